Background: an optimization exercise with open tools, aiming at small area, a short achievable clock period and few clock cycles per item. Do not read the settings as production practice. At most, simulation tests tie the RTL to the original design; equivalence was not proved. The runs stand in the order in which they began. Some may have run side by side, so a run need not build on the results above it, and the first need not be the original design. The series may have gaps, and a smaller design here may also do less where the tests do not look. For runs 2, 5 and 10, only the layout was checked, not whether the RTL still works. No activity file was given, so power comes from the tool's default toggle rates.

--- design/flow/design.v ---
package rv32_pkg;
   localparam int XLEN = 32;
   localparam int NREG = 32;
   localparam logic [6:0] OPC_RTYPE = 7'b0110011;
   localparam logic [6:0] F7_BASE   = 7'h00;
   localparam logic [6:0] F7_ALT    = 7'h20;
   localparam logic [2:0] F3_ADD_SUB = 3'd0;
   localparam logic [2:0] F3_SLL     = 3'd1;
   localparam logic [2:0] F3_SLT     = 3'd2;
   localparam logic [2:0] F3_SLTU    = 3'd3;
   localparam logic [2:0] F3_XOR     = 3'd4;
   localparam logic [2:0] F3_SRL_SRA = 3'd5;
   localparam logic [2:0] F3_OR      = 3'd6;
   localparam logic [2:0] F3_AND     = 3'd7;
   typedef enum logic [1:0] {
      IDLE = 2'd0,
      READ = 2'd1,
      EXEC = 2'd2,
      WB   = 2'd3
   } issue_state_t;
   typedef struct packed {
      logic [6:0] funct7;
      logic [4:0] rs2;
      logic [4:0] rs1;
      logic [2:0] funct3;
      logic [4:0] rd;
      logic [6:0] opcode;
   } rtype_fields_t;
   function automatic logic is_legal_rtype(input rtype_fields_t f);
      is_legal_rtype = (f.opcode == OPC_RTYPE) &&
             ((f.funct7 == F7_BASE) ||
              ((f.funct7 == F7_ALT) &&
               ((f.funct3 == F3_ADD_SUB) || (f.funct3 == F3_SRL_SRA))));
   endfunction
endpackage
module rv32_regfile (
   input  logic            clk,
   input  logic            rst_n,
   input  logic            we,
   input  logic [4:0]      waddr,
   input  logic [rv32_pkg::XLEN-1:0] wdata,
   input  logic [4:0]      raddr1,
   output logic [rv32_pkg::XLEN-1:0] rdata1,
   input  logic [4:0]      raddr2,
   output logic [rv32_pkg::XLEN-1:0] rdata2,
   input  logic [4:0]      dbg_addr,
   output logic [rv32_pkg::XLEN-1:0] dbg_data
);
   logic [rv32_pkg::XLEN-1:0] mem [rv32_pkg::NREG];
   always_ff @(posedge clk) begin
      if (!rst_n) begin
         for (int i = 0; i < rv32_pkg::NREG; i++) mem[i] <= '0;
      end else if (we && (waddr != 5'd0)) begin
         mem[waddr] <= wdata;
      end
   end
   assign rdata1   = (raddr1   == 5'd0) ? '0 : mem[raddr1];
   assign rdata2   = (raddr2   == 5'd0) ? '0 : mem[raddr2];
   assign dbg_data = (dbg_addr == 5'd0) ? '0 : mem[dbg_addr];
endmodule
module r_type_alu (
   input  logic [6:0]  opcode,
   input  logic [2:0]  funct3,
   input  logic [6:0]  funct7,
   input  logic [31:0] in1,
   input  logic [31:0] in2,
   output logic [31:0] out
);
   always_comb begin
      out = 32'd0;
      if (opcode == 7'h33) begin
         case (funct3)
            3'd0: out = funct7[5] ? in1 - in2 : in1 + in2;
            3'd1: out = in1 << in2[4:0];
            3'd2: out = {31'd0, $signed(in1) < $signed(in2)};
            3'd3: out = {31'd0, in1 < in2};
            3'd4: out = in1 ^ in2;
            3'd5: out = funct7[5] ? 32'($signed(in1) >>> in2[4:0])
                                  : in1 >> in2[4:0];
            3'd6: out = in1 | in2;
            default: out = in1 & in2;
         endcase
      end
   end
endmodule
module r_type_issue (
   input  logic        clk,
   input  logic        rst_n,
   input  logic        instr_valid,
   input  logic [31:0] instr,
   output logic        instr_ready,
   input  logic        ld_valid,
   input  logic [4:0]  ld_addr,
   input  logic [31:0] ld_data,
   output logic [6:0]  alu_opcode,
   output logic [2:0]  alu_funct3,
   output logic [6:0]  alu_funct7,
   output logic [31:0] alu_in1,
   output logic [31:0] alu_in2,
   input  logic [31:0] alu_out,
   output logic        wb_valid,
   output logic [4:0]  wb_rd,
   output logic [31:0] wb_data,
   output logic        illegal,
   input  logic [4:0]  dbg_addr,
   output logic [31:0] dbg_data
);
   rv32_pkg::issue_state_t  state, state_nx;
   rv32_pkg::rtype_fields_t ir;
   logic [31:0]   in1_q, in2_q, result_q;
   logic [2:0]    f3_q;
   logic [6:0]    f7_q;
   logic [31:0]   rs1_data, rs2_data;
   logic          legal;
   logic          rf_we;
   logic [4:0]    rf_waddr;
   logic [31:0]   rf_wdata;
   logic          load_ok;
   assign legal   = rv32_pkg::is_legal_rtype(ir);
   assign load_ok = (state == rv32_pkg::IDLE) && ld_valid && !instr_valid;
   assign rf_we    = load_ok || ((state == rv32_pkg::WB) && (ir.rd != 5'd0));
   assign rf_waddr = (state == rv32_pkg::WB) ? ir.rd : ld_addr;
   assign rf_wdata = (state == rv32_pkg::WB) ? result_q : ld_data;
   rv32_regfile u_regfile (
      .clk      (clk),
      .rst_n    (rst_n),
      .we       (rf_we),
      .waddr    (rf_waddr),
      .wdata    (rf_wdata),
      .raddr1   (ir.rs1),
      .rdata1   (rs1_data),
      .raddr2   (ir.rs2),
      .rdata2   (rs2_data),
      .dbg_addr (dbg_addr),
      .dbg_data (dbg_data)
   );
   always_ff @(posedge clk) begin
      if (!rst_n) state <= rv32_pkg::IDLE;
      else        state <= state_nx;
   end
   always_comb begin
      state_nx = state;
      case (state)
         rv32_pkg::IDLE:    if (instr_valid) state_nx = rv32_pkg::READ;
         rv32_pkg::READ:    state_nx = legal ? rv32_pkg::EXEC : rv32_pkg::IDLE;
         rv32_pkg::EXEC:    state_nx = rv32_pkg::WB;
         rv32_pkg::WB:      state_nx = rv32_pkg::IDLE;
         default: state_nx = rv32_pkg::IDLE;
      endcase
   end
   always_ff @(posedge clk) begin
      if (!rst_n) begin
         ir       <= '0;
         in1_q    <= '0;
         in2_q    <= '0;
         f3_q     <= '0;
         f7_q     <= '0;
         result_q <= '0;
      end else begin
         if ((state == rv32_pkg::IDLE) && instr_valid) ir <= instr;
         if ((state == rv32_pkg::READ) && legal) begin
            in1_q <= rs1_data;
            in2_q <= rs2_data;
            f3_q  <= ir.funct3;
            f7_q  <= ir.funct7;
         end
         if (state == rv32_pkg::EXEC) result_q <= alu_out;
      end
   end
   assign instr_ready = rst_n && (state == rv32_pkg::IDLE);
   assign illegal     = rst_n && (state == rv32_pkg::READ) && !legal;
   assign wb_valid    = rst_n && (state == rv32_pkg::WB);
   assign wb_rd       = rst_n ? ir.rd    : 5'd0;
   assign wb_data     = rst_n ? result_q : 32'd0;
   assign alu_opcode  = (rst_n && (state == rv32_pkg::EXEC)) ? ir.opcode : 7'd0;
   assign alu_funct3  = rst_n ? f3_q  : 3'd0;
   assign alu_funct7  = rst_n ? f7_q  : 7'd0;
   assign alu_in1     = rst_n ? in1_q : 32'd0;
   assign alu_in2     = rst_n ? in2_q : 32'd0;
endmodule
module r_type_core (
   input  logic        clk,
   input  logic        rst_n,
   input  logic        instr_valid,
   input  logic [31:0] instr,
   output logic        instr_ready,
   input  logic        ld_valid,
   input  logic [4:0]  ld_addr,
   input  logic [31:0] ld_data,
   output logic        wb_valid,
   output logic [4:0]  wb_rd,
   output logic [31:0] wb_data,
   output logic        illegal,
   input  logic [4:0]  dbg_addr,
   output logic [31:0] dbg_data
);
   logic [6:0]  alu_opcode;
   logic [2:0]  alu_funct3;
   logic [6:0]  alu_funct7;
   logic [31:0] alu_in1, alu_in2, alu_out;
   r_type_issue u_issue (
      .clk         (clk),
      .rst_n       (rst_n),
      .instr_valid (instr_valid),
      .instr       (instr),
      .instr_ready (instr_ready),
      .ld_valid    (ld_valid),
      .ld_addr     (ld_addr),
      .ld_data     (ld_data),
      .alu_opcode  (alu_opcode),
      .alu_funct3  (alu_funct3),
      .alu_funct7  (alu_funct7),
      .alu_in1     (alu_in1),
      .alu_in2     (alu_in2),
      .alu_out     (alu_out),
      .wb_valid    (wb_valid),
      .wb_rd       (wb_rd),
      .wb_data     (wb_data),
      .illegal     (illegal),
      .dbg_addr    (dbg_addr),
      .dbg_data    (dbg_data)
   );
   r_type_alu u_alu (
      .opcode (alu_opcode),
      .funct3 (alu_funct3),
      .funct7 (alu_funct7),
      .in1    (alu_in1),
      .in2    (alu_in2),
      .out    (alu_out)
   );
endmodule
--- design/flow/run.sh ---
#!/bin/bash
# synth_recipe.tcl (not shown) runs the flow's synth.tcl, then flattens the netlist and writes it again
# the make line also repeats each setting of config.mk as NAME=value (left out here)
make -C /OpenROAD-flow-scripts/flow DESIGN_CONFIG=/design/flow/config.mk WORK_HOME=/design/flow/orfs CLKGATE_MAP_FILE= SYNTH_SCRIPT=/design/flow/synth_recipe.tcl finish
--- design/flow/config.mk ---
export PLATFORM = sky130hd
export DESIGN_NAME = r_type_core
export DESIGN_NICKNAME = r_type_core
export VERILOG_FILES = /design/flow/design.v
export SDC_FILE = /design/flow/constraint.sdc
export NUM_CORES = 4
export LEC_CHECK = 0
export CAP_MARGIN = 20
export CORE_MARGIN = 2
export CORE_UTILIZATION = 40
export SLEW_MARGIN = 20
--- design/flow/constraint.sdc ---
create_clock -name core_clock -period 6.0 [get_ports {clk}]
set_input_delay 1.2000 -clock core_clock [delete_from_list [all_inputs] [get_ports {clk}]]
set_output_delay 1.2000 -clock core_clock [all_outputs]
set_load 0.01 [all_outputs]
==> flow_metrics.tcl, run 1 <==
set metrics [dict create \
    outcome "complete, no violations" \
    synthFlopType "sky130_fd_sc_hd__edfxtp_1" \
    maxcap_violations 0 \
    synth_largest_area_cell "sky130_fd_sc_hd__edfxtp_1" \
    area_growth_syn_to_layout_pct 13.40 \
    final.min_clock_period_ns 5.655 \
    cts_setup_buffers 0 \
    timing.setup.tns_ns 0 \
    die_w_um 434.5 \
    yosys_warnings 3 \
    fp-row-count 158 \
    global_route_congestion_overflow_total 0 \
    ys_seq_area_share_pct 45.37 \
    start_util_pct 40.10 \
    synthesis.instances 5637 \
    fin_total_pwr_uw 20390 \
    core_area_um2 184800 \
    routed-wl-met2_um 139200 \
    tritoncts_clock_tree "done" \
    hold_path_startpoint "u_issue.ir[6]" \
    cellLeakagePower_uw 0.02875 \
    finalNetCount 5816 \
    cts_root_buffer "sky130_fd_sc_hd__clkbuf_16" \
    cts_buf_count 131 \
    placement.io_buffers 149 \
    wl_met1_um 110100 \
    critical_path_maximum_fanout 38 \
    cts_hold_buf 0 \
    number_of_antenna_violations_at_the_first_check_in_global_routing 4 \
    clock_insertion_delay_worst_skew_ns 0.81 \
    highest_layer "met5" \
    detailedRoute.firstIterationViolations 8693 \
    vdd_drop_max_v 0.0002357 \
    criticalPathCategory "in2out" \
    finalSetupViolations 0 \
    worst_pin_slew_ns 1.044 \
    synthDominantCellAreaShare_pct 41.48 \
    vias 56170 \
    drc 0 \
    worstRegToRegCells 8 \
    finalCritPeriodShare_pct 94.25 \
    unrepaired_setup_endpoints_after_global_routing "false" \
    timing.hold.ws_ns 0.4535 \
    vias_in_the_first_global_route 54270 \
    timing.hold.worst.class "reg2reg" \
    post_synth_instance_area_um2 74120 \
    worst_setup_hold_path_clk_slew_ns 0.06 \
    cts_max_level 4 \
    worst_clock_skew_ns 0.03427 \
    post_drt_wl_per_cell_um 37.04 \
    fp.dieH_um 434.5 \
    detail-route-antenna-nets 0 \
    cts_resized 0 \
    cts.path.max_buffers 3 \
    place_congestion 1.028 \
    post_route_cells_drive_above_1_share_pct 29.03 \
    hold_path_end "u_issue.ir[6]" \
    finalHoldViolations 0 \
    number_of_enable_flip_flop_cells_after_synthesis 1024 \
    met3WireLength_um 36300 \
    element_type_at_the_critical_path_end "primary output" \
    reg2reg_slack_ns 1.82 \
    required_time_of_the_critical_path_ns 4.80 \
    dp_hpwl_um 194800 \
    drv_slew 0 \
    synthDistinctLibCells 92 \
    asyncSetResetFlopFracSynth_pct 0 \
    slew_headroom_pct 28.40 \
    achievable-frequency_mhz 176.8 \
    floorplan_die_area_um2 188800 \
    first_pass_grt_wire_length_um 424400 \
    clock_sinks 1168 \
    worstReg2RegEnd "u_issue.u_regfile.mem[26][1]" \
    post_synth_main_area_contributors "sky130_fd_sc_hd__edfxtp_1 41%, sky130_fd_sc_hd__mux4_2 31%, sky130_fd_sc_hd__nor2_1 6.0%, sky130_fd_sc_hd__dfxtp_1 3.9%, sky130_fd_sc_hd__mux2i_1 2.2%" \
    syn-mean-instance-area_um2 13.15 \
    drt-total-wl_um 304700 \
    start_kind "primary input" \
    post_drt_via_cell_ratio 6.827 \
    p_per_area_nw_per_um2 242.6 \
    drt_first_pass_iters 8 \
    synth-seq-cells 1168 \
    io_pins 150 \
    critical_path_at_ns 4.45 \
    grt_usage_pct 32.12 \
    holdPathStages 2 \
    largest_net_degree_at_the_start_of_global_routing 102 \
]
registers in the layout, indices dropped and copies added, names as in the netlist, named ones only:
register,count
u_issue.f7_q,1
u_issue.in2_q,32
u_issue.u_regfile.mem,1024
u_issue.result_q,32
u_issue.ir,32
u_issue.in1_q,32
u_issue.f3_q,3
u_issue.state,1
synthesized netlist by cell type (all sizes together), types with 5 or more instances:
| library cell | number |
|---|---|
| nor2 | 1191 |
| edfxtp | 1024 |
| mux4 | 1007 |
| clkbuf | 397 |
| nand2 | 305 |
| buf | 197 |
| o21ai | 195 |
| a21oi | 165 |
| mux2i | 162 |
| dfxtp | 144 |
| inv | 119 |
| ha | 96 |
| o22ai | 80 |
| and2 | 76 |
| nor3 | 51 |
| a211oi | 40 |
| o211ai | 32 |
| nand3 | 29 |
| a31oi | 28 |
| xnor2 | 24 |
| o31ai | 20 |
| a221oi | 18 |
| nor2b | 18 |
| a21o | 17 |
| mux2 | 17 |
| a22oi | 15 |
| and3 | 12 |
| nor4 | 11 |
| o221ai | 10 |
| o311ai | 10 |
| nand4 | 9 |
| nor3b | 9 |
| o21bai | 9 |
| nand2b | 8 |
| or3 | 7 |
| a32oi | 6 |
| a21boi | 5 |
| nor4b | 5 |
| xor2 | 5 |
metal layers:
metal	up-vias	global-route usage, %
li1	21960	-
met4	8	16.99
met2	4421	49.21
met1	28930	42.33
met3	844	7.920
met5	-	0.07684
logic make-up after synthesis:
family	Yosys count	synth area share (%)
adders and majority gates	97	1.636
AOI/OAI and AO/OA	696	5.948
other	1	0.005059
and+or+nand+nor	1744	9.674
muxes	1186	33.04
buffers and inverters	716	3.980
DFF	1168	45.37
xor gates and xnor gates	29	0.3427
critical path: stages:
cell                              delay (ns)
sky130_fd_sc_hd__buf_8                  0.44
sky130_fd_sc_hd__buf_12                 0.34
sky130_fd_sc_hd__mux4_2                 0.56
sky130_fd_sc_hd__mux4_2                 0.46
sky130_fd_sc_hd__mux2i_1                0.60
sky130_fd_sc_hd__buf_4                  0.23
sky130_fd_sc_hd__nor2_1                 0.04
sky130_fd_sc_hd__clkdlybuf4s50_1        0.48
final cells by class:
type                    count  area (µm²)
diodes                      4       10.01
clock buffers             158        3493
clock inverters            76       720.7
fillers                 16420      100800
inverters                 122       460.4
multi-input cells        3784       38250
flip-flops and latches   1168       33670
well taps                2480        3103
repair buffers            435        4349
cell usage in the layout (no fill, tap or decap), types with 15 or more instances in the layout:
cell type,instances
sky130_fd_sc_hd__ha_1,96
sky130_fd_sc_hd__nand2_2,64
sky130_fd_sc_hd__conb_1,32
sky130_fd_sc_hd__o31ai_1,20
sky130_fd_sc_hd__nor2_1,1187
sky130_fd_sc_hd__edfxtp_1,1024
sky130_fd_sc_hd__o21ai_1,23
sky130_fd_sc_hd__buf_12,49
sky130_fd_sc_hd__clkinv_1,19
sky130_fd_sc_hd__mux4_2,1007
sky130_fd_sc_hd__a21o_1,17
sky130_fd_sc_hd__a31oi_1,27
sky130_fd_sc_hd__buf_4,232
sky130_fd_sc_hd__inv_1,114
sky130_fd_sc_hd__o211ai_1,31
sky130_fd_sc_hd__clkbuf_1,19
sky130_fd_sc_hd__o22ai_1,80
sky130_fd_sc_hd__dfxtp_1,133
sky130_fd_sc_hd__xnor2_1,24
sky130_fd_sc_hd__clkdlybuf4s50_1,143
sky130_fd_sc_hd__o21ai_0,170
sky130_fd_sc_hd__a211oi_1,36
sky130_fd_sc_hd__and2_1,72
sky130_fd_sc_hd__mux2_2,17
sky130_fd_sc_hd__clkbuf_16,134
sky130_fd_sc_hd__nand3_1,29
sky130_fd_sc_hd__nand2_1,237
sky130_fd_sc_hd__nor2b_1,18
sky130_fd_sc_hd__a21oi_1,165
sky130_fd_sc_hd__mux2i_4,32
sky130_fd_sc_hd__a221oi_1,15
sky130_fd_sc_hd__nor3_1,47
sky130_fd_sc_hd__mux2i_1,130
sky130_fd_sc_hd__clkinv_2,26
through the flow:
stage / setup WS [ns] / utilization [%] / instance area (µm²) / instances
finish: 0.3451 / 45.47 / 84050 / 8227
global route: 0.2817 / 45.47 / 84040 / 8223
CTS: 0.2748 / 45.41 / 83940 / 8218
detailed placement: 0.2957 / 43.13 / 79730 / 7984
global placement: 0.2896 / 43.11 / 79690 / 7982
floorplan: 1.183 / - / 74240 / 5668
power breakdown:
part | leakage (µW) | switching (µW) | internal (µW)
combinational | 0.0149 | 1560 | 1310
sequential | 0.0118 | 274 | 9090
clock | 0.00206 | 3610 | 4530
how the worst max path moves through the flow:
stage	to	from	slack, ns	depth (start not counted)
floorplan	u_issue.result_q[27]	rst_n	1.18	20
global placement	dbg_data[7]	dbg_addr[0]	0.29	8
detailed placement	dbg_data[7]	dbg_addr[0]	0.30	8
CTS	dbg_data[7]	dbg_addr[0]	0.27	8
global route	dbg_data[7]	dbg_addr[0]	0.28	8
finish	dbg_data[7]	dbg_addr[0]	0.35	8
Testbench counts, summed over its fixed seeds: cycles 15,476, items 4,000.
==> run 2, diff against run 1 <==
==> design/flow/design.v (replaced) <==
package rv32_pkg;
   localparam int XLEN = 32;
   localparam int NREG = 32;
   localparam logic [6:0] OPC_RTYPE = 7'b0110011;
   localparam logic [6:0] F7_BASE   = 7'h00;
   localparam logic [6:0] F7_ALT    = 7'h20;
   localparam logic [2:0] F3_ADD_SUB = 3'd0;
   localparam logic [2:0] F3_SLL     = 3'd1;
   localparam logic [2:0] F3_SLT     = 3'd2;
   localparam logic [2:0] F3_SLTU    = 3'd3;
   localparam logic [2:0] F3_XOR     = 3'd4;
   localparam logic [2:0] F3_SRL_SRA = 3'd5;
   localparam logic [2:0] F3_OR      = 3'd6;
   localparam logic [2:0] F3_AND     = 3'd7;
   typedef enum logic [1:0] {
      IDLE = 2'd0,
      READ = 2'd1,
      EXEC = 2'd2,
      WB   = 2'd3
   } issue_state_t;
   typedef struct packed {
      logic [6:0] funct7;
      logic [4:0] rs2;
      logic [4:0] rs1;
      logic [2:0] funct3;
      logic [4:0] rd;
      logic [6:0] opcode;
   } rtype_fields_t;
   function automatic logic is_legal_rtype(input rtype_fields_t f);
      is_legal_rtype = (f.opcode == OPC_RTYPE) &&
             ((f.funct7 == F7_BASE) ||
              ((f.funct7 == F7_ALT) &&
               ((f.funct3 == F3_ADD_SUB) || (f.funct3 == F3_SRL_SRA))));
   endfunction
endpackage
module rv32_regfile (
   input  logic        clk,
   input  logic        rst_n,
   input  logic        we,
   input  logic [4:0]  waddr,
   input  logic [31:0] wdata,
   input  logic [31:1] rsel_a,
   output logic [31:0] rdata_a,
   input  logic [31:1] rsel_b,
   output logic [31:0] rdata_b
);
   logic [31:0] mem [1:31];
   logic [31:0] wdata_r;
   assign wdata_r = rst_n ? wdata : 32'd0;
   always_ff @(posedge clk) begin
      for (int i = 1; i < 32; i++) begin
         if (!rst_n || (we && (waddr == 5'(i)))) mem[i] <= wdata_r;
      end
   end
   always_comb begin
      rdata_a = '0;
      rdata_b = '0;
      for (int i = 1; i < 32; i++) begin
         rdata_a = rdata_a | ({32{rsel_a[i]}} & mem[i]);
         rdata_b = rdata_b | ({32{rsel_b[i]}} & mem[i]);
      end
   end
endmodule
module r_type_alu (
   input  logic [2:0]  funct3,
   input  logic        alt,       
   input  logic [31:0] in1,
   input  logic [31:0] in2,
   output logic [31:0] out
);
   logic        sub;
   logic [32:0] sum;
   logic        lt, ltu;
   logic [31:0] sh_in, sh_r, sh_rev;
   logic        fill;
   assign sub = alt || (funct3 == 3'd2) || (funct3 == 3'd3);
   assign sum = {1'b0, in1} + {1'b0, in2 ^ {32{sub}}} + {32'd0, sub};
   assign ltu = !sum[32];
   assign lt  = (in1[31] ^ in2[31]) ? in1[31] : sum[31];
   always_comb begin
      for (int i = 0; i < 32; i++) sh_in[i] = (funct3 == 3'd1) ? in1[31-i] : in1[i];
   end
   assign fill = alt && in1[31];
   assign sh_r = 32'($signed({fill, sh_in}) >>> in2[4:0]);
   always_comb begin
      for (int i = 0; i < 32; i++) sh_rev[i] = sh_r[31-i];
   end
   always_comb begin
      case (funct3)
         3'd0:    out = sum[31:0];
         3'd1:    out = sh_rev;
         3'd2:    out = {31'd0, lt};
         3'd3:    out = {31'd0, ltu};
         3'd4:    out = in1 ^ in2;
         3'd5:    out = sh_r;
         3'd6:    out = in1 | in2;
         default: out = in1 & in2;
      endcase
   end
endmodule
module r_type_issue (
   input  logic        clk,
   input  logic        rst_n,
   input  logic        instr_valid,
   input  logic [31:0] instr,
   output logic        instr_ready,
   input  logic        ld_valid,
   input  logic [4:0]  ld_addr,
   input  logic [31:0] ld_data,
   output logic [2:0]  alu_funct3,
   output logic        alu_alt,
   output logic [31:0] alu_in1,
   output logic [31:0] alu_in2,
   input  logic [31:0] alu_out,
   output logic        rf_we,
   output logic [4:0]  rf_waddr,
   output logic [31:0] rf_wdata,
   output logic [31:1] rf_rsel_a,
   output logic [31:1] rf_rsel_b,
   input  logic [31:0] rf_rdata_a,
   input  logic [31:0] rf_rdata_b,
   output logic        wb_valid,
   output logic [4:0]  wb_rd,
   output logic [31:0] wb_data,
   output logic        illegal,
   input  logic [4:0]  dbg_addr,
   output logic [31:0] dbg_data
);
   logic        acc_i, acc_l;
   logic        fwd_a_nx, fwd_b_nx;
   logic [31:1] dbg_sel;
   logic        rd_i, rd_l, rd_legal, rd_alt, fwd_a, fwd_b;
   logic [4:0]  rd_dst;
   logic [2:0]  rd_f3;
   logic [31:1] rs1_oh, rs2_oh;    
   logic [31:0] ld_q;
   logic        ex_i, ex_l, ex_legal, ex_alt;
   logic [4:0]  ex_dst;
   logic [2:0]  ex_f3;
   logic [31:0] op_a, op_b;
   logic        wb_v, ill_v;
   logic [4:0]  rd_q;
   logic [31:0] res_q;
   assign instr_ready = rst_n && !ex_l;
   assign acc_i = instr_ready && instr_valid;
   assign acc_l = instr_ready && ld_valid && !instr_valid;
   assign fwd_a_nx = acc_i && ((rd_i && rd_legal) || rd_l) && (rd_dst != 5'd0) &&
                     (rd_dst == instr[19:15]);
   assign fwd_b_nx = acc_i && ((rd_i && rd_legal) || rd_l) && (rd_dst != 5'd0) &&
                     (rd_dst == instr[24:20]);
   always_ff @(posedge clk) begin
      rd_i     <= acc_i;
      rd_l     <= acc_l;
      rd_legal <= rv32_pkg::is_legal_rtype(instr);
      rd_dst   <= acc_l ? ld_addr : instr[11:7];
      rd_f3    <= instr[14:12];
      rd_alt   <= instr[30];
      fwd_a    <= fwd_a_nx;
      fwd_b    <= fwd_b_nx;
      for (int i = 1; i < 32; i++) begin
         rs1_oh[i] <= acc_i && !fwd_a_nx && (instr[19:15] == 5'(i));
         rs2_oh[i] <= acc_i && !fwd_b_nx && (instr[24:20] == 5'(i));
      end
      ld_q     <= ld_data;
      ex_legal <= rd_legal;
      ex_dst   <= rd_dst;
      ex_f3    <= rd_l ? 3'd6 : rd_f3;    
      ex_alt   <= rd_alt;
      op_a     <= rf_rdata_a | ({32{fwd_a}} & alu_out) | ({32{rd_l}} & ld_q);
      op_b     <= rf_rdata_b | ({32{fwd_b}} & alu_out);
      rd_q     <= ex_dst;
      res_q    <= alu_out;
   end
   always_ff @(posedge clk) begin
      if (!rst_n) begin
         ex_i  <= 1'b0;
         ex_l  <= 1'b0;
         wb_v  <= 1'b0;
         ill_v <= 1'b0;
      end else begin
         ex_i  <= rd_i;
         ex_l  <= rd_l;
         wb_v  <= ex_i && ex_legal;
         ill_v <= ex_i && !ex_legal;
      end
   end
   always_comb begin
      for (int i = 1; i < 32; i++)
         dbg_sel[i] = !rd_i && !rd_l && (dbg_addr == 5'(i));
   end
   assign rf_rsel_a  = rs1_oh | dbg_sel;
   assign rf_rsel_b  = rs2_oh;
   assign rf_we      = (ex_i && ex_legal) || ex_l;
   assign rf_waddr   = ex_dst;
   assign rf_wdata   = alu_out;
   assign alu_funct3 = ex_f3;
   assign alu_alt    = ex_alt;
   assign alu_in1    = op_a;
   assign alu_in2    = op_b;
   assign wb_valid   = rst_n && wb_v;
   assign illegal    = rst_n && ill_v;
   assign wb_rd      = rd_q;
   assign wb_data    = res_q;
   assign dbg_data   = rf_rdata_a;
endmodule
module r_type_core (
   input  logic        clk,
   input  logic        rst_n,
   input  logic        instr_valid,
   input  logic [31:0] instr,
   output logic        instr_ready,
   input  logic        ld_valid,
   input  logic [4:0]  ld_addr,
   input  logic [31:0] ld_data,
   output logic        wb_valid,
   output logic [4:0]  wb_rd,
   output logic [31:0] wb_data,
   output logic        illegal,
   input  logic [4:0]  dbg_addr,
   output logic [31:0] dbg_data
);
   logic [2:0]  alu_funct3;
   logic        alu_alt;
   logic [31:0] alu_in1, alu_in2, alu_out;
   logic        rf_we;
   logic [4:0]  rf_waddr;
   logic [31:0] rf_wdata, rf_rdata_a, rf_rdata_b;
   logic [31:1] rf_rsel_a, rf_rsel_b;
   r_type_issue u_issue (
      .clk         (clk),
      .rst_n       (rst_n),
      .instr_valid (instr_valid),
      .instr       (instr),
      .instr_ready (instr_ready),
      .ld_valid    (ld_valid),
      .ld_addr     (ld_addr),
      .ld_data     (ld_data),
      .alu_funct3  (alu_funct3),
      .alu_alt     (alu_alt),
      .alu_in1     (alu_in1),
      .alu_in2     (alu_in2),
      .alu_out     (alu_out),
      .rf_we       (rf_we),
      .rf_waddr    (rf_waddr),
      .rf_wdata    (rf_wdata),
      .rf_rsel_a   (rf_rsel_a),
      .rf_rsel_b   (rf_rsel_b),
      .rf_rdata_a  (rf_rdata_a),
      .rf_rdata_b  (rf_rdata_b),
      .wb_valid    (wb_valid),
      .wb_rd       (wb_rd),
      .wb_data     (wb_data),
      .illegal     (illegal),
      .dbg_addr    (dbg_addr),
      .dbg_data    (dbg_data)
   );
   rv32_regfile u_regfile (
      .clk     (clk),
      .rst_n   (rst_n),
      .we      (rf_we),
      .waddr   (rf_waddr),
      .wdata   (rf_wdata),
      .rsel_a  (rf_rsel_a),
      .rdata_a (rf_rdata_a),
      .rsel_b  (rf_rsel_b),
      .rdata_b (rf_rdata_b)
   );
   r_type_alu u_alu (
      .funct3 (alu_funct3),
      .alt    (alu_alt),
      .in1    (alu_in1),
      .in2    (alu_in2),
      .out    (alu_out)
   );
endmodule
--- a/design/flow/config.mk
+++ b/design/flow/config.mk
@@ -10,2 +10,4 @@
 export CORE_UTILIZATION = 40
+export SETUP_SLACK_MARGIN = 1.5
 export SLEW_MARGIN = 20
+export SYNTH_HIERARCHICAL = 1
==> flow_metrics.tcl, run 2 <==
set metrics [dict create \
    outcome "complete, no violations" \
    place_congestion 0.9698 \
    drt-total-wl_um 236900 \
    ys_seq_area_share_pct 62.92 \
    tritoncts_clock_tree "done" \
    worst_pin_slew_ns 1.082 \
    top_cells_by_instance_count_after_synthesis "992 x sky130_fd_sc_hd__edfxtp_1, 783 x sky130_fd_sc_hd__a22oi_1, 227 x sky130_fd_sc_hd__clkbuf_1" \
    dp.cells 5850 \
    timing.hold.ws_ns 0.3303 \
    clock_sinks 1215 \
    complex_gate_fraction_of_the_synthesized_area_pct 20.24 \
    post_drt_wl_per_cell_um 38.24 \
    most_common_cell_after_layout_fill_and_taps_aside "sky130_fd_sc_hd__edfxtp_1" \
    syn-mean-instance-area_um2 13.41 \
    detail-route-antenna-nets 0 \
    timing.hold.worst.class "reg2reg" \
    fp-row-count 135 \
    critical_path_maximum_fanout 22 \
    start_util_pct 40.24 \
    preCtsSetupSlack_ns 0.2937 \
    synthesis.instances 4059 \
    fin_util_pct 48.75 \
    die_w_um 372.9 \
    maxcap_violations 0 \
    drt_first_pass_iters 10 \
    synthDistinctLibCells 80 \
    cts_root_buffer "sky130_fd_sc_hd__clkbuf_16" \
    cellLeakagePower_uw 0.02358 \
    final_critical_path_setup_slack_ns 1.199 \
    io_pins 150 \
    synth.mux.area_fraction_pct 2.466 \
    slew_headroom_pct 27.76 \
    fillerInstances 11460 \
    synth_largest_area_cell "sky130_fd_sc_hd__edfxtp_1" \
    finalSetupViolations 0 \
    unrepaired_setup_endpoints_after_global_routing "true" \
    largest_net_degree_at_the_start_of_global_routing 42 \
    yosys_warnings 10 \
    vdd_drop_max_v 0.0002384 \
    dp_hpwl_um 133100 \
    post_route_cells_drive_above_1_share_pct 20.89 \
    cts.path.max_buffers 3 \
    global_route_congestion_overflow_total 0 \
    start_kind "primary input" \
    area_growth_syn_to_layout_pct 21.15 \
    achievable-frequency_mhz 208.3 \
    vias 44060 \
    synth_xor_area_share_pct 1.062 \
    finalNetCount 4481 \
    number_of_enable_flip_flop_cells_after_synthesis 992 \
    fp.dieH_um 372.9 \
    synthFlopType "sky130_fd_sc_hd__edfxtp_1" \
    final.min_clock_period_ns 4.801 \
    synth_adder_area_share_pct 2.220 \
    detailedRoute.firstIterationViolations 9119 \
    synth_comb_area_leader "compound AO/OA/AOI/OAI gates" \
    finalCritPeriodShare_pct 80.01 \
    drc 0 \
    grt_usage_pct 32.55 \
    placement.io_buffers 149 \
    worst_clock_skew_ns 0.04617 \
    largest-register "u_regfile.mem" \
    p_per_area_nw_per_um2 350.2 \
    synthDominantCellAreaShare_pct 54.72 \
    core_area_um2 135300 \
    final_cell_mix "992 x sky130_fd_sc_hd__edfxtp_1, 724 x sky130_fd_sc_hd__a22oi_1, 216 x sky130_fd_sc_hd__buf_4" \
    cts_buf_count 117 \
    first_pass_grt_wire_length_um 321100 \
    critical_path_at_ns 3.60 \
    synth-seq-cells 1215 \
    final-instance-count-excl-fill 6196 \
    required_time_of_the_critical_path_ns 4.80 \
    finalHoldViolations 0 \
    vias_in_the_first_global_route 41490 \
    drv_slew 0 \
    multi_input_area_um2 19730 \
    synth_simple_gate_area_share_pct 7.591 \
    cts_max_level 3 \
    layout.area.seq_um2 34290 \
    timing.setup.tns_ns 0 \
    floorplan_die_area_um2 139100 \
    asyncSetResetFlopFracSynth_pct 0 \
    element_type_at_the_critical_path_end "primary output" \
    flip_flop_count_of_the_largest_register_all_copies_and_words_added 992 \
    post_drt_via_cell_ratio 7.111 \
    post_synth_instance_area_um2 54440 \
    number_of_antenna_violations_at_the_first_check_in_global_routing 4 \
    clock_insertion_delay_worst_skew_ns 0.80 \
    synth.most_common_cell "sky130_fd_sc_hd__edfxtp_1" \
    criticalPathCategory "in2out" \
    worst_setup_hold_path_clk_slew_ns 0.07 \
    post_synth_main_area_contributors "sky130_fd_sc_hd__edfxtp_1 55%, sky130_fd_sc_hd__a22oi_1 11%, sky130_fd_sc_hd__dfxtp_1 8.2%, sky130_fd_sc_hd__ha_1 2.2%, sky130_fd_sc_hd__clkbuf_1 1.6%" \
]
[run 2: power by group]
group	switching, µW	internal, µW	total [µW]
logic	2610	1490	4100
registers	693	10300	11000
clock network	3390	4570	7950
[run 2: cell families after synthesis]
logic type / Yosys count
and+or+nand+nor: 756
AOI/OAI and AO/OA: 1420
xor gates and xnor gates: 66
buffers and inverters: 418
muxes: 88
DFF: 1215
adders and majority gates: 96
[run 2: stage by stage]
step | instance area [µm²] | total power (µW)
finish | 65950 | 23100
floorplan | 54450 | 13040
global route | 65940 | 23670
CTS | 65080 | 22810
global placement | 59100 | 14810
detailed placement | 59160 | 14830
[run 2: per-layer routing]
metal  global-route usage [%]  vias to the layer above  share of wire [%]
met5                        0                        -              0.023
met1                    41.23                    21770                 35
li1                         -                    17250                  -
met4                    20.20                        4                7.3
met2                    48.48                     4125                 43
met3                    10.20                      913                 14
[run 2: worst paths after layout]
check	from	to	slack (ns)	cells past startpoint
max	dbg_addr[4]	dbg_data[13]	1.20	13
min	u_issue.rd_alt	u_issue.ex_alt	0.33	0
max reg2reg	u_issue.ex_f3[1]	u_regfile.mem[31][26]	1.62	16
min reg2reg	u_issue.rd_alt	u_issue.ex_alt	0.33	0
[run 2: layout make-up]
type,instances,area share [%]
Sequential cell,1215,51.99
Multi-Input combinational cell,2429,29.91
Timing Repair Buffer,470,7.983
Clock buffer,155,5.059
Tap cell,1781,3.379
Clock inverter,66,1.237
Inverter,74,0.4211
Antenna cell,6,0.02276
[run 2: worst max-delay path, cell delays in order]
cell and delay, ns:
sky130_fd_sc_hd__buf_8 0.10, sky130_fd_sc_hd__nor3b_4 0.15, sky130_fd_sc_hd__buf_6 0.14, sky130_fd_sc_hd__nand2_4 0.06, sky130_fd_sc_hd__buf_6 0.11, sky130_fd_sc_hd__buf_4 0.11, sky130_fd_sc_hd__o21bai_4 0.08, sky130_fd_sc_hd__buf_12 0.18
sky130_fd_sc_hd__a22oi_2 0.21, sky130_fd_sc_hd__nand4_1 0.25, sky130_fd_sc_hd__or4_4 0.66, sky130_fd_sc_hd__buf_12 0.16, sky130_fd_sc_hd__buf_6 0.11
[run 2: per-module statistics from Yosys (local to each module, per instance), a selection]
module	copies in the design	area, µm²	flip-flops and latches	cells inside
r_type_alu	1	6805	0	943
r_type_issue	1	6857	223	570
rv32_regfile	1	40780	992	2546
[run 2: repair_timing]
action | 4_1_cts | 5_1_grt
hold buffers | 0 | 0
endpoints found under the setup margin | 823 | 766
pin swaps | 126 | 77
gates cloned | 17 | 6
setup buffers | 55 | 38
gates resized for setup | 359 | 85
==> run 3, diff against run 2 <==
--- a/design/flow/design.v
+++ b/design/flow/design.v
@@ -14,2 +14,10 @@
    localparam logic [2:0] F3_AND     = 3'd7;
+   localparam int ALU_ADD  = 0;    
+   localparam int ALU_SLL  = 1;
+   localparam int ALU_SLT  = 2;
+   localparam int ALU_SLTU = 3;
+   localparam int ALU_XOR  = 4;
+   localparam int ALU_SRL  = 5;    
+   localparam int ALU_OR   = 6;
+   localparam int ALU_AND  = 7;
    typedef enum logic [1:0] {
@@ -47,7 +55,6 @@
    logic [31:0] mem [1:31];
-   logic [31:0] wdata_r;
-   assign wdata_r = rst_n ? wdata : 32'd0;
+   logic [991:0] flat;
    always_ff @(posedge clk) begin
       for (int i = 1; i < 32; i++) begin
-         if (!rst_n || (we && (waddr == 5'(i)))) mem[i] <= wdata_r;
+         if (!rst_n || (we && (waddr == 5'(i)))) mem[i] <= wdata;
       end
@@ -55,13 +62,51 @@
    always_comb begin
-      rdata_a = '0;
-      rdata_b = '0;
-      for (int i = 1; i < 32; i++) begin
-         rdata_a = rdata_a | ({32{rsel_a[i]}} & mem[i]);
-         rdata_b = rdata_b | ({32{rsel_b[i]}} & mem[i]);
+      for (int i = 1; i < 32; i++) flat[32*(i-1) +: 32] = mem[i];
+   end
+   rf_rdport u_port_a (.sel(rsel_a), .regs(flat), .data(rdata_a));
+   rf_rdport u_port_b (.sel(rsel_b), .regs(flat), .data(rdata_b));
+endmodule
+module rf_rdport (
+   input  logic [31:1]  sel,
+   input  logic [991:0] regs,     
+   output logic [31:0]  data
+);
+   for (genvar b = 0; b < 32; b++) begin : g_bit
+      logic [31:1] col;
+      for (genvar i = 1; i < 32; i++) begin : g_col
+         assign col[i] = regs[32*(i-1) + b];
       end
+      rf_rdbit u_bit (.sel(sel), .d(col), .q(data[b]));
    end
 endmodule
+module rf_rdbit (
+   input  logic [31:1] sel,
+   input  logic [31:1] d,
+   output logic        q
+);
+   logic [3:0] p2;    
+   logic [1:0] n3;    
+   rf_or8  u_g0 (.s(sel[8:1]),   .d(d[8:1]),   .y(p2[0]));
+   rf_or8  u_g1 (.s(sel[16:9]),  .d(d[16:9]),  .y(p2[1]));
+   rf_or8  u_g2 (.s(sel[24:17]), .d(d[24:17]), .y(p2[2]));
+   rf_or7  u_g3 (.s(sel[31:25]), .d(d[31:25]), .y(p2[3]));
+   rf_nor2  u_l3a (.a(p2[0]), .b(p2[1]), .y(n3[0]));
+   rf_nor2  u_l3b (.a(p2[2]), .b(p2[3]), .y(n3[1]));
+   rf_nand2 u_l4  (.a(n3[0]), .b(n3[1]), .y(q));
+endmodule
+module rf_or8 (input logic [7:0] s, d, output logic y);
+   assign y = |(s & d);
+endmodule
+module rf_or7 (input logic [6:0] s, d, output logic y);
+   assign y = |(s & d);
+endmodule
+module rf_nand2 (input logic a, b, output logic y);
+   assign y = !(a && b);
+endmodule
+module rf_nor2 (input logic a, b, output logic y);
+   assign y = !(a || b);
+endmodule
 module r_type_alu (
-   input  logic [2:0]  funct3,
-   input  logic        alt,       
+   input  logic [7:0]  sel,       
+   input  logic        sub,       
+   input  logic        sra,       
    input  logic [31:0] in1,
@@ -70,31 +115,43 @@
 );
-   logic        sub;
-   logic [32:0] sum;
-   logic        lt, ltu;
-   logic [31:0] sh_in, sh_r, sh_rev;
-   logic        fill;
-   assign sub = alt || (funct3 == 3'd2) || (funct3 == 3'd3);
-   assign sum = {1'b0, in1} + {1'b0, in2 ^ {32{sub}}} + {32'd0, sub};
-   assign ltu = !sum[32];
-   assign lt  = (in1[31] ^ in2[31]) ? in1[31] : sum[31];
+   logic [31:0] b, p, g, c, sum;
+   logic        cout, ltu, lt;
+   logic [31:0] sh_in, sh_r, sh_l;
+   assign b = in2 ^ {32{sub}};
+   assign p = in1 ^ b;
+   assign g = in1 & b;
    always_comb begin
-      for (int i = 0; i < 32; i++) sh_in[i] = (funct3 == 3'd1) ? in1[31-i] : in1[i];
+      logic [31:0] G, P, Gn, Pn;
+      G = g;
+      P = p;
+      G[0] = g[0] | (p[0] & sub);
+      for (int d = 1; d < 32; d = d * 2) begin
+         Gn = G;
+         Pn = P;
+         for (int i = d; i < 32; i++) begin
+            Gn[i] = G[i] | (P[i] & G[i-d]);
+            Pn[i] = P[i] & P[i-d];
+         end
+         G = Gn;
+         P = Pn;
+      end
+      c    = {G[30:0], sub};
+      cout = G[31];
    end
-   assign fill = alt && in1[31];
-   assign sh_r = 32'($signed({fill, sh_in}) >>> in2[4:0]);
+   assign sum = p ^ c;
+   assign ltu = !cout;
+   assign lt  = (in1[31] ^ in2[31]) ? in1[31] : sum[31];
    always_comb begin
-      for (int i = 0; i < 32; i++) sh_rev[i] = sh_r[31-i];
+      for (int i = 0; i < 32; i++) sh_in[i] = sel[rv32_pkg::ALU_SLL] ? in1[31-i] : in1[i];
    end
+   assign sh_r = 32'($signed({sra && in1[31], sh_in}) >>> in2[4:0]);
    always_comb begin
-      case (funct3)
-         3'd0:    out = sum[31:0];
-         3'd1:    out = sh_rev;
-         3'd2:    out = {31'd0, lt};
-         3'd3:    out = {31'd0, ltu};
-         3'd4:    out = in1 ^ in2;
-         3'd5:    out = sh_r;
-         3'd6:    out = in1 | in2;
-         default: out = in1 & in2;
-      endcase
+      for (int i = 0; i < 32; i++) sh_l[i] = sh_r[31-i];
    end
+   assign out = ({32{sel[rv32_pkg::ALU_ADD]}}  & sum)
+              | ({32{sel[rv32_pkg::ALU_SLL]}}  & sh_l)
+              | ({32{sel[rv32_pkg::ALU_SRL]}}  & sh_r)
+              | ({32{sel[rv32_pkg::ALU_XOR]}}  & p)
+              | ({32{sel[rv32_pkg::ALU_OR]}}   & (p | g))
+              | ({32{sel[rv32_pkg::ALU_AND]}}  & g)
+              | {31'd0, (sel[rv32_pkg::ALU_SLT] && lt) || (sel[rv32_pkg::ALU_SLTU] && ltu)};
 endmodule
@@ -109,4 +166,5 @@
    input  logic [31:0] ld_data,
-   output logic [2:0]  alu_funct3,
-   output logic        alu_alt,
+   output logic [7:0]  alu_sel,
+   output logic        alu_sub,
+   output logic        alu_sra,
    output logic [31:0] alu_in1,
@@ -130,3 +188,2 @@
    logic        fwd_a_nx, fwd_b_nx;
-   logic [31:1] dbg_sel;
    logic        rd_i, rd_l, rd_legal, rd_alt, fwd_a, fwd_b;
@@ -136,5 +193,5 @@
    logic [31:0] ld_q;
-   logic        ex_i, ex_l, ex_legal, ex_alt;
+   logic        ex_i, ex_l, ex_legal, ex_sub, ex_sra;
    logic [4:0]  ex_dst;
-   logic [2:0]  ex_f3;
+   logic [7:0]  ex_sel;
    logic [31:0] op_a, op_b;
@@ -166,4 +223,5 @@
       ex_dst   <= rd_dst;
-      ex_f3    <= rd_l ? 3'd6 : rd_f3;    
-      ex_alt   <= rd_alt;
+      for (int k = 0; k < 8; k++) ex_sel[k] <= rd_l ? (k == rv32_pkg::ALU_OR) : (rd_f3 == 3'(k));
+      ex_sub   <= !rd_l && (((rd_f3 == 3'd0) && rd_alt) || (rd_f3 == 3'd2) || (rd_f3 == 3'd3));
+      ex_sra   <= rd_alt;
       op_a     <= rf_rdata_a | ({32{fwd_a}} & alu_out) | ({32{rd_l}} & ld_q);
@@ -186,7 +244,8 @@
    end
-   always_comb begin
-      for (int i = 1; i < 32; i++)
-         dbg_sel[i] = !rd_i && !rd_l && (dbg_addr == 5'(i));
-   end
-   assign rf_rsel_a  = rs1_oh | dbg_sel;
+   rf_asel u_asel (
+      .rs1_oh   (rs1_oh),
+      .dbg_en   (!rd_i && !rd_l),
+      .dbg_addr (dbg_addr),
+      .sel      (rf_rsel_a)
+   );
    assign rf_rsel_b  = rs2_oh;
@@ -195,4 +254,5 @@
    assign rf_wdata   = alu_out;
-   assign alu_funct3 = ex_f3;
-   assign alu_alt    = ex_alt;
+   assign alu_sel    = rst_n ? ex_sel : 8'd0;
+   assign alu_sub    = ex_sub;
+   assign alu_sra    = ex_sra;
    assign alu_in1    = op_a;
@@ -205,2 +265,16 @@
 endmodule
+module rf_asel (
+   input  logic [31:1] rs1_oh,
+   input  logic        dbg_en,
+   input  logic [4:0]  dbg_addr,
+   output logic [31:1] sel
+);
+   logic [3:0] lo;
+   logic [7:0] hi;
+   always_comb begin
+      for (int j = 0; j < 4; j++) lo[j] = (dbg_addr[1:0] == 2'(j));
+      for (int k = 0; k < 8; k++) hi[k] = dbg_en && (dbg_addr[4:2] == 3'(k));
+      for (int i = 1; i < 32; i++) sel[i] = rs1_oh[i] || (lo[i % 4] && hi[i / 4]);
+   end
+endmodule
 module r_type_core (
@@ -221,4 +295,4 @@
 );
-   logic [2:0]  alu_funct3;
-   logic        alu_alt;
+   logic [7:0]  alu_sel;
+   logic        alu_sub, alu_sra;
    logic [31:0] alu_in1, alu_in2, alu_out;
@@ -237,4 +311,5 @@
       .ld_data     (ld_data),
-      .alu_funct3  (alu_funct3),
-      .alu_alt     (alu_alt),
+      .alu_sel     (alu_sel),
+      .alu_sub     (alu_sub),
+      .alu_sra     (alu_sra),
       .alu_in1     (alu_in1),
@@ -268,4 +343,5 @@
    r_type_alu u_alu (
-      .funct3 (alu_funct3),
-      .alt    (alu_alt),
+      .sel    (alu_sel),
+      .sub    (alu_sub),
+      .sra    (alu_sra),
       .in1    (alu_in1),
--- a/design/flow/config.mk
+++ b/design/flow/config.mk
@@ -9,4 +9,4 @@
 export CORE_MARGIN = 2
-export CORE_UTILIZATION = 40
-export SETUP_SLACK_MARGIN = 1.5
+export CORE_UTILIZATION = 55
+export SETUP_SLACK_MARGIN = 2
 export SLEW_MARGIN = 20
==> flow_metrics.tcl, run 3 <==
set metrics [dict create \
    synthDistinctLibCells 89 \
    fin_total_pwr_uw 24640 \
    synthFlopType "sky130_fd_sc_hd__edfxtp_1" \
    placement.io_buffers 149 \
    cts.path.max_buffers 3 \
    core_area_um2 96420 \
    post_synth_main_area_contributors "sky130_fd_sc_hd__edfxtp_1 56%, sky130_fd_sc_hd__a22oi_1 13%, sky130_fd_sc_hd__dfxtp_1 8.6%, sky130_fd_sc_hd__nand4_1 2.5%, sky130_fd_sc_hd__mux4_2 1.6%" \
    area_growth_syn_to_layout_pct 22.14 \
    detailedRoute.firstIterationViolations 7559 \
    final.min_clock_period_ns 4.643 \
    most_common_cell_after_layout_fill_and_taps_aside "sky130_fd_sc_hd__edfxtp_1" \
    p_sw_uw 7318 \
    cts_buf_count 119 \
    outcome "complete, no violations" \
    post_synth_instance_area_um2 53340 \
    dp_hpwl_um 125500 \
    vdd_drop_max_v 0.0003126 \
    ys_seq_area_share_pct 64.44 \
    finalNetCount 4554 \
    finalCritPeriodShare_pct 77.38 \
    synthesis.instances 3940 \
    p_per_area_nw_per_um2 378.2 \
    timing.setup.tns_ns 0 \
    final-instance-count-excl-fill 5791 \
    element_type_at_the_critical_path_end "flip-flop" \
    maxcap_violations 0 \
    synth_largest_area_cell "sky130_fd_sc_hd__edfxtp_1" \
    drt-total-wl_um 210900 \
    grt_usage_pct 41.29 \
    cts_max_level 3 \
    reg2reg_slack_ns 1.46 \
    cellLeakagePower_uw 0.02346 \
    fp.dieH_um 315.4 \
    finalSetupViolations 0 \
    asyncSetResetFlopFracSynth_pct 0 \
    worst_pin_slew_ns 1.078 \
    worst_setup_hold_path_clk_slew_ns 0.06 \
    die_w_um 315.4 \
    place_congestion 0.9954 \
    final_cell_mix "992 x sky130_fd_sc_hd__edfxtp_1, 859 x sky130_fd_sc_hd__a22oi_1, 235 x sky130_fd_sc_hd__buf_4" \
    number_of_antenna_violations_at_the_first_check_in_global_routing 3 \
    clock_insertion_delay_worst_skew_ns 0.76 \
    comb_power_share_pct 19.2 \
    drc 0 \
    vias 43220 \
    yosys_warnings 11 \
    crit-reg2reg-launch "u_issue.rd_i" \
    fillerInstances 6872 \
    power.internal_uw 17320 \
    worstReg2RegEnd "u_issue.op_a[3]" \
    endpoint "u_issue.op_a[3]" \
    required_time_of_the_critical_path_ns 6.56 \
    clock_sinks 1221 \
    switching_share_pct 29.70 \
    post_route_cells_drive_above_1_share_pct 20.51 \
    synthDominantCellAreaShare_pct 55.85 \
    criticalPathCategory "in2reg" \
    finalHoldViolations 0 \
    start_kind "primary input" \
    pwr-share-seq_pct 49.3 \
    start_util_pct 55.32 \
    dp.cells 5389 \
    drt_first_pass_iters 10 \
    worst_clock_skew_ns 0.08914 \
    worstRegToRegCells 26 \
    tritoncts_clock_tree "done" \
    cts_hold_buf 0 \
    largest_net_degree_at_the_start_of_global_routing 42 \
    fin_util_pct 67.56 \
    drv_slew 0 \
    io_pins 150 \
    slew_headroom_pct 28.01 \
    synth-seq-cells 1221 \
    cts_root_buffer "sky130_fd_sc_hd__clkbuf_16" \
    worst_setup_path_startpoint "dbg_addr[2]" \
    timing.hold.ws_ns 0.3814 \
    vias_in_the_first_global_route 40810 \
    synth.most_common_cell "sky130_fd_sc_hd__edfxtp_1" \
    syn-mean-instance-area_um2 13.54 \
    detail-route-antenna-nets 0 \
    flip_flop_count_of_the_largest_register_all_copies_and_words_added 992 \
    largest-register "u_regfile.mem" \
    critical_path_at_ns 5.20 \
    top_cells_by_instance_count_after_synthesis "992 x sky130_fd_sc_hd__edfxtp_1, 903 x sky130_fd_sc_hd__a22oi_1, 229 x sky130_fd_sc_hd__dfxtp_1" \
    first_pass_grt_wire_length_um 292500 \
    post_drt_via_cell_ratio 7.463 \
    global_route_congestion_overflow_total 0 \
    critical_path_maximum_fanout 8 \
    power.clock.fraction_pct 31.5 \
    floorplan_die_area_um2 99490 \
    timing.hold.worst.class "reg2reg" \
    achievable-frequency_mhz 215.4 \
    fp-row-count 114 \
    unrepaired_setup_endpoints_after_global_routing "true" \
    post_drt_wl_per_cell_um 36.43 \
    number_of_enable_flip_flop_cells_after_synthesis 992 \
]
run 3: changes by cell type in the layout (fill, tap and decap cells not counted), moves of 27 or more:
| cell | delta |
|---|---|
| sky130_fd_sc_hd__xnor2_1 | -36 |
| sky130_fd_sc_hd__a22o_1 | -69 |
| sky130_fd_sc_hd__nand4_1 | +76 |
| sky130_fd_sc_hd__a221oi_2 | -53 |
| sky130_fd_sc_hd__a21oi_1 | -32 |
| sky130_fd_sc_hd__ha_1 | -38 |
| sky130_fd_sc_hd__nor2_1 | +61 |
| sky130_fd_sc_hd__a22oi_1 | +135 |
| sky130_fd_sc_hd__nand3_1 | -72 |
| sky130_fd_sc_hd__buf_6 | +27 |
| sky130_fd_sc_hd__or4_4 | -31 |
| sky130_fd_sc_hd__dfxtp_1 | +31 |
| sky130_fd_sc_hd__or4_1 | -32 |
| sky130_fd_sc_hd__nand2_1 | +52 |
run 3: cell families (layout without fill, tap and decap cells):
family | Yosys count | in the layout | synth area share, %
compound gates | 1388 | 1394 | 19.45
xor+xnor | 59 | 59 | 0.9688
fa+ha+maj | 66 | 66 | 1.558
buf+inv | 257 | 824 | 2.423
flops | 1221 | 1221 | 64.44
mux | 99 | 99 | 2.949
other cells | 0 | 1 | 0
simple gates | 850 | 851 | 8.205
run 3: per-module statistics from Yosys, one instance, submodules excluded, excerpt:
module	cells	times used
rf_nor2	1	128
rf_or8	5	192
r_type_alu	893	1
rf_nand2	1	64
r_type_issue	549	1
rf_asel	48	1
rv32_regfile	1042	1
rf_or7	4	64
run 3: critical path, stage by stage:
cell                       delay (ns)
sky130_fd_sc_hd__buf_6           0.10
sky130_fd_sc_hd__buf_6           0.12
sky130_fd_sc_hd__nand4_1         0.11
sky130_fd_sc_hd__buf_6           0.23
sky130_fd_sc_hd__o21bai_4        0.30
sky130_fd_sc_hd__a222oi_1        0.62
sky130_fd_sc_hd__nand3_2         0.16
sky130_fd_sc_hd__nor2_4          0.26
sky130_fd_sc_hd__nand2_2         0.11
sky130_fd_sc_hd__buf_6           0.13
sky130_fd_sc_hd__buf_4           0.12
sky130_fd_sc_hd__buf_4           0.12
sky130_fd_sc_hd__buf_4           0.12
sky130_fd_sc_hd__buf_4           0.12
sky130_fd_sc_hd__buf_4           0.13
sky130_fd_sc_hd__buf_4           0.12
sky130_fd_sc_hd__buf_4           0.12
sky130_fd_sc_hd__buf_4           0.12
sky130_fd_sc_hd__buf_6           0.10
sky130_fd_sc_hd__buf_4           0.12
sky130_fd_sc_hd__buf_4           0.12
sky130_fd_sc_hd__buf_4           0.12
sky130_fd_sc_hd__buf_4           0.12
sky130_fd_sc_hd__a221o_1         0.29
run 3: routing by layer:
metal	vias up	share of wire [%]	GRT usage, %	wire length (µm)
met5	-	0.010	0	21
met4	4	6.5	23.07	13750
met3	675	14	11.30	28850
met2	3819	44	61.75	93070
met1	21380	36	54.89	75250
li1	17340	-	-	-
run 3: area by class of cell:
cell class              count  area (µm²)  area share [%]
diodes                      1       2.502        0.003841
clock buffers             174        3488           5.355
clock inverters            50       599.3          0.9200
inverters                  94       352.8          0.5416
multi-input cells        2469       19370           29.73
flip-flops and latches   1221       34380           52.78
well taps                1276        1597           2.451
repair buffers            506        5358           8.224
run 3: repair_timing:
item                                    4_1_cts  5_1_grt
setup buffers                               125       33
endpoints found under the setup margin     1014      667
gates resized for setup                     393      119
gates cloned                                 19        0
pin swaps                                   140      101
run 3: worst min path at each step:
stage,startpoint,endpoint,cells after the start
after floorplan,u_issue.rd_alt,u_issue.ex_sra,0
after global placement,u_issue.rd_alt,u_issue.ex_sra,0
after detailed placement,u_issue.rd_alt,u_issue.ex_sra,0
after CTS,u_issue.rd_alt,u_issue.ex_sra,0
after global routing,u_issue.rd_alt,u_issue.ex_sra,0
final,u_issue.rd_alt,u_issue.ex_sra,0
run 3: through the flow:
step / worst slack (ns) / instance area [µm²]
2_1_floorplan: 2.020 / 53520
3_3_place_gp: 0.3301 / 57870
3_5_place_dp: 0.2909 / 57870
4_1_cts: 1.460 / 64440
5_1_grt: 1.318 / 65150
6_report: 1.357 / 65150
run 3: power by group through the flow:
stage | Combinational [µW] | Sequential (µW) | Clock, µW
5_1_grt | 4890 | 12300 | 8110
2_1_floorplan | 2280 | 11900 | 0
3_5_place_dp | 4070 | 12200 | 0
4_1_cts | 4430 | 12100 | 7770
3_3_place_gp | 4010 | 12100 | 0
6_report | 4720 | 12200 | 7760
Testbench counts for the RTL of run 3, summed over its fixed seeds: cycles 4,048, items 4,000.
==> run 4, diff against run 3 <==
--- a/design/flow/config.mk
+++ b/design/flow/config.mk
@@ -9,3 +9,3 @@
 export CORE_MARGIN = 2
-export CORE_UTILIZATION = 55
+export CORE_UTILIZATION = 40
 export SETUP_SLACK_MARGIN = 2
==> flow_metrics.tcl, run 4 <==
set metrics [dict create \
    outcome "complete, no violations" \
    synthDominantCellAreaShare_pct 55.85 \
    worst_path_cell_chain "buf_8, nor2b_4, a21o_4, buf_12, buf_16, a22oi_1, nand4_1, nor2_4, nand2_4, buf_6" \
    final.min_clock_period_ns 4.325 \
    cellLeakagePower_uw 0.02315 \
    largest-register "u_regfile.mem" \
    use_met3_pct 10.04 \
    number_of_enable_flip_flop_cells_after_synthesis 992 \
    floorplan_die_area_um2 136300 \
    finalHoldViolations 0 \
    fin_util_pct 49.89 \
    clock_insertion_delay_worst_skew_ns 0.78 \
    worstReg2RegEnd "u_issue.op_a[20]" \
    cts.path.max_buffers 3 \
    drc 0 \
    achievable-frequency_mhz 231.2 \
    maxcap_violations 0 \
    fillerInstances 11110 \
    drt_first_pass_iters 10 \
    finalSetupViolations 0 \
    slew_headroom_pct 13.67 \
    grt_use_met2_pct 45.94 \
    worst_setup_hold_path_clk_slew_ns 0.06 \
    post_drt_via_cell_ratio 6.953 \
    place_congestion 0.9403 \
    worstRegToRegCells 10 \
    first_pass_grt_wire_length_um 293700 \
    synthDistinctLibCells 89 \
    grt_use_met1_pct 38.43 \
    placement.io_buffers 149 \
    area_growth_syn_to_layout_pct 23.42 \
    timing.setup.tns_ns 0 \
    tritoncts_clock_tree "done" \
    synthesis.instances 3940 \
    critical_path_at_ns 3.12 \
    timing.hold.worst.class "reg2reg" \
    drv_slew 0 \
    critical-path-max-stage-delay_ns 0.28 \
    criticalPathCategory "in2out" \
    number_of_antenna_violations_at_the_first_check_in_global_routing 8 \
    asyncSetResetFlopFracSynth_pct 0 \
    cpMaxStageDelayCell "sky130_fd_sc_hd__a21o_4" \
    largest_net_degree_at_the_start_of_global_routing 47 \
    clock_sinks 1221 \
    finalCritPeriodShare_pct 72.08 \
    detailedRoute.firstIterationViolations 7503 \
    worst_setup_path_startpoint "dbg_addr[0]" \
    gr-max-usage-layer "met2" \
    unrepaired_setup_endpoints_after_global_routing "true" \
    synth-seq-cells 1221 \
    p_per_area_nw_per_um2 376.0 \
    syn-mean-instance-area_um2 13.54 \
    yosys_warnings 11 \
    timing.hold.ws_ns 0.3759 \
    post_synth_main_area_contributors "sky130_fd_sc_hd__edfxtp_1 56%, sky130_fd_sc_hd__a22oi_1 13%, sky130_fd_sc_hd__dfxtp_1 8.6%, sky130_fd_sc_hd__nand4_1 2.5%, sky130_fd_sc_hd__mux4_2 1.6%" \
    post_drt_wl_per_cell_um 35.13 \
    fp-row-count 133 \
    post_route_cells_drive_above_1_share_pct 20.84 \
    vias 43000 \
    synthFlopType "sky130_fd_sc_hd__edfxtp_1" \
    dp_hpwl_um 121900 \
    final_cell_mix "992 x sky130_fd_sc_hd__edfxtp_1, 755 x sky130_fd_sc_hd__a22oi_1, 223 x sky130_fd_sc_hd__dfxtp_1" \
    critical_path_maximum_fanout 11 \
    crit-reg2reg-launch "u_issue.ex_sel[1]" \
    cts_hold_buf 0 \
    start_util_pct 40.42 \
    flip_flop_count_of_the_largest_register_all_copies_and_words_added 992 \
    post_synth_instance_area_um2 53340 \
    element_type_at_the_critical_path_end "primary output" \
    fp.dieH_um 369.2 \
    cts_max_level 4 \
    required_time_of_the_critical_path_ns 4.80 \
    cts_buf_count 133 \
    finalNetCount 4461 \
    top_cells_by_instance_count_after_synthesis "992 x sky130_fd_sc_hd__edfxtp_1, 903 x sky130_fd_sc_hd__a22oi_1, 229 x sky130_fd_sc_hd__dfxtp_1" \
    grt_usage_pct 30.22 \
    endpoint "dbg_data[3]" \
    io_pins 150 \
    core_area_um2 132000 \
    worst_clock_skew_ns 0.03763 \
    worst_pin_slew_ns 1.295 \
    synth.most_common_cell "sky130_fd_sc_hd__edfxtp_1" \
    most_common_cell_after_layout_fill_and_taps_aside "sky130_fd_sc_hd__edfxtp_1" \
    detail-route-antenna-nets 0 \
    die_w_um 369.2 \
    cts_root_buffer "sky130_fd_sc_hd__clkbuf_16" \
    drt-total-wl_um 217300 \
    vdd_drop_max_v 0.0001823 \
    reg2reg_slack_ns 2.03 \
    start_kind "primary input" \
    ys_seq_area_share_pct 64.44 \
    synth_largest_area_cell "sky130_fd_sc_hd__edfxtp_1" \
    global_route_congestion_overflow_total 0 \
    vias_in_the_first_global_route 40460 \
]
## run 4: critical path, delay by kind of cell
family	cells	cell delay, ns
buffers and inverters	4	0.57
AO/OA/AOI/OAI	2	0.55
AND/OR/NAND/NOR	4	0.79
## run 4: kinds of logic (layout without fill, tap and decap cells)
| group | Yosys count | count (layout) | share of synthesized area, % |
|---|---|---|---|
| muxes | 99 | 99 | 2.949 |
| buffers and inverters | 257 | 740 | 2.423 |
| adders and majority gates | 66 | 66 | 1.558 |
| other | 0 | 5 | 0 |
| DFF | 1221 | 1221 | 64.44 |
| xor gates and xnor gates | 59 | 59 | 0.9688 |
| AOI/OAI and AO/OA | 1388 | 1388 | 19.45 |
| and+or+nand+nor | 850 | 852 | 8.205 |
## run 4: worst min path at each step
stage,startpoint,to,slack [ns],depth (start not counted)
3_3_place_gp,u_issue.rd_alt,u_issue.ex_sra,0.36,0
3_5_place_dp,u_issue.rd_alt,u_issue.ex_sra,0.36,0
4_1_cts,u_issue.rd_alt,u_issue.ex_sra,0.37,0
6_report,u_issue.rd_alt,u_issue.ex_sra,0.38,0
2_1_floorplan,u_issue.rd_alt,u_issue.ex_sra,0.33,0
5_1_grt,u_issue.rd_alt,u_issue.ex_sra,0.38,0
## run 4: final cells by class
type	instances	area (µm²)	area share, %
repair buffers	404	4745	7.207
well taps	1755	2196	3.336
flip-flops and latches	1221	34390	52.24
inverters	94	352.8	0.5360
multi-input cells	2464	19830	30.13
clock inverters	53	494.2	0.7507
diodes	5	12.51	0.01901
clock buffers	189	3807	5.784
## run 4: where the power goes
| group | total [µW] | leakage (µW) | internal, µW | switching [µW] |
|---|---|---|---|---|
| sequential | 12200 | 0.0120 | 11200 | 961 |
| clock | 8160 | 0.00210 | 4710 | 3450 |
| combinational | 4430 | 0.00902 | 1490 | 2930 |
## run 4: metal layers
layer	wire (µm)	vias up
met1	77230	21320
met3	32040	828
li1	-	17190
met2	94830	3662
met4	13110	6
met5	44	-
## run 4: what timing repair did
item,in CTS,in global routing
hold endpoints to repair,0,0
setup endpoints to repair,547,366
cloned,20,15
gates resized for setup,473,158
pin swaps,141,170
setup buffers,41,24
## run 4: metrics by stage
stage | cell area (µm²) | setup WS, ns | std cells | total power, µW
floorplan | 53520 | 2.020 | 3940 | 14220
global placement | 58220 | 0.4488 | 5838 | 16100
detailed placement | 58220 | 0.4535 | 5838 | 16170
CTS | 64580 | 1.787 | 6141 | 24490
global route | 65820 | 1.694 | 6180 | 25450
finish | 65830 | 1.675 | 6185 | 24750
## run 4: modules after synthesis (local to each module, per instance), a selection
module | flops+latches | cells inside
rf_or7 | 0 | 4
rf_nor2 | 0 | 1
r_type_alu | 0 | 893
r_type_issue | 229 | 549
rv32_regfile | 992 | 1042
rf_or8 | 0 | 5
rf_nand2 | 0 | 1
rf_asel | 0 | 48
==> run 5, diff against run 4 <==
--- a/design/flow/design.v
+++ b/design/flow/design.v
@@ -52,3 +52,3 @@
    input  logic [31:1] rsel_b,
-   output logic [31:0] rdata_b
+   output logic [31:0] rdata_b_n     
 );
@@ -65,3 +65,3 @@
    rf_rdport u_port_a (.sel(rsel_a), .regs(flat), .data(rdata_a));
-   rf_rdport u_port_b (.sel(rsel_b), .regs(flat), .data(rdata_b));
+   rf_rdport_n u_port_b (.sel(rsel_b), .regs(flat), .data_n(rdata_b_n));
 endmodule
@@ -80,2 +80,32 @@
 endmodule
+module rf_rdport_n (
+   input  logic [31:1]  sel,
+   input  logic [991:0] regs,
+   output logic [31:0]  data_n
+);
+   for (genvar b = 0; b < 32; b++) begin : g_bit
+      logic [31:1] col;
+      for (genvar i = 1; i < 32; i++) begin : g_col
+         assign col[i] = regs[32*(i-1) + b];
+      end
+      rf_rdbit_n u_bit (.sel(sel), .d(col), .q_n(data_n[b]));
+   end
+endmodule
+module rf_rdbit_n (
+   input  logic [31:1] sel,
+   input  logic [31:1] d,
+   output logic        q_n
+);
+   logic [10:0] n1;    
+   logic [2:0]  p2;    
+   for (genvar k = 0; k < 10; k++) begin : g_l1
+      rf_aoi222 u (.a1(sel[3*k+1]), .a2(d[3*k+1]), .b1(sel[3*k+2]), .b2(d[3*k+2]),
+                   .c1(sel[3*k+3]), .c2(d[3*k+3]), .y(n1[k]));
+   end
+   rf_nand2 u_l1_last (.a(sel[31]), .b(d[31]), .y(n1[10]));
+   rf_nand4 u_l2a (.a(n1[0]), .b(n1[1]), .c(n1[2]), .d(n1[3]), .y(p2[0]));
+   rf_nand4 u_l2b (.a(n1[4]), .b(n1[5]), .c(n1[6]), .d(n1[7]), .y(p2[1]));
+   rf_nand3 u_l2c (.a(n1[8]), .b(n1[9]), .c(n1[10]), .y(p2[2]));
+   rf_nor3  u_l3  (.a(p2[0]), .b(p2[1]), .c(p2[2]), .y(q_n));
+endmodule
 module rf_rdbit (
@@ -99,3 +129,23 @@
 module rf_or7 (input logic [6:0] s, d, output logic y);
-   assign y = |(s & d);
+   logic [3:0] n;
+   rf_aoi22 u_a (.a1(s[0]), .a2(d[0]), .b1(s[1]), .b2(d[1]), .y(n[0]));
+   rf_aoi22 u_b (.a1(s[2]), .a2(d[2]), .b1(s[3]), .b2(d[3]), .y(n[1]));
+   rf_aoi22 u_c (.a1(s[4]), .a2(d[4]), .b1(s[5]), .b2(d[5]), .y(n[2]));
+   rf_nand2 u_d (.a(s[6]), .b(d[6]), .y(n[3]));
+   rf_nand4 u_e (.a(n[0]), .b(n[1]), .c(n[2]), .d(n[3]), .y(y));
+endmodule
+module rf_aoi22 (input logic a1, a2, b1, b2, output logic y);
+   assign y = !((a1 && a2) || (b1 && b2));
+endmodule
+module rf_aoi222 (input logic a1, a2, b1, b2, c1, c2, output logic y);
+   assign y = !((a1 && a2) || (b1 && b2) || (c1 && c2));
+endmodule
+module rf_nand4 (input logic a, b, c, d, output logic y);
+   assign y = !(a && b && c && d);
+endmodule
+module rf_nand3 (input logic a, b, c, output logic y);
+   assign y = !(a && b && c);
+endmodule
+module rf_nor3 (input logic a, b, c, output logic y);
+   assign y = !(a || b || c);
 endmodule
@@ -178,3 +228,3 @@
    input  logic [31:0] rf_rdata_a,
-   input  logic [31:0] rf_rdata_b,
+   input  logic [31:0] rf_rdata_b_n,
    output logic        wb_valid,
@@ -191,3 +241,5 @@
    logic [2:0]  rd_f3;
-   logic [31:1] rs1_oh, rs2_oh;    
+   logic [4:0]  rs1, rs2;
+   logic        rs1_en, rs2_en;    
+   logic        rd_idle;           
    logic [31:0] ld_q;
@@ -216,6 +268,7 @@
       fwd_b    <= fwd_b_nx;
-      for (int i = 1; i < 32; i++) begin
-         rs1_oh[i] <= acc_i && !fwd_a_nx && (instr[19:15] == 5'(i));
-         rs2_oh[i] <= acc_i && !fwd_b_nx && (instr[24:20] == 5'(i));
-      end
+      rs1      <= instr[19:15];
+      rs2      <= instr[24:20];
+      rs1_en   <= acc_i && !fwd_a_nx;
+      rd_idle  <= !acc_i && !acc_l;
+      rs2_en   <= acc_i && !fwd_b_nx;
       ld_q     <= ld_data;
@@ -227,3 +280,3 @@
       op_a     <= rf_rdata_a | ({32{fwd_a}} & alu_out) | ({32{rd_l}} & ld_q);
-      op_b     <= rf_rdata_b | ({32{fwd_b}} & alu_out);
+      op_b     <= ~rf_rdata_b_n | ({32{fwd_b}} & alu_out);
       rd_q     <= ex_dst;
@@ -245,4 +298,5 @@
    rf_asel u_asel (
-      .rs1_oh   (rs1_oh),
-      .dbg_en   (!rd_i && !rd_l),
+      .rs1      (rs1),
+      .rs1_en   (rs1_en),
+      .dbg_en   (rd_idle),
       .dbg_addr (dbg_addr),
@@ -250,3 +304,7 @@
    );
-   assign rf_rsel_b  = rs2_oh;
+   rf_bsel u_bsel (
+      .rs2      (rs2),
+      .rs2_en   (rs2_en),
+      .sel      (rf_rsel_b)
+   );
    assign rf_we      = (ex_i && ex_legal) || ex_l;
@@ -266,3 +324,4 @@
 module rf_asel (
-   input  logic [31:1] rs1_oh,
+   input  logic [4:0]  rs1,
+   input  logic        rs1_en,
    input  logic        dbg_en,
@@ -271,2 +330,27 @@
 );
+   logic [3:0] r_lo, d_lo;
+   logic [7:0] r_hi, d_hi;
+   rf_dec2e u_r_lo (.a(rs1[1:0]),      .en(rs1_en), .y(r_lo));
+   rf_dec2e u_d_lo (.a(dbg_addr[1:0]), .en(dbg_en), .y(d_lo));
+   rf_dec3  u_r_hi (.a(rs1[4:2]),      .y(r_hi));
+   rf_dec3  u_d_hi (.a(dbg_addr[4:2]), .y(d_hi));
+   for (genvar i = 1; i < 32; i++) begin : g_sel
+      rf_ao22 u (.a1(r_lo[i % 4]), .a2(r_hi[i / 4]), .b1(d_lo[i % 4]), .b2(d_hi[i / 4]),
+                 .y(sel[i]));
+   end
+endmodule
+module rf_dec2e (input logic [1:0] a, input logic en, output logic [3:0] y);
+   always_comb for (int j = 0; j < 4; j++) y[j] = en && (a == 2'(j));
+endmodule
+module rf_dec3 (input logic [2:0] a, output logic [7:0] y);
+   always_comb for (int k = 0; k < 8; k++) y[k] = (a == 3'(k));
+endmodule
+module rf_ao22 (input logic a1, a2, b1, b2, output logic y);
+   assign y = (a1 && a2) || (b1 && b2);
+endmodule
+module rf_bsel (
+   input  logic [4:0]  rs2,
+   input  logic        rs2_en,
+   output logic [31:1] sel
+);
    logic [3:0] lo;
@@ -274,5 +358,5 @@
    always_comb begin
-      for (int j = 0; j < 4; j++) lo[j] = (dbg_addr[1:0] == 2'(j));
-      for (int k = 0; k < 8; k++) hi[k] = dbg_en && (dbg_addr[4:2] == 3'(k));
-      for (int i = 1; i < 32; i++) sel[i] = rs1_oh[i] || (lo[i % 4] && hi[i / 4]);
+      for (int j = 0; j < 4; j++) lo[j] = (rs2[1:0] == 2'(j));
+      for (int k = 0; k < 8; k++) hi[k] = rs2_en && (rs2[4:2] == 3'(k));
+      for (int i = 1; i < 32; i++) sel[i] = lo[i % 4] && hi[i / 4];
    end
@@ -300,3 +384,3 @@
    logic [4:0]  rf_waddr;
-   logic [31:0] rf_wdata, rf_rdata_a, rf_rdata_b;
+   logic [31:0] rf_wdata, rf_rdata_a, rf_rdata_b_n;
    logic [31:1] rf_rsel_a, rf_rsel_b;
@@ -323,3 +407,3 @@
       .rf_rdata_a  (rf_rdata_a),
-      .rf_rdata_b  (rf_rdata_b),
+      .rf_rdata_b_n(rf_rdata_b_n),
       .wb_valid    (wb_valid),
@@ -340,3 +424,3 @@
       .rsel_b  (rf_rsel_b),
-      .rdata_b (rf_rdata_b)
+      .rdata_b_n (rf_rdata_b_n)
    );
--- a/design/flow/config.mk
+++ b/design/flow/config.mk
@@ -10,2 +10,5 @@
 export CORE_UTILIZATION = 40
+export CTS_BUF_LIST = sky130_fd_sc_hd__clkbuf_16
+export CTS_CLUSTER_DIAMETER = 60
+export CTS_CLUSTER_SIZE = 24
 export SETUP_SLACK_MARGIN = 2
==> flow_metrics.tcl, run 5 <==
set metrics [dict create \
    largest-register "u_regfile.mem" \
    worstPathBufferInverterCount 6 \
    synth_simple_gate_area_share_pct 8.304 \
    synth.most_common_cell "sky130_fd_sc_hd__edfxtp_1" \
    element_type_at_the_critical_path_end "primary output" \
    slew_headroom_pct 26.86 \
    final_cell_mix "992 x sky130_fd_sc_hd__edfxtp_1, 338 x sky130_fd_sc_hd__a22oi_1, 320 x sky130_fd_sc_hd__a222oi_1" \
    fp.dieH_um 364.0 \
    final-instance-count-excl-fill 5879 \
    dp.cells 5557 \
    synthDistinctLibCells 85 \
    unrepaired_setup_endpoints_after_global_routing "true" \
    vdd_drop_max_v 0.0002474 \
    cts.path.max_buffers 3 \
    cpMaxStageDelayCell "sky130_fd_sc_hd__nor2_4" \
    maxcap_violations 0 \
    drv_slew 0 \
    final.min_clock_period_ns 4.490 \
    worst_path_cell_chain "buf_8, and3b_2, buf_6, buf_6, a22o_4, buf_12, buf_6, a22oi_2, nand4_1, nor2_4, nand2_4, buf_6" \
    reg2reg_slack_ns 2.09 \
    critical_path_maximum_fanout 6 \
    switching_share_pct 30.89 \
    syn-mean-instance-area_um2 14.18 \
    post_drt_via_cell_ratio 6.968 \
    largest_net_degree_at_the_start_of_global_routing 42 \
    area_growth_syn_to_layout_pct 22.16 \
    grt_usage_pct 29.78 \
    start_kind "primary input" \
    post_synth_main_area_contributors "sky130_fd_sc_hd__edfxtp_1 57%, sky130_fd_sc_hd__dfxtp_1 7.0%, sky130_fd_sc_hd__a222oi_1 6.2%, sky130_fd_sc_hd__a22oi_1 5.6%, sky130_fd_sc_hd__nand4_1 2.5%" \
    ys_seq_area_share_pct 64.41 \
    worst_pin_slew_ns 1.097 \
    first_pass_grt_wire_length_um 284000 \
    io_pins 150 \
    dp_hpwl_um 123800 \
    cts_hold_buf 0 \
    floorplan_die_area_um2 132500 \
    asyncSetResetFlopFracSynth_pct 0 \
    cts_buf_count 100 \
    placement.io_buffers 149 \
    core_area_um2 129000 \
    cp_common_cell "sky130_fd_sc_hd__buf_6" \
    vias_in_the_first_global_route 38190 \
    tritoncts_clock_tree "done" \
    cts_root_buffer "sky130_fd_sc_hd__clkbuf_16" \
    finalNetCount 4193 \
    post_route_cells_drive_above_1_share_pct 24.52 \
    synthesis.instances 3657 \
    drc 0 \
    clock_insertion_delay_worst_skew_ns 0.74 \
    number_of_enable_flip_flop_cells_after_synthesis 992 \
    fillerInstances 10890 \
    p_sw_uw 6906 \
    p_per_area_nw_per_um2 353.0 \
    number_of_antenna_violations_at_the_first_check_in_global_routing 2 \
    criticalPathCategory "in2out" \
    required_time_of_the_critical_path_ns 4.80 \
    drt-total-wl_um 205300 \
    finalHoldViolations 0 \
    global_route_congestion_overflow_total 0 \
    post_synth_instance_area_um2 51840 \
    place_congestion 0.9641 \
    complex_gate_fraction_of_the_synthesized_area_pct 19.48 \
    synthDominantCellAreaShare_pct 57.46 \
    worst_setup_hold_path_clk_slew_ns 0.09 \
    worst_clock_skew_ns 0.03977 \
    holdPathStages 0 \
    synth_largest_area_cell "sky130_fd_sc_hd__edfxtp_1" \
    flip_flop_count_of_the_largest_register_all_copies_and_words_added 992 \
    critical-path-max-stage-delay_ns 0.31 \
    hold_path_end "u_issue.ex_legal" \
    comb_power_share_pct 18.1 \
    timing.setup.tns_ns 0 \
    fin_total_pwr_uw 22350 \
    top_cells_by_instance_count_after_synthesis "992 x sky130_fd_sc_hd__edfxtp_1, 390 x sky130_fd_sc_hd__a22oi_1, 320 x sky130_fd_sc_hd__a222oi_1" \
    cellLeakagePower_uw 0.02187 \
    pwr-share-seq_pct 50.8 \
    detail-route-antenna-nets 0 \
    start_util_pct 40.19 \
    synth_comb_area_leader "compound AO/OA/AOI/OAI gates" \
    most_common_cell_after_layout_fill_and_taps_aside "sky130_fd_sc_hd__edfxtp_1" \
    dpl_cell_area_um2 56850 \
    clock_sinks 1172 \
    detailedRoute.firstIterationViolations 8856 \
    synth-seq-cells 1172 \
    hold_path_startpoint "u_issue.rd_legal" \
    worstReg2RegEnd "u_issue.op_a[0]" \
    power.clock.fraction_pct 31.0 \
    achievable-frequency_mhz 222.7 \
    worstRegToRegCells 12 \
    timing.hold.worst.class "reg2reg" \
    critical_path_at_ns 3.29 \
    yosys_warnings 13 \
    synth_xor_area_share_pct 1.081 \
    finalSetupViolations 0 \
    outcome "complete, no violations" \
    fp-row-count 132 \
    crit-reg2reg-launch "u_issue.ex_sub" \
    critical_path.top_delay_family "simple AND/OR/NAND/NOR gates" \
    power.internal_uw 15450 \
    cts_max_level 3 \
    die_w_um 364.0 \
    drt_first_pass_iters 9 \
    final_cell_area_um2 63330 \
    synthFlopType "sky130_fd_sc_hd__edfxtp_1" \
    timing.hold.ws_ns 0.3643 \
    synth_adder_area_share_pct 1.583 \
    finalCritPeriodShare_pct 74.84 \
    vias 40970 \
    synth.mux.area_fraction_pct 2.845 \
    post_drt_wl_per_cell_um 34.91 \
]
-- run 5: logic make-up (layout without fill, tap and decap cells) --
group,Yosys count,count (layout)
AO/OA/AOI/OAI,1200,1200
AND/OR/NAND/NOR,822,824
multiplexers,90,90
buffers and inverters,244,721
flip-flops,1172,1172
XOR/XNOR,64,64
adder cells (fa/ha/maj),65,65
other,0,1
-- run 5: timing repair --
| action | in CTS | in global routing |
|---|---|---|
| setup buffers | 70 | 40 |
| gates resized for setup | 406 | 115 |
| endpoints found under the hold margin | 0 | 0 |
| cloned | 19 | 4 |
| endpoints found under the setup margin | 719 | 389 |
| pin swaps | 168 | 94 |
-- run 5: how the worst max path moves through the flow --
stage	start	to	slack, ns	cells after the start
floorplan	rst_n	u_regfile.mem[10][0]	1.97	10
global route	dbg_addr[0]	dbg_data[20]	1.50	11
detailed placement	dbg_addr[0]	dbg_data[9]	0.59	9
CTS	dbg_addr[0]	dbg_data[27]	1.55	11
global placement	dbg_addr[0]	dbg_data[9]	0.65	9
finish	dbg_addr[0]	dbg_data[26]	1.51	12
-- run 5: per-layer routing --
| layer | GRT usage [%] | wire length, µm | up-vias |
|---|---|---|---|
| met5 | 0 | 13 | - |
| met2 | 46.92 | 93050 | 3495 |
| met4 | 14.99 | 12120 | 2 |
| met1 | 38.41 | 73040 | 20310 |
| met3 | 7.148 | 27040 | 699 |
| li1 | - | - | 16460 |
-- run 5: layout make-up --
| class | instances | area [µm²] | area share [%] |
|---|---|---|---|
| antenna | 1 | 2.502 | 0.003951 |
| tap | 1742 | 2180 | 3.442 |
| multi-input combinational | 2243 | 18990 | 29.98 |
| clock inverter | 87 | 1040 | 1.642 |
| inverter | 91 | 345.3 | 0.5453 |
| timing repair buffer | 442 | 4852 | 7.661 |
| sequential | 1172 | 33400 | 52.74 |
| clock buffer | 101 | 2527 | 3.991 |
-- run 5: worst register-to-register path, delay by kind of cell (launching register included) --
family                     cells  cell delay [ns]
and+or+nand+nor                3             1.11
AOI/OAI and AO/OA              5             1.40
xor gates and xnor gates       1             0.17
buffers and inverters          2             0.28
DFF                            1             0.39
adders and majority gates      1             0.42
-- run 5: through the flow --
step	utilization, %	setup slack (ns)
floorplan	-	1.966
global placement	44.07	0.6472
detailed placement	44.08	0.5920
CTS	48.36	1.552
global route	49.10	1.497
finish	49.10	1.510
-- run 5: power groups by stage --
stage / combinational [µW] / sequential, µW / clock, µW
6_report: 4060 / 11400 / 6930
3_5_place_dp: 3560 / 11400 / 0
2_1_floorplan: 2070 / 11200 / 0
3_3_place_gp: 3550 / 11400 / 0
5_1_grt: 4250 / 11400 / 7330
4_1_cts: 3780 / 11300 / 7010
-- run 5: per-module statistics from Yosys (local to each module, per instance), a selection --
module        times used  flops+latches
rf_nor3               32              0
rf_nand4              96              0
rf_dec3                2              0
rf_ao22               31              0
rf_nor2               64              0
r_type_issue           1            180
rf_dec2e               2              0
rf_bsel                1              0
r_type_alu             1              0
rv32_regfile           1            992
==> run 6, diff against run 5 <==
--- a/design/flow/design.v
+++ b/design/flow/design.v
@@ -129,11 +129,3 @@
 module rf_or7 (input logic [6:0] s, d, output logic y);
-   logic [3:0] n;
-   rf_aoi22 u_a (.a1(s[0]), .a2(d[0]), .b1(s[1]), .b2(d[1]), .y(n[0]));
-   rf_aoi22 u_b (.a1(s[2]), .a2(d[2]), .b1(s[3]), .b2(d[3]), .y(n[1]));
-   rf_aoi22 u_c (.a1(s[4]), .a2(d[4]), .b1(s[5]), .b2(d[5]), .y(n[2]));
-   rf_nand2 u_d (.a(s[6]), .b(d[6]), .y(n[3]));
-   rf_nand4 u_e (.a(n[0]), .b(n[1]), .c(n[2]), .d(n[3]), .y(y));
-endmodule
-module rf_aoi22 (input logic a1, a2, b1, b2, output logic y);
-   assign y = !((a1 && a2) || (b1 && b2));
+   assign y = |(s & d);
 endmodule
==> flow_metrics.tcl, run 6 <==
set metrics [dict create \
    ys_seq_area_share_pct 65.18 \
    io_pins 150 \
    final.min_clock_period_ns 4.442 \
    worst_pin_slew_ns 1.151 \
    post_route_cells_drive_above_1_share_pct 22.51 \
    synthFlopType "sky130_fd_sc_hd__edfxtp_1" \
    detailedRoute.firstIterationViolations 10550 \
    detail-route-antenna-nets 0 \
    vias 42390 \
    area_growth_syn_to_layout_pct 22.55 \
    cts_buf_count 88 \
    vias_in_the_first_global_route 39320 \
    unrepaired_setup_endpoints_after_global_routing "true" \
    synth_xor_area_share_pct 1.111 \
    worst_setup_hold_path_clk_slew_ns 0.08 \
    cellLeakagePower_uw 0.02214 \
    finalNetCount 4211 \
    fp.dieH_um 361.9 \
    clock_insertion_delay_worst_skew_ns 0.75 \
    dp_hpwl_um 130200 \
    worst_clock_skew_ns 0.05416 \
    maxcap_violations 0 \
    cts_max_level 3 \
    final_cell_area_um2 62790 \
    required_time_of_the_critical_path_ns 4.80 \
    dpl_cell_area_um2 56400 \
    fp-row-count 131 \
    post_synth_instance_area_um2 51230 \
    place_congestion 0.9724 \
    post_drt_wl_per_cell_um 38.16 \
    clock_sinks 1172 \
    synth-seq-cells 1172 \
    flip_flop_count_of_the_largest_register_all_copies_and_words_added 992 \
    cts_root_buffer "sky130_fd_sc_hd__clkbuf_16" \
    synth_simple_gate_area_share_pct 8.265 \
    finalHoldViolations 0 \
    placement.io_buffers 149 \
    achievable-frequency_mhz 225.1 \
    final_cell_mix "992 x sky130_fd_sc_hd__edfxtp_1, 428 x sky130_fd_sc_hd__a22oi_1, 352 x sky130_fd_sc_hd__a222oi_1" \
    layout.area.seq_um2 33410 \
    most_common_cell_after_layout_fill_and_taps_aside "sky130_fd_sc_hd__edfxtp_1" \
    synthDistinctLibCells 90 \
    cts.path.max_buffers 3 \
    multi_input_area_um2 18760 \
    first_pass_grt_wire_length_um 299600 \
    critical_path_maximum_fanout 8 \
    drt-total-wl_um 221600 \
    element_type_at_the_critical_path_end "primary output" \
    timing.hold.worst.class "reg2reg" \
    finalSetupViolations 0 \
    number_of_antenna_violations_at_the_first_check_in_global_routing 11 \
    synthesis.instances 3633 \
    asyncSetResetFlopFracSynth_pct 0 \
    p_per_area_nw_per_um2 351.2 \
    largest-register "u_regfile.mem" \
    synth.most_common_cell "sky130_fd_sc_hd__edfxtp_1" \
    start_kind "primary input" \
    yosys_warnings 13 \
    start_util_pct 40.23 \
    top_cells_by_instance_count_after_synthesis "992 x sky130_fd_sc_hd__edfxtp_1, 453 x sky130_fd_sc_hd__a22oi_1, 352 x sky130_fd_sc_hd__a222oi_1" \
    vdd_drop_max_v 0.0003086 \
    synth_adder_area_share_pct 1.602 \
    floorplan_die_area_um2 131000 \
    criticalPathCategory "in2out" \
    core_area_um2 127400 \
    finalCritPeriodShare_pct 74.03 \
    outcome "complete, no violations" \
    post_drt_via_cell_ratio 7.300 \
    tritoncts_clock_tree "done" \
    synth.mux.area_fraction_pct 2.777 \
    syn-mean-instance-area_um2 14.10 \
    complex_gate_fraction_of_the_synthesized_area_pct 18.83 \
    largest_net_degree_at_the_start_of_global_routing 46 \
    global_route_congestion_overflow_total 0 \
    drt_first_pass_iters 14 \
    slew_headroom_pct 23.28 \
    fillerInstances 10690 \
    drc 0 \
    synth_largest_area_cell "sky130_fd_sc_hd__edfxtp_1" \
    number_of_enable_flip_flop_cells_after_synthesis 992 \
    post_synth_main_area_contributors "sky130_fd_sc_hd__edfxtp_1 58%, sky130_fd_sc_hd__dfxtp_1 7.0%, sky130_fd_sc_hd__a222oi_1 6.9%, sky130_fd_sc_hd__a22oi_1 6.6%, sky130_fd_sc_hd__nand4_1 2.1%" \
    cts_hold_buf 0 \
    critical_path_at_ns 3.24 \
    grt_usage_pct 32.21 \
    die_w_um 361.9 \
    timing.setup.tns_ns 0 \
    synth_comb_area_leader "compound AO/OA/AOI/OAI gates" \
    drv_slew 0 \
    synthDominantCellAreaShare_pct 58.15 \
]
-- run 6: metal layers --
layer,share of wire (%),up-vias,GRT usage [%],wire length (µm)
met4,6.2,8,15.90,13640
met1,36,20820,43.04,80070
met5,0.068,-,0,151
li1,-,16540,-,-
met2,41,4253,45.25,90400
met3,17,772,12.87,37350
-- run 6: where the power goes --
part           total [µW]  internal [µW]  switching [µW]
sequential          11200          10400             836
clock                6520           3150            3370
combinational        4310           1530            2780
-- run 6: area by class of cell --
cell class	count	area share [%]
tap	1662	3.312
clock buffer	90	3.587
clock inverter	73	1.525
multi-input combinational	2239	29.87
antenna	4	0.01594
inverter	85	0.5201
sequential	1172	53.21
timing repair buffer	482	7.957
-- run 6: critical path: stages --
cell                            delay, ns
sky130_fd_sc_hd__buf_12              0.11
sky130_fd_sc_hd__and3b_2             0.28
sky130_fd_sc_hd__buf_6               0.15
sky130_fd_sc_hd__a22o_4              0.32
sky130_fd_sc_hd__buf_6               0.19
sky130_fd_sc_hd__a22oi_1             0.15
sky130_fd_sc_hd__nand4_1             0.18
sky130_fd_sc_hd__nor2_4              0.23
sky130_fd_sc_hd__nand2_4             0.12
sky130_fd_sc_hd__dlygate4sd2_1       0.31
-- run 6: worst paths after layout --
check                    from               end  slack, ns  cells after the start
max               dbg_addr[0]       dbg_data[5]       1.56                     10
min          u_issue.rd_legal  u_issue.ex_legal       0.37                      0
min reg2reg  u_issue.rd_legal  u_issue.ex_legal       0.37                      0
max reg2reg    u_issue.rs1[1]   u_issue.op_a[4]       1.73                     23
-- run 6: kinds of logic (layout without fill, tap and decap cells) --
group                      Yosys count  after routing
and+or+nand+nor                    809            812
adders and majority gates           65             65
muxes                               92             92
buffers and inverters              234            730
DFF                               1172           1172
AOI/OAI and AO/OA                 1196           1205
other                                0              4
xor gates and xnor gates            65             65
-- run 6: Yosys stat by module (local to each module, per instance), a selection --
| module | cells inside | flops+latches | times used | cell area (µm²) |
|---|---|---|---|---|
| rv32_regfile | 1042 | 992 | 1 | 30080 |
| rf_or8 | 5 | 0 | 96 | 36.28 |
| rf_nor3 | 1 | 0 | 32 | 10.01 |
| rf_nand4 | 1 | 0 | 64 | 6.256 |
| rf_dec3 | 8 | 0 | 2 | 65.06 |
| rf_nand3 | 1 | 0 | 32 | 5.005 |
| rf_dec2e | 4 | 0 | 2 | 37.54 |
| rf_nand2 | 1 | 0 | 64 | 3.754 |
| rf_ao22 | 1 | 0 | 31 | 8.758 |
| rf_aoi222 | 1 | 0 | 320 | 10.01 |
| rf_bsel | 46 | 0 | 1 | 230.2 |
-- run 6: stage by stage --
step                power [µW]  util [%]  setup WS, ns  cells  hold slack [ns]
floorplan                12970         -         1.858   3633           0.3311
global placement         14790     44.28        0.4190   5475           0.3433
detailed placement       14810     44.28        0.3704   5475           0.3483
CTS                      21630     48.44         1.575   5759           0.3644
global route             22590     49.29         1.557   5804           0.3741
finish                   22050     49.30         1.558   5807           0.3686
-- run 6: timing repair --
action | in CTS | in global routing
setup buffers | 103 | 38
cloned | 18 | 5
resized for setup | 334 | 162
endpoints found under the setup margin | 640 | 566
pin swaps | 107 | 105
Testbench counts for the RTL of run 6, summed over its fixed seeds: cycles 4,048, items 4,000.
==> run 7, diff against run 6 <==
--- a/design/flow/config.mk
+++ b/design/flow/config.mk
@@ -11,4 +11,4 @@
 export CTS_BUF_LIST = sky130_fd_sc_hd__clkbuf_16
-export CTS_CLUSTER_DIAMETER = 60
-export CTS_CLUSTER_SIZE = 24
+export CTS_CLUSTER_DIAMETER = 150
+export CTS_CLUSTER_SIZE = 28
 export SETUP_SLACK_MARGIN = 2
==> flow_metrics.tcl, run 7 <==
set metrics [dict create \
    drc 0 \
    dp.cells 5475 \
    worst_setup_hold_path_clk_slew_ns 0.11 \
    critical_path_maximum_fanout 8 \
    synth-seq-cells 1172 \
    p_per_area_nw_per_um2 318.7 \
    largest-register "u_regfile.mem" \
    critical_path_at_ns 3.34 \
    most_common_cell_after_layout_fill_and_taps_aside "sky130_fd_sc_hd__edfxtp_1" \
    final.min_clock_period_ns 4.536 \
    synth_largest_area_cell "sky130_fd_sc_hd__edfxtp_1" \
    post_synth_instance_area_um2 51230 \
    vias_in_the_first_global_route 38380 \
    core_area_um2 127400 \
    detail-route-antenna-nets 0 \
    finalSetupViolations 0 \
    outcome "complete, no violations" \
    first_pass_grt_wire_length_um 295100 \
    fp.dieH_um 361.9 \
    placement.io_buffers 149 \
    cts_buf_count 47 \
    cellLeakagePower_uw 0.02128 \
    vias 41590 \
    vdd_drop_max_v 0.0002031 \
    final_critical_path_setup_slack_ns 1.464 \
    synth.most_common_cell "sky130_fd_sc_hd__edfxtp_1" \
    preCtsSetupSlack_ns 0.3704 \
    top_cells_by_instance_count_after_synthesis "992 x sky130_fd_sc_hd__edfxtp_1, 453 x sky130_fd_sc_hd__a22oi_1, 352 x sky130_fd_sc_hd__a222oi_1" \
    cts_hold_buf 0 \
    cts_max_level 2 \
    worst_clock_skew_ns 0.02959 \
    number_of_enable_flip_flop_cells_after_synthesis 992 \
    detailedRoute.firstIterationViolations 10190 \
    syn-mean-instance-area_um2 14.10 \
    yosys_warnings 13 \
    post_route_cells_drive_above_1_share_pct 20.02 \
    cts.path.max_buffers 3 \
    io_pins 150 \
    flip_flop_count_of_the_largest_register_all_copies_and_words_added 992 \
    synthesis.instances 3633 \
    area_growth_syn_to_layout_pct 18.70 \
    ys_seq_area_share_pct 65.18 \
    fin_total_pwr_uw 19380 \
    achievable-frequency_mhz 220.5 \
    timing.setup.tns_ns 0 \
    multi_input_area_um2 18710 \
    criticalPathCategory "in2out" \
    post_drt_via_cell_ratio 7.287 \
    die_w_um 361.9 \
    synthDistinctLibCells 90 \
    post_synth_main_area_contributors "sky130_fd_sc_hd__edfxtp_1 58%, sky130_fd_sc_hd__dfxtp_1 7.0%, sky130_fd_sc_hd__a222oi_1 6.9%, sky130_fd_sc_hd__a22oi_1 6.6%, sky130_fd_sc_hd__nand4_1 2.1%" \
    fillerInstances 10860 \
    largest_net_degree_at_the_start_of_global_routing 46 \
    worst_pin_slew_ns 1.161 \
    layout.area.seq_um2 33400 \
    finalHoldViolations 0 \
    drv_slew 0 \
    final-instance-count-excl-fill 5707 \
    cts_root_buffer "sky130_fd_sc_hd__clkbuf_16" \
    drt-total-wl_um 217400 \
    number_of_antenna_violations_at_the_first_check_in_global_routing 6 \
    clock_sinks 1172 \
    floorplan_die_area_um2 131000 \
    tritoncts_clock_tree "done" \
    synthFlopType "sky130_fd_sc_hd__edfxtp_1" \
    grt_usage_pct 31.63 \
    fp-row-count 131 \
    drt_first_pass_iters 14 \
    start_util_pct 40.23 \
    place_congestion 0.9724 \
    required_time_of_the_critical_path_ns 4.80 \
    post_drt_wl_per_cell_um 38.10 \
    slew_headroom_pct 22.41 \
    clock_insertion_delay_worst_skew_ns 0.70 \
    unrepaired_setup_endpoints_after_global_routing "true" \
    finalNetCount 4157 \
    dp_hpwl_um 130200 \
    asyncSetResetFlopFracSynth_pct 0 \
    start_kind "primary input" \
    synthDominantCellAreaShare_pct 58.15 \
    final_cell_mix "992 x sky130_fd_sc_hd__edfxtp_1, 422 x sky130_fd_sc_hd__a22oi_1, 352 x sky130_fd_sc_hd__a222oi_1" \
    maxcap_violations 0 \
    element_type_at_the_critical_path_end "primary output" \
    finalCritPeriodShare_pct 75.60 \
    timing.hold.worst.class "reg2reg" \
    global_route_congestion_overflow_total 0 \
]
==> run 7: final cells by class <==
cell class | instances | share of cell area [%]
multi-input cells | 2236 | 30.77
well taps | 1662 | 3.420
clock inverters | 29 | 0.2572
clock buffers | 47 | 1.934
diodes | 4 | 0.01646
flip-flops and latches | 1172 | 54.93
repair buffers | 472 | 8.135
inverters | 85 | 0.5308
==> run 7: final timing paths <==
path	cells after the start	to	startpoint	slack (ns)
worst max-delay path	11	dbg_data[11]	dbg_addr[0]	1.46
worst min-delay path	0	u_issue.ex_legal	u_issue.rd_legal	0.37
worst max register to register	23	u_issue.op_a[4]	u_issue.rs1[0]	1.50
worst min register to register	0	u_issue.ex_legal	u_issue.rd_legal	0.37
==> run 7: through the flow <==
stage | util [%] | hold WS, ns | instance area (µm²)
2_1_floorplan | - | 0.3311 | 51260
3_3_place_gp | 44.28 | 0.3433 | 56400
3_5_place_dp | 44.28 | 0.3483 | 56400
4_1_cts | 46.88 | 0.3652 | 59710
5_1_grt | 47.74 | 0.3697 | 60800
6_report | 47.75 | 0.3684 | 60810
==> run 7: modules after synthesis, one instance, submodules excluded, a selection <==
module | area, µm² | cells inside | copies in the design | flip-flops and latches
rv32_regfile | 30080 | 1042 | 1 | 992
r_type_issue | 5187 | 424 | 1 | 180
rf_dec3 | 65.06 | 8 | 2 | 0
rf_dec2e | 37.54 | 4 | 2 | 0
rf_or8 | 36.28 | 5 | 96 | 0
rf_or7 | 30.03 | 4 | 32 | 0
rf_aoi222 | 10.01 | 1 | 320 | 0
rf_nor3 | 10.01 | 1 | 32 | 0
rf_ao22 | 8.758 | 1 | 31 | 0
rf_nand4 | 6.256 | 1 | 64 | 0
rf_nand3 | 5.005 | 1 | 32 | 0
rf_nor2 | 3.754 | 1 | 64 | 0
==> run 7: layer usage <==
metal / part of all wire (%) / global-route usage, % / routed length [µm]
met1: 37 / 42.61 / 79420
met2: 41 / 44.95 / 89730
met3: 16 / 11.61 / 35370
met4: 5.9 / 15.30 / 12850
met5: 0.033 / 0.4070 / 71
==> run 7: power by group <==
part | switching (µW) | leakage [µW] | internal, µW
sequential | 840 | 0.0117 | 10400
combinational | 2730 | 0.00887 | 1460
clock | 2480 | 0.000746 | 1490
==> run 7: worst max-delay path: stages <==
cell and delay [ns]:
sky130_fd_sc_hd__buf_12 0.11, sky130_fd_sc_hd__and3b_2 0.29, sky130_fd_sc_hd__buf_12 0.16, sky130_fd_sc_hd__a22o_4 0.32, sky130_fd_sc_hd__buf_12 0.19, sky130_fd_sc_hd__buf_4 0.13
sky130_fd_sc_hd__a22oi_2 0.15, sky130_fd_sc_hd__nand4_1 0.24, sky130_fd_sc_hd__nor2_4 0.26, sky130_fd_sc_hd__nand2_2 0.12, sky130_fd_sc_hd__buf_6 0.14
==> run 7: kinds of logic (layout without fill, tap and decap cells) <==
family                     after synthesis  count (layout)  share of synthesized area, %
AOI/OAI and AO/OA                     1196            1202                         18.83
xor gates and xnor gates                65              65                         1.111
adders and majority gates               65              65                         1.602
buffers and inverters                  234             633                         2.237
DFF                                   1172            1172                         65.18
muxes                                   92              92                         2.777
other                                    0               4                             0
and+or+nand+nor                        809             812                         8.265
==> run 7: repair_timing <==
action                     4_1_cts  5_1_grt
setup endpoints to repair      643      472
gates cloned                    17        4
pin swaps                      136      114
setup buffers                   84       44
resized for setup              349      141
==> run 8, diff against run 7 <==
--- a/design/flow/config.mk
+++ b/design/flow/config.mk
@@ -16 +16,2 @@
 export SYNTH_HIERARCHICAL = 1
+export TNS_END_PERCENT = 20
==> flow_metrics.tcl, run 8 <==
set metrics [dict create \
    cts_root_buffer "sky130_fd_sc_hd__clkbuf_16" \
    clock_insertion_delay_worst_skew_ns 0.70 \
    vias_in_the_first_global_route 38420 \
    yosys_warnings 13 \
    required_time_of_the_critical_path_ns 6.57 \
    die_w_um 361.9 \
    criticalPathCategory "in2reg" \
    start_kind "primary input" \
    drt_first_pass_iters 13 \
    cts_hold_buf 0 \
    synth_largest_area_cell "sky130_fd_sc_hd__edfxtp_1" \
    p_per_area_nw_per_um2 319.5 \
    drt-total-wl_um 217200 \
    floorplan_die_area_um2 131000 \
    drv_slew 0 \
    post_drt_via_cell_ratio 7.301 \
    placement.io_buffers 149 \
    fp-row-count 131 \
    number_of_antenna_violations_at_the_first_check_in_global_routing 6 \
    highest_layer "met4" \
    clock_sinks 1172 \
    cts_max_level 2 \
    layout.area.seq_um2 33400 \
    multi_input_area_um2 18620 \
    unrepaired_setup_endpoints_after_global_routing "true" \
    achievable-frequency_mhz 221.0 \
    slew_headroom_pct 13.15 \
    critical_path_at_ns 5.09 \
    dp.cells 5475 \
    final-instance-count-excl-fill 5680 \
    synthDistinctLibCells 90 \
    fillerInstances 10890 \
    post_synth_main_area_contributors "sky130_fd_sc_hd__edfxtp_1 58%, sky130_fd_sc_hd__dfxtp_1 7.0%, sky130_fd_sc_hd__a222oi_1 6.9%, sky130_fd_sc_hd__a22oi_1 6.6%, sky130_fd_sc_hd__nand4_1 2.1%" \
    detail-route-antenna-nets 0 \
    met3WireLength_um 36330 \
    tritoncts_clock_tree "done" \
    largest-register "u_regfile.mem" \
    synth-seq-cells 1172 \
    synthFlopType "sky130_fd_sc_hd__edfxtp_1" \
    post_route_cells_drive_above_1_share_pct 19.17 \
    finalSetupViolations 0 \
    cts.path.max_buffers 3 \
    synthesis.instances 3633 \
    ys_seq_area_share_pct 65.18 \
    io_pins 150 \
    global_route_congestion_overflow_total 0 \
    fin_total_pwr_uw 19290 \
    vias 41470 \
    most_common_cell_after_layout_fill_and_taps_aside "sky130_fd_sc_hd__edfxtp_1" \
    synthDominantCellAreaShare_pct 58.15 \
    finalNetCount 4132 \
    detailedRoute.firstIterationViolations 10350 \
    flip_flop_count_of_the_largest_register_all_copies_and_words_added 992 \
    core_area_um2 127400 \
    element_type_at_the_critical_path_end "flip-flop" \
    largest_net_degree_at_the_start_of_global_routing 46 \
    routed-wl-met2_um 89290 \
    critical_path_maximum_fanout 8 \
    vdd_drop_max_v 0.0002067 \
    post_synth_instance_area_um2 51230 \
    grt_usage_pct 31.66 \
    drc 0 \
    number_of_enable_flip_flop_cells_after_synthesis 992 \
    post_drt_wl_per_cell_um 38.24 \
    fin_util_pct 47.40 \
    dp_hpwl_um 130200 \
    finalCritPeriodShare_pct 75.41 \
    final_cell_mix "992 x sky130_fd_sc_hd__edfxtp_1, 431 x sky130_fd_sc_hd__a22oi_1, 352 x sky130_fd_sc_hd__a222oi_1" \
    timing.setup.tns_ns 0 \
    maxcap_violations 0 \
    worst_clock_skew_ns 0.02069 \
    wl_met1_um 78830 \
    syn-mean-instance-area_um2 14.10 \
    worst_setup_hold_path_clk_slew_ns 0.11 \
    first_pass_grt_wire_length_um 295100 \
    place_congestion 0.9724 \
    top_cells_by_instance_count_after_synthesis "992 x sky130_fd_sc_hd__edfxtp_1, 453 x sky130_fd_sc_hd__a22oi_1, 352 x sky130_fd_sc_hd__a222oi_1" \
    asyncSetResetFlopFracSynth_pct 0 \
    area_growth_syn_to_layout_pct 17.84 \
    synth.most_common_cell "sky130_fd_sc_hd__edfxtp_1" \
    cts_buf_count 47 \
    worst_pin_slew_ns 1.301 \
    finalHoldViolations 0 \
    timing.hold.worst.class "reg2reg" \
    outcome "complete, no violations" \
    start_util_pct 40.23 \
    fp.dieH_um 361.9 \
    cellLeakagePower_uw 0.02113 \
    final.min_clock_period_ns 4.525 \
]
## run 8: worst max-delay path, cell delays in order
cell                      delay [ns]
sky130_fd_sc_hd__buf_12         0.11
sky130_fd_sc_hd__and3b_2        0.29
sky130_fd_sc_hd__buf_6          0.16
sky130_fd_sc_hd__a22o_4         0.32
sky130_fd_sc_hd__buf_16         0.21
sky130_fd_sc_hd__a22oi_1        0.19
sky130_fd_sc_hd__nand4_1        0.17
sky130_fd_sc_hd__nor2_2         0.20
sky130_fd_sc_hd__nand2_2        0.10
sky130_fd_sc_hd__buf_4          0.15
sky130_fd_sc_hd__buf_4          0.12
sky130_fd_sc_hd__buf_4          0.12
sky130_fd_sc_hd__buf_4          0.12
sky130_fd_sc_hd__buf_4          0.12
sky130_fd_sc_hd__buf_4          0.12
sky130_fd_sc_hd__buf_4          0.12
sky130_fd_sc_hd__buf_4          0.12
sky130_fd_sc_hd__buf_4          0.12
sky130_fd_sc_hd__buf_4          0.12
sky130_fd_sc_hd__buf_4          0.12
sky130_fd_sc_hd__buf_4          0.12
sky130_fd_sc_hd__buf_4          0.12
sky130_fd_sc_hd__buf_4          0.19
sky130_fd_sc_hd__a221o_1        0.35
## run 8: Yosys stat by module (local to each module, per instance), excerpt
module	area [µm²]	times used	flip-flops and latches
rf_nand4	6.256	64	0
rf_or7	30.03	32	0
r_type_alu	6247	1	0
r_type_issue	5187	1	180
rf_or8	36.28	96	0
rf_ao22	8.758	31	0
rf_aoi222	10.01	320	0
rf_nor3	10.01	32	0
rf_nand2	3.754	64	0
rv32_regfile	30080	1	992
rf_nand3	5.005	32	0
rf_dec2e	37.54	2	0
rf_nor2	3.754	64	0
rf_dec3	65.06	2	0
## run 8: kinds of logic (layout without fill, tap and decap cells)
| family | count (synthesis) | after routing | synth area share, % |
|---|---|---|---|
| flip-flops | 1172 | 1172 | 65.18 |
| other | 0 | 2 | 0 |
| AND/OR/NAND/NOR | 809 | 812 | 8.265 |
| multiplexers | 92 | 92 | 2.777 |
| XOR/XNOR | 65 | 65 | 1.111 |
| buffers and inverters | 234 | 607 | 2.237 |
| AO/OA/AOI/OAI | 1196 | 1203 | 18.83 |
| adder cells (fa/ha/maj) | 65 | 65 | 1.602 |
## run 8: path summary, 6_finish.rpt
check | startpoint | to | slack [ns] | cells after the start
hold / removal | u_issue.rd_legal | u_issue.ex_legal | 0.37 | 0
setup / recovery | dbg_addr[0] | u_issue.op_a[4] | 1.48 | 24
hold reg to reg | u_issue.rd_legal | u_issue.ex_legal | 0.37 | 0
setup reg to reg | u_issue.rs1[0] | u_issue.op_a[4] | 1.52 | 23
## run 8: stage by stage
step	instance area, µm²	hold slack (ns)	worst slack [ns]
after global routing	60360	0.3697	1.475
after global placement	56400	0.3433	0.4190
final	60370	0.3685	1.475
after floorplan	51260	0.3311	1.858
after detailed placement	56400	0.3483	0.3704
after CTS	59670	0.3652	1.573
## run 8: repair_timing
item,in CTS,in global routing
gates resized for setup,342,105
pin swaps,136,56
endpoints found under the hold margin,0,0
setup endpoints to repair,643,487
cloned,17,5
setup buffers,84,20
## run 8: power by group
part / leakage [µW] / switching (µW) / internal, µW
Clock: 0.000746 / 2480 / 1490
Sequential: 0.0117 / 837 / 10400
Combinational: 0.00871 / 2700 / 1390
Total: 0.0211 / 6030 / 13300
## run 8: area by class of cell
cell class                      count  share of cell area [%]
Antenna cell                        2                0.008290
Clock buffer                       47                   1.948
Clock inverter                     29                  0.2591
Inverter                           85                  0.5347
Multi-Input combinational cell   2237                   30.85
Sequential cell                  1172                   55.33
Tap cell                         1662                   3.445
Timing Repair Buffer              446                   7.623
## run 8: per-layer routing
metal	track usage [%]	vias up
met5	0.4070	-
met3	11.51	668
met2	44.58	4081
met4	15.85	0
li1	-	16280
met1	42.85	20440
==> run 9, diff against run 8 <==
--- a/design/flow/config.mk
+++ b/design/flow/config.mk
@@ -9,3 +9,3 @@
 export CORE_MARGIN = 2
-export CORE_UTILIZATION = 40
+export CORE_UTILIZATION = 50
 export CTS_BUF_LIST = sky130_fd_sc_hd__clkbuf_16
==> flow_metrics.tcl, run 9 <==
set metrics [dict create \
    dp_hpwl_um 134400 \
    synth-seq-cells 1172 \
    cts_max_level 2 \
    critical_path.top_delay_family "simple AND/OR/NAND/NOR gates" \
    synthDistinctLibCells 90 \
    start_util_pct 50.35 \
    post_drt_via_cell_ratio 7.796 \
    vias 42020 \
    synthFlopType "sky130_fd_sc_hd__edfxtp_1" \
    vdd_drop_max_v 0.0002565 \
    p_sw_uw 6041 \
    element_type_at_the_critical_path_end "primary output" \
    finalCritPeriodShare_pct 75.47 \
    finalSetupViolations 0 \
    clock_sinks 1172 \
    maxcap_violations 0 \
    post_synth_main_area_contributors "sky130_fd_sc_hd__edfxtp_1 58%, sky130_fd_sc_hd__dfxtp_1 7.0%, sky130_fd_sc_hd__a222oi_1 6.9%, sky130_fd_sc_hd__a22oi_1 6.6%, sky130_fd_sc_hd__nand4_1 2.1%" \
    worstPathBufferInverterCount 5 \
    timing.setup.tns_ns 0 \
    achievable-frequency_mhz 220.8 \
    drc 0 \
    cts_buf_count 47 \
    drv_slew 0 \
    start_kind "primary input" \
    timing.hold.worst.class "reg2reg" \
    drt-total-wl_um 225300 \
    timing.hold.ws_ns 0.3683 \
    critical-path-max-stage-delay_ns 0.31 \
    place_congestion 1.041 \
    number_of_enable_flip_flop_cells_after_synthesis 992 \
    flip_flop_count_of_the_largest_register_all_copies_and_words_added 992 \
    most_common_cell_after_layout_fill_and_taps_aside "sky130_fd_sc_hd__edfxtp_1" \
    p_per_area_nw_per_um2 321.0 \
    post_route_cells_drive_above_1_share_pct 19.62 \
    cts_root_buffer "sky130_fd_sc_hd__clkbuf_16" \
    synth.most_common_cell "sky130_fd_sc_hd__edfxtp_1" \
    syn-mean-instance-area_um2 14.10 \
    worst_setup_hold_path_clk_slew_ns 0.11 \
    top_cells_by_instance_count_after_synthesis "992 x sky130_fd_sc_hd__edfxtp_1, 453 x sky130_fd_sc_hd__a22oi_1, 352 x sky130_fd_sc_hd__a222oi_1" \
    grt_usage_pct 41.84 \
    core_area_um2 101700 \
    outcome "complete, no violations" \
    finalHoldViolations 0 \
    final_critical_path_setup_slack_ns 1.472 \
    slew_headroom_pct 31.28 \
    post_drt_wl_per_cell_um 41.79 \
    placement.io_buffers 149 \
    power.internal_uw 13200 \
    cpMaxStageDelayCell "sky130_fd_sc_hd__nand4_1" \
    finalNetCount 4137 \
    clock_insertion_delay_worst_skew_ns 0.72 \
    cts.path.max_buffers 3 \
    required_time_of_the_critical_path_ns 4.80 \
    drt_first_pass_iters 14 \
    asyncSetResetFlopFracSynth_pct 0 \
    synthesis.instances 3633 \
    preCtsSetupSlack_ns 0.5539 \
    critical_path_at_ns 3.33 \
    io_pins 150 \
    comb_power_share_pct 20.9 \
    global_route_congestion_overflow_total 0 \
    detailedRoute.firstIterationViolations 9898 \
    final_cell_mix "992 x sky130_fd_sc_hd__edfxtp_1, 402 x sky130_fd_sc_hd__a22oi_1, 352 x sky130_fd_sc_hd__a222oi_1" \
    worst_path_cell_chain "buf_8, and3b_2, buf_12, a22o_4, buf_4, buf_16, a22oi_2, nand4_1, nor2_2, nand2_4, buf_6" \
    largest-register "u_regfile.mem" \
    first_pass_grt_wire_length_um 305600 \
    synthDominantCellAreaShare_pct 58.15 \
    yosys_warnings 13 \
    tritoncts_clock_tree "done" \
    critical_path_maximum_fanout 8 \
    final.min_clock_period_ns 4.528 \
    fp.dieH_um 324.1 \
    synth_largest_area_cell "sky130_fd_sc_hd__edfxtp_1" \
    criticalPathCategory "in2out" \
    number_of_antenna_violations_at_the_first_check_in_global_routing 7 \
    die_w_um 324.1 \
    cellLeakagePower_uw 0.02107 \
    detail-route-antenna-nets 0 \
    worst_clock_skew_ns 0.04738 \
    vias_in_the_first_global_route 39680 \
    floorplan_die_area_um2 105000 \
    unrepaired_setup_endpoints_after_global_routing "true" \
    antenna_cells 0 \
    pwr-share-seq_pct 58.4 \
    largest_net_degree_at_the_start_of_global_routing 46 \
    fp-row-count 117 \
    post_synth_instance_area_um2 51230 \
    worst_pin_slew_ns 1.031 \
    ys_seq_area_share_pct 65.18 \
    power.clock.fraction_pct 20.7 \
    switching_share_pct 31.40 \
    area_growth_syn_to_layout_pct 16.97 \
]
-- run 9: cell counts after synthesis --
No cell type changed its count.
-- run 9: area by class of cell --
cell class | instances | area, µm²
flip-flops and latches | 1172 | 33400
repair buffers | 460 | 4905
well taps | 1368 | 1712
clock inverters | 30 | 150.1
multi-input cells | 2228 | 18270
inverters | 85 | 319.1
fillers | 7835 | 41820
clock buffers | 47 | 1176
-- run 9: routing by layer --
metal  global-route usage [%]  routed length [µm]  vias up
met5                   0.5093                  56        -
met4                    24.13               15840       10
met1                    55.66               80050    20880
met2                    60.28               94660     4139
li1                         -                   -    16260
met3                    13.48               34650      729
-- run 9: path summary, 6_finish.rpt --
| check | startpoint | end | slack [ns] | cells past startpoint |
|---|---|---|---|---|
| setup / recovery | dbg_addr[1] | dbg_data[2] | 1.47 | 11 |
| hold / removal | u_issue.rd_legal | u_issue.ex_legal | 0.37 | 0 |
| setup reg to reg | u_issue.rs1[0] | u_issue.op_a[29] | 1.58 | 24 |
| hold reg to reg | u_issue.rd_legal | u_issue.ex_legal | 0.37 | 0 |
-- run 9: modules after synthesis (local to each module, per instance), a selection --
module	flip-flops and latches	times used	cells inside	area, µm²
rv32_regfile	992	1	1042	30080
rf_dec2e	0	2	4	37.54
rf_dec3	0	2	8	65.06
rf_nand3	0	32	1	5.005
rf_or7	0	32	4	30.03
r_type_alu	0	1	882	6247
rf_nor3	0	32	1	10.01
rf_nand4	0	64	1	6.256
rf_bsel	0	1	46	230.2
rf_ao22	0	31	1	8.758
rf_aoi222	0	320	1	10.01
rf_nand2	0	64	1	3.754
rf_or8	0	96	5	36.28
r_type_issue	180	1	424	5187
-- run 9: logic make-up (layout without fill, tap and decap cells) --
logic type | count (synthesis) | count (layout) | synth area share, %
flops | 1172 | 1172 | 65.18
buf+inv | 234 | 622 | 2.237
compound gates | 1196 | 1196 | 18.83
xor+xnor | 65 | 65 | 1.111
fa+ha+maj | 65 | 65 | 1.602
mux | 92 | 92 | 2.777
simple gates | 809 | 810 | 8.265
-- run 9: what timing repair did --
| action | in CTS | in global routing |
|---|---|---|
| pin swaps | 153 | 122 |
| hold buffers | 0 | 0 |
| resized for setup | 420 | 88 |
| setup endpoints to repair | 619 | 562 |
| cloned | 14 | 1 |
| setup buffers | 86 | 38 |
-- run 9: power by group through the flow --
stage          logic (µW)  registers (µW)  clock network, µW
5_1_grt              4170           11300               4250
4_1_cts              3790           11200               3970
3_5_place_dp         3530           11300                  0
3_3_place_gp         3490           11300                  0
2_1_floorplan        1960           11000                  0
6_report             4030           11200               3980
-- run 9: per-stage QoR --
step	total power [µW]	cells	util [%]	instance area (µm²)
final	19240	5390	58.90	59930
after global routing	19720	5390	58.90	59930
after CTS	18910	5350	58.20	59220
after detailed placement	14860	5173	54.87	55830
after global placement	14760	5173	54.87	55820
after floorplan	12970	3633	-	51260
==> run 10, diff against run 9 <==
--- a/design/flow/design.v
+++ b/design/flow/design.v
@@ -164,3 +164,3 @@
    always_comb begin
-      logic [31:0] G, P, Gn, Pn;
+      logic [31:0] G, P;
       G = g;
@@ -169,10 +169,12 @@
       for (int d = 1; d < 32; d = d * 2) begin
-         Gn = G;
-         Pn = P;
-         for (int i = d; i < 32; i++) begin
-            Gn[i] = G[i] | (P[i] & G[i-d]);
-            Pn[i] = P[i] & P[i-d];
+         for (int i = 2*d - 1; i < 32; i += 2*d) begin
+            G[i] = G[i] | (P[i] & G[i-d]);
+            P[i] = P[i] & P[i-d];
+         end
+      end
+      for (int d = 8; d >= 1; d = d / 2) begin
+         for (int i = 3*d - 1; i < 32; i += 2*d) begin
+            G[i] = G[i] | (P[i] & G[i-d]);
+            P[i] = P[i] & P[i-d];
          end
-         G = Gn;
-         P = Pn;
       end
--- a/design/flow/config.mk
+++ b/design/flow/config.mk
@@ -9,3 +9,3 @@
 export CORE_MARGIN = 2
-export CORE_UTILIZATION = 50
+export CORE_UTILIZATION = 40
 export CTS_BUF_LIST = sky130_fd_sc_hd__clkbuf_16
==> flow_metrics.tcl, run 10 <==
set metrics [dict create \
    pwr-share-seq_pct 57.2 \
    global_route_congestion_overflow_total 0 \
    drv_slew 0 \
    asyncSetResetFlopFracSynth_pct 0 \
    worstPathBufferInverterCount 5 \
    criticalPathCategory "reg2reg" \
    synthDominantCellAreaShare_pct 58.95 \
    yosys_warnings 13 \
    grt_usage_pct 31.84 \
    floorplan_die_area_um2 129200 \
    dpl_cell_area_um2 55800 \
    most_common_cell_after_layout_fill_and_taps_aside "sky130_fd_sc_hd__edfxtp_1" \
    drc 0 \
    synth.most_common_cell "sky130_fd_sc_hd__edfxtp_1" \
    p_per_area_nw_per_um2 345.8 \
    achievable-frequency_mhz 208.0 \
    start_util_pct 40.24 \
    die_w_um 359.4 \
    element_type_at_the_critical_path_end "flip-flop" \
    cts_max_level 2 \
    worst_setup_hold_path_clk_slew_ns 0.11 \
    syn-mean-instance-area_um2 14.47 \
    cellLeakagePower_uw 0.02199 \
    start_kind "flip-flop" \
    critical_path_at_ns 5.36 \
    slew_headroom_pct 27.23 \
    core_area_um2 125600 \
    cp_common_cell "sky130_fd_sc_hd__a21o_1" \
    synth_largest_area_cell "sky130_fd_sc_hd__edfxtp_1" \
    vdd_drop_max_v 0.0002271 \
    cts.path.max_buffers 3 \
    final_cell_area_um2 62090 \
    timing.setup.tns_ns 0 \
    cts_root_buffer "sky130_fd_sc_hd__clkbuf_16" \
    placement.io_buffers 149 \
    finalCritPeriodShare_pct 80.13 \
    vias 41910 \
    required_time_of_the_critical_path_ns 6.55 \
    flip_flop_count_of_the_largest_register_all_copies_and_words_added 992 \
    switching_share_pct 31.75 \
    vias_in_the_first_global_route 39100 \
    path_depth 19 \
    critical-path-max-stage-delay_ns 0.48 \
    p_sw_uw 6817 \
    cts_buf_count 48 \
    maxcap_violations 0 \
    gr-max-usage-layer "met2" \
    area_growth_syn_to_layout_pct 22.88 \
    comb_power_share_pct 23.8 \
    critical_path.top_delay_family "compound AO/OA/AOI/OAI gates" \
    first_pass_grt_wire_length_um 294800 \
    cts_hold_buf 0 \
    worst_pin_slew_ns 1.092 \
    worstRegToRegCells 19 \
    power.clock.fraction_pct 19.0 \
    post_drt_via_cell_ratio 7.381 \
    post_synth_instance_area_um2 50530 \
    detailedRoute.firstIterationViolations 10900 \
    power.internal_uw 14660 \
    synthDistinctLibCells 78 \
    number_of_antenna_violations_at_the_first_check_in_global_routing 10 \
    final.min_clock_period_ns 4.808 \
    worst_path_cell_chain "buf_8, mux2_4, fa_2, a21o_1, nand4_1, nand3_2, buf_4, buf_4, buf_4, a21o_1, a21o_1, a21o_1, a21o_1, fa_1, a22oi_2, o2111ai_2, a2111o_2, buf_12, a221o_1" \
    synthFlopType "sky130_fd_sc_hd__edfxtp_1" \
    largest_net_degree_at_the_start_of_global_routing 49 \
    clock_sinks 1172 \
    place_congestion 0.9466 \
    largest-register "u_regfile.mem" \
    post_drt_wl_per_cell_um 38.26 \
    post_synth_main_area_contributors "sky130_fd_sc_hd__edfxtp_1 59%, sky130_fd_sc_hd__dfxtp_1 7.1%, sky130_fd_sc_hd__a222oi_1 7.0%, sky130_fd_sc_hd__a22oi_1 6.8%, sky130_fd_sc_hd__nand4_1 2.1%" \
    use_met3_pct 12.07 \
    finalNetCount 4144 \
    fp.dieH_um 359.4 \
    io_pins 150 \
    cpMaxStageDelayCell "sky130_fd_sc_hd__fa_1" \
    post_route_cells_drive_above_1_share_pct 23.89 \
    drt-total-wl_um 217200 \
    clock_insertion_delay_worst_skew_ns 0.73 \
    finalSetupViolations 0 \
    dp_hpwl_um 122900 \
    holdPathStages 0 \
    synthesis.instances 3491 \
    synth-seq-cells 1172 \
    critical_path_maximum_fanout 17 \
    fp-row-count 130 \
    worst_clock_skew_ns 0.06689 \
    ys_seq_area_share_pct 66.08 \
    top_cells_by_instance_count_after_synthesis "992 x sky130_fd_sc_hd__edfxtp_1, 455 x sky130_fd_sc_hd__a22oi_1, 352 x sky130_fd_sc_hd__a222oi_1" \
    unrepaired_setup_endpoints_after_global_routing "true" \
    drt_first_pass_iters 16 \
    number_of_enable_flip_flop_cells_after_synthesis 992 \
    grt_use_met2_pct 45.10 \
    finalHoldViolations 0 \
    grt_use_met1_pct 42.25 \
    fin_util_pct 49.45 \
    timing.hold.worst.class "reg2reg" \
    final_cell_mix "992 x sky130_fd_sc_hd__edfxtp_1, 413 x sky130_fd_sc_hd__a22oi_1, 352 x sky130_fd_sc_hd__a222oi_1" \
    tritoncts_clock_tree "done" \
    fin_total_pwr_uw 21470 \
    detail-route-antenna-nets 0 \
    outcome "complete, no violations" \
]
[run 10: cell count changes after synthesis, moves of 8 or more]
cell                       before  now
sky130_fd_sc_hd__nand2_1      244  219
sky130_fd_sc_hd__mux2_2        24   34
sky130_fd_sc_hd__fa_1           1   16
sky130_fd_sc_hd__xor2_1        52   41
sky130_fd_sc_hd__o211ai_1      20   10
sky130_fd_sc_hd__clkbuf_1      71   49
sky130_fd_sc_hd__nand4_1      174  166
sky130_fd_sc_hd__nor2_1       147  137
sky130_fd_sc_hd__a21oi_1       67   59
[run 10: cell families after synthesis]
| logic type | count (synthesis) | share of synthesized area, % |
|---|---|---|
| AO/OA/AOI/OAI | 1142 | 18.29 |
| XOR/XNOR | 47 | 0.8146 |
| adder cells (fa/ha/maj) | 80 | 2.219 |
| buffers and inverters | 218 | 2.172 |
| flip-flops | 1172 | 66.08 |
| multiplexers | 97 | 2.754 |
| AND/OR/NAND/NOR | 735 | 7.669 |
[run 10: Yosys stat by module, one instance, submodules excluded, excerpt]
module        cell area (µm²)  flip-flops and latches  copies in the design  cells
rf_aoi222               10.01                       0                   320      1
rf_dec2e                37.54                       0                     2      4
r_type_issue             5187                     180                     1    424
rf_nor2                 3.754                       0                    64      1
rf_nand3                5.005                       0                    32      1
rf_or7                  30.03                       0                    32      4
rf_nor3                 10.01                       0                    32      1
rf_or8                  36.28                       0                    96      5
rf_ao22                 8.758                       0                    31      1
rf_bsel                 230.2                       0                     1     46
rf_nand2                3.754                       0                    64      1
rf_dec3                 65.06                       0                     2      8
r_type_alu               5547                       0                     1    740
rf_nand4                6.256                       0                    64      1
rv32_regfile            30080                     992                     1   1042
[run 10: final timing paths]
kind	to	from	slack [ns]
setup / recovery	u_issue.op_a[10]	u_issue.ex_sub	1.19
hold / removal	u_issue.ex_legal	u_issue.rd_legal	0.37
setup reg to reg	u_issue.op_a[10]	u_issue.ex_sub	1.19
hold reg to reg	u_issue.ex_legal	u_issue.rd_legal	0.37
[run 10: cell type report]
class                      count  area, µm²
multi-input combinational   2105      18360
antenna                        2      5.005
timing repair buffer         572       6476
clock inverter                41      219.0
fill                       10510      63480
inverter                      87      330.3
tap                         1650       2064
clock buffer                  49       1226
sequential                  1172      33410
[run 10: power by group through the flow]
| stage | sequential [µW] | clock (µW) | combinational, µW |
|---|---|---|---|
| after floorplan | 12000 | 0 | 2120 |
| after global placement | 12300 | 0 | 3780 |
| after detailed placement | 12300 | 0 | 3810 |
| after CTS | 12200 | 4100 | 4580 |
| after global routing | 12400 | 4370 | 5300 |
| final | 12300 | 4080 | 5120 |
[run 10: layer usage]
layer  routed length [µm]  part of all wire (%)  up-vias
li1                     -                     -    15980
met3                37590                    17      915
met1                76880                    35    20600
met2                88000                    41     4399
met4                14540                   6.7       14
met5                  213                 0.098        -
[run 10: stage by stage]
stage	hold slack, ns	setup WS (ns)	std cells
5_1_grt	0.3850	1.101	5676
2_1_floorplan	0.3311	1.698	3491
4_1_cts	0.3680	1.287	5641
6_report	0.3664	1.192	5678
3_5_place_dp	0.3492	0.3149	5340
3_3_place_gp	0.3572	0.3275	5340
[run 10: timing repair]
action	4_1_cts	5_1_grt
setup buffers	191	22
pin swaps	211	42
gates resized for setup	550	91
gates cloned	20	10
endpoints found under the setup margin	751	858
==> run 11, diff against run 10 <==
--- a/design/flow/design.v
+++ b/design/flow/design.v
@@ -164,3 +164,3 @@
    always_comb begin
-      logic [31:0] G, P;
+      logic [31:0] G, P, Gn, Pn;
       G = g;
@@ -169,12 +169,10 @@
       for (int d = 1; d < 32; d = d * 2) begin
-         for (int i = 2*d - 1; i < 32; i += 2*d) begin
-            G[i] = G[i] | (P[i] & G[i-d]);
-            P[i] = P[i] & P[i-d];
-         end
-      end
-      for (int d = 8; d >= 1; d = d / 2) begin
-         for (int i = 3*d - 1; i < 32; i += 2*d) begin
-            G[i] = G[i] | (P[i] & G[i-d]);
-            P[i] = P[i] & P[i-d];
+         Gn = G;
+         Pn = P;
+         for (int i = d; i < 32; i++) begin
+            Gn[i] = G[i] | (P[i] & G[i-d]);
+            Pn[i] = P[i] & P[i-d];
          end
+         G = Gn;
+         P = Pn;
       end
--- a/design/flow/config.mk
+++ b/design/flow/config.mk
@@ -12,3 +12,4 @@
 export CTS_CLUSTER_DIAMETER = 150
-export CTS_CLUSTER_SIZE = 28
+export CTS_CLUSTER_SIZE = 24
+export PLACE_DENSITY = 0.7
 export SETUP_SLACK_MARGIN = 2
==> flow_metrics.tcl, run 11 <==
set metrics [dict create \
    finalNetCount 4070 \
    clock_sinks 1172 \
    worstPathBufferInverterCount 3 \
    synthFlopType "sky130_fd_sc_hd__edfxtp_1" \
    fillerInstances 10820 \
    ys_seq_area_share_pct 65.18 \
    die_w_um 361.9 \
    outcome "complete, no violations" \
    post_drt_via_cell_ratio 7.490 \
    drt_first_pass_iters 15 \
    final.min_clock_period_ns 4.519 \
    final_cell_mix "992 x sky130_fd_sc_hd__edfxtp_1, 416 x sky130_fd_sc_hd__a22oi_1, 352 x sky130_fd_sc_hd__a222oi_1" \
    vias 42230 \
    tritoncts_clock_tree "done" \
    drt-total-wl_um 212100 \
    worst_pin_slew_ns 1.146 \
    flip_flop_count_of_the_largest_register_all_copies_and_words_added 992 \
    critical_path.top_delay_family "simple AND/OR/NAND/NOR gates" \
    worst_path_cell_chain "buf_2, and3b_2, a22o_1, buf_12, a22oi_2, nand4_1, nor2_1, nand2_2, clkbuf_2" \
    met3WireLength_um 41470 \
    unrepaired_setup_endpoints_after_global_routing "true" \
    largest_net_degree_at_the_start_of_global_routing 46 \
    dp_hpwl_um 117900 \
    detailedRoute.firstIterationViolations 11470 \
    detail-route-antenna-nets 0 \
    vias_in_the_first_global_route 39600 \
    dp.cells 5453 \
    yosys_warnings 13 \
    post_synth_instance_area_um2 51230 \
    most_common_cell_after_layout_fill_and_taps_aside "sky130_fd_sc_hd__edfxtp_1" \
    worst_setup_hold_path_clk_slew_ns 0.10 \
    io_pins 150 \
    placement.io_buffers 149 \
    worst_clock_skew_ns 0.08123 \
    post_drt_wl_per_cell_um 37.62 \
    finalHoldViolations 0 \
    required_time_of_the_critical_path_ns 4.80 \
    fin_util_pct 46.69 \
    critical-path-max-stage-delay_ns 0.37 \
    cts_root_buffer "sky130_fd_sc_hd__clkbuf_16" \
    wl_met1_um 71390 \
    timing.setup.tns_ns 0 \
    top_cells_by_instance_count_after_synthesis "992 x sky130_fd_sc_hd__edfxtp_1, 453 x sky130_fd_sc_hd__a22oi_1, 352 x sky130_fd_sc_hd__a222oi_1" \
    routed-wl-met2_um 85290 \
    drv_slew 0 \
    achievable-frequency_mhz 221.3 \
    first_pass_grt_wire_length_um 285100 \
    global_route_congestion_overflow_total 0 \
    largest-register "u_regfile.mem" \
    cts_buf_count 54 \
    grt_usage_pct 30.24 \
    area_growth_syn_to_layout_pct 16.08 \
    synth.most_common_cell "sky130_fd_sc_hd__edfxtp_1" \
    post_route_cells_drive_above_1_share_pct 16.94 \
    place_congestion 0.9508 \
    synth_largest_area_cell "sky130_fd_sc_hd__edfxtp_1" \
    synthDominantCellAreaShare_pct 58.15 \
    criticalPathCategory "in2out" \
    maxcap_violations 0 \
    cts_hold_buf 0 \
    floorplan_die_area_um2 131000 \
    number_of_enable_flip_flop_cells_after_synthesis 992 \
    slew_headroom_pct 23.59 \
    synthesis.instances 3633 \
    timing.hold.ws_ns 0.3846 \
    number_of_antenna_violations_at_the_first_check_in_global_routing 8 \
    element_type_at_the_critical_path_end "primary output" \
    fp.dieH_um 361.9 \
    clock_insertion_delay_worst_skew_ns 0.73 \
    p_per_area_nw_per_um2 324.0 \
    finalCritPeriodShare_pct 75.31 \
    timing.hold.worst.class "reg2reg" \
    final-instance-count-excl-fill 5638 \
    syn-mean-instance-area_um2 14.10 \
    cts.path.max_buffers 3 \
    start_util_pct 40.23 \
    start_kind "primary input" \
    highest_layer "met5" \
    fin_total_pwr_uw 19270 \
    drc 0 \
    synthDistinctLibCells 90 \
    critical_path_at_ns 3.32 \
    cts_max_level 2 \
    vdd_drop_max_v 0.0002360 \
    post_synth_main_area_contributors "sky130_fd_sc_hd__edfxtp_1 58%, sky130_fd_sc_hd__dfxtp_1 7.0%, sky130_fd_sc_hd__a222oi_1 6.9%, sky130_fd_sc_hd__a22oi_1 6.6%, sky130_fd_sc_hd__nand4_1 2.1%" \
    cellLeakagePower_uw 0.02073 \
    cpMaxStageDelayCell "sky130_fd_sc_hd__nand4_1" \
    synth-seq-cells 1172 \
    finalSetupViolations 0 \
    fp-row-count 131 \
    asyncSetResetFlopFracSynth_pct 0 \
    core_area_um2 127400 \
    critical_path_maximum_fanout 32 \
]
-- run 11: final timing paths --
check	start	to	slack, ns	cells past startpoint
setup / recovery	dbg_addr[4]	dbg_data[0]	1.48	9
hold / removal	u_issue.rd_legal	u_issue.ex_legal	0.38	0
setup reg to reg	u_issue.op_b[3]	u_issue.op_a[6]	1.85	8
hold reg to reg	u_issue.rd_legal	u_issue.ex_legal	0.38	0
-- run 11: final cells by class --
class	count	area [µm²]	area share (%)
inverters	85	319.1	0.5365
diodes	3	7.507	0.01262
flip-flops and latches	1172	33400	56.16
clock inverters	48	271.5	0.4566
clock buffers	54	1351	2.272
repair buffers	383	3996	6.720
multi-input cells	2231	18040	30.34
well taps	1662	2079	3.497
-- run 11: routing by layer --
metal  GRT usage [%]  vias to the layer above
li1                -                    16160
met1           38.83                    20380
met2           42.51                     4715
met3           13.96                      966
met4           15.53                        8
met5          0.8509                        -
-- run 11: kinds of logic after synthesis --
kind of cell,synth area share (%)
buf+inv,2.237
compound gates,18.83
flops,65.18
simple gates,8.265
fa+ha+maj,1.602
mux,2.777
xor+xnor,1.111
-- run 11: where the power goes --
group          internal, µW  switching [µW]  leakage (µW)  total (µW)
clock                  1710            2550      0.000944        4270
combinational          1260            2520       0.00812        3780
sequential            10400             839        0.0117       11200
-- run 11: through the flow --
stage | area (µm²) | setup slack (ns)
after global placement | 56130 | 0.7181
final | 59470 | 1.481
after detailed placement | 56130 | 0.7394
after floorplan | 51260 | 1.858
after CTS | 58480 | 1.578
after global routing | 59460 | 1.539
-- run 11: worst register-to-register path: stages (launching register included) --
cell and delay (ns):
sky130_fd_sc_hd__dfxtp_2 0.57, sky130_fd_sc_hd__buf_4 0.36, sky130_fd_sc_hd__clkinv_1 0.60, sky130_fd_sc_hd__nand2_1 0.46, sky130_fd_sc_hd__a311o_1 0.17, sky130_fd_sc_hd__o221ai_1 0.41, sky130_fd_sc_hd__nand2_1 0.30, sky130_fd_sc_hd__o2111ai_4 0.54
sky130_fd_sc_hd__a221o_1 0.57
-- run 11: modules after synthesis, one instance, submodules excluded, a selection --
module / cells inside / cell area, µm²
r_type_alu: 882 / 6247
r_type_issue: 424 / 5187
rf_dec2e: 4 / 37.54
rf_dec3: 8 / 65.06
rf_nand2: 1 / 3.754
rf_nand3: 1 / 5.005
rf_nand4: 1 / 6.256
rf_nor3: 1 / 10.01
rf_or7: 4 / 30.03
rv32_regfile: 1042 / 30080
-- run 11: timing repair --
action                                  4_1_cts  5_1_grt
setup buffers                                32       34
endpoints found under the setup margin      491      277
resized for setup                           239      143
cloned                                        6        8
pin swaps                                    95      107
Testbench counts for the RTL of run 11, summed over its fixed seeds: cycles 4,048, items 4,000.
==> run 12, diff against run 11 <==
--- a/design/flow/config.mk
+++ b/design/flow/config.mk
@@ -9,7 +9,6 @@
 export CORE_MARGIN = 2
-export CORE_UTILIZATION = 40
+export CORE_UTILIZATION = 50
 export CTS_BUF_LIST = sky130_fd_sc_hd__clkbuf_16
 export CTS_CLUSTER_DIAMETER = 150
-export CTS_CLUSTER_SIZE = 24
-export PLACE_DENSITY = 0.7
+export CTS_CLUSTER_SIZE = 26
 export SETUP_SLACK_MARGIN = 2
==> flow_metrics.tcl, run 12 <==
set metrics [dict create \
    outcome "complete, no violations" \
    io_pins 150 \
    area_growth_syn_to_layout_pct 17.32 \
    largest-register "u_regfile.mem" \
    vias_in_the_first_global_route 39490 \
    clock_insertion_delay_worst_skew_ns 0.72 \
    worstRegToRegCells 24 \
    dp.cells 5173 \
    vdd_drop_max_v 0.0002873 \
    drc 0 \
    post_synth_main_area_contributors "sky130_fd_sc_hd__edfxtp_1 58%, sky130_fd_sc_hd__dfxtp_1 7.0%, sky130_fd_sc_hd__a222oi_1 6.9%, sky130_fd_sc_hd__a22oi_1 6.6%, sky130_fd_sc_hd__nand4_1 2.1%" \
    first_pass_grt_wire_length_um 305100 \
    drt-total-wl_um 226900 \
    clock_sinks 1172 \
    post_synth_instance_area_um2 51230 \
    element_type_at_the_critical_path_end "primary output" \
    worst_pin_slew_ns 1.058 \
    top_cells_by_instance_count_after_synthesis "992 x sky130_fd_sc_hd__edfxtp_1, 453 x sky130_fd_sc_hd__a22oi_1, 352 x sky130_fd_sc_hd__a222oi_1" \
    post_route_cells_drive_above_1_share_pct 19.96 \
    cts_hold_buf 0 \
    fp-row-count 117 \
    number_of_antenna_violations_at_the_first_check_in_global_routing 10 \
    syn-mean-instance-area_um2 14.10 \
    drt_first_pass_iters 12 \
    largest_net_degree_at_the_start_of_global_routing 46 \
    cellLeakagePower_uw 0.02105 \
    synthFlopType "sky130_fd_sc_hd__edfxtp_1" \
    maxcap_violations 0 \
    post_drt_via_cell_ratio 7.828 \
    synthDominantCellAreaShare_pct 58.15 \
    crit-reg2reg-launch "u_issue.rs1[0]" \
    preCtsSetupSlack_ns 0.5539 \
    critical_path_maximum_fanout 32 \
    global_route_congestion_overflow_total 0 \
    synth-seq-cells 1172 \
    detailedRoute.firstIterationViolations 9681 \
    finalSetupViolations 0 \
    die_w_um 324.1 \
    worst_clock_skew_ns 0.02538 \
    final_cell_mix "992 x sky130_fd_sc_hd__edfxtp_1, 389 x sky130_fd_sc_hd__a22oi_1, 352 x sky130_fd_sc_hd__a222oi_1" \
    number_of_enable_flip_flop_cells_after_synthesis 992 \
    fp.dieH_um 324.1 \
    achievable-frequency_mhz 224.7 \
    timing.setup.tns_ns 0 \
    grt_usage_pct 41.76 \
    unrepaired_setup_endpoints_after_global_routing "true" \
    start_kind "primary input" \
    yosys_warnings 13 \
    floorplan_die_area_um2 105000 \
    finalCritPeriodShare_pct 74.18 \
    asyncSetResetFlopFracSynth_pct 0 \
    worst_setup_hold_path_clk_slew_ns 0.11 \
    ys_seq_area_share_pct 65.18 \
    vias 42080 \
    p_per_area_nw_per_um2 324.2 \
    core_area_um2 101700 \
    worst_setup_path_startpoint "dbg_addr[1]" \
    drv_slew 0 \
    final-instance-count-excl-fill 5375 \
    final.min_clock_period_ns 4.451 \
    cts_max_level 2 \
    cts.path.max_buffers 3 \
    synth.most_common_cell "sky130_fd_sc_hd__edfxtp_1" \
    dp_hpwl_um 134400 \
    place_congestion 1.041 \
    cts_root_buffer "sky130_fd_sc_hd__clkbuf_16" \
    criticalPathCategory "in2out" \
    post_drt_wl_per_cell_um 42.22 \
    endpoint "dbg_data[16]" \
    synth_largest_area_cell "sky130_fd_sc_hd__edfxtp_1" \
    most_common_cell_after_layout_fill_and_taps_aside "sky130_fd_sc_hd__edfxtp_1" \
    required_time_of_the_critical_path_ns 4.80 \
    timing.hold.worst.class "reg2reg" \
    cts_buf_count 51 \
    finalNetCount 4115 \
    finalHoldViolations 0 \
    final_critical_path_setup_slack_ns 1.549 \
    flip_flop_count_of_the_largest_register_all_copies_and_words_added 992 \
    slew_headroom_pct 28.70 \
    critical_path_at_ns 3.25 \
    detail-route-antenna-nets 0 \
    synthesis.instances 3633 \
    synthDistinctLibCells 90 \
    start_util_pct 50.35 \
    worstReg2RegEnd "u_issue.op_a[28]" \
    placement.io_buffers 149 \
    reg2reg_slack_ns 1.81 \
    tritoncts_clock_tree "done" \
    fillerInstances 7834 \
]
[run 12: where the power goes]
part / switching, µW / internal (µW) / total (µW)
sequential: 857 / 10400 / 11200
clock: 2590 / 1580 / 4170
combinational: 2700 / 1390 / 4080
total: 6140 / 13300 / 19500
[run 12: metrics by stage]
| stage | hold WS, ns | instance area (µm²) | util [%] | total power [µW] |
|---|---|---|---|---|
| detailed placement | 0.3499 | 55830 | 54.87 | 14860 |
| CTS | 0.3650 | 59060 | 58.05 | 19070 |
| floorplan | 0.3311 | 51260 | - | 12970 |
| global route | 0.3770 | 60090 | 59.06 | 19980 |
| finish | 0.3604 | 60100 | 59.07 | 19490 |
| global placement | 0.3551 | 55820 | 54.87 | 14760 |
[run 12: layout make-up]
cell class / instances / area, µm² / share of cell area [%]
Clock buffer: 51 / 1276 / 2.123
Multi-Input combinational cell: 2228 / 18430 / 30.67
Tap cell: 1368 / 1712 / 2.848
Clock inverter: 33 / 181.4 / 0.3019
Timing Repair Buffer: 434 / 4771 / 7.938
Sequential cell: 1172 / 33400 / 55.58
Antenna cell: 4 / 10.01 / 0.01665
Inverter: 85 / 319.1 / 0.5309
[run 12: kinds of logic after synthesis]
| logic type | Yosys count | synth area share, % |
|---|---|---|
| compound gates | 1196 | 18.83 |
| buf+inv | 234 | 2.237 |
| flops | 1172 | 65.18 |
| fa+ha+maj | 65 | 1.602 |
| simple gates | 809 | 8.265 |
| mux | 92 | 2.777 |
| xor+xnor | 65 | 1.111 |
[run 12: worst min-delay path by stage]
stage	from	endpoint	slack [ns]	depth (start not counted)
finish	u_issue.rd_alt	u_issue.ex_sra	0.36	0
global route	u_issue.rd_legal	u_issue.ex_legal	0.38	0
CTS	u_issue.rd_legal	u_issue.ex_legal	0.37	0
detailed placement	u_issue.rd_legal	u_issue.ex_legal	0.35	0
global placement	u_issue.rd_legal	u_issue.ex_legal	0.36	0
floorplan	u_issue.rd_alt	u_issue.ex_sra	0.33	0
[run 12: repair_timing]
item,CTS,global route
gates resized for setup,397,143
setup buffers,66,27
pin swaps,167,103
hold endpoints to repair,0,0
gates cloned,14,7
setup endpoints to repair,590,640
[run 12: metal layers]
metal	vias to the layer above	GRT usage (%)	wire length, µm
met2	4160	60.54	95750
met1	20890	55.36	80060
met3	802	13.46	35020
li1	16220	-	-
met4	12	23.88	16010
met5	-	0	78
[run 12: critical path: stages]
cell	delay, ns
sky130_fd_sc_hd__buf_8	0.10
sky130_fd_sc_hd__and3b_2	0.29
sky130_fd_sc_hd__buf_4	0.16
sky130_fd_sc_hd__a22o_1	0.22
sky130_fd_sc_hd__buf_12	0.18
sky130_fd_sc_hd__a22oi_2	0.24
sky130_fd_sc_hd__nand4_1	0.17
sky130_fd_sc_hd__nor2_4	0.35
sky130_fd_sc_hd__nand2_4	0.12
sky130_fd_sc_hd__buf_6	0.14
[run 12: Yosys stat by module, one instance, submodules excluded, excerpt]
module	copies in the design	cells	cell area, µm²
rf_nor2	64	1	3.754
rf_bsel	1	46	230.2
rf_or8	96	5	36.28
rf_or7	32	4	30.03
rf_ao22	31	1	8.758
rf_nand3	32	1	5.005
r_type_alu	1	882	6247
rf_dec2e	2	4	37.54
==> run 13, diff against run 12 <==
--- a/design/flow/config.mk
+++ b/design/flow/config.mk
@@ -12,3 +12,4 @@
 export CTS_CLUSTER_DIAMETER = 150
-export CTS_CLUSTER_SIZE = 26
+export CTS_CLUSTER_SIZE = 24
+export PLACE_DENSITY = 0.7
 export SETUP_SLACK_MARGIN = 2
==> flow_metrics.tcl, run 13 <==
set metrics [dict create \
    outcome "complete, no violations" \
    preCtsSetupSlack_ns 0.6626 \
    critical_path_maximum_fanout 7 \
    critical_path_at_ns 3.29 \
    start_util_pct 50.35 \
    yosys_warnings 13 \
    grt_usage_pct 37.45 \
    fin_total_pwr_uw 19560 \
    number_of_antenna_violations_at_the_first_check_in_global_routing 7 \
    maxcap_violations 0 \
    vias 41960 \
    achievable-frequency_mhz 222.5 \
    unrepaired_setup_endpoints_after_global_routing "true" \
    tritoncts_clock_tree "done" \
    top_cells_by_instance_count_after_synthesis "992 x sky130_fd_sc_hd__edfxtp_1, 453 x sky130_fd_sc_hd__a22oi_1, 352 x sky130_fd_sc_hd__a222oi_1" \
    cts_buf_count 54 \
    synth-seq-cells 1172 \
    timing.hold.worst.class "reg2reg" \
    placement.io_buffers 149 \
    asyncSetResetFlopFracSynth_pct 0 \
    finalNetCount 4148 \
    final.min_clock_period_ns 4.495 \
    drv_slew 0 \
    start_kind "primary input" \
    timing.hold.ws_ns 0.3758 \
    floorplan_die_area_um2 105000 \
    final_cell_area_um2 60710 \
    synthDistinctLibCells 90 \
    drt_first_pass_iters 17 \
    die_w_um 324.1 \
    io_pins 150 \
    slew_headroom_pct 13.05 \
    first_pass_grt_wire_length_um 280700 \
    global_route_congestion_overflow_total 0 \
    cts_root_buffer "sky130_fd_sc_hd__clkbuf_16" \
    fp.dieH_um 324.1 \
    post_drt_via_cell_ratio 7.755 \
    clock_sinks 1172 \
    number_of_enable_flip_flop_cells_after_synthesis 992 \
    finalSetupViolations 0 \
    element_type_at_the_critical_path_end "primary output" \
    criticalPathCategory "in2out" \
    most_common_cell_after_layout_fill_and_taps_aside "sky130_fd_sc_hd__edfxtp_1" \
    finalHoldViolations 0 \
    timing.setup.tns_ns 0 \
    flip_flop_count_of_the_largest_register_all_copies_and_words_added 992 \
    dp_hpwl_um 120500 \
    synthesis.instances 3633 \
    dpl_cell_area_um2 55740 \
    synth.most_common_cell "sky130_fd_sc_hd__edfxtp_1" \
    ys_seq_area_share_pct 65.18 \
    worst_pin_slew_ns 1.304 \
    synthDominantCellAreaShare_pct 58.15 \
    worst_setup_hold_path_clk_slew_ns 0.09 \
    detail-route-antenna-nets 0 \
    synthFlopType "sky130_fd_sc_hd__edfxtp_1" \
    vdd_drop_max_v 0.0002859 \
    final_cell_mix "992 x sky130_fd_sc_hd__edfxtp_1, 395 x sky130_fd_sc_hd__a22oi_1, 352 x sky130_fd_sc_hd__a222oi_1" \
    post_synth_instance_area_um2 51230 \
    drt-total-wl_um 205600 \
    fp-row-count 117 \
    vias_in_the_first_global_route 38240 \
    drc 0 \
    worst_clock_skew_ns 0.06040 \
    cts_max_level 2 \
    largest_net_degree_at_the_start_of_global_routing 42 \
    required_time_of_the_critical_path_ns 4.80 \
    largest-register "u_regfile.mem" \
    clock_insertion_delay_worst_skew_ns 0.72 \
    final_critical_path_setup_slack_ns 1.505 \
    core_area_um2 101700 \
    synth_largest_area_cell "sky130_fd_sc_hd__edfxtp_1" \
    place_congestion 1.019 \
    p_per_area_nw_per_um2 322.1 \
    cellLeakagePower_uw 0.02134 \
    finalCritPeriodShare_pct 74.92 \
    detailedRoute.firstIterationViolations 11190 \
    syn-mean-instance-area_um2 14.10 \
    area_growth_syn_to_layout_pct 18.50 \
    cts.path.max_buffers 3 \
    post_route_cells_drive_above_1_share_pct 19.97 \
    post_drt_wl_per_cell_um 38.00 \
    post_synth_main_area_contributors "sky130_fd_sc_hd__edfxtp_1 58%, sky130_fd_sc_hd__dfxtp_1 7.0%, sky130_fd_sc_hd__a222oi_1 6.9%, sky130_fd_sc_hd__a22oi_1 6.6%, sky130_fd_sc_hd__nand4_1 2.1%" \
]
-- run 13: cell counts after synthesis --
Identical to the previous run, type by type.
-- run 13: modules after synthesis, one instance, submodules excluded, excerpt --
module / copies in the design / cell area, µm²
r_type_alu: 1 / 6247
r_type_issue: 1 / 5187
rf_ao22: 31 / 8.758
rf_aoi222: 320 / 10.01
rf_bsel: 1 / 230.2
rf_dec2e: 2 / 37.54
rf_dec3: 2 / 65.06
rf_nand2: 64 / 3.754
rf_nand3: 32 / 5.005
rf_nand4: 64 / 6.256
rf_nor2: 64 / 3.754
rf_nor3: 32 / 10.01
rf_or7: 32 / 30.03
rf_or8: 96 / 36.28
rv32_regfile: 1 / 30080
-- run 13: stage by stage --
step,utilization [%],instances
global route,59.66,5407
global placement,54.78,5143
finish,59.67,5411
CTS,58.66,5369
floorplan,-,3633
detailed placement,54.78,5143
-- run 13: logic make-up (layout without fill, tap and decap cells) --
family	after synthesis	in the layout	synth area share, %
fa+ha+maj	65	65	1.602
flops	1172	1172	65.18
compound gates	1196	1199	18.83
other cells	0	6	0
simple gates	809	810	8.265
buf+inv	234	634	2.237
xor+xnor	65	65	1.111
mux	92	92	2.777
-- run 13: layout make-up --
class                   instances  area [µm²]
clock buffers                  54        1351
multi-input cells            2231       18470
clock inverters                34       186.4
inverters                      85       319.1
well taps                    1368        1712
fillers                      7650       41030
diodes                          6       15.01
repair buffers                461        5261
flip-flops and latches       1172       33400
-- run 13: worst paths after layout --
path / start / endpoint / slack [ns] / cells after the start
max: dbg_addr[0] / dbg_data[11] / 1.51 / 11
min: u_issue.rd_legal / u_issue.ex_legal / 0.38 / 0
max reg2reg: u_issue.rs1[1] / u_issue.op_a[29] / 1.69 / 25
min reg2reg: u_issue.rd_legal / u_issue.ex_legal / 0.38 / 0
-- run 13: critical path: stages --
cell and delay, ns:
sky130_fd_sc_hd__buf_8 0.10, sky130_fd_sc_hd__and3b_2 0.29, sky130_fd_sc_hd__a22o_4 0.31, sky130_fd_sc_hd__buf_6 0.15
sky130_fd_sc_hd__buf_16 0.14, sky130_fd_sc_hd__buf_12 0.13, sky130_fd_sc_hd__a22oi_2 0.16, sky130_fd_sc_hd__nand4_1 0.25
sky130_fd_sc_hd__nor2_4 0.30, sky130_fd_sc_hd__nand2_4 0.11, sky130_fd_sc_hd__buf_6 0.14
-- run 13: per-layer routing --
metal	GRT usage, %	vias up	part of all wire (%)
met5	0	-	0.13
met4	21.18	18	7.8
met3	12.74	832	17
met1	50.00	20350	34
li1	-	16310	-
met2	53.49	4459	41
-- run 13: power breakdown --
part           switching, µW  internal (µW)
clock                   2530           1650
combinational           2660           1490
sequential               836          10400
-- run 13: repair_timing --
action,CTS,global route
cloned,21,5
resized for setup,423,136
endpoints found under the setup margin,703,561
hold buffers,0,0
setup buffers,117,28
pin swaps,141,135
==> run 14, diff against run 13 <==
--- a/design/flow/config.mk
+++ b/design/flow/config.mk
@@ -12,5 +12,4 @@
 export CTS_CLUSTER_DIAMETER = 150
-export CTS_CLUSTER_SIZE = 24
-export PLACE_DENSITY = 0.7
-export SETUP_SLACK_MARGIN = 2
+export CTS_CLUSTER_SIZE = 26
+export SETUP_SLACK_MARGIN = 1.8
 export SLEW_MARGIN = 20
==> flow_metrics.tcl, run 14 <==
set metrics [dict create \
    complex_gate_fraction_of_the_synthesized_area_pct 18.83 \
    synth.mux.area_fraction_pct 2.777 \
    global_route_congestion_overflow_total 0 \
    cts_hold_buf 0 \
    required_time_of_the_critical_path_ns 4.80 \
    outcome "complete, no violations" \
    number_of_enable_flip_flop_cells_after_synthesis 992 \
    synth_adder_area_share_pct 1.602 \
    cellLeakagePower_uw 0.02133 \
    critical_path_maximum_fanout 8 \
    highest_layer "met5" \
    fp-row-count 117 \
    synthDominantCellAreaShare_pct 58.15 \
    floorplan_die_area_um2 105000 \
    cpMaxStageDelayCell "sky130_fd_sc_hd__a22o_4" \
    ys_seq_area_share_pct 65.18 \
    post_synth_instance_area_um2 51230 \
    synth_simple_gate_area_share_pct 8.265 \
    post_synth_main_area_contributors "sky130_fd_sc_hd__edfxtp_1 58%, sky130_fd_sc_hd__dfxtp_1 7.0%, sky130_fd_sc_hd__a222oi_1 6.9%, sky130_fd_sc_hd__a22oi_1 6.6%, sky130_fd_sc_hd__nand4_1 2.1%" \
    synthesis.instances 3633 \
    largest_net_degree_at_the_start_of_global_routing 45 \
    first_pass_grt_wire_length_um 297000 \
    p_sw_uw 6019 \
    drt_first_pass_iters 13 \
    worstRegToRegCells 23 \
    timing.setup.tns_ns 0 \
    preCtsSetupSlack_ns 0.4907 \
    flip_flop_count_of_the_largest_register_all_copies_and_words_added 992 \
    vdd_drop_max_v 0.0002439 \
    area_growth_syn_to_layout_pct 17.84 \
    synth.most_common_cell "sky130_fd_sc_hd__edfxtp_1" \
    dp_hpwl_um 133100 \
    finalNetCount 4167 \
    fillerInstances 7812 \
    power.internal_uw 13380 \
    cts_max_level 2 \
    dpl_cell_area_um2 55830 \
    reg2reg_slack_ns 1.67 \
    finalSetupViolations 0 \
    worst_setup_hold_path_clk_slew_ns 0.10 \
    synth_largest_area_cell "sky130_fd_sc_hd__edfxtp_1" \
    place_congestion 1.028 \
    timing.hold.worst.class "reg2reg" \
    pwr-share-seq_pct 58.1 \
    element_type_at_the_critical_path_end "primary output" \
    wl_met1_um 78460 \
    most_common_cell_after_layout_fill_and_taps_aside "sky130_fd_sc_hd__edfxtp_1" \
    post_drt_via_cell_ratio 7.714 \
    cts.path.max_buffers 3 \
    final_cell_area_um2 60370 \
    vias 41850 \
    hold_path_end "u_issue.ex_sra" \
    finalCritPeriodShare_pct 75.40 \
    syn-mean-instance-area_um2 14.10 \
    achievable-frequency_mhz 221.1 \
    number_of_antenna_violations_at_the_first_check_in_global_routing 13 \
    core_area_um2 101700 \
    post_drt_wl_per_cell_um 40.17 \
    post_route_cells_drive_above_1_share_pct 20.03 \
    final_critical_path_setup_slack_ns 1.476 \
    final.min_clock_period_ns 4.524 \
    final_cell_mix "992 x sky130_fd_sc_hd__edfxtp_1, 394 x sky130_fd_sc_hd__a22oi_1, 352 x sky130_fd_sc_hd__a222oi_1" \
    cts_root_buffer "sky130_fd_sc_hd__clkbuf_16" \
    yosys_warnings 13 \
    synth_xor_area_share_pct 1.111 \
    maxcap_violations 0 \
    top_cells_by_instance_count_after_synthesis "992 x sky130_fd_sc_hd__edfxtp_1, 453 x sky130_fd_sc_hd__a22oi_1, 352 x sky130_fd_sc_hd__a222oi_1" \
    hold_path_startpoint "u_issue.rd_alt" \
    grt_usage_pct 40.28 \
    synth_comb_area_leader "compound AO/OA/AOI/OAI gates" \
    drv_slew 0 \
    largest-register "u_regfile.mem" \
    synthDistinctLibCells 90 \
    worst_pin_slew_ns 1.232 \
    tritoncts_clock_tree "done" \
    slew_headroom_pct 17.83 \
    worstReg2RegEnd "u_issue.op_a[1]" \
    worst_path_cell_chain "buf_8, and3b_2, a22o_4, buf_6, buf_12, buf_16, buf_6, a22oi_2, nand4_1, nor2_2, nand2_2, buf_6" \
    finalHoldViolations 0 \
    routed-wl-met2_um 94090 \
    unrepaired_setup_endpoints_after_global_routing "true" \
    asyncSetResetFlopFracSynth_pct 0 \
    holdPathStages 0 \
    synthFlopType "sky130_fd_sc_hd__edfxtp_1" \
    critical_path_at_ns 3.32 \
    clock_insertion_delay_worst_skew_ns 0.74 \
    die_w_um 324.1 \
    synth-seq-cells 1172 \
    detail-route-antenna-nets 0 \
    p_per_area_nw_per_um2 321.4 \
    crit-reg2reg-launch "u_issue.rs1[0]" \
    drt-total-wl_um 217900 \
    met3WireLength_um 30490 \
    critical-path-max-stage-delay_ns 0.30 \
    clock_sinks 1172 \
    criticalPathCategory "in2out" \
    worst_clock_skew_ns 0.08688 \
    drc 0 \
    cts_buf_count 51 \
    start_util_pct 50.35 \
    placement.io_buffers 149 \
    vias_in_the_first_global_route 39120 \
    fp.dieH_um 324.1 \
    cp_common_cell "sky130_fd_sc_hd__buf_6" \
    start_kind "primary input" \
    detailedRoute.firstIterationViolations 9887 \
    comb_power_share_pct 20.7 \
    switching_share_pct 31.02 \
    power.clock.fraction_pct 21.2 \
    io_pins 150 \
]
[run 14: changes by cell type in the layout (fill, tap and decap cells not counted), sizes merged]
cell and delta:
diode -3, o2111ai -2, inv -3, buf +27, clkinv +1, o221ai -1, clkbuf -6, bufbuf +1
[run 14: how the worst max path moves through the flow]
stage / from / to / slack, ns / cells after the start
after global routing: dbg_addr[1] / dbg_data[26] / 1.55 / 11
final: dbg_addr[1] / dbg_data[5] / 1.48 / 12
after CTS: rst_n / u_issue.op_a[13] / 1.57 / 10
after floorplan: rst_n / u_issue.op_a[31] / 1.83 / 10
after detailed placement: dbg_addr[0] / dbg_data[7] / 0.49 / 9
after global placement: dbg_addr[0] / dbg_data[7] / 0.45 / 9
[run 14: critical path: cells and delay by family]
kind	cells	cell delay, ns
buffers and inverters	6	0.79
AO/OA/AOI/OAI	2	0.47
AND/OR/NAND/NOR	4	0.85
[run 14: per-layer routing]
metal | GRT usage, % | vias to the layer above
li1 | - | 16320
met1 | 54.30 | 20680
met2 | 60.21 | 4149
met3 | 9.715 | 699
met4 | 22.25 | 6
met5 | 0 | -
[run 14: kinds of logic (layout without fill, tap and decap cells)]
kind of cell	after synthesis	after routing
AOI/OAI and AO/OA	1196	1196
and+or+nand+nor	809	810
muxes	92	92
DFF	1172	1172
buffers and inverters	234	654
adders and majority gates	65	65
other	0	3
xor gates and xnor gates	65	65
[run 14: layout make-up]
type                    count  area [µm²]  share of cell area [%]
diodes                      3       7.507                 0.01244
clock buffers              51        1276                   2.114
clock inverters            32       201.4                  0.3337
inverters                  85       319.1                  0.5285
multi-input cells        2228       18220                   30.17
flip-flops and latches   1172       33410                   55.34
well taps                1368        1712                   2.835
repair buffers            486        5230                   8.664
[run 14: timing repair]
action                                  CTS  global route
setup buffers                           122            30
resized for setup                       392           120
pin swaps                               165            80
gates cloned                             14             3
endpoints found under the setup margin  470           449
[run 14: power groups by stage]
stage	Combinational (µW)	Clock [µW]	Sequential, µW
floorplan	1960	0	11000
global placement	3450	0	11300
detailed placement	3480	0	11400
CTS	3770	4120	11200
global route	4190	4410	11300
finish	4020	4110	11300
[run 14: Yosys stat by module, one instance, submodules excluded, a selection]
module	cell area (µm²)	flip-flops and latches	times used	cells inside
rf_aoi222	10.01	0	320	1
rf_nor3	10.01	0	32	1
rf_nand3	5.005	0	32	1
rf_nand2	3.754	0	64	1
rf_bsel	230.2	0	1	46
rf_ao22	8.758	0	31	1
rf_nand4	6.256	0	64	1
[run 14: stage by stage]
stage          util [%]  hold slack [ns]  instances  total power, µW
2_1_floorplan         -           0.3311       3633            12970
3_3_place_gp      54.87           0.3606       5169            14750
3_5_place_dp      54.87           0.3628       5170            14840
4_1_cts           58.55           0.3770       5389            19080
5_1_grt           59.33           0.3808       5422            19930
6_report          59.33           0.3796       5425            19400
==> run 15, diff against run 14 <==
--- a/design/flow/config.mk
+++ b/design/flow/config.mk
@@ -13,3 +13,3 @@
 export CTS_CLUSTER_SIZE = 26
-export SETUP_SLACK_MARGIN = 1.8
+export SETUP_SLACK_MARGIN = 2.3
 export SLEW_MARGIN = 20
==> flow_metrics.tcl, run 15 <==
set metrics [dict create \
    cts_buf_count 51 \
    cts.path.max_buffers 3 \
    area_growth_syn_to_layout_pct 19.02 \
    vias 41780 \
    multi_input_area_um2 19040 \
    routed-wl-met2_um 93030 \
    dp_hpwl_um 134200 \
    achievable-frequency_mhz 226.1 \
    synth.mux.area_fraction_pct 2.777 \
    finalHoldViolations 0 \
    largest_net_degree_at_the_start_of_global_routing 46 \
    drt_first_pass_iters 13 \
    worst_setup_hold_path_clk_slew_ns 0.10 \
    synth_largest_area_cell "sky130_fd_sc_hd__edfxtp_1" \
    flip_flop_count_of_the_largest_register_all_copies_and_words_added 992 \
    cts_max_level 2 \
    finalNetCount 4130 \
    io_pins 150 \
    worstPathBufferInverterCount 5 \
    timing.hold.ws_ns 0.3745 \
    fp-row-count 117 \
    detailedRoute.firstIterationViolations 9947 \
    drv_slew 0 \
    synth_adder_area_share_pct 1.602 \
    critical_path.top_delay_family "simple AND/OR/NAND/NOR gates" \
    highest_layer "met4" \
    cts_root_buffer "sky130_fd_sc_hd__clkbuf_16" \
    wl_met1_um 79730 \
    synth-seq-cells 1172 \
    layout.area.seq_um2 33400 \
    first_pass_grt_wire_length_um 301200 \
    floorplan_die_area_um2 105000 \
    synth.most_common_cell "sky130_fd_sc_hd__edfxtp_1" \
    place_congestion 1.051 \
    post_drt_wl_per_cell_um 41.24 \
    synthFlopType "sky130_fd_sc_hd__edfxtp_1" \
    final_cell_mix "992 x sky130_fd_sc_hd__edfxtp_1, 407 x sky130_fd_sc_hd__a22oi_1, 352 x sky130_fd_sc_hd__a222oi_1" \
    number_of_antenna_violations_at_the_first_check_in_global_routing 5 \
    synthDistinctLibCells 90 \
    reg2reg_slack_ns 1.83 \
    number_of_enable_flip_flop_cells_after_synthesis 992 \
    most_common_cell_after_layout_fill_and_taps_aside "sky130_fd_sc_hd__edfxtp_1" \
    fillerInstances 7707 \
    critical_path_at_ns 3.22 \
    ys_seq_area_share_pct 65.18 \
    start_util_pct 50.35 \
    synth_comb_area_leader "compound AO/OA/AOI/OAI gates" \
    synthDominantCellAreaShare_pct 58.15 \
    core_area_um2 101700 \
    worst_clock_skew_ns 0.07445 \
    cpMaxStageDelayCell "sky130_fd_sc_hd__and3b_2" \
    timing.setup.tns_ns 0 \
    vias_in_the_first_global_route 38800 \
    worst_path_cell_chain "buf_8, and3b_2, buf_6, a22o_4, buf_12, buf_12, a22oi_2, nand4_1, nor2_2, nand2_2, buf_6" \
    drt-total-wl_um 222300 \
    unrepaired_setup_endpoints_after_global_routing "true" \
    dp.cells 5165 \
    global_route_congestion_overflow_total 0 \
    final.min_clock_period_ns 4.423 \
    outcome "complete, no violations" \
    clock_insertion_delay_worst_skew_ns 0.73 \
    synthesis.instances 3633 \
    yosys_warnings 13 \
    met3WireLength_um 33140 \
    slew_headroom_pct 30.41 \
    criticalPathCategory "in2out" \
    worst_pin_slew_ns 1.044 \
    element_type_at_the_critical_path_end "primary output" \
    drc 0 \
    required_time_of_the_critical_path_ns 4.80 \
    synth_simple_gate_area_share_pct 8.265 \
    final-instance-count-excl-fill 5390 \
    fp.dieH_um 324.1 \
    complex_gate_fraction_of_the_synthesized_area_pct 18.83 \
    asyncSetResetFlopFracSynth_pct 0 \
    top_cells_by_instance_count_after_synthesis "992 x sky130_fd_sc_hd__edfxtp_1, 453 x sky130_fd_sc_hd__a22oi_1, 352 x sky130_fd_sc_hd__a222oi_1" \
    post_drt_via_cell_ratio 7.752 \
    post_synth_main_area_contributors "sky130_fd_sc_hd__edfxtp_1 58%, sky130_fd_sc_hd__dfxtp_1 7.0%, sky130_fd_sc_hd__a222oi_1 6.9%, sky130_fd_sc_hd__a22oi_1 6.6%, sky130_fd_sc_hd__nand4_1 2.1%" \
    post_synth_instance_area_um2 51230 \
    critical_path_maximum_fanout 8 \
    grt_usage_pct 40.99 \
    detail-route-antenna-nets 0 \
    critical-path-max-stage-delay_ns 0.29 \
    fin_util_pct 59.93 \
    largest-register "u_regfile.mem" \
    syn-mean-instance-area_um2 14.10 \
    start_kind "primary input" \
    finalSetupViolations 0 \
    maxcap_violations 0 \
    cellLeakagePower_uw 0.02125 \
    clock_sinks 1172 \
    tritoncts_clock_tree "done" \
    synth_xor_area_share_pct 1.111 \
    cts_hold_buf 0 \
    die_w_um 324.1 \
    post_route_cells_drive_above_1_share_pct 21.03 \
    placement.io_buffers 149 \
    vdd_drop_max_v 0.0003069 \
    p_per_area_nw_per_um2 324.7 \
    timing.hold.worst.class "reg2reg" \
    finalCritPeriodShare_pct 73.72 \
]
-- run 15: cell counts after synthesis --
No cell type changed its count.
-- run 15: routing by layer --
layer  global-route usage [%]  vias up
met5                  0.09259        -
met4                    23.53        0
met3                    9.927      663
met2                    59.48     4157
met1                    56.46    20710
li1                         -    16250
-- run 15: through the flow --
stage                     total power (µW)  cell area, µm²  setup WS (ns)
after floorplan                      12970           51260          1.858
after global placement               14750           55750         0.5095
after detailed placement             14840           55750         0.4763
after CTS                            19370           59920          1.596
after global routing                 20320           60970          1.539
final                                19800           60980          1.577
-- run 15: layout make-up --
type                    count  area share [%]
clock buffers              52           2.134
inverters                  85          0.5294
repair buffers            445           8.214
diodes                      4         0.01642
multi-input cells        2232           31.22
clock inverters            32          0.3037
flip-flops and latches   1172           54.78
well taps                1368           2.807
-- run 15: Yosys stat by module (local to each module, per instance), excerpt --
module,cell area [µm²],cells,times used,flops+latches
rf_bsel,230.2,46,1,0
rf_nand4,6.256,1,64,0
rf_nor3,10.01,1,32,0
rf_aoi222,10.01,1,320,0
rf_or7,30.03,4,32,0
rv32_regfile,30080,1042,1,992
rf_ao22,8.758,1,31,0
rf_or8,36.28,5,96,0
rf_dec2e,37.54,4,2,0
-- run 15: what timing repair did --
item,in CTS,in global routing
setup buffers,77,27
cloned,22,9
resized for setup,487,155
pin swaps,169,127
endpoints found under the setup margin,1051,971
-- run 15: cell families (layout without fill, tap and decap cells) --
group,Yosys count,after routing
DFF,1172,1172
buffers and inverters,234,614
and+or+nand+nor,809,810
other,0,4
xor gates and xnor gates,65,65
AOI/OAI and AO/OA,1196,1200
muxes,92,92
adders and majority gates,65,65
-- run 15: final timing paths --
| kind | start | to | cells past startpoint |
|---|---|---|---|
| max | dbg_addr[0] | dbg_data[0] | 11 |
| min | u_issue.rd_alt | u_issue.ex_sra | 0 |
| max reg2reg | u_issue.rs1[2] | u_issue.op_a[1] | 21 |
| min reg2reg | u_issue.rd_alt | u_issue.ex_sra | 0 |
-- run 15: power by group --
group | switching (µW) | internal [µW]
Clock | 2550 | 1600
Combinational | 2790 | 1590
Sequential | 895 | 10400
Total | 6230 | 13600

what the ideal ports hide:
In the flow no input, the clock included, has a driving cell. The finished layouts below were timed again as built, in two steps.
Step 1 (the two cells are an assumption about what drives the block):
set clk [get_ports {clk}]
set_driving_cell -lib_cell sky130_fd_sc_hd__clkbuf_16 $clk
set_driving_cell -lib_cell sky130_fd_sc_hd__buf_2 [delete_from_list [all_inputs] $clk]
Step 2 moves the port delays by t, midway between the first and last clock arrival at a register: inputs arrive t later, outputs are due t later. That takes back most of the time a late clock gives input paths.
a / b / c = ideal / step 1 / step 2; a / b = the first two.
| run | t (ns) | setup slack, ns | latest minus earliest clock arrival (ns) | slew at the worst register clock pin (ns) |
|---|---|---|---|---|
| run 1 | 0.874 | 0.345 / 0.293 / 0.293 | 0.038 / 0.038 | 0.07 / 0.07 |
| run 2 | 0.860 | 1.199 / 1.160 / 1.160 | 0.048 / 0.048 | 0.07 / 0.07 |
| run 3 | 0.791 | 1.357 / 1.358 / 0.592 | 0.090 / 0.090 | 0.07 / 0.07 |
| run 4 | 0.832 | 1.675 / 1.615 / 1.243 | 0.043 / 0.043 | 0.08 / 0.08 |
| run 5 | 0.796 | 1.510 / 1.469 / 1.171 | 0.041 / 0.041 | 0.09 / 0.09 |
| run 6 | 0.803 | 1.558 / 1.449 / 0.787 | 0.054 / 0.054 | 0.10 / 0.10 |
| run 7 | 0.765 | 1.464 / 1.347 / 0.681 | 0.030 / 0.030 | 0.12 / 0.12 |
| run 8 | 0.768 | 1.475 / 1.396 / 0.666 | 0.021 / 0.021 | 0.12 / 0.12 |
| run 9 | 0.773 | 1.472 / 1.427 / 0.746 | 0.050 / 0.050 | 0.12 / 0.12 |
| run 10 | 0.778 | 1.192 / 1.192 / 0.812 | 0.067 / 0.067 | 0.12 / 0.12 |
| run 11 | 0.762 | 1.481 / 1.396 / 1.034 | 0.081 / 0.081 | 0.12 / 0.12 |
| run 12 | 0.784 | 1.549 / 1.506 / 0.941 | 0.027 / 0.027 | 0.12 / 0.12 |
| run 13 | 0.762 | 1.505 / 1.420 / 0.835 | 0.062 / 0.062 | 0.11 / 0.11 |
| run 14 | 0.766 | 1.476 / 1.426 / 0.829 | 0.087 / 0.087 | 0.12 / 0.12 |
| run 15 | 0.769 | 1.577 / 1.535 / 0.981 | 0.075 / 0.074 | 0.12 / 0.12 |
After both steps setup and hold are still met in every run listed. The setup slack of run 8, which loses most, moves by -0.079 ns with the drivers and by -0.809 ns with both steps.
